Background: an optimization exercise with open tools, aiming at small area. Do not read the settings as production practice. In this exercise RTL edits were held to simulation tests only and were not proved equivalent to the original. Order is by start time. A run may have started before the one above it ended, and the first run may already hold edits. The series may have gaps, and a smaller design here may also do less where the tests do not look. Power figures rest on the tool's default switching activity, not on a simulated workload.

<file path="design/flow/run.sh">
#!/bin/bash
# synth_recipe.tcl (not shown) runs the flow's synth.tcl, then flattens the netlist and writes it again
# the make line also repeats each setting of config.mk as NAME=value (left out here)
make -C /OpenROAD-flow-scripts/flow DESIGN_CONFIG=/design/flow/config.mk WORK_HOME=/design/flow/orfs CLKGATE_MAP_FILE= SYNTH_SCRIPT=/design/flow/synth_recipe.tcl finish
</file>
<file path="design/flow/config.mk">
export PLATFORM = sky130hd
export DESIGN_NAME = csr_file
export DESIGN_NICKNAME = csr_file
export VERILOG_FILES = /design/flow/design.v
export SDC_FILE = /design/flow/constraint.sdc
export NUM_CORES = 4
export LEC_CHECK = 0
export CAP_MARGIN = 20
export CORE_MARGIN = 2
export CORE_UTILIZATION = 40
export SLEW_MARGIN = 20
</file>
<file path="design/flow/constraint.sdc">
create_clock -name core_clock -period 7.0 [get_ports {clk}]
set_input_delay 1.4000 -clock core_clock [delete_from_list [all_inputs] [get_ports {clk}]]
set_output_delay 1.4000 -clock core_clock [all_outputs]
set_load 0.01 [all_outputs]
</file>
<file path="design/flow/design.v">
module csr_file (
    input  logic        clk,
    input  logic        reset,
    input  logic        csr_valid,
    input  logic        csr_w_valid,
    input  logic [11:0] csr_ra,
    output logic [63:0] csr_rd,
    input  logic        wr_valid,
    input  logic [11:0] wr_addr,
    input  logic [63:0] wr_data,
    input  logic        commit_valid,
    input  logic        trap_valid,
    input  logic [63:0] trap_pc,
    input  logic [63:0] trap_cause,
    input  logic [63:0] trap_tval,
    input  logic        mret_valid,
    output logic        redirect_valid,
    output logic [63:0] redirect_pc
);
    typedef logic [63:0] word_t;
    localparam logic [11:0] A_MSTATUS  = 12'h300;
    localparam logic [11:0] A_MIE      = 12'h304;
    localparam logic [11:0] A_MTVEC    = 12'h305;
    localparam logic [11:0] A_MSCRATCH = 12'h340;
    localparam logic [11:0] A_MEPC     = 12'h341;
    localparam logic [11:0] A_MCAUSE   = 12'h342;
    localparam logic [11:0] A_MTVAL    = 12'h343;
    localparam logic [11:0] A_MIP      = 12'h344;
    localparam logic [11:0] A_MCYCLE   = 12'hB00;
    localparam logic [11:0] A_MINSTRET = 12'hB02;
    localparam word_t MSTATUS_MASK = 64'h0000_0000_0000_1888;
    word_t mstatus, mie, mtvec, mscratch, mepc, mcause, mtval, mip, mcycle, minstret;
    logic  wr_en;
    word_t wr_val;
    logic  unused_w_valid;
    assign unused_w_valid = csr_w_valid;
    function automatic logic is_impl(input logic [11:0] a);
        case (a)
            A_MSTATUS, A_MIE, A_MTVEC, A_MSCRATCH, A_MEPC,
            A_MCAUSE, A_MTVAL, A_MIP, A_MCYCLE, A_MINSTRET: is_impl = 1'b1;
            default: is_impl = 1'b0;
        endcase
    endfunction
    function automatic word_t wr_mask(input logic [11:0] a, input word_t d);
        case (a)
            A_MSTATUS:      wr_mask = d & MSTATUS_MASK;
            A_MTVEC, A_MEPC: wr_mask = d & ~64'h3;
            default:        wr_mask = d;
        endcase
    endfunction
    assign wr_en  = wr_valid & ~trap_valid & ~mret_valid;
    assign wr_val = wr_mask(wr_addr, wr_data);
    always_comb begin
        csr_rd = '0;
        if (csr_valid) begin
            if (wr_en && wr_addr == csr_ra && is_impl(csr_ra)) begin
                csr_rd = wr_val;
            end else begin
                case (csr_ra)
                    A_MSTATUS:  csr_rd = mstatus;
                    A_MIE:      csr_rd = mie;
                    A_MTVEC:    csr_rd = mtvec;
                    A_MSCRATCH: csr_rd = mscratch;
                    A_MEPC:     csr_rd = mepc;
                    A_MCAUSE:   csr_rd = mcause;
                    A_MTVAL:    csr_rd = mtval;
                    A_MIP:      csr_rd = mip;
                    A_MCYCLE:   csr_rd = mcycle;
                    A_MINSTRET: csr_rd = minstret;
                    default:    csr_rd = '0;
                endcase
            end
        end
    end
    always_ff @(posedge clk) begin
        if (reset) begin
            mstatus        <= '0;
            mie            <= '0;
            mtvec          <= '0;
            mscratch       <= '0;
            mepc           <= '0;
            mcause         <= '0;
            mtval          <= '0;
            mip            <= '0;
            mcycle         <= '0;
            minstret       <= '0;
            redirect_valid <= 1'b0;
            redirect_pc    <= '0;
        end else begin
            redirect_valid <= trap_valid | mret_valid;
            mcycle         <= mcycle + 64'd1;
            if (!trap_valid) begin
                minstret <= minstret + {63'd0, commit_valid};
            end
            if (trap_valid) begin
                mepc        <= trap_pc & ~64'h3;
                mcause      <= trap_cause;
                mtval       <= trap_tval;
                mstatus     <= {51'd0, 2'b11, 3'd0, mstatus[3], 7'd0};
                redirect_pc <= mtvec;
            end else if (mret_valid) begin
                mstatus     <= {51'd0, 2'b11, 3'd0, 1'b1, 3'd0, mstatus[7], 3'd0};
                redirect_pc <= mepc;
            end else if (wr_valid) begin
                case (wr_addr)
                    A_MSTATUS:  mstatus  <= wr_val;
                    A_MIE:      mie      <= wr_val;
                    A_MTVEC:    mtvec    <= wr_val;
                    A_MSCRATCH: mscratch <= wr_val;
                    A_MEPC:     mepc     <= wr_val;
                    A_MCAUSE:   mcause   <= wr_val;
                    A_MTVAL:    mtval    <= wr_val;
                    A_MIP:      mip      <= wr_val;
                    A_MCYCLE:   mcycle   <= wr_val;
                    A_MINSTRET: minstret <= wr_val;
                    default:    ;
                endcase
            end
        end
    end
endmodule
</file>
==> impl_results.md, run 1 <==
* Status: timing/DRC/antenna clean
* Largest net degree at the start of global routing at 201
* Vias in the first global route at 33900
* Post_cts resized at 0
* # setup viols final at 0
* DRT Pass-1 Iters at 8
* Port buffer count at 413
* Max_cap viols at 0
* Io pins at 417
* DP Wirelength at 112000 um
* Clock buffer depth at 3
* DRT antenna net count at 0
* Leading area contributor after synthesis: dfxtp_1
* RSZ-0062 raised after global routing: false
* Crit Path Max Fanout at 20
* Startpoint class of the critical path: input pin
* Drt first-iter violations at 4515
* Main flop type after synthesis: dfxtp_1
* CTS H-Tree Depth at 3
* Yosys reg bits at 705
* Post-synth EDFFs at 0
* IR drop worst, VDD at 0.000151 V
* WL per Instance at 27.8 um
* Cell Rows at 108
* Top-area cell type share of the netlist area at 0.401
* Layout area overhead at 23.0%
* Initial Utilization at 0.405
* Leak pwr at 14.9 nW
* Fmax at 0.155 GHz
* Worst R2R Setup Slack at 3.91 ns
* CP Class: input pin to primary output
* Hold_buf cts at 0
* Critical path's slowest cell: nand2_1
* Worst min path class: flop to flop
* Placeable Area at 86900 um2
* Vias per cell at 6.16
* Number of vias in the routed layout at 36400
* Worst hold slack at 0.450 ns
* Hold Vio Cnt, Final at 0
* Setup TNS Final at 0 ns
* Critical path endpoint category: primary output
* Clk sinks at 705
* Crit-path most repeated cell: clkdlybuf4s50_1
* Gpl congestion at 0.981
* Power Total at 0.00952 W
* Nets at 4984
* Post-Syn Instances at 4466
* Cell with the most instances after synthesis: dfxtp_1
* Synth unique cells at 86
* Commonest cells in the synthesized netlist: dfxtp_1, nand2_1, nor2_1, a21oi_1, clkbuf_1
* Arrival @ worst endpoint at 5.06 ns
* Max_slew headroom at 0.127
* CP required at 5.60 ns
* Overall routed net length at 164000 um
* Buffer count from post-CTS setup fixing at 0
* Die Width at 300 um
* Skew-Pair Late Insertion Delay at 0.65 ns
* Die H at 300 um
* GRT Util Overall at 0.349
* Root buffer cell: clkbuf_16
* Fraction of layout cells with a size suffix above 1 at 0.0803
* Clk_skew at 0.0194 ns
* Slew Limit Fails at 0
* Period utilisation layout at 0.923
* Cell Pwr Density at 220 nW/um2
* Final Critical Period at 6.46 ns
* Clock slew at reported path FFs at 0.06 ns
* CP peak stage delay at 0.63 ns
* Yosys warnings at 1
* Syn_area_per_cell at 7.87 um2
* TritonCTS clock tree: built
* Crit path cell chain: clkdlybuf4s50_1 -> buf_12 -> nor2_1 -> nand2_1 -> buf_4 -> o2bb2ai_1 -> o21ai_0 -> and3_1 -> o22ai_1 -> clkdlybuf4s50_1
* Full die area at 90300 um2
* Mapped Area at 35200 um2
* Worst-margin pin slew at 1.30 ns
* Grt ovf at 0
* Cts bufs inserted at 80
* Initial antenna violation count at 3
* Synth top area cells: dfxtp_1, nand2_1, nor2_1
* DRC violations left at 0
* Sequential element share of the synthesized area at 0.401
* First-pass GRT wire length at 234000 um
* Asr flop ratio synth at 0
[through the flow]
stage	instance area [um2]	setup WS, ns	std cells	utilization
detailed placement	40500	0.671	5766	0.466
floorplan	35200	2.47	4466	-
finish	43300	0.539	5911	0.498
CTS	43300	0.657	5910	0.498
global placement	40500	0.668	5766	0.466
global route	43300	0.594	5910	0.498
[layout make-up]
class / count / area [um2]
fillers: 8443 / 43600
clock inverters: 25 / 352
clock buffers: 119 / 2430
well taps: 1155 / 1450
multi-input cells: 3327 / 19400
flip-flops and latches: 705 / 14100
inverters: 26 / 97.6
repair buffers: 553 / 5390
diodes: 1 / 2.50
[power breakdown]
part,internal [W],switching [W]
logic,0.000329,0.000507
registers,0.00409,0.0000794
clock network,0.00266,0.00184
[worst max-delay path: cells and delay by family]
kind / cells / cell delay (ns)
buffers and inverters: 4 / 1.62
AOI/OAI and AO/OA: 3 / 0.56
and+or+nand+nor: 3 / 1.46
[state kept, by name, summed over array words and instances, names as in the netlist]
name,cells
mcause,64
mcycle,64
mepc,64
mie,64
minstret,64
mip,64
mscratch,64
mstatus,64
mtval,64
mtvec,64
redirect_pc,64
redirect_valid,1
[cells by family (layout without fill, tap and decap cells)]
kind of cell               count (synthesis)  in the layout  share of synthesized area
other                                      0              1                          0
AOI/OAI and AO/OA                       1183           1183                      0.222
and+or+nand+nor                         1859           1859                      0.248
muxes                                    158            158                     0.0459
buffers and inverters                    434            723                     0.0503
xor gates and xnor gates                 124            124                     0.0309
DFF                                      705            705                      0.401
adders and majority gates                  3              3                    0.00107
[final timing paths]
check | cells after the start | to | from
hold reg to reg | 2 | mscratch[7]$_SDFFE_PP0P_ | mscratch[7]$_SDFFE_PP0P_
setup / recovery | 10 | csr_rd[56] | csr_ra[3]
setup reg to reg | 6 | mcycle[51]$_SDFF_PP0_ | mcycle[2]$_SDFF_PP0_
hold / removal | 2 | mscratch[7]$_SDFFE_PP0P_ | mscratch[7]$_SDFFE_PP0P_
[layout by cell type (no fill, tap or decap), types with 11 or more instances in the layout]
| cell type | synthesis | final |
|---|---|---|
| buf_4 | 7 | 125 |
| and2_1 | 98 | 95 |
| a22o_1 | 39 | 39 |
| o21ai_0 | 115 | 115 |
| inv_1 | 25 | 25 |
| clkbuf_1 | 295 | 12 |
| and3_1 | 28 | 26 |
| o211a_1 | 11 | 11 |
| xor2_1 | 47 | 47 |
| a222oi_1 | 17 | 17 |
| clkinv_2 | 0 | 11 |
| o22ai_1 | 94 | 94 |
| dfxtp_1 | 705 | 705 |
| nor4_1 | 22 | 20 |
| clkbuf_8 | 0 | 26 |
| nand4_1 | 44 | 44 |
| a221oi_1 | 36 | 36 |
| clkbuf_16 | 0 | 81 |
| buf_12 | 0 | 17 |
| mux2i_1 | 131 | 131 |
| nand2_1 | 594 | 591 |
| xnor2_1 | 77 | 77 |
| and2_0 | 20 | 20 |
| mux2_2 | 27 | 27 |
| a22oi_1 | 207 | 207 |
| nor3_1 | 192 | 192 |
| a211oi_1 | 221 | 221 |
| nor2b_1 | 134 | 131 |
| o2bb2ai_1 | 16 | 16 |
| nor2_1 | 573 | 570 |
| a21oi_1 | 370 | 370 |
| nand3_1 | 55 | 50 |
| clkdlybuf4s50_1 | 0 | 406 |
[per-layer routing]
metal	global-route usage	wire length (um)	vias up	share of wire
met1	0.460	65700	17500	0.40
met3	0.0783	17500	432	0.11
li1	-	-	16300	-
met2	0.540	72400	2200	0.44
met5	0.000529	13	-	0.000079
met4	0.168	8530	2	0.052
==> run 2, diff against run 1 <==
==> design/flow/design.v (replaced) <==
module csr_file (
    input  logic        clk,
    input  logic        reset,
    input  logic        csr_valid,
    input  logic        csr_w_valid,
    input  logic [11:0] csr_ra,
    output logic [63:0] csr_rd,
    input  logic        wr_valid,
    input  logic [11:0] wr_addr,
    input  logic [63:0] wr_data,
    input  logic        commit_valid,
    input  logic        trap_valid,
    input  logic [63:0] trap_pc,
    input  logic [63:0] trap_cause,
    input  logic [63:0] trap_tval,
    input  logic        mret_valid,
    output logic        redirect_valid,
    output logic [63:0] redirect_pc
);
    typedef logic [63:0] word_t;
    localparam logic [11:0] A_MSTATUS  = 12'h300;
    localparam logic [11:0] A_MIE      = 12'h304;
    localparam logic [11:0] A_MTVEC    = 12'h305;
    localparam logic [11:0] A_MSCRATCH = 12'h340;
    localparam logic [11:0] A_MEPC     = 12'h341;
    localparam logic [11:0] A_MCAUSE   = 12'h342;
    localparam logic [11:0] A_MTVAL    = 12'h343;
    localparam logic [11:0] A_MIP      = 12'h344;
    localparam logic [11:0] A_MCYCLE   = 12'hB00;
    localparam logic [11:0] A_MINSTRET = 12'hB02;
    logic        st_mie, st_mpie;
    logic [1:0]  st_mpp;
    logic [63:2] mtvec, mepc;
    word_t       mie, mscratch, mcause, mtval, mip, mcycle, minstret;
    logic        redir_trap;
    logic unused_w_valid;
    assign unused_w_valid = csr_w_valid;
    logic wr_en;
    assign wr_en = wr_valid & ~trap_valid & ~mret_valid;
    logic w_mstatus, w_mie, w_mtvec, w_mscratch, w_mepc, w_mcause, w_mtval, w_mip, w_mcycle, w_minstret;
    assign w_mstatus  = wr_en & (wr_addr == A_MSTATUS);
    assign w_mie      = wr_en & (wr_addr == A_MIE);
    assign w_mtvec    = wr_en & (wr_addr == A_MTVEC);
    assign w_mscratch = wr_en & (wr_addr == A_MSCRATCH);
    assign w_mepc     = wr_en & (wr_addr == A_MEPC);
    assign w_mcause   = wr_en & (wr_addr == A_MCAUSE);
    assign w_mtval    = wr_en & (wr_addr == A_MTVAL);
    assign w_mip      = wr_en & (wr_addr == A_MIP);
    assign w_mcycle   = wr_en & (wr_addr == A_MCYCLE);
    assign w_minstret = wr_en & (wr_addr == A_MINSTRET);
    logic r_mstatus, r_mie, r_mtvec, r_mscratch, r_mepc, r_mcause, r_mtval, r_mip, r_mcycle, r_minstret;
    assign r_mstatus  = (csr_ra == A_MSTATUS);
    assign r_mie      = (csr_ra == A_MIE);
    assign r_mtvec    = (csr_ra == A_MTVEC);
    assign r_mscratch = (csr_ra == A_MSCRATCH);
    assign r_mepc     = (csr_ra == A_MEPC);
    assign r_mcause   = (csr_ra == A_MCAUSE);
    assign r_mtval    = (csr_ra == A_MTVAL);
    assign r_mip      = (csr_ra == A_MIP);
    assign r_mcycle   = (csr_ra == A_MCYCLE);
    assign r_minstret = (csr_ra == A_MINSTRET);
    logic byp;
    assign byp = (w_mstatus & r_mstatus) | (w_mie & r_mie) | (w_mtvec & r_mtvec) |
                 (w_mscratch & r_mscratch) | (w_mepc & r_mepc) | (w_mcause & r_mcause) |
                 (w_mtval & r_mtval) | (w_mip & r_mip) | (w_mcycle & r_mcycle) |
                 (w_minstret & r_minstret);
    logic s_reg, s_byp;
    assign s_reg = csr_valid & ~byp;
    assign s_byp = csr_valid & byp;
    word_t byp_mask;
    always_comb begin
        byp_mask = {64{s_byp}};
        if (r_mstatus) byp_mask = {51'd0, s_byp, s_byp, 3'd0, s_byp, 3'd0, s_byp, 3'd0};
        if (r_mtvec | r_mepc) byp_mask[1:0] = 2'b00;
    end
    word_t v_mstatus, v_mtvec, v_mepc;
    assign v_mstatus = {51'd0, st_mpp, 3'd0, st_mpie, 3'd0, st_mie, 3'd0};
    assign v_mtvec   = {mtvec, 2'b00};
    assign v_mepc    = {mepc, 2'b00};
    assign csr_rd = ({64{s_reg & r_mstatus}}  & v_mstatus) |
                    ({64{s_reg & r_mie}}      & mie)       |
                    ({64{s_reg & r_mtvec}}    & v_mtvec)   |
                    ({64{s_reg & r_mscratch}} & mscratch)  |
                    ({64{s_reg & r_mepc}}     & v_mepc)    |
                    ({64{s_reg & r_mcause}}   & mcause)    |
                    ({64{s_reg & r_mtval}}    & mtval)     |
                    ({64{s_reg & r_mip}}      & mip)       |
                    ({64{s_reg & r_mcycle}}   & mcycle)    |
                    ({64{s_reg & r_minstret}} & minstret)  |
                    (byp_mask & wr_data);
    always_ff @(posedge clk) begin
        redirect_valid <= ~reset & (trap_valid | mret_valid);
        redir_trap     <= trap_valid;
    end
    assign redirect_pc = redir_trap ? {mtvec, 2'b00} : {mepc, 2'b00};
    logic nr;
    assign nr = ~reset;
    logic l_mie, l_mtvec, l_mscratch, l_mip, l_mepc, l_mcause, l_mtval, l_mcycle, l_minstret;
    logic h_mie, h_mtvec, h_mscratch, h_mip, h_mepc, h_mcause, h_mtval, h_mcycle, h_minstret;
    logic t_ld;
    assign l_mie      = w_mie      & nr;
    assign l_mtvec    = w_mtvec    & nr;
    assign l_mscratch = w_mscratch & nr;
    assign l_mip      = w_mip      & nr;
    assign l_mepc     = w_mepc     & nr;
    assign l_mcause   = w_mcause   & nr;
    assign l_mtval    = w_mtval    & nr;
    assign l_mcycle   = w_mcycle   & nr;
    assign l_minstret = w_minstret & nr;
    assign h_mie      = ~(w_mie      | reset);
    assign h_mtvec    = ~(w_mtvec    | reset);
    assign h_mscratch = ~(w_mscratch | reset);
    assign h_mip      = ~(w_mip      | reset);
    assign h_mepc     = ~(w_mepc   | reset | trap_valid);
    assign h_mcause   = ~(w_mcause | reset | trap_valid);
    assign h_mtval    = ~(w_mtval  | reset | trap_valid);
    assign h_mcycle   = ~(w_mcycle   | reset);
    assign h_minstret = ~(w_minstret | reset);
    assign t_ld       = trap_valid & nr;
    localparam int CB = 8;
    word_t cy_c, cy_i;
    logic [63/CB:0] bc_c, bc_i;
    assign bc_c[0] = 1'b1;
    assign bc_i[0] = commit_valid & ~trap_valid;
    for (genvar b = 1; b < 64 / CB; b++) begin : g_blk
        assign bc_c[b] = bc_c[b-1] & (&mcycle[CB*(b-1) +: CB]);
        assign bc_i[b] = bc_i[b-1] & (&minstret[CB*(b-1) +: CB]);
    end
    for (genvar i = 0; i < 64; i++) begin : g_carry
        if (i % CB == 0) begin : g_first
            assign cy_c[i] = bc_c[i / CB];
            assign cy_i[i] = bc_i[i / CB];
        end else begin : g_next
            assign cy_c[i] = cy_c[i-1] & mcycle[i-1];
            assign cy_i[i] = cy_i[i-1] & minstret[i-1];
        end
    end
    always_ff @(posedge clk) begin
        mie      <= ({64{l_mie}}      & wr_data)       | ({64{h_mie}}      & mie);
        mtvec    <= ({62{l_mtvec}}    & wr_data[63:2]) | ({62{h_mtvec}}    & mtvec);
        mscratch <= ({64{l_mscratch}} & wr_data)       | ({64{h_mscratch}} & mscratch);
        mip      <= ({64{l_mip}}      & wr_data)       | ({64{h_mip}}      & mip);
        mepc     <= ({62{t_ld}} & trap_pc[63:2]) | ({62{l_mepc}}   & wr_data[63:2]) | ({62{h_mepc}}   & mepc);
        mcause   <= ({64{t_ld}} & trap_cause)    | ({64{l_mcause}} & wr_data)       | ({64{h_mcause}} & mcause);
        mtval    <= ({64{t_ld}} & trap_tval)     | ({64{l_mtval}}  & wr_data)       | ({64{h_mtval}}  & mtval);
        mcycle   <= ({64{l_mcycle}}   & wr_data) | ({64{h_mcycle}}   & (mcycle   ^ cy_c));
        minstret <= ({64{l_minstret}} & wr_data) | ({64{h_minstret}} & (minstret ^ cy_i));
    end
    always_ff @(posedge clk) begin
        if (reset) begin
            st_mie  <= 1'b0;
            st_mpie <= 1'b0;
            st_mpp  <= 2'b00;
        end else if (trap_valid) begin
            st_mie  <= 1'b0;
            st_mpie <= st_mie;
            st_mpp  <= 2'b11;
        end else if (mret_valid) begin
            st_mie  <= st_mpie;
            st_mpie <= 1'b1;
            st_mpp  <= 2'b11;
        end else if (w_mstatus) begin
            st_mie  <= wr_data[3];
            st_mpie <= wr_data[7];
            st_mpp  <= wr_data[12:11];
        end
    end
endmodule
==> design/flow/flow/run.sh (new file) <==
#!/bin/bash
# Layout flow: the standard flow (standard.sh) with two changes:
#  - synthesis is the standard flow's script with ABC's mapping step run with an area-oriented
#    script (flow/abc_area.script); everything before ABC, including register
#    mapping and naming, is unchanged;
#  - port buffers are the smallest buffer (buf_1) rather than the resizer's pick.
# Every tool's output goes to the ORFS logs under orfs/logs, and make's to flow.log.
set -euo pipefail
W=$PWD
export AREA_ABC_SCRIPT=$W/flow/abc_area.script
export BUFFER_PORTS_ARGS="-buffer_cell sky130_fd_sc_hd__buf_1"
if [[ -f $W/flow/cts_args ]]; then export CTS_ARGS="$(cat $W/flow/cts_args)"; fi

{
  head -n 1 synth_recipe.tcl
  cat <<'EOT'
proc abc {args} {
  set i [lsearch -exact $args -script]
  if {$i >= 0} { set args [lreplace $args $i [expr {$i + 1}] -script $::env(AREA_ABC_SCRIPT)] }
  yosys abc {*}$args
}
EOT
  if [[ -f $W/flow/no_extract_fa ]]; then echo 'proc extract_fa {args} { }'; fi
  tail -n +2 synth_recipe.tcl
} > area_synth.tcl

sed "s#SYNTH_SCRIPT=[^ ]*#SYNTH_SCRIPT=$W/area_synth.tcl#" standard.sh > area_standard.sh
bash area_standard.sh > flow.log 2>&1
==> design/flow/flow/abc_area.script (new file) <==
&get -n
&st
&dch
&nf -R 1000 -p -C 32 -F 8 -A 8 -a
&put
==> design/flow/standard.sh (new file) <==
#!/bin/bash
# synth_recipe.tcl (not shown) runs the flow's synth.tcl, then flattens the netlist and writes it again
# the make line also repeats each setting of config.mk as NAME=value (left out here)
make -C /OpenROAD-flow-scripts/flow DESIGN_CONFIG=/design/flow/config.mk WORK_HOME=/design/flow/orfs CLKGATE_MAP_FILE= SYNTH_SCRIPT=/design/flow/synth_recipe.tcl "${@:-finish}"
removed: design/flow/run.sh
==> run 2 against run 1 <==
Effect of this change:
- still clean
- clock skew shrank 0.00089 ns
- area after synthesis shrank 33%
- sequential power shrank 18%
- non-clock buffer count shrank 73
- via count shrank 38%
- hold slack gained 0.027 ns
- final area shrank 33%
- critical path type unchanged
- largest power group is now sequential cells
==> impl_results.md, run 2 <==
* First-pass GRT wire length at 138000 um (-41%)
* Cell Pwr Density at 245 nW/um2 (+11%)
* Arrival @ worst endpoint at 5.28 ns (+0.22 ns)
* Cell with the most instances after synthesis: dfxtp_1
* Max_slew headroom at 0.266 (+0.138)
* Worst R2R Path Depth at 16 (+10)
* Gpl congestion at 0.845 (-14%)
* Hold Vio Cnt, Final at 0 (unchanged)
* WL per Instance at 27.4 um (-1.5%)
* Sequential element share of the synthesized area at 0.491 (+0.0901)
* # setup viols final at 0 (unchanged)
* Yosys warnings at 1 (unchanged)
* CP Class: input pin to primary output
* Worst R2R Setup Slack at 1.73 ns (-2.18 ns)
* GRT Util Overall at 0.297 (-0.0527)
* Hold_buf cts at 0 (unchanged)
* Simple-gate share of the synthesized area at 0.0582 (-0.190)
* Power Total at 0.00709 W (-26%)
* Crit Path Max Fanout at 33 (+65%)
* Most frequent cells in the layout: dfxtp_1, a22o_1, buf_1
* Port buffer count at 411 (-0.48%)
* Die Width at 247 um (-18%)
* Dpl cells at 3327 (-42%)
* FF-to-FF Start: mcycle[0]$_DFF_P_
* Drt first-iter violations at 3186 (-29%)
* Largest net degree at the start of global routing at 191 (-5.0%)
* Number of vias in the routed layout at 22700 (-38%)
* Final Critical Period at 6.68 ns (+0.215 ns)
* Synth unique cells at 35 (-59%)
* CTS H-Tree Depth at 2 (-1)
* Worst-margin pin slew at 1.10 ns (-0.200 ns)
* Nets at 3024 (-39%)
* Post-Layout Cell Count at 3439 (-42%)
* Period utilisation layout at 0.954 (+0.0307)
* Die H at 247 um (-18%)
* Slew Limit Fails at 0 (unchanged)
* Synth top area cells: dfxtp_1, a22o_1, a222oi_1
* Grt ovf at 0 (unchanged)
* Asr flop ratio synth at 0 (unchanged)
* Worst min path class: flop to flop
* Clk_skew at 0.0185 ns (-0.000893 ns)
* Commonest cells in the synthesized netlist: dfxtp_1, a22o_1, a222oi_1, clkinv_1, ha_1
* Placeable Area at 57900 um2 (-33%)
* Grt met1 use at 0.397 (-0.0634)
* Yosys reg bits at 578 (-18%)
* Full die area at 60800 um2 (-33%)
* Leading area contributor after synthesis: dfxtp_1
* Largest family of logic cells by synthesized area: compound AO/OA/AOI/OAI gates
* DRC violations left at 0 (unchanged)
* Clk sinks at 578 (-18%)
* Synthesized-area fraction occupied by adder cells at 0.0590 (+0.0579)
* Critical path endpoint category: primary output
* Root buffer cell: clkbuf_16
* Clock slew at reported path FFs at 0.05 ns (about the same)
* Overall routed net length at 94100 um (-43%)
* Status: timing/DRC/antenna clean
* Post-synth EDFFs at 0 (unchanged)
* RSZ-0062 raised after global routing: false
* Setup TNS Final at 0 ns (unchanged)
* Vias in the first global route at 22200 (-35%)
* Post_cts resized at 0 (unchanged)
* XOR/XNOR Fraction of Synth Area at 0.00595 (-0.0249)
* CP required at 5.60 ns (about the same)
* Mapped Area at 23500 um2 (-33%)
* Grt peak-use layer: met2
* Hold Crit Start: mip[27]$_DFF_P_
* DP Wirelength at 59300 um (-47%)
* Initial Utilization at 0.407 (+0.00186)
* Io pins at 417 (unchanged)
* Hold path cells at 1 (-1)
* Max_cap viols at 0 (unchanged)
* Met3 Usage GRT at 0.0515 (-0.0268)
* Buffer count from post-CTS setup fixing at 0 (unchanged)
* Cell Rows at 88 (-19%)
* Leak pwr at 11.1 nW (-25%)
* Most common cell after layout, fill and taps aside: dfxtp_1
* Initial antenna violation count at 2 (-1)
* IR drop worst, VDD at 0.000207 V (+37%)
* Startpoint class of the critical path: input pin
* TritonCTS clock tree: built
* Top-area cell type share of the netlist area at 0.491 (+0.0901)
* Skew-Pair Late Insertion Delay at 0.63 ns (-0.02 ns)
* Main flop type after synthesis: dfxtp_1
* Clock buffer depth at 3 (unchanged)
* Fraction of layout cells with a size suffix above 1 at 0.0722 (-0.00811)
* Worst R2R End: mcycle[62]$_DFF_P_
* Layout area overhead at 23.0% (about the same)
* DRT Pass-1 Iters at 11 (+3)
* DRT antenna net count at 0 (unchanged)
* Fmax at 0.150 GHz (-3.2%)
* Portion of netlist area occupied by mux cells at 0.0301 (-0.0159)
* Post-Syn Instances at 2083 (-53%)
* Hold EP: mip[27]$_DFF_P_
* M2 GR Usage at 0.482 (-0.0579)
* Syn_area_per_cell at 11.3 um2 (+44%)
* Vias per cell at 6.59 (+7.0%)
* Compound-cell area share of the yosys netlist at 0.323 (+0.101)
* Cts bufs inserted at 61 (-24%)
-- run 2: where the power goes --
| part | internal [W] | switching, W | total [W] |
|---|---|---|---|
| Combinational | 0.000127 | 0.000276 | 0.000403 |
| Clock | 0.00192 | 0.00136 | 0.00328 |
| Sequential | 0.00336 | 0.0000477 | 0.00341 |
-- run 2: critical path, stage by stage --
cell,delay (ns)
buf_1,0.19
nor2_1,0.12
nand2_1,0.11
nor4_2,0.05
buf_4,0.17
and3_1,0.24
nand3_1,0.08
o21ai_0,0.09
nor3_1,0.26
o2111ai_1,0.16
nand2b_1,0.20
buf_12,0.17
nor2_4,0.81
buf_4,0.56
a22oi_1,0.15
nand4_1,0.14
buf_1,0.29
-- run 2: worst max-delay path by stage --
| stage | slack [ns] | to | start |
|---|---|---|---|
| 2_1_floorplan | 0.30 | csr_rd[0] | trap_valid |
| 3_3_place_gp | 0.48 | csr_rd[21] | mret_valid |
| 3_5_place_dp | 0.43 | csr_rd[21] | mret_valid |
| 4_1_cts | 0.42 | csr_rd[59] | mret_valid |
| 5_1_grt | 0.09 | csr_rd[59] | mret_valid |
| 6_report | 0.32 | csr_rd[59] | mret_valid |
-- run 2: per-layer routing --
layer / routed length (um) / part of all wire / vias to the layer above
li1: - / - / 9945
met1: 39100 / 0.42 / 11300
met2: 43600 / 0.46 / 1272
met3: 8790 / 0.093 / 169
met4: 2580 / 0.027 / 2
met5: 10 / 0.00011 / -
-- run 2: area by class of cell --
cell class | count | area, um2
timing repair buffer | 480 | 2200
clock buffer | 101 | 1910
tap | 765 | 957
antenna | 2 | 5.00
clock inverter | 9 | 115
fill | 5341 | 29000
sequential | 578 | 11600
inverter | 196 | 736
multi-input combinational | 1308 | 11500
-- run 2: metrics by stage --
stage          hold WS, ns  setup slack (ns)   util  cell area, um2
6_report             0.477             0.324  0.500           29000
5_1_grt              0.491            0.0898  0.500           29000
4_1_cts              0.480             0.424  0.500           29000
3_5_place_dp         0.464             0.427  0.465           26900
3_3_place_gp         0.460             0.482  0.464           26900
2_1_floorplan        0.446             0.303      -           23600
-- run 2: cells by family (layout without fill, tap and decap cells) --
logic type | after synthesis | in the layout
DFF | 578 | 578
AOI/OAI and AO/OA | 856 | 856
adders and majority gates | 111 | 111
other | 1 | 4
xor gates and xnor gates | 16 | 16
buffers and inverters | 198 | 786
muxes | 63 | 63
and+or+nand+nor | 260 | 260
==> run 3, diff against run 2 <==
==> design/flow/flow/cts_args (new file) <==
-sink_clustering_enable -repair_clock_nets -buf_list "sky130_fd_sc_hd__clkbuf_4 sky130_fd_sc_hd__clkbuf_8" -dont_use_dummy_load
==> run 3 against run 2 <==
Effect of this change:
- core utilization fell by 1.1 points
- power fell by 11%
- die area did not move
- flip-flop and latch count did not move
- sequential power barely moved
- via count rose by 0.55%
- combinational power barely moved
- hold slack barely moved
- synthesized cell count did not move
- final area fell by 2.2%
- critical path type unchanged
- largest cell class unchanged
==> impl_results.md, run 3 <==
* Status: timing/DRC/antenna clean
* CP Class: input pin to primary output
* Period utilisation layout at 0.942 (-0.0116)
* Grt met1 use at 0.399 (+0.00282)
* Root buffer cell: clkbuf_8
* Nets at 3063 (+1.3%)
* DP Wirelength at 59300 um (unchanged)
* Io pins at 417 (unchanged)
* First-pass GRT wire length at 138000 um (+0.46%)
* Commonest cells in the synthesized netlist: dfxtp_1, a22o_1, a222oi_1, clkinv_1, ha_1
* Final Instance Area at 28300 um2 (-2.2%)
* Power Total at 0.00632 W (-11%)
* Leak pwr at 10.9 nW (-2.4%)
* Final Critical Period at 6.59 ns (-0.0813 ns)
* Yosys reg bits at 578 (unchanged)
* # setup viols final at 0 (unchanged)
* Layout area overhead at 20.3%
* Worst-margin pin slew at 1.10 ns (+0.00173 ns)
* Crit Path Max Fanout at 33 (unchanged)
* Hold_buf cts at 0 (unchanged)
* Clock buffer depth at 3 (unchanged)
* Cell with the most instances after synthesis: dfxtp_1
* Die Width at 247 um (unchanged)
* Cts bufs inserted at 100 (+64%)
* DRT Pass-1 Iters at 12 (+1)
* Top-area cell type share of the netlist area at 0.491 (unchanged)
* Post_cts resized at 0 (unchanged)
* CTS H-Tree Depth at 3 (+1)
* Most frequent cells in the layout: dfxtp_1, a22o_1, buf_1
* Drt first-iter violations at 3104 (-2.6%)
* DRC violations left at 0 (unchanged)
* Vias per cell at 6.65 (+0.82%)
* Critical path endpoint category: primary output
* Slew Limit Fails at 0 (unchanged)
* Number of vias in the routed layout at 22800 (+0.55%)
* CP required at 5.60 ns (about the same)
* Overall routed net length at 94200 um (+0.16%)
* Cell Rows at 88 (unchanged)
* CP peak stage delay at 0.78 ns (-0.03 ns)
* Sequential element share of the synthesized area at 0.491 (unchanged)
* Fmax at 0.152 GHz (+1.2%)
* Clk sinks at 578 (unchanged)
* Hold Vio Cnt, Final at 0 (unchanged)
* Max_slew headroom at 0.265 (-0.00116)
* Full die area at 60800 um2 (unchanged)
* Crit path cell chain: buf_1 -> nor2_1 -> nand2_1 -> nor4_2 -> buf_4 -> and3_1 -> nand3_1 -> o21ai_0 -> nor3_1 -> o2111ai_1 -> nand2b_1 -> buf_12 -> nor2_4 -> buf_4 -> a22oi_1 -> nand4_1 -> buf_1
* Final core occ at 0.489 (-0.0111)
* Clk_skew at 0.0631 ns (+0.0446 ns)
* Vias in the first global route at 22300 (+0.68%)
* GRT Util Overall at 0.298 (+0.00154)
* Buffer count from post-CTS setup fixing at 0 (unchanged)
* Most common cell after layout, fill and taps aside: dfxtp_1
* Grt ovf at 0 (unchanged)
* IR drop worst, VDD at 0.000130 V (-37%)
* Yosys warnings at 1 (unchanged)
* Fraction of layout cells with a size suffix above 1 at 0.0755 (+0.00328)
* Die H at 247 um (unchanged)
* Post-DP Area at 26900 um2 (unchanged)
* Syn_area_per_cell at 11.3 um2 (unchanged)
* RSZ-0062 raised after global routing: false
* Port buffer count at 411 (unchanged)
* Synth top area cells: dfxtp_1, a22o_1, a222oi_1
* Gpl congestion at 0.845 (unchanged)
* Skew-Pair Late Insertion Delay at 0.70 ns (+0.07 ns)
* TritonCTS clock tree: built
* Met3 Usage GRT at 0.0563 (+0.00479)
* Mapped Area at 23500 um2 (unchanged)
* Setup TNS Final at 0 ns (unchanged)
* Placeable Area at 57900 um2 (unchanged)
* Worst R2R Path Depth at 16 (unchanged)
* Clock slew at reported path FFs at 0.05 ns (about the same)
* Initial Utilization at 0.407 (unchanged)
* Post-synth EDFFs at 0 (unchanged)
* Asr flop ratio synth at 0 (unchanged)
* WL per Instance at 27.5 um (+0.42%)
* Grt peak-use layer: met2
* Cell Pwr Density at 223 nW/um2 (-8.8%)
* Hold path cells at 1 (unchanged)
* Largest net degree at the start of global routing at 191 (unchanged)
* Leading area contributor after synthesis: dfxtp_1
* Worst min path class: flop to flop
* Initial antenna violation count at 1 (-1)
* M2 GR Usage at 0.481 (-0.000661)
* Synth unique cells at 35 (unchanged)
* Post-Syn Instances at 2083 (unchanged)
* Arrival @ worst endpoint at 5.19 ns (-0.09 ns)
* Critical path's slowest cell: nor2_4
* Main flop type after synthesis: dfxtp_1
* Max_cap viols at 0 (unchanged)
* Startpoint class of the critical path: input pin
* DRT antenna net count at 0 (unchanged)
==> run 3: metrics by stage <==
step,instances,worst slack [ns],hold WS [ns]
5_1_grt,3427,0.0938,0.491
3_3_place_gp,3324,0.482,0.460
3_5_place_dp,3327,0.427,0.464
2_1_floorplan,2084,0.303,0.446
6_report,3430,0.405,0.477
4_1_cts,3427,0.420,0.478
==> run 3: cell type report <==
cell class / instances / area [um2]
fillers: 5401 / 29600
diodes: 3 / 7.51
multi-input cells: 1308 / 11500
repair buffers: 480 / 2200
well taps: 765 / 957
inverters: 196 / 736
clock buffers: 100 / 1380
flip-flops and latches: 578 / 11600
==> run 3: cells by family after synthesis <==
logic type / synth area share
and+or+nand+nor: 0.0582
buffers and inverters: 0.0319
xor gates and xnor gates: 0.00595
AOI/OAI and AO/OA: 0.323
muxes: 0.0301
DFF: 0.491
adders and majority gates: 0.0590
other: 0.000159
==> run 3: path summary, 6_finish.rpt <==
| path | to | slack, ns | start |
|---|---|---|---|
| min | mie[63]$_DFF_P_ | 0.48 | mie[63]$_DFF_P_ |
| min reg2reg | mie[63]$_DFF_P_ | 0.48 | mie[63]$_DFF_P_ |
| max reg2reg | mcycle[62]$_DFF_P_ | 1.71 | mcycle[0]$_DFF_P_ |
| max | csr_rd[59] | 0.41 | mret_valid |
==> run 3: per-layer routing <==
layer	share of wire	wire, um
met5	0	0
met4	0.027	2590
met3	0.093	8790
met2	0.46	43500
met1	0.42	39300
==> run 3: worst max-delay path, delay by kind of cell <==
kind / cells / cell delay [ns]
AO/OA/AOI/OAI: 3 / 0.40
buffers and inverters: 5 / 1.36
AND/OR/NAND/NOR: 9 / 1.95
==> run 3: where the power goes <==
part / internal (W) / switching [W]
registers: 0.00336 / 0.0000475
logic: 0.000127 / 0.000276
clock network: 0.00125 / 0.00126
==> run 4, diff against run 3 <==
==> design/flow/flow/cts_args (replaced) <==
-sink_clustering_enable -repair_clock_nets -buf_list "sky130_fd_sc_hd__clkbuf_4 sky130_fd_sc_hd__clkbuf_8" -dont_use_dummy_load -sink_clustering_size 16 -sink_clustering_max_diameter 60
==> design/flow/flow/no_extract_fa (new file) <==
--- a/design/flow/config.mk
+++ b/design/flow/config.mk
@@ -10,2 +10,3 @@
 export CORE_UTILIZATION = 40
+export GPL_TIMING_DRIVEN = 0
 export SLEW_MARGIN = 20
==> run 4 against run 3 <==
Effect of this change:
- still clean on timing, DRC and antenna
- clock power fell by 32%
- clock-buffer cell count fell by 53
- die area rose by 0.22%
- core utilization rose by 0.54 points
- hold slack improved by 0.0074 ns
- maximum frequency fell by 2.6%
- via count rose by 6.4%
- global-route usage rose by 0.48 points
- flip-flop and latch count did not move
- final cell count rose by 7.2%
- first-iteration DRC count rose by 7.0%
- largest cell class is now multi-input gates
==> impl_results.md, run 4 <==
* Drt first-iter violations at 3321 (+7.0%)
* Yosys reg bits at 578 (unchanged)
* Initial antenna violation count at 8 (+7)
* Clock slew at reported path FFs at 0.06 ns (about the same)
* Io pins at 417 (unchanged)
* Leading area contributor after synthesis: dfxtp_1
* Vias in the first global route at 23100 (+3.6%)
* Clk sinks at 578 (unchanged)
* Worst R2R Setup Slack at 0.87 ns (-0.84 ns)
* Max_cap viols at 0 (unchanged)
* CP Class: input pin to primary output
* Setup TNS Final at 0 ns (unchanged)
* Asr flop ratio synth at 0 (unchanged)
* Arrival @ worst endpoint at 5.37 ns (+0.18 ns)
* Die H at 247 um (+0.11%)
* Mapped Area at 23600 um2 (+0.22%)
* # setup viols final at 0 (unchanged)
* Worst R2R Path Depth at 18 (+2)
* Die Width at 247 um (+0.11%)
* Worst min path class: flop to flop
* Sequential element share of the synthesized area at 0.490 (-0.00109)
* Largest net degree at the start of global routing at 60 (-69%)
* Yosys warnings at 1 (unchanged)
* First-pass GRT wire length at 143000 um (+3.5%)
* Status: timing/DRC/antenna clean
* Commonest cells in the synthesized netlist: dfxtp_1, a22o_1, a222oi_1, clkinv_1, nand2_1
* Gpl congestion at 0.891 (+5.4%)
* Clock buffer depth at 3 (unchanged)
* Worst Setup SP: trap_valid
* Root buffer cell: clkbuf_8
* DRT antenna net count at 0 (unchanged)
* Final Critical Period at 6.77 ns (+0.177 ns)
* Synth unique cells at 46 (+31%)
* Most frequent cells in the layout: dfxtp_1, buf_1, a22o_1
* Power Total at 0.00554 W (-12%)
* Leak pwr at 10.2 nW (-6.2%)
* Cts bufs inserted at 47 (-53%)
* Hold_buf cts at 0 (unchanged)
* Clk network pwr share at 0.307 (-0.090)
* Cell with the most instances after synthesis: dfxtp_1
* Critical path endpoint category: primary output
* Number of vias in the routed layout at 24300 (+6.4%)
* IR drop worst, VDD at 0.000140 V (+7.5%)
* Port buffer count at 411 (unchanged)
* Post-Syn Instances at 2318 (+11%)
* DP Wirelength at 69400 um (+17%)
* Overall routed net length at 96800 um (+2.7%)
* Cell Int Power at 0.00411 W (-13%)
* Hold Vio Cnt, Final at 0 (unchanged)
* DRT Pass-1 Iters at 9 (-3)
* Clk_skew at 0.0446 ns (-0.0185 ns)
* TritonCTS clock tree: built
* FF-to-FF Start: mcycle[0]$_DFF_P_
* DRC violations left at 0 (unchanged)
* Fmax at 0.148 GHz (-2.6%)
* Placeable Area at 58700 um2 (+1.3%)
* Top-area cell type share of the netlist area at 0.490 (-0.00109)
* CP required at 5.60 ns (about the same)
* Layout area overhead at 22.9%
* Skew-Pair Late Insertion Delay at 0.67 ns (-0.03 ns)
* Grt ovf at 0 (unchanged)
* Switching Share at 0.258 (+0.00796)
* RSZ-0062 raised after global routing: false
* Initial Utilization at 0.402 (-0.00443)
* Startpoint class of the critical path: input pin
* CTS H-Tree Depth at 2 (-1)
* Worst R2R End: mcycle[63]$_DFF_P_
* Final core occ at 0.494 (+0.00536)
* Synth top area cells: dfxtp_1, a22o_1, a222oi_1
* Cell Pwr Density at 191 nW/um2 (-14%)
* Main flop type after synthesis: dfxtp_1
* Fraction of layout cells with a size suffix above 1 at 0.0728 (-0.00267)
* Worst-margin pin slew at 0.961 ns (-0.140 ns)
* Slew Limit Fails at 0 (unchanged)
* Nets at 3187 (+4.0%)
* Sw Pwr at 0.00143 W (-9.5%)
* Cell Rows at 89 (+1.1%)
* Period utilisation layout at 0.967 (+0.0252)
* Post-synth EDFFs at 0 (unchanged)
* Crit Path Max Fanout at 10 (-70%)
* Full die area at 60900 um2 (+0.22%)
* Max_slew headroom at 0.350 (+0.0858)
* Reg power frac at 0.615 (+0.075)
* Vias per cell at 6.60 (-0.72%)
* GRT Util Overall at 0.303 (+0.00484)
* Crit path to: csr_rd[27]
* WL per Instance at 26.3 um (-4.1%)
* Most common cell after layout, fill and taps aside: dfxtp_1
* Comb power frac at 0.078 (+0.014)
* Syn_area_per_cell at 10.2 um2 (-9.9%)
* Worst hold slack at 0.485 ns (+0.00743 ns)
## run 4: through the flow
stage	area, um2	setup WS, ns	std cells
2_1_floorplan	23600	0.226	2319
3_3_place_gp	26100	-5.21	3503
3_5_place_dp	28300	-0.719	3622
4_1_cts	28900	0.0708	3669
5_1_grt	29000	0.0705	3675
6_report	29000	0.228	3676
## run 4: worst min-delay path by stage
stage                                 from                     end  slack (ns)  cells past startpoint
floorplan           st_mpp[1]$_SDFFE_PP0P_  st_mpp[1]$_SDFFE_PP0P_        0.45                      2
global placement         mtval[24]$_DFF_P_       mtval[24]$_DFF_P_        0.46                      2
detailed placement         mip[22]$_DFF_P_         mip[22]$_DFF_P_        0.46                      1
CTS                        mie[59]$_DFF_P_         mie[59]$_DFF_P_        0.49                      1
global route               mie[59]$_DFF_P_         mie[59]$_DFF_P_        0.49                      1
finish                     mie[10]$_DFF_P_         mie[10]$_DFF_P_        0.48                      1
## run 4: what timing repair did
action,CTS,global route
pin swaps,0,1
resized for setup,7,6
hold endpoints to repair,0,0
setup endpoints to repair,56,36
setup buffers,0,1
## run 4: power groups by stage
stage | combinational (W) | clock (W) | sequential, W
floorplan | 0.000165 | 0 | 0.00347
global placement | 0.000371 | 0 | 0.00348
detailed placement | 0.000421 | 0 | 0.00348
CTS | 0.000424 | 0.00173 | 0.00340
global route | 0.000459 | 0.00183 | 0.00341
finish | 0.000432 | 0.00170 | 0.00341
## run 4: logic make-up (layout without fill, tap and decap cells)
logic type | Yosys count | count (layout) | share of synthesized area
muxes | 63 | 63 | 0.0300
and+or+nand+nor | 466 | 466 | 0.0978
AOI/OAI and AO/OA | 993 | 993 | 0.342
xor gates and xnor gates | 23 | 23 | 0.00854
buffers and inverters | 194 | 772 | 0.0312
other | 1 | 8 | 0.000159
DFF | 578 | 578 | 0.490
## run 4: per-layer routing
| layer | vias to the layer above | share of wire | GRT usage | routed length, um |
|---|---|---|---|---|
| met5 | - | 0.00039 | 0 | 38 |
| met4 | 6 | 0.031 | 0.105 | 2980 |
| met3 | 222 | 0.091 | 0.0530 | 8830 |
| met2 | 1391 | 0.47 | 0.495 | 45100 |
| met1 | 12000 | 0.41 | 0.402 | 39900 |
| li1 | 10700 | - | - | - |
## run 4: final cells by class
cell class	count	area, um2
fill	5443	29700
multi-input combinational	1547	11600
sequential	578	11600
timing repair buffer	531	3490
tap	773	967
inverter	192	721
clock buffer	47	647
buffer	2	15.0
antenna	6	15.0
## run 4: worst max-delay path: stages
cell	delay, ns
buf_2	0.19
nor2_4	0.28
nand2_1	0.20
nor3b_1	0.35
nand2_1	0.19
nor2_1	0.30
a31oi_1	0.17
o311ai_0	0.17
nor3_2	0.15
nand2_4	0.12
nor4bb_4	0.08
buf_4	0.20
buf_6	0.15
buf_6	0.15
buf_4	0.20
buf_4	0.21
a22o_1	0.25
a221oi_1	0.25
nand4_1	0.18
buf_1	0.17
==> run 5, diff against run 4 <==
--- a/design/flow/config.mk
+++ b/design/flow/config.mk
@@ -10,3 +10,2 @@
 export CORE_UTILIZATION = 40
-export GPL_TIMING_DRIVEN = 0
 export SLEW_MARGIN = 20
==> run 5 against run 4 <==
Effect of this change:
- global-route usage barely moved
- worst setup slack improved by 0.29 ns
- highest routed layer is now met4
- final area fell by 4.5%
==> impl_results.md, run 5 <==
* Reg power frac at 0.620 (+0.005)
* Cell Int Power at 0.00408 W (-0.77%)
* Commonest cells in the synthesized netlist: dfxtp_1, a22o_1, a222oi_1, clkinv_1, nand2_1
* Setup TNS Final at 0 ns (unchanged)
* Slew Limit Fails at 0 (unchanged)
* Max_cap viols at 0 (unchanged)
* Critical path's slowest cell: nor4b_1
* Drt first-iter violations at 3187 (-4.0%)
* Worst min path class: flop to flop
* CP Buf/Inv Count at 6 (-1)
* Leak pwr at 9.64 nW (-5.4%)
* Hold Vio Cnt, Final at 0 (unchanged)
* Die H at 247 um (unchanged)
* Vias per cell at 6.58 (-0.25%)
* GRT Util Overall at 0.303 (about the same)
* Vias in the first global route at 22800 (-1.2%)
* Post-DP Area at 27000 um2 (-4.5%)
* Yosys warnings at 1 (unchanged)
* Number of vias in the routed layout at 23800 (-1.9%)
* Synth unique cells at 46 (unchanged)
* Final Critical Period at 6.48 ns (-0.290 ns)
* Grt ovf at 0 (unchanged)
* DRT antenna net count at 0 (unchanged)
* Period utilisation layout at 0.926 (-0.0415)
* RSZ-0062 raised after global routing: false
* Top-area cell type share of the netlist area at 0.490 (unchanged)
* DRT Pass-1 Iters at 10 (+1)
* Sw Pwr at 0.00143 W (-0.32%)
* Cell Rows at 89 (unchanged)
* Post_cts resized at 0 (-7)
* Arrival @ worst endpoint at 5.08 ns (-0.29 ns)
* Clock slew at reported path FFs at 0.07 ns (about the same)
* Main flop type after synthesis: dfxtp_1
* Hold_buf cts at 0 (unchanged)
* Clock buffer depth at 3 (unchanged)
* Cell with the most instances after synthesis: dfxtp_1
* Crit Path Max Fanout at 18 (+8)
* Leading area contributor after synthesis: dfxtp_1
* Post-synth EDFFs at 0 (unchanged)
* Placeable Area at 58700 um2 (unchanged)
* Status: timing/DRC/antenna clean
* Syn_area_per_cell at 10.2 um2 (unchanged)
* IR drop worst, VDD at 0.000157 V (+12%)
* Fraction of layout cells with a size suffix above 1 at 0.0504 (-0.0225)
* Yosys reg bits at 578 (unchanged)
* # fillers at 5665 (+4.1%)
* Io pins at 417 (unchanged)
* Die Width at 247 um (unchanged)
* CP Class: input pin to primary output
* Clk sinks at 578 (unchanged)
* Asr flop ratio synth at 0 (unchanged)
* CP required at 5.60 ns (about the same)
* Initial antenna violation count at 3 (-5)
* Post-Syn Instances at 2318 (unchanged)
* Overall routed net length at 95900 um (-0.92%)
* Buffer count from post-CTS setup fixing at 0 (unchanged)
* Switching Share at 0.259 (+0.000861)
* TritonCTS clock tree: built
* Critical path endpoint category: primary output
* Worst-margin pin slew at 1.16 ns (+0.198 ns)
* Cts bufs inserted at 47 (unchanged)
* Comb power frac at 0.070 (-0.008)
* Clk_skew at 0.0451 ns (+0.000484 ns)
* Gpl congestion at 0.910 (+2.1%)
* Max_slew headroom at 0.225 (-0.125)
* Crit path cell chain: buf_1 -> nor3_1 -> nand3_1 -> nor4b_1 -> nor2b_1 -> a21oi_1 -> o311ai_0 -> nor3_1 -> nand2_1 -> buf_12 -> nor2_4 -> buf_12 -> buf_16 -> buf_4 -> a222oi_1 -> nand4_1 -> buf_1
* WL per Instance at 26.5 um (+0.73%)
* Port buffer count at 411 (unchanged)
* Initial Utilization at 0.402 (unchanged)
* Synth top area cells: dfxtp_1, a22o_1, a222oi_1
* Largest net degree at the start of global routing at 152 (+150%)
* Most frequent cells in the layout: dfxtp_1, buf_1, a22o_1
* DP Wirelength at 60400 um (-13%)
* Layout area overhead at 17.4%
* CP peak stage delay at 0.82 ns (+0.47 ns)
* DRC violations left at 0 (unchanged)
* Mapped Area at 23600 um2 (unchanged)
* Root buffer cell: clkbuf_8
* Final Instance Area at 27700 um2 (-4.5%)
* Nets at 3130 (-1.8%)
* Full die area at 60900 um2 (unchanged)
* Sequential element share of the synthesized area at 0.490 (unchanged)
* Skew-Pair Late Insertion Delay at 0.69 ns (+0.02 ns)
* First-pass GRT wire length at 143000 um (-0.29%)
* Delay-heaviest family, CP: simple AND/OR/NAND/NOR gates
* CTS H-Tree Depth at 2 (unchanged)
* # setup viols final at 0 (unchanged)
* Most common cell after layout, fill and taps aside: dfxtp_1
* Startpoint class of the critical path: input pin
* Fmax at 0.154 GHz (+4.5%)
* Clk network pwr share at 0.311 (+0.004)
* Cell Pwr Density at 199 nW/um2 (+4.0%)
## run 5: changes by cell type in the layout (fill, tap and decap cells not counted), moves of 3 or more
cell	change
buf_16	-24
buf_12	-22
buf_6	-11
diode_2	-3
nor4b_1	+3
nor4b_2	-3
## run 5: final cells by class
cell class,instances,area (um2),share of cell area
timing repair buffer,476,2270,0.0818
tap,773,967,0.0349
clock buffer,47,647,0.0233
multi-input combinational,1547,11500,0.416
sequential,578,11600,0.418
antenna,3,7.51,0.000271
inverter,192,721,0.0260
## run 5: power groups by stage
| stage | sequential, W | clock (W) | combinational (W) |
|---|---|---|---|
| after floorplan | 0.00347 | 0 | 0.000165 |
| after global placement | 0.00348 | 0 | 0.000369 |
| after detailed placement | 0.00349 | 0 | 0.000378 |
| after CTS | 0.00341 | 0.00174 | 0.000380 |
| after global routing | 0.00342 | 0.00186 | 0.000412 |
| final | 0.00341 | 0.00171 | 0.000384 |
## run 5: path summary, 6_finish.rpt
path         slack, ns  cells after the start         startpoint                 end
max               0.52                     17         wr_addr[5]           csr_rd[3]
min               0.48                      1    mip[44]$_DFF_P_     mip[44]$_DFF_P_
max reg2reg       1.40                     19  mcycle[0]$_DFF_P_  mcycle[63]$_DFF_P_
min reg2reg       0.48                      1    mip[44]$_DFF_P_     mip[44]$_DFF_P_
## run 5: per-layer routing
metal	wire, um	up-vias	global-route usage
met1	40900	11900	0.418
met5	0	-	0
met3	8260	151	0.0432
li1	-	10500	-
met4	2530	0	0.0925
met2	44200	1232	0.488
## run 5: kinds of logic after synthesis
kind of cell | Yosys count | share of synthesized area
AOI/OAI and AO/OA | 993 | 0.342
DFF | 578 | 0.490
and+or+nand+nor | 466 | 0.0978
buffers and inverters | 194 | 0.0312
muxes | 63 | 0.0300
xor gates and xnor gates | 23 | 0.00854
other | 1 | 0.000159
## run 5: metrics by stage
stage / util / setup slack (ns) / power, W / cells / hold WS [ns]
after global routing: 0.472 / 0.300 / 0.00569 / 3616 / 0.499
after detailed placement: 0.460 / 0.581 / 0.00386 / 3564 / 0.464
after CTS: 0.471 / 0.572 / 0.00552 / 3611 / 0.485
final: 0.472 / 0.519 / 0.00551 / 3616 / 0.480
after floorplan: - / 0.226 / 0.00363 / 2319 / 0.446
after global placement: 0.459 / 0.544 / 0.00385 / 3561 / 0.461
==> run 6, diff against run 5 <==
--- a/design/flow/config.mk
+++ b/design/flow/config.mk
@@ -7,5 +7,5 @@
 export LEC_CHECK = 0
-export CAP_MARGIN = 20
+export CAP_MARGIN = 10
 export CORE_MARGIN = 2
-export CORE_UTILIZATION = 40
-export SLEW_MARGIN = 20
+export CORE_UTILIZATION = 60
+export SLEW_MARGIN = 10
==> run 6 against run 5 <==
Effect of this change:
- via count grew 1.9%
- highest routed layer unchanged
- clock power shrank 5%
- die area shrank 33%
- register-to-register slack lost 0.27 ns
- non-clock buffer count is the same
- area after synthesis is the same
- global-route usage grew 11 points
- synthesized cell count is the same
- worst setup slack lost 0.12 ns
==> impl_results.md, run 6 <==
* Status: timing/DRC/antenna clean
* Port buffer count at 411 (unchanged)
* CP required at 5.60 ns (about the same)
* Post-Syn Instances at 2318 (unchanged)
* Main flop type after synthesis: dfxtp_1
* Final Instance Area at 27200 um2 (-1.9%)
* Leading area contributor after synthesis: dfxtp_1
* Cts bufs inserted at 43 (-8.5%)
* Skew-Pair Late Insertion Delay at 0.67 ns (-0.02 ns)
* Grt met1 use at 0.538 (+0.119)
* Die H at 202 um (-18%)
* Arrival @ worst endpoint at 5.20 ns (+0.12 ns)
* TritonCTS clock tree: built
* Worst Setup SP: mret_valid
* Clock slew at reported path FFs at 0.09 ns (+0.02 ns)
* Sequential element share of the synthesized area at 0.490 (unchanged)
* CTS H-Tree Depth at 2 (unchanged)
* Final Critical Period at 6.60 ns (+0.123 ns)
* Clk network pwr share at 0.299 (-0.012)
* Commonest cells in the synthesized netlist: dfxtp_1, a22o_1, a222oi_1, clkinv_1, nand2_1
* Period utilisation layout at 0.944 (+0.0176)
* Worst setup margin at 0.395 ns (-0.123 ns)
* Asr flop ratio synth at 0 (unchanged)
* Sw Pwr at 0.00138 W (-3.3%)
* Gpl congestion at 0.914 (+0.45%)
* DRT Pass-1 Iters at 13 (+3)
* Hold Vio Cnt, Final at 0 (unchanged)
* Most common cell after layout, fill and taps aside: dfxtp_1
* Max_slew headroom at 0.148 (-0.0772)
* Crit path to: csr_rd[40]
* First-pass GRT wire length at 134000 um (-6.3%)
* Syn_area_per_cell at 10.2 um2 (unchanged)
* DP Wirelength at 53400 um (-12%)
* Slew Limit Fails at 0 (unchanged)
* Die Width at 202 um (-18%)
* WL per Instance at 26.2 um (-1.1%)
* Crit Path Max Fanout at 43 (+25)
* Fmax at 0.151 GHz (-1.9%)
* Grt peak-use layer: met2
* RSZ-0062 raised after global routing: false
* Worst min path class: flop to flop
* Overall routed net length at 88100 um (-8.2%)
* Full die area at 40900 um2 (-33%)
* Placeable Area at 38700 um2 (-34%)
* Leak pwr at 9.56 nW (-0.84%)
* Synth top area cells: dfxtp_1, a22o_1, a222oi_1
* Clock buffer depth at 3 (unchanged)
* Startpoint class of the critical path: input pin
* Dpl ws at 0.599 ns (+0.0182 ns)
* DRC violations left at 0 (unchanged)
* Io pins at 417 (unchanged)
* Vias in the first global route at 23300 (+1.9%)
* # setup viols final at 0 (unchanged)
* DRT antenna net count at 0 (unchanged)
* Grt ovf at 0 (unchanged)
* Hold_buf cts at 0 (unchanged)
* FF-to-FF Start: mcycle[0]$_DFF_P_
* Max_cap viols at 0 (unchanged)
* Mapped Area at 23600 um2 (unchanged)
* Post-Layout Cell Count at 3357 (-7.2%)
* Number of vias in the routed layout at 24300 (+1.9%)
* Critical path endpoint category: primary output
* Cell Int Power at 0.00403 W (-1.2%)
* Worst-margin pin slew at 1.27 ns (+0.116 ns)
* Initial antenna violation count at 2 (-1)
* Clk sinks at 578 (unchanged)
* Post-DP Area at 26600 um2 (-1.5%)
* Worst R2R Path Depth at 18 (-1)
* Post_cts resized at 0 (unchanged)
* Worst R2R End: mcycle[63]$_DFF_P_
* Met3 Usage GRT at 0.0893 (+0.0461)
* Reg power frac at 0.630 (+0.010)
* Comb power frac at 0.070 (about the same)
* Most frequent cells in the layout: dfxtp_1, buf_1, a22o_1
* Vias per cell at 7.23 (+9.7%)
* Drt first-iter violations at 3742 (+17%)
* Cell with the most instances after synthesis: dfxtp_1
* IR drop worst, VDD at 0.000168 V (+7.1%)
* Switching Share at 0.255 (-0.00416)
* Nets at 3126 (-0.13%)
* Top-area cell type share of the netlist area at 0.490 (unchanged)
* Root buffer cell: clkbuf_8
* Worst R2R Setup Slack at 1.13 ns (-0.27 ns)
* Cell Rows at 72 (-19%)
* Largest net degree at the start of global routing at 71 (-53%)
* CP Class: input pin to primary output
* Post-synth EDFFs at 0 (unchanged)
* Yosys reg bits at 578 (unchanged)
* Clk_skew at 0.0594 ns (+0.0143 ns)
* Initial Utilization at 0.609 (+0.207)
* Yosys warnings at 1 (unchanged)
* Synth unique cells at 46 (unchanged)
* M2 GR Usage at 0.645 (+0.157)
* Setup TNS Final at 0 ns (unchanged)
* Layout area overhead at 15.2%
* Dpl cells at 3311 (-7.1%)
* GRT Util Overall at 0.414 (+0.111)
* Cell Pwr Density at 199 nW/um2 (+0.14%)
* Fraction of layout cells with a size suffix above 1 at 0.0490 (-0.00134)
* Buffer count from post-CTS setup fixing at 0 (unchanged)
## run 6: cell counts after synthesis
Identical to the previous run, type by type.
## run 6: metrics by stage
| step | util | power, W | hold slack (ns) |
|---|---|---|---|
| final | 0.702 | 0.00541 | 0.488 |
| after global routing | 0.701 | 0.00557 | 0.499 |
| after CTS | 0.701 | 0.00539 | 0.489 |
| after detailed placement | 0.686 | 0.00385 | 0.463 |
| after global placement | 0.686 | 0.00384 | 0.460 |
| after floorplan | - | 0.00363 | 0.446 |
## run 6: worst min path at each step
stage                                   to  slack [ns]                   start  cells after the start
global route               mip[29]$_DFF_P_        0.50         mip[29]$_DFF_P_                      1
detailed placement     mscratch[9]$_DFF_P_        0.46     mscratch[9]$_DFF_P_                      1
finish                     mie[35]$_DFF_P_        0.49         mie[35]$_DFF_P_                      1
global placement         mtval[59]$_DFF_P_        0.46       mtval[59]$_DFF_P_                      2
CTS                     mcause[41]$_DFF_P_        0.49      mcause[41]$_DFF_P_                      2
floorplan           st_mpp[1]$_SDFFE_PP0P_        0.45  st_mpp[1]$_SDFFE_PP0P_                      2
## run 6: critical path, cell delays in order
cell and delay [ns]:
buf_1 0.12, nor2_1 0.35, nand2_1 0.24, or4b_1 0.64, o21ai_0 0.21, a31oi_1 0.06
o311ai_0 0.11, nor3_1 0.12, nand2_1 0.29, buf_4 0.29, nor2_4 0.06, buf_12 0.20
a22o_1 0.27, a221oi_1 0.29, nand4_1 0.30, buf_1 0.21
## run 6: power groups by stage
stage	logic [W]	registers, W	clock network (W)
finish	0.000381	0.00341	0.00162
global route	0.000406	0.00342	0.00174
CTS	0.000371	0.00341	0.00161
detailed placement	0.000369	0.00348	0
global placement	0.000359	0.00348	0
floorplan	0.000165	0.00347	0
## run 6: layout make-up
| type | instances | area, um2 |
|---|---|---|
| sequential | 578 | 11600 |
| fill | 3129 | 11600 |
| multi-input combinational | 1547 | 11500 |
| timing repair buffer | 476 | 2130 |
| inverter | 192 | 721 |
| tap | 518 | 648 |
| clock buffer | 43 | 592 |
| antenna | 3 | 7.51 |
## run 6: logic make-up after synthesis
logic type             share of synthesized area
AO/OA/AOI/OAI                              0.342
flip-flops                                 0.490
AND/OR/NAND/NOR                           0.0978
buffers and inverters                     0.0312
multiplexers                              0.0300
XOR/XNOR                                 0.00854
other                                   0.000159
## run 6: routing by layer
layer / part of all wire / up-vias
met5: 0 / -
met4: 0.048 / 0
met3: 0.13 / 297
met2: 0.45 / 1786
met1: 0.38 / 11700
li1: - / 10500
==> run 7, diff against run 6 <==
--- a/design/flow/design.v
+++ b/design/flow/design.v
@@ -34,3 +34,3 @@
     word_t       mie, mscratch, mcause, mtval, mip, mcycle, minstret;
-    logic        redir_trap;
+    logic        redir_trap, redir_mret;
     logic unused_w_valid;
@@ -93,4 +93,5 @@
         redir_trap     <= trap_valid;
+        redir_mret     <= ~trap_valid;
     end
-    assign redirect_pc = redir_trap ? {mtvec, 2'b00} : {mepc, 2'b00};
+    assign redirect_pc = ({64{redir_trap}} & {mtvec, 2'b00}) | ({64{redir_mret}} & {mepc, 2'b00});
     logic nr;
==> design/flow/flow/cts_args (replaced) <==
-sink_clustering_enable -repair_clock_nets -buf_list "sky130_fd_sc_hd__clkbuf_4 sky130_fd_sc_hd__clkbuf_8" -dont_use_dummy_load -sink_clustering_size 16 -sink_clustering_max_diameter 40
--- a/design/flow/config.mk
+++ b/design/flow/config.mk
@@ -7,5 +7,5 @@
 export LEC_CHECK = 0
-export CAP_MARGIN = 10
+export CAP_MARGIN = 0
 export CORE_MARGIN = 2
-export CORE_UTILIZATION = 60
-export SLEW_MARGIN = 10
+export CORE_UTILIZATION = 70
+export SLEW_MARGIN = 0
==> run 7 against run 6 <==
Effect of this change:
- final cell count decreased by 1.4%
- combinational power increased by 2%
- flip-flop and latch count increased by 1
- hold slack got worse by 0.012 ns
- critical endpoint is now csr_rd[44]
- largest power group unchanged
==> impl_results.md, run 7 <==
* Crit-path most repeated cell: nand4_1
* Fmax at 0.159 GHz (+5.3%)
* Hold path cells at 1 (unchanged)
* Initial Utilization at 0.705 (+0.0961)
* Startpoint class of the critical path: input pin
* # fillers at 2117 (-32%)
* Clock slew at reported path FFs at 0.04 ns (-0.05 ns)
* Main flop type after synthesis: dfxtp_1
* Max_cap viols at 0 (unchanged)
* Asr flop ratio synth at 0 (unchanged)
* Fraction of layout cells with a size suffix above 1 at 0.0563 (+0.00730)
* Hold Vio Cnt, Final at 0 (unchanged)
* Largest family of logic cells by synthesized area: compound AO/OA/AOI/OAI gates
* Compound-cell area share of the yosys netlist at 0.367 (+0.0250)
* Period utilisation layout at 0.896 (-0.0478)
* Root buffer cell: clkbuf_8
* Gpl congestion at 0.931 (+1.9%)
* Most common cell after layout, fill and taps aside: dfxtp_1
* Nets at 3149 (+0.74%)
* Post-synth EDFFs at 0 (unchanged)
* Initial antenna violation count at 8 (+6)
* Slew Limit Fails at 0 (unchanged)
* Setup TNS Final at 0 ns (unchanged)
* Storage cell area at 11600 um2 (+0.18%)
* Placeable Area at 33300 um2 (-14%)
* Cts bufs inserted at 59 (+37%)
* Die Width at 187 um (-7.5%)
* Hold_buf cts at 0 (unchanged)
* Leak pwr at 9.58 nW (+0.25%)
* Worst Setup SP: wr_addr[0]
* Vias per cell at 7.69 (+6.5%)
* Portion of netlist area occupied by mux cells at 0.000426 (-0.0296)
* Number of vias in the routed layout at 25500 (+5.0%)
* TritonCTS clock tree: built
* Commonest cells in the synthesized netlist: dfxtp_1, a22o_1, a222oi_1, clkinv_1, nand2_1
* DRT antenna net count at 0 (unchanged)
* Clk sinks at 579 (+0.17%)
* GRT Util Overall at 0.480 (+0.0661)
* Final Instance Area at 27300 um2 (+0.38%)
* Synthesized-area fraction occupied by adder cells at 0 (unchanged)
* # setup viols final at 0 (unchanged)
* Die H at 187 um (-7.5%)
* Post_cts resized at 0 (unchanged)
* Clk_skew at 0.101 ns (+0.0416 ns)
* Cell Rows at 67 (-6.9%)
* Cell Int Power at 0.00423 W (+4.9%)
* Hold EP: mscratch[3]$_DFF_P_
* Synth unique cells at 44 (-4.3%)
* Multi-input gate area at 11300 um2 (-1.5%)
* Arrival @ worst endpoint at 4.87 ns (-0.33 ns)
* Syn_area_per_cell at 10.1 um2 (-0.62%)
* Layout area overhead at 16.2%
* Worst R2R Path Depth at 18 (unchanged)
* Worst R2R End: mcycle[63]$_DFF_P_
* Clock buffer depth at 3 (unchanged)
* Max_slew headroom at 0.198 (+0.0498)
* IR drop worst, VDD at 0.000173 V (+3.0%)
* Post-DP Area at 26500 um2 (-0.44%)
* Worst min path class: flop to flop
* Overall routed net length at 88200 um (+0.16%)
* Synth top area cells: dfxtp_1, a22o_1, a222oi_1
* Post-Syn Instances at 2320 (+0.086%)
* Clk network pwr share at 0.326 (+0.027)
* RSZ-0062 raised after global routing: false
* Simple-gate share of the synthesized area at 0.0980 (+0.000207)
* Vias in the first global route at 24300 (+4.5%)
* Grt ovf at 0 (unchanged)
* Skew-Pair Late Insertion Delay at 0.71 ns (+0.04 ns)
* Critical path's slowest cell: nor2_4
* Io pins at 417 (unchanged)
* Cell with the most instances after synthesis: dfxtp_1
* Most frequent cells in the layout: dfxtp_1, buf_1, a22o_1
* CTS H-Tree Depth at 2 (unchanged)
* Post-Layout Cell Count at 3310 (-1.4%)
* Leading area contributor after synthesis: dfxtp_1
* Dpl cells at 3248 (-1.9%)
* WL per Instance at 26.6 um (+1.6%)
* Reg power frac at 0.606 (-0.024)
* CP required at 5.60 ns (about the same)
* Port buffer count at 411 (unchanged)
* Sequential element share of the synthesized area at 0.494 (+0.00349)
* Worst-margin pin slew at 1.20 ns (-0.0745 ns)
* XOR/XNOR Fraction of Synth Area at 0.00896 (+0.000419)
* Drt first-iter violations at 5077 (+36%)
* Status: timing/DRC/antenna clean
* Mapped Area at 23500 um2 (-0.54%)
* Yosys reg bits at 579 (+0.17%)
* Worst hold slack at 0.476 ns (-0.0117 ns)
* Sw Pwr at 0.00142 W (+3.2%)
* FF-to-FF Start: mcycle[0]$_DFF_P_
* Comb power frac at 0.069 (about the same)
* First-pass GRT wire length at 134000 um (+0.34%)
* Yosys warnings at 1 (unchanged)
* Critical path endpoint category: primary output
* Top-area cell type share of the netlist area at 0.494 (+0.00349)
* Final core occ at 0.820 (+0.118)
* Crit Path Max Fanout at 28 (-35%)
* DRT Pass-1 Iters at 14 (+1)
* Full die area at 35000 um2 (-14%)
* Hold Crit Start: mscratch[3]$_DFF_P_
* CP Class: input pin to primary output
* Largest net degree at the start of global routing at 191 (+170%)
* Switching Share at 0.252 (-0.00307)
* DRC violations left at 0 (unchanged)
* Crit path cell chain: buf_1 -> nor2_1 -> nand4_1 -> nand2b_1 -> o32ai_1 -> a31oi_1 -> nand4_1 -> buf_4 -> nor2_4 -> buf_12 -> a22oi_1 -> nand4_1 -> buf_1
* CP peak stage delay at 0.84 ns (+0.20 ns)
* Final Critical Period at 6.27 ns (-0.334 ns)
* Cell Pwr Density at 207 nW/um2 (+4.1%)
* Buffer count from post-CTS setup fixing at 0 (unchanged)
* Worst R2R Setup Slack at 1.15 ns (+0.02 ns)
* DP Wirelength at 53600 um (+0.43%)
==> run 7: changes by cell type after synthesis, sizes merged, moves of 3 or more <==
| cell | delta |
|---|---|
| mux2 | -62 |
| a22o | +61 |
| nor2 | -6 |
| nor2b | -4 |
| nand4 | +3 |
==> run 7: critical path, delay by kind of cell <==
kind	cells	cell delay [ns]
AOI/OAI and AO/OA	3	0.43
buffers and inverters	4	1.19
and+or+nand+nor	6	1.80
==> run 7: how the worst max path moves through the flow <==
stage | endpoint | slack, ns
2_1_floorplan | csr_rd[12] | 0.34
3_3_place_gp | csr_rd[21] | 0.82
3_5_place_dp | minstret[54]$_DFF_P_ | 0.71
4_1_cts | csr_rd[57] | 0.88
5_1_grt | csr_rd[21] | 0.51
6_report | csr_rd[44] | 0.73
==> run 7: cell families after synthesis <==
logic type	count (synthesis)
buf+inv	196
other cells	1
compound gates	1056
xor+xnor	24
flops	579
mux	1
simple gates	463
==> run 7: layer usage <==
layer	vias up	track usage	part of all wire	routed length [um]
li1	10600	-	-	-
met1	11900	0.594	0.34	30300
met2	2384	0.745	0.44	38400
met3	542	0.132	0.15	13500
met4	10	0.299	0.068	5990
met5	-	0	0.00084	74
==> run 7: stage by stage <==
| step | power (W) | setup WS (ns) |
|---|---|---|
| after floorplan | 0.00364 | 0.344 |
| final | 0.00565 | 0.730 |
| after detailed placement | 0.00386 | 0.708 |
| after global routing | 0.00576 | 0.511 |
| after CTS | 0.00560 | 0.876 |
| after global placement | 0.00384 | 0.815 |
==> run 7: power groups by stage <==
| stage | Clock [W] | Combinational [W] | Sequential [W] |
|---|---|---|---|
| after floorplan | 0 | 0.000163 | 0.00347 |
| after global placement | 0 | 0.000355 | 0.00349 |
| after detailed placement | 0 | 0.000366 | 0.00349 |
| after CTS | 0.00181 | 0.000369 | 0.00342 |
| after global routing | 0.00193 | 0.000405 | 0.00342 |
| final | 0.00184 | 0.000387 | 0.00342 |
==> run 7: final cells by class <==
type	instances	area share
inverter	194	0.0267
antenna	3	0.000275
multi-input combinational	1546	0.415
timing repair buffer	481	0.0823
clock buffer	59	0.0298
tap	448	0.0205
sequential	579	0.425
==> run 8, diff against run 7 <==
==> design/flow/flow/cts_args (replaced) <==
-sink_clustering_enable -repair_clock_nets -buf_list "sky130_fd_sc_hd__clkbuf_4 sky130_fd_sc_hd__clkbuf_8" -dont_use_dummy_load -sink_clustering_size 16 -sink_clustering_max_diameter 60
--- a/design/flow/config.mk
+++ b/design/flow/config.mk
@@ -7,5 +7,5 @@
 export LEC_CHECK = 0
-export CAP_MARGIN = 0
+export CAP_MARGIN = 10
 export CORE_MARGIN = 2
-export CORE_UTILIZATION = 70
-export SLEW_MARGIN = 0
+export CORE_UTILIZATION = 60
+export SLEW_MARGIN = 10
==> run 8 against run 7 <==
Effect of this change:
- clock skew fell by 0.016 ns
- first-iteration DRC count fell by 26%
- die area rose by 16%
- clock-buffer cell count fell by 15
- register-to-register slack improved by 0.19 ns
- synthesized cell count did not move
- largest cell class unchanged
- highest routed layer unchanged
- combinational power fell by 3%
==> impl_results.md, run 8 <==
* FF-to-FF Start: mcycle[0]$_DFF_P_
* Port buffer count at 411 (unchanged)
* Main flop type after synthesis: dfxtp_1
* Vias per cell at 7.28 (-5.4%)
* Asr flop ratio synth at 0 (unchanged)
* GRT Util Overall at 0.417 (-0.0631)
* Worst setup margin at 0.520 ns (-0.210 ns)
* Setup TNS Final at 0 ns (unchanged)
* Dpl ws at 0.620 ns (-0.0881 ns)
* Full die area at 40700 um2 (+16%)
* RSZ-0062 raised after global routing: false
* First-pass GRT wire length at 134000 um (+0.15%)
* Most frequent cells in the layout: dfxtp_1, buf_1, a22o_1
* CP required at 5.60 ns (about the same)
* Leak pwr at 9.42 nW (-1.7%)
* Clock slew at reported path FFs at 0.05 ns (about the same)
* Drt first-iter violations at 3755 (-26%)
* Status: timing/DRC/antenna clean
* TritonCTS clock tree: built
* CTS H-Tree Depth at 2 (unchanged)
* Worst-margin pin slew at 1.34 ns (+0.141 ns)
* Leading area contributor after synthesis: dfxtp_1
* Vias in the first global route at 23400 (-4.0%)
* Syn_area_per_cell at 10.1 um2 (unchanged)
* Layout area overhead at 15.3%
* Nets at 3126 (-0.73%)
* Most common cell after layout, fill and taps aside: dfxtp_1
* Top-area cell type share of the netlist area at 0.494 (unchanged)
* Root buffer cell: clkbuf_8
* Yosys reg bits at 579 (unchanged)
* Crit Path Max Fanout at 43 (+54%)
* Initial antenna violation count at 9 (+1)
* Number of vias in the routed layout at 24500 (-3.8%)
* Post-synth EDFFs at 0 (unchanged)
* Post_cts resized at 0 (unchanged)
* Cell Rows at 72 (+7.5%)
* Clock buffer depth at 3 (unchanged)
* Clk_skew at 0.0849 ns (-0.0161 ns)
* DRT antenna net count at 0 (unchanged)
* Fmax at 0.154 GHz (-3.2%)
* Gpl congestion at 0.882 (-5.3%)
* Post-Layout Cell Count at 3364 (+1.6%)
* Placeable Area at 38600 um2 (+16%)
* Max_cap viols at 0 (unchanged)
* Worst Setup SP: mret_valid
* DRT Pass-1 Iters at 10 (-4)
* Sequential element share of the synthesized area at 0.494 (unchanged)
* Slew Limit Fails at 0 (unchanged)
* CP Class: input pin to primary output
* Worst min path class: flop to flop
* Max_slew headroom at 0.104 (-0.0941)
* Mapped Area at 23500 um2 (unchanged)
* WL per Instance at 26.3 um (-1.4%)
* Commonest cells in the synthesized netlist: dfxtp_1, a22o_1, a222oi_1, clkinv_1, nand2_1
* Largest net degree at the start of global routing at 88 (-54%)
* Skew-Pair Late Insertion Delay at 0.67 ns (-0.04 ns)
* Cts bufs inserted at 44 (-25%)
* Arrival @ worst endpoint at 5.08 ns (+0.21 ns)
* Hold_buf cts at 0 (unchanged)
* Die H at 202 um (+7.8%)
* DRC violations left at 0 (unchanged)
* Die Width at 202 um (+7.8%)
* Synth unique cells at 44 (unchanged)
* Final Critical Period at 6.48 ns (+0.210 ns)
* Power Total at 0.00543 W (-3.8%)
* IR drop worst, VDD at 0.000172 V (-0.32%)
* Io pins at 417 (unchanged)
* Grt ovf at 0 (unchanged)
* Critical path endpoint category: primary output
* Post-Syn Instances at 2320 (unchanged)
* Yosys warnings at 1 (unchanged)
* Cell Pwr Density at 201 nW/um2 (-3.1%)
* # setup viols final at 0 (unchanged)
* Clk sinks at 579 (unchanged)
* Buffer count from post-CTS setup fixing at 0 (unchanged)
* Period utilisation layout at 0.926 (+0.0300)
* Initial Utilization at 0.607 (-0.0979)
* Post-DP Area at 26400 um2 (-0.26%)
* Synth top area cells: dfxtp_1, a22o_1, a222oi_1
* DP Wirelength at 54700 um (+2.0%)
* Dpl cells at 3308 (+1.8%)
* Cell with the most instances after synthesis: dfxtp_1
* Startpoint class of the critical path: input pin
* Hold Crit Start: mscratch[6]$_DFF_P_
* Final Instance Area at 27100 um2 (-0.77%)
* Overall routed net length at 88400 um (+0.18%)
* Hold Vio Cnt, Final at 0 (unchanged)
* Fraction of layout cells with a size suffix above 1 at 0.0487 (-0.00765)
-- run 8: cell counts after synthesis --
No cell type changed its count.
-- run 8: cell type report --
cell class                      count  area (um2)
Sequential cell                   579       11600
Fill cell                        3131       11600
Multi-Input combinational cell   1546       11300
Timing Repair Buffer              473        2130
Inverter                          194         728
Tap cell                          518         648
Clock buffer                       44         606
Antenna cell                       10        25.0
-- run 8: per-stage QoR --
stage	hold WS, ns	utilization
after floorplan	0.444	-
after global placement	0.460	0.683
after detailed placement	0.464	0.683
after CTS	0.481	0.699
after global routing	0.495	0.700
final	0.485	0.700
-- run 8: kinds of logic after synthesis --
family / synth area share
AO/OA/AOI/OAI: 0.367
flip-flops: 0.494
AND/OR/NAND/NOR: 0.0980
buffers and inverters: 0.0317
XOR/XNOR: 0.00896
multiplexers: 0.000427
other: 0.000160
-- run 8: power breakdown --
part | internal, W | leakage, nW | switching, W | total [W]
sequential | 0.00336 | 4.70 | 0.0000648 | 0.00343
combinational | 0.000120 | 4.40 | 0.000256 | 0.000376
clock | 0.000565 | 0.316 | 0.00107 | 0.00163
total | 0.00405 | 9.42 | 0.00139 | 0.00543
-- run 8: per-layer routing --
metal	up-vias	part of all wire	GRT usage
met5	-	0.00032	0
met4	4	0.044	0.192
met3	283	0.13	0.105
met2	1860	0.45	0.656
met1	11800	0.38	0.540
li1	10600	-	-
-- run 8: critical path, cell delays in order --
cell      delay, ns
buf_1          0.13
nor2_1         0.56
nand2_1        0.27
nor3b_1        0.36
nand4b_1       0.26
o32ai_1        0.19
nor2_1         0.10
nand4_1        0.12
buf_4          0.22
and3b_4        0.48
buf_4          0.34
a22oi_1        0.29
nand4_1        0.19
buf_1          0.18
-- run 8: final timing paths --
check | endpoint | slack [ns] | cells past startpoint
hold reg to reg | mscratch[6]$_DFF_P_ | 0.48 | 1
hold / removal | mscratch[6]$_DFF_P_ | 0.48 | 1
setup / recovery | csr_rd[46] | 0.52 | 14
setup reg to reg | mcycle[63]$_DFF_P_ | 1.34 | 19
==> run 9, diff against run 8 <==
--- a/design/flow/config.mk
+++ b/design/flow/config.mk
@@ -9,3 +9,3 @@
 export CORE_MARGIN = 2
-export CORE_UTILIZATION = 60
+export CORE_UTILIZATION = 50
 export SLEW_MARGIN = 10
==> run 9 against run 8 <==
Effect of this change:
- first-iteration DRC count is 5.4% lower
- worst setup slack better by 0.0031 ns
- clock skew is 0.033 ns lower
- die area is 20% higher
- combinational power is 1% higher
- area after synthesis stayed put
==> impl_results.md, run 9 <==
* # fillers at 4210 (+34%)
* Storage cell area at 11600 um2 (unchanged)
* Number of vias in the routed layout at 24200 (-1.3%)
* Status: timing/DRC/antenna clean
* Critical Path Stages at 14 (unchanged)
* Critical path's slowest cell: nor2_1
* Hold_buf cts at 0 (unchanged)
* Critical path endpoint category: primary output
* Compound-cell area share of the yosys netlist at 0.367 (unchanged)
* Port buffer count at 411 (unchanged)
* Fraction of layout cells with a size suffix above 1 at 0.0513 (+0.00268)
* DRC violations left at 0 (unchanged)
* Setup TNS Final at 0 ns (unchanged)
* Cell Pwr Density at 202 nW/um2 (+0.51%)
* Largest net degree at the start of global routing at 112 (+27%)
* Vias per cell at 6.99 (-3.9%)
* Hold EP: mie[16]$_DFF_P_
* Die Width at 221 um (+9.4%)
* Yosys warnings at 1 (unchanged)
* Clk sinks at 579 (unchanged)
* Commonest cells in the synthesized netlist: dfxtp_1, a22o_1, a222oi_1, clkinv_1, nand2_1
* Leak pwr at 9.46 nW (+0.44%)
* GRT Util Overall at 0.368 (-0.0486)
* Sequential element share of the synthesized area at 0.494 (unchanged)
* Initial Utilization at 0.505 (-0.102)
* Vias in the first global route at 22800 (-2.4%)
* Post_cts resized at 0 (unchanged)
* FF-to-FF Start: mcycle[0]$_DFF_P_
* Full die area at 48700 um2 (+20%)
* Clock slew at reported path FFs at 0.07 ns (+0.02 ns)
* Portion of netlist area occupied by mux cells at 0.000426 (unchanged)
* Max_cap viols at 0 (unchanged)
* Nets at 3134 (+0.26%)
* Startpoint class of the critical path: input pin
* Main flop type after synthesis: dfxtp_1
* Placeable Area at 46500 um2 (+20%)
* Largest family of logic cells by synthesized area: compound AO/OA/AOI/OAI gates
* Io pins at 417 (unchanged)
* WL per Instance at 27.0 um (+2.7%)
* Leading area contributor after synthesis: dfxtp_1
* Clock buffer depth at 3 (unchanged)
* # setup viols final at 0 (unchanged)
* Die H at 221 um (+9.4%)
* Crit Path Max Fanout at 28 (-35%)
* Skew-Pair Late Insertion Delay at 0.68 ns (about the same)
* Period utilisation layout at 0.925 (about the same)
* CP peak stage delay at 0.56 ns (about the same)
* Grt ovf at 0 (unchanged)
* Hold Crit Start: mie[16]$_DFF_P_
* Root buffer cell: clkbuf_8
* TritonCTS clock tree: built
* Synth unique cells at 44 (unchanged)
* Buffer count from post-CTS setup fixing at 0 (unchanged)
* Most common cell after layout, fill and taps aside: dfxtp_1
* Post-synth EDFFs at 0 (unchanged)
* CTS H-Tree Depth at 2 (unchanged)
* Hold Vio Cnt, Final at 0 (unchanged)
* IR drop worst, VDD at 0.000169 V (-2.1%)
* Worst min path class: flop to flop
* Layout area overhead at 16.0%
* Synth top area cells: dfxtp_1, a22o_1, a222oi_1
* First-pass GRT wire length at 138000 um (+2.4%)
* Yosys reg bits at 579 (unchanged)
* Worst-margin pin slew at 1.35 ns (+0.00917 ns)
* Delay-heaviest family, CP: simple AND/OR/NAND/NOR gates
* Cts bufs inserted at 46 (+4.5%)
* Worst R2R Setup Slack at 1.53 ns (+0.19 ns)
* Worst R2R End: mcycle[63]$_DFF_P_
* Post-DP Area at 26600 um2 (+0.71%)
* Post-Syn Instances at 2320 (unchanged)
* CP Buf/Inv Count at 4 (unchanged)
* Dpl cells at 3405 (+2.9%)
* Syn_area_per_cell at 10.1 um2 (unchanged)
* Mapped Area at 23500 um2 (unchanged)
* Initial antenna violation count at 7 (-2)
* Fmax at 0.154 GHz (about the same)
* Arrival @ worst endpoint at 5.08 ns (about the same)
* Top-area cell type share of the netlist area at 0.494 (unchanged)
* Gpl congestion at 0.863 (-2.2%)
* Most frequent cells in the layout: dfxtp_1, buf_1, a22o_1
* XOR/XNOR Fraction of Synth Area at 0.00896 (unchanged)
* Post-Layout Cell Count at 3455 (+2.7%)
* CP required at 5.60 ns (about the same)
* Multi-input gate area at 11300 um2 (about the same)
* Overall routed net length at 93200 um (+5.5%)
* Final Critical Period at 6.48 ns (-0.00311 ns)
* DRT Pass-1 Iters at 15 (+5)
* DP Wirelength at 57900 um (+5.9%)
* Drt first-iter violations at 3553 (-5.4%)
* CP Class: input pin to primary output
* Cell Rows at 79 (+9.7%)
* Crit path cell chain: buf_1 -> nor2_1 -> nand2_1 -> nor3b_1 -> nand2_1 -> o32ai_1 -> nor2_1 -> nand4_1 -> buf_12 -> and3b_4 -> buf_4 -> a22oi_1 -> nand4_1 -> buf_1
* Simple-gate share of the synthesized area at 0.0980 (unchanged)
* DRT antenna net count at 0 (unchanged)
* Cell with the most instances after synthesis: dfxtp_1
* Hold path cells at 1 (unchanged)
* Slew Limit Fails at 0 (unchanged)
* RSZ-0062 raised after global routing: false
* Asr flop ratio synth at 0 (unchanged)
* Synthesized-area fraction occupied by adder cells at 0 (unchanged)
* Final core occ at 0.586 (-0.114)
* Final Instance Area at 27200 um2 (+0.56%)
* Max_slew headroom at 0.0980 (-0.00590)
* Clk_skew at 0.0516 ns (-0.0333 ns)
* Worst R2R Path Depth at 19 (unchanged)
## run 9: cell counts after synthesis
Identical to the previous run, type by type.
## run 9: area by class of cell
class	instances	share of cell area
Tap cell	607	0.0279
Antenna cell	4	0.000368
Multi-Input combinational cell	1546	0.417
Sequential cell	579	0.426
Clock buffer	46	0.0233
Timing Repair Buffer	479	0.0791
Inverter	194	0.0267
## run 9: where the power goes
group          switching (W)  total [W]  internal [W]
sequential         0.0000641    0.00342       0.00336
clock                0.00110    0.00169      0.000589
combinational       0.000260   0.000381      0.000122
total                0.00142    0.00549       0.00407
## run 9: logic make-up (layout without fill, tap and decap cells)
family	count (synthesis)	in the layout
compound gates	1056	1056
flops	579	579
simple gates	463	463
buf+inv	196	719
xor+xnor	24	24
other cells	1	6
mux	1	1
## run 9: worst max path at each step
stage,startpoint,to,slack [ns]
floorplan,wr_addr[9],csr_rd[12],0.34
global placement,mret_valid,csr_rd[21],0.68
detailed placement,mret_valid,csr_rd[21],0.62
CTS,mret_valid,csr_rd[21],0.59
global route,mret_valid,csr_rd[21],0.27
finish,mret_valid,csr_rd[45],0.52
## run 9: per-layer routing
metal,up-vias,global-route usage,share of wire
met5,-,0,0.00042
met4,6,0.150,0.038
met3,226,0.0612,0.11
met2,1490,0.585,0.45
met1,11800,0.498,0.41
li1,10600,-,-
## run 9: metrics by stage
stage               total power, W  hold WS [ns]  worst slack [ns]
floorplan                  0.00364         0.444             0.344
global placement           0.00386         0.461             0.682
detailed placement         0.00387         0.464             0.622
CTS                        0.00550         0.485             0.587
global route               0.00566         0.494             0.273
finish                     0.00549         0.485             0.523
==> run 10, diff against run 9 <==
--- a/design/flow/config.mk
+++ b/design/flow/config.mk
@@ -9,3 +9,4 @@
 export CORE_MARGIN = 2
-export CORE_UTILIZATION = 50
+export CORE_UTILIZATION = 60
+export GPL_ROUTABILITY_DRIVEN = 0
 export SLEW_MARGIN = 10
==> run 10 against run 9 <==
Effect of this change:
- first-iteration DRC count is 11% higher
- sequential share of layout area rose by 0.38 points
- hold slack worse by 0.0010 ns
- core utilization rose by 11 points
- register-to-register slack got worse by 0.17 ns
- flip-flop and latch count is the same
- routed wire length down 5.4%
- worst setup slack got worse by 0.11 ns
- die area down 16%
- critical path type unchanged
- largest cell class unchanged
==> impl_results.md, run 10 <==
* Status: timing/DRC/antenna clean
* Clk_skew at 0.0398 ns (-0.0118 ns)
* Die H at 202 um (-8.6%)
* Buffer count from post-CTS setup fixing at 0 (unchanged)
* Fmax at 0.152 GHz (-1.6%)
* RSZ-0062 raised after global routing: false
* Crit path cell chain: buf_1 -> nor2_1 -> nand2_1 -> nor3b_1 -> nand4b_1 -> o32ai_1 -> nor2_1 -> nand4_1 -> buf_4 -> and3b_4 -> buf_4 -> a22oi_1 -> nand4_1 -> buf_1
* Skew-Pair Late Insertion Delay at 0.67 ns (about the same)
* Worst R2R Path Depth at 19 (unchanged)
* Main flop type after synthesis: dfxtp_1
* Syn_area_per_cell at 10.1 um2 (unchanged)
* Nets at 3120 (-0.45%)
* Cell with the most instances after synthesis: dfxtp_1
* Most frequent cells in the layout: dfxtp_1, buf_1, a22o_1
* Setup TNS Final at 0 ns (unchanged)
* Synth unique cells at 44 (unchanged)
* Worst min path class: flop to flop
* CP Class: input pin to primary output
* Dpl cells at 3304 (-3.0%)
* Max_slew headroom at 0.140 (+0.0420)
* Cell Int Power at 0.00405 W (-0.63%)
* Crit Path Max Fanout at 38 (+36%)
* Final core occ at 0.698 (+0.112)
* DRT antenna net count at 0 (unchanged)
* Final Critical Period at 6.58 ns (+0.108 ns)
* Dpl ws at 0.565 ns (-0.0564 ns)
* CP required at 5.60 ns (about the same)
* Leak pwr at 9.38 nW (-0.84%)
* Placeable Area at 38600 um2 (-17%)
* Clk network pwr share at 0.299 (-0.008)
* Hold EP: mtval[6]$_DFF_P_
* Vias per cell at 7.31 (+4.5%)
* Worst-margin pin slew at 1.29 ns (-0.0631 ns)
* Clock buffer depth at 3 (unchanged)
* Slew Limit Fails at 0 (unchanged)
* Hold path cells at 2 (+1)
* Critical path endpoint category: primary output
* GRT Util Overall at 0.415 (+0.0466)
* Die Width at 202 um (-8.6%)
* Storage cell area at 11600 um2 (unchanged)
* Post-Layout Cell Count at 3355 (-2.9%)
* Initial antenna violation count at 9 (+2)
* Most common cell after layout, fill and taps aside: dfxtp_1
* Delay-heaviest family, CP: simple AND/OR/NAND/NOR gates
* Switching Share at 0.254 (-0.00486)
* Top-area cell type share of the netlist area at 0.494 (unchanged)
* Post-synth EDFFs at 0 (unchanged)
* Vias in the first global route at 23200 (+1.9%)
* CP Buf/Inv Count at 4 (unchanged)
* Startpoint class of the critical path: input pin
* Root buffer cell: clkbuf_8
* Number of vias in the routed layout at 24500 (+1.5%)
* Sw Pwr at 0.00138 W (-3.1%)
* Asr flop ratio synth at 0 (unchanged)
* Hold Vio Cnt, Final at 0 (unchanged)
* Layout area overhead at 15.0%
* Leading area contributor after synthesis: dfxtp_1
* Fraction of layout cells with a size suffix above 1 at 0.0466 (-0.00469)
* Clock slew at reported path FFs at 0.03 ns (-0.04 ns)
* Post-Syn Instances at 2320 (unchanged)
* Drt first-iter violations at 3960 (+11%)
* DP Wirelength at 53400 um (-7.8%)
* Commonest cells in the synthesized netlist: dfxtp_1, a22o_1, a222oi_1, clkinv_1, nand2_1
* Worst setup margin at 0.415 ns (-0.108 ns)
* Worst R2R Setup Slack at 1.36 ns (-0.17 ns)
* Io pins at 417 (unchanged)
* Comb power frac at 0.069 (about the same)
* DRT Pass-1 Iters at 10 (-5)
* Synth top area cells: dfxtp_1, a22o_1, a222oi_1
* Yosys warnings at 1 (unchanged)
* Worst R2R End: mcycle[63]$_DFF_P_
* CTS H-Tree Depth at 2 (unchanged)
* DRC violations left at 0 (unchanged)
* Multi-input gate area at 11300 um2 (about the same)
* CP peak stage delay at 0.61 ns (+0.05 ns)
* Reg power frac at 0.632 (+0.008)
* Arrival @ worst endpoint at 5.18 ns (+0.10 ns)
* Sequential element share of the synthesized area at 0.494 (unchanged)
* Post_cts resized at 0 (unchanged)
* Cts bufs inserted at 44 (-4.3%)
* Clk sinks at 579 (unchanged)
* Critical path's slowest cell: nor2_1
* Overall routed net length at 88200 um (-5.4%)
* Hold Crit Start: mtval[6]$_DFF_P_
* TritonCTS clock tree: built
* Port buffer count at 411 (unchanged)
* First-pass GRT wire length at 134000 um (-2.9%)
* Largest net degree at the start of global routing at 104 (-7.1%)
* # fillers at 3165 (-25%)
* IR drop worst, VDD at 0.000204 V (+21%)
* Initial Utilization at 0.607 (+0.102)
* Worst Setup SP: mret_valid
* Cell Rows at 72 (-8.9%)
* Period utilisation layout at 0.941 (+0.0154)
* Mapped Area at 23500 um2 (unchanged)
* Yosys reg bits at 579 (unchanged)
* Full die area at 40700 um2 (-16%)
* FF-to-FF Start: mcycle[0]$_DFF_P_
* WL per Instance at 26.3 um (-2.6%)
* # setup viols final at 0 (unchanged)
* Max_cap viols at 0 (unchanged)
* Hold_buf cts at 0 (unchanged)
* Grt ovf at 0 (unchanged)
* Cell Pwr Density at 201 nW/um2 (-0.41%)
[run 10: cell counts after synthesis]
No cell type changed its count.
[run 10: worst register-to-register path: stages (launching register included)]
cell and delay, ns:
dfxtp_1 0.42, nand2_1 0.11, nor2_1 0.29, and3_1 0.33, and3_1 0.41, nand3_1 0.27, nor3_1 0.24, buf_4 0.18
and2_0 0.31, nor2b_1 0.51, and2_0 0.46, nor2b_1 0.45, and3_1 0.31, and3_1 0.25, and2_0 0.29, and3_1 0.25
and2_0 0.20, a21oi_1 0.08, o21ai_0 0.09, nand2_1 0.06
[run 10: routing by layer]
| metal | wire length [um] | GRT usage | share of wire | vias to the layer above |
|---|---|---|---|---|
| li1 | - | - | - | 10600 |
| met1 | 33400 | 0.536 | 0.38 | 11900 |
| met2 | 40000 | 0.655 | 0.45 | 1782 |
| met3 | 10900 | 0.0945 | 0.12 | 266 |
| met4 | 3920 | 0.206 | 0.044 | 6 |
| met5 | 44 | 0 | 0.00050 | - |
[run 10: through the flow]
stage,instance area (um2),hold WS (ns),power [W]
CTS,27000,0.484,0.00541
floorplan,23500,0.444,0.00364
global route,27000,0.498,0.00557
global placement,26400,0.461,0.00385
detailed placement,26400,0.464,0.00386
finish,27000,0.484,0.00542
[run 10: logic make-up after synthesis]
group | synth area share
compound gates | 0.367
xor+xnor | 0.00896
buf+inv | 0.0317
flops | 0.494
mux | 0.000427
other cells | 0.000160
simple gates | 0.0980
[run 10: area by class of cell]
class,count,area share
timing repair buffer,467,0.0760
antenna,7,0.000649
clock buffer,44,0.0224
inverter,194,0.0270
tap,518,0.0240
multi-input combinational,1546,0.420
sequential,579,0.430
[run 10: worst max-delay path by stage]
| stage | endpoint | slack, ns | cells after the start |
|---|---|---|---|
| 3_3_place_gp | csr_rd[6] | 0.67 | 15 |
| 6_report | csr_rd[46] | 0.42 | 14 |
| 3_5_place_dp | csr_rd[6] | 0.57 | 15 |
| 2_1_floorplan | csr_rd[12] | 0.34 | 12 |
| 4_1_cts | csr_rd[6] | 0.54 | 15 |
| 5_1_grt | csr_rd[40] | 0.19 | 14 |
[run 10: power groups by stage]
stage | registers [W] | logic (W) | clock network (W)
floorplan | 0.00347 | 0.000163 | 0
global placement | 0.00349 | 0.000352 | 0
detailed placement | 0.00350 | 0.000362 | 0
CTS | 0.00342 | 0.000364 | 0.00163
global route | 0.00343 | 0.000399 | 0.00174
finish | 0.00343 | 0.000374 | 0.00162
==> run 11, diff against run 10 <==
--- a/design/flow/flow/run.sh
+++ b/design/flow/flow/run.sh
@@ -11,2 +11,3 @@
 export BUFFER_PORTS_ARGS="-buffer_cell sky130_fd_sc_hd__buf_1"
+if [[ -f $W/flow/gpl_keep_overflow ]]; then export GPL_KEEP_OVERFLOW="$(cat $W/flow/gpl_keep_overflow)"; fi
 if [[ -f $W/flow/cts_args ]]; then export CTS_ARGS="$(cat $W/flow/cts_args)"; fi
==> design/flow/flow/gpl_keep_overflow (new file) <==
0.3
--- a/design/flow/config.mk
+++ b/design/flow/config.mk
@@ -10,3 +10,2 @@
 export CORE_UTILIZATION = 60
-export GPL_ROUTABILITY_DRIVEN = 0
 export SLEW_MARGIN = 10
==> run 11 against run 10 <==
Effect of this change:
- still clean on timing, DRC and antenna
- via count decreased by 1.2%
- flip-flop and latch count unchanged
- clock skew is 0.028 ns higher
- power shrank 0.32%
- worst setup slack improved by 0.095 ns
- register-to-register slack better by 0.22 ns
- global-route usage increased by 0.18 points
- die area unchanged
- final cell count rose by 0.18%
- sequential share of layout area down 0.21 points
- core utilization increased by 0.34 points
- largest power group unchanged
- highest routed layer unchanged
==> impl_results.md, run 11 <==
* Status: timing/DRC/antenna clean
* Commonest cells in the synthesized netlist: dfxtp_1, a22o_1, a222oi_1, clkinv_1, nand2_1
* Final core occ at 0.702 (+0.00343)
* CP required at 5.60 ns (about the same)
* Clock slew at reported path FFs at 0.08 ns (+0.05 ns)
* Setup TNS Final at 0 ns (unchanged)
* Cell Pwr Density at 199 nW/um2 (-0.81%)
* Yosys warnings at 1 (unchanged)
* Clk_skew at 0.0680 ns (+0.0283 ns)
* Sequential element share of the synthesized area at 0.494 (unchanged)
* CTS H-Tree Depth at 2 (unchanged)
* Grt ovf at 0 (unchanged)
* Asr flop ratio synth at 0 (unchanged)
* Cts bufs inserted at 43 (-2.3%)
* Gpl congestion at 0.982
* Max_cap viols at 0 (unchanged)
* Cell Int Power at 0.00403 W (-0.30%)
* Leak pwr at 9.42 nW (+0.46%)
* Fmax at 0.154 GHz (+1.5%)
* Fraction of layout cells with a size suffix above 1 at 0.0477 (+0.00101)
* # setup viols final at 0 (unchanged)
* WL per Instance at 26.3 um (about the same)
* Yosys reg bits at 579 (unchanged)
* Hold Vio Cnt, Final at 0 (unchanged)
* Initial Utilization at 0.607 (unchanged)
* Post-Syn Instances at 2320 (unchanged)
* Full die area at 40700 um2 (unchanged)
* First-pass GRT wire length at 135000 um (+0.74%)
* Worst R2R End: mcycle[63]$_DFF_P_
* Reg power frac at 0.634 (+0.002)
* Hold Crit Start: mie[43]$_DFF_P_
* Arrival @ worst endpoint at 5.09 ns (-0.09 ns)
* Io pins at 417 (unchanged)
* Clock buffer depth at 3 (unchanged)
* Final Critical Period at 6.49 ns (-0.0949 ns)
* Syn_area_per_cell at 10.1 um2 (unchanged)
* TritonCTS clock tree: built
* Root buffer cell: clkbuf_8
* Cell Rows at 72 (unchanged)
* Synth top area cells: dfxtp_1, a22o_1, a222oi_1
* Hold_buf cts at 0 (unchanged)
* Worst R2R Path Depth at 20 (+1)
* Most frequent cells in the layout: dfxtp_1, buf_1, a22o_1
* IR drop worst, VDD at 0.000191 V (-6.3%)
* Switching Share at 0.254 (about the same)
* Crit Path Max Fanout at 64 (+68%)
* Power Total at 0.00540 W (-0.32%)
* Placeable Area at 38600 um2 (unchanged)
* Skew-Pair Late Insertion Delay at 0.66 ns (about the same)
* Hold EP: mie[43]$_DFF_P_
* Synth unique cells at 44 (unchanged)
* Post-synth EDFFs at 0 (unchanged)
* Worst R2R Setup Slack at 1.58 ns (+0.22 ns)
* Critical path endpoint category: primary output
* GRT Util Overall at 0.416 (+0.00176)
* DP Wirelength at 52000 um (-2.5%)
* Startpoint class of the critical path: input pin
* Vias per cell at 7.21 (-1.3%)
* Slew Limit Fails at 0 (unchanged)
* Post_cts resized at 0 (unchanged)
* CP Class: input pin to primary output
* Die H at 202 um (unchanged)
* Largest net degree at the start of global routing at 173 (+66%)
* Leading area contributor after synthesis: dfxtp_1
* Max_slew headroom at 0.149 (+0.00939)
* DRC violations left at 0 (unchanged)
* Sw Pwr at 0.00137 W (-0.38%)
* Main flop type after synthesis: dfxtp_1
* Initial antenna violation count at 12 (+3)
* Hold path cells at 1 (-1)
* DRT antenna net count at 0 (unchanged)
* Worst min path class: flop to flop
* FF-to-FF Start: mcycle[1]$_DFF_P_
* Clk network pwr share at 0.297 (-0.002)
* Comb power frac at 0.069 (about the same)
* Number of vias in the routed layout at 24200 (-1.2%)
* Buffer count from post-CTS setup fixing at 0 (unchanged)
* Worst-margin pin slew at 1.26 ns (-0.0288 ns)
* Most common cell after layout, fill and taps aside: dfxtp_1
* Die Width at 202 um (unchanged)
* DRT Pass-1 Iters at 10 (unchanged)
* Vias in the first global route at 23300 (+0.34%)
* Post-DP Area at 26500 um2 (+0.53%)
* Final Instance Area at 27100 um2 (+0.49%)
* Mapped Area at 23500 um2 (unchanged)
* Overall routed net length at 88300 um (about the same)
* Port buffer count at 411 (unchanged)
* Cell with the most instances after synthesis: dfxtp_1
* Top-area cell type share of the netlist area at 0.494 (unchanged)
* Clk sinks at 579 (unchanged)
* Period utilisation layout at 0.927 (-0.0136)
* Layout area overhead at 15.5%
* Worst hold slack at 0.488 ns (+0.00336 ns)
* RSZ-0062 raised after global routing: false
* Nets at 3123 (+0.096%)
* Drt first-iter violations at 3647 (-7.9%)
## run 11: worst max path at each step
stage	startpoint	cells after the start	slack (ns)	to
2_1_floorplan	wr_addr[9]	12	0.34	csr_rd[12]
3_3_place_gp	mret_valid	14	0.74	csr_rd[49]
3_5_place_dp	mret_valid	14	0.70	csr_rd[49]
4_1_cts	mret_valid	14	0.68	csr_rd[49]
5_1_grt	trap_valid	15	0.27	csr_rd[21]
6_report	mret_valid	15	0.51	csr_rd[21]
## run 11: power groups by stage
stage	registers (W)	logic [W]	clock network, W
3_5_place_dp	0.00350	0.000363	0
6_report	0.00342	0.000374	0.00161
4_1_cts	0.00342	0.000365	0.00161
2_1_floorplan	0.00347	0.000163	0
5_1_grt	0.00343	0.000399	0.00173
3_3_place_gp	0.00349	0.000352	0
## run 11: cell type report
| class | count | area [um2] |
|---|---|---|
| diodes | 10 | 25.0 |
| clock buffers | 43 | 592 |
| fillers | 3124 | 11500 |
| inverters | 194 | 728 |
| multi-input cells | 1546 | 11300 |
| flip-flops and latches | 579 | 11600 |
| well taps | 518 | 648 |
| repair buffers | 471 | 2180 |
## run 11: worst max-delay path, stage by stage
cell      delay [ns]
buf_1           0.13
nor2_1          0.55
nand2_1         0.28
nor3b_1         0.37
nand4b_1        0.29
o32ai_1         0.19
nor2_1          0.09
nand4_1         0.12
buf_4           0.28
nor2_4          0.06
buf_12          0.24
a22o_1          0.28
a221oi_1        0.32
nand4_1         0.25
buf_1           0.20
## run 11: metal layers
metal,share of wire,vias to the layer above,GRT usage,wire (um)
li1,-,10600,-,-
met1,0.38,11700,0.536,33700
met2,0.45,1719,0.662,40100
met3,0.12,279,0.0842,10300
met4,0.046,6,0.220,4090
met5,0.00048,-,0,42
## run 11: cells by family (layout without fill, tap and decap cells)
family	Yosys count	after routing	share of synthesized area
AO/OA/AOI/OAI	1056	1056	0.367
XOR/XNOR	24	24	0.00896
buffers and inverters	196	708	0.0317
flip-flops	579	579	0.494
multiplexers	1	1	0.000427
other	1	12	0.000160
AND/OR/NAND/NOR	463	463	0.0980
## run 11: stage by stage
| step | setup slack [ns] | instances |
|---|---|---|
| final | 0.510 | 3361 |
| after global routing | 0.273 | 3359 |
| after CTS | 0.682 | 3351 |
| after detailed placement | 0.704 | 3308 |
| after global placement | 0.741 | 3308 |
| after floorplan | 0.344 | 2321 |
==> run 12, diff against run 11 <==
--- a/design/flow/design.v
+++ b/design/flow/design.v
@@ -62,6 +62,12 @@
     logic byp;
-    assign byp = (w_mstatus & r_mstatus) | (w_mie & r_mie) | (w_mtvec & r_mtvec) |
-                 (w_mscratch & r_mscratch) | (w_mepc & r_mepc) | (w_mcause & r_mcause) |
-                 (w_mtval & r_mtval) | (w_mip & r_mip) | (w_mcycle & r_mcycle) |
-                 (w_minstret & r_minstret);
+    assign byp = wr_en & |{A_MSTATUS  == wr_addr && r_mstatus,
+                           A_MIE      == wr_addr && r_mie,
+                           A_MTVEC    == wr_addr && r_mtvec,
+                           A_MSCRATCH == wr_addr && r_mscratch,
+                           A_MEPC     == wr_addr && r_mepc,
+                           A_MCAUSE   == wr_addr && r_mcause,
+                           A_MTVAL    == wr_addr && r_mtval,
+                           A_MIP      == wr_addr && r_mip,
+                           A_MCYCLE   == wr_addr && r_mcycle,
+                           A_MINSTRET == wr_addr && r_minstret};
     logic s_reg, s_byp;
@@ -79,13 +85,15 @@
     assign v_mepc    = {mepc, 2'b00};
-    assign csr_rd = ({64{s_reg & r_mstatus}}  & v_mstatus) |
-                    ({64{s_reg & r_mie}}      & mie)       |
-                    ({64{s_reg & r_mtvec}}    & v_mtvec)   |
-                    ({64{s_reg & r_mscratch}} & mscratch)  |
-                    ({64{s_reg & r_mepc}}     & v_mepc)    |
-                    ({64{s_reg & r_mcause}}   & mcause)    |
-                    ({64{s_reg & r_mtval}}    & mtval)     |
-                    ({64{s_reg & r_mip}}      & mip)       |
-                    ({64{s_reg & r_mcycle}}   & mcycle)    |
-                    ({64{s_reg & r_minstret}} & minstret)  |
-                    (byp_mask & wr_data);
+    word_t g_a, g_b, g_c, g_d;
+    assign g_a = ({64{s_reg & r_mie}}      & mie)      |
+                 ({64{s_reg & r_mtvec}}    & v_mtvec)  |
+                 ({64{s_reg & r_mscratch}} & mscratch);
+    assign g_b = ({64{s_reg & r_mepc}}     & v_mepc)   |
+                 ({64{s_reg & r_mcause}}   & mcause)   |
+                 ({64{s_reg & r_mtval}}    & mtval);
+    assign g_c = ({64{s_reg & r_mip}}      & mip)      |
+                 ({64{s_reg & r_mcycle}}   & mcycle)   |
+                 ({64{s_reg & r_minstret}} & minstret);
+    assign g_d = ({64{s_reg & r_mstatus}}  & v_mstatus) |
+                 (byp_mask & wr_data);
+    assign csr_rd = ~(~g_a & ~g_b & ~g_c & ~g_d);
     always_ff @(posedge clk) begin
--- a/design/flow/flow/run.sh
+++ b/design/flow/flow/run.sh
@@ -11,3 +11,2 @@
 export BUFFER_PORTS_ARGS="-buffer_cell sky130_fd_sc_hd__buf_1"
-if [[ -f $W/flow/gpl_keep_overflow ]]; then export GPL_KEEP_OVERFLOW="$(cat $W/flow/gpl_keep_overflow)"; fi
 if [[ -f $W/flow/cts_args ]]; then export CTS_ARGS="$(cat $W/flow/cts_args)"; fi
==> design/flow/flow/abc_area.script (replaced) <==
&get -n
&nf -R 1000 -p -C 32 -F 8 -A 8 -a
&put
--- a/design/flow/config.mk
+++ b/design/flow/config.mk
@@ -10,2 +10,3 @@
 export CORE_UTILIZATION = 60
+export GPL_ROUTABILITY_DRIVEN = 0
 export SLEW_MARGIN = 10
removed: design/flow/flow/gpl_keep_overflow
==> run 12 against run 11 <==
Effect of this change:
- power barely moved
- die area is 1.2% lower
- core utilization grew 0.20 points
- clock-buffer cell count is 1 higher
- area after synthesis decreased by 1.3%
- flip-flop and latch count unchanged
- register-to-register slack better by 0.94 ns
- critical path type unchanged
- critical endpoint is now csr_rd[9]
- largest cell class unchanged
==> impl_results.md, run 12 <==
* Fmax at 0.155 GHz (+0.78%)
* Overall routed net length at 82000 um (-7.2%)
* Worst min path class: flop to flop
* M2 GR Usage at 0.624 (-0.0384)
* Worst hold slack at 0.475 ns (-0.0123 ns)
* Period utilisation layout at 0.920 (-0.00717)
* Status: timing/DRC/antenna clean
* Arrival @ worst endpoint at 5.04 ns (-0.05 ns)
* DRT antenna net count at 0 (unchanged)
* Worst-margin pin slew at 1.15 ns (-0.105 ns)
* CTS H-Tree Depth at 2 (unchanged)
* Critical path's slowest cell: nor4_1
* Die Width at 201 um (-0.62%)
* Post-Layout Cell Count at 3267 (-2.8%)
* Fraction of layout cells with a size suffix above 1 at 0.0483 (+0.000658)
* Port buffer count at 411 (unchanged)
* Post-Syn Instances at 2246 (-3.2%)
* Setup TNS Final at 0 ns (unchanged)
* Drt first-iter violations at 4526 (+24%)
* Max_cap viols at 0 (unchanged)
* TritonCTS clock tree: built
* Hold Vio Cnt, Final at 0 (unchanged)
* Hold Crit Start: mtval[10]$_DFF_P_
* Clk_skew at 0.0663 ns (-0.00178 ns)
* Final core occ at 0.704 (+0.00200)
* Storage cell area at 11600 um2 (about the same)
* Placeable Area at 37800 um2 (-2.1%)
* IR drop worst, VDD at 0.000185 V (-3.3%)
* Commonest cells in the synthesized netlist: dfxtp_1, a222oi_1, a22o_1, nand2_1, clkinv_1
* Hold EP: mtval[10]$_DFF_P_
* FF-to-FF Start: minstret[0]$_DFF_P_
* Hold_buf cts at 0 (unchanged)
* Top-area cell type share of the netlist area at 0.500 (+0.00635)
* Io pins at 417 (unchanged)
* Grt peak-use layer: met2
* Synth unique cells at 35 (-20%)
* Grt ovf at 0 (unchanged)
* DRC violations left at 0 (unchanged)
* Worst R2R Setup Slack at 2.52 ns (+0.94 ns)
* Dpl cells at 3220 (-2.7%)
* Clock slew at reported path FFs at 0.10 ns (+0.02 ns)
* Post-synth EDFFs at 0 (unchanged)
* Crit Path Max Fanout at 31 (-52%)
* # setup viols final at 0 (unchanged)
* GRT Util Overall at 0.389 (-0.0274)
* Nets at 3043 (-2.6%)
* Full die area at 40200 um2 (-1.2%)
* # fillers at 3082 (-1.3%)
* Initial Utilization at 0.612 (+0.00502)
* Asr flop ratio synth at 0 (unchanged)
* Final Critical Period at 6.44 ns (-0.0502 ns)
* Vias in the first global route at 23200 (-0.64%)
* Startpoint class of the critical path: input pin
* Number of vias in the routed layout at 23600 (-2.9%)
* Met3 Usage GRT at 0.0864 (+0.00220)
* Largest net degree at the start of global routing at 98 (-43%)
* Layout area overhead at 14.9%
* Sequential element share of the synthesized area at 0.500 (+0.00635)
* Cts bufs inserted at 44 (+2.3%)
* Main flop type after synthesis: dfxtp_1
* Max_slew headroom at 0.229 (+0.0797)
* CP required at 5.60 ns (about the same)
* DP Wirelength at 49800 um (-4.3%)
* Most frequent cells in the layout: dfxtp_1, buf_1, a222oi_1
* Mapped Area at 23200 um2 (-1.3%)
* Clk sinks at 579 (unchanged)
* Yosys reg bits at 579 (unchanged)
* CP peak stage delay at 0.53 ns (-0.02 ns)
* Most common cell after layout, fill and taps aside: dfxtp_1
* Leak pwr at 9.01 nW (-4.3%)
* WL per Instance at 25.1 um (-4.5%)
* Vias per cell at 7.21 (about the same)
* Root buffer cell: clkbuf_8
* Initial antenna violation count at 5 (-7)
* CP Class: input pin to primary output
* Worst Setup SP: wr_addr[5]
* Worst R2R Path Depth at 15 (-25%)
* RSZ-0062 raised after global routing: false
* Synth top area cells: dfxtp_1, a222oi_1, a22o_1
* Critical path endpoint category: primary output
* Die H at 201 um (-0.62%)
* Cell with the most instances after synthesis: dfxtp_1
* Syn_area_per_cell at 10.3 um2 (+2.0%)
* Worst R2R End: minstret[62]$_DFF_P_
* Yosys warnings at 1 (unchanged)
* Multi-input gate area at 11100 um2 (-2.6%)
* Hold path cells at 2 (+1)
* Power Total at 0.00541 W (about the same)
* DRT Pass-1 Iters at 12 (+2)
* Leading area contributor after synthesis: dfxtp_1
* Clock buffer depth at 3 (unchanged)
* First-pass GRT wire length at 127000 um (-5.6%)
* Grt met1 use at 0.496 (-0.0398)
* Cell Rows at 71 (-1.4%)
* Skew-Pair Late Insertion Delay at 0.67 ns (about the same)
* Cell Pwr Density at 203 nW/um2 (+1.9%)
* Slew Limit Fails at 0 (unchanged)
* Crit path cell chain: buf_1 -> nor4_1 -> nand3_1 -> o22ai_1 -> nor4_1 -> a21oi_1 -> nand2b_2 -> buf_4 -> nor2_4 -> buf_12 -> a222oi_1 -> nand4_1 -> buf_1
-- run 12: cell types whose count changed after synthesis, sizes merged, moves of 17 or more --
| cell | change |
|---|---|
| a221oi | -62 |
| a222oi | +182 |
| nand3 | +23 |
| a21oi | -59 |
| xnor2 | +19 |
| o21ai | +39 |
| nand2 | +40 |
| a22oi | -182 |
| o31ai | -39 |
| and3 | -17 |
| xor2 | +42 |
| a22o | -63 |
-- run 12: repair_timing --
action / 4_1_cts / 5_1_grt
setup endpoints to repair: 0 / 32
gates resized for setup: 0 / 3
setup buffers: 0 / 0
-- run 12: layout make-up --
| class | instances | share of cell area |
|---|---|---|
| sequential | 579 | 0.435 |
| multi-input combinational | 1475 | 0.415 |
| clock buffer | 44 | 0.0227 |
| antenna | 3 | 0.000282 |
| inverter | 191 | 0.0269 |
| tap | 511 | 0.0240 |
| timing repair buffer | 464 | 0.0757 |
-- run 12: per-stage QoR --
step                      cell area [um2]  worst slack, ns
after detailed placement            26000            0.256
after global placement              26000            0.367
final                               26600            0.560
after floorplan                     23200            0.517
after CTS                           26600            0.213
after global routing                26600            0.206
-- run 12: worst max-delay path by stage --
stage	to	slack, ns	cells after the start
finish	csr_rd[9]	0.56	13
global route	csr_rd[9]	0.21	13
CTS	csr_rd[3]	0.21	12
detailed placement	csr_rd[3]	0.26	12
global placement	csr_rd[9]	0.37	13
floorplan	csr_rd[10]	0.52	9
-- run 12: kinds of logic (layout without fill, tap and decap cells) --
group | count (synthesis) | in the layout | synth area share
other | 1 | 5 | 0.000162
DFF | 579 | 579 | 0.500
AOI/OAI and AO/OA | 871 | 871 | 0.327
xor gates and xnor gates | 85 | 85 | 0.0321
and+or+nand+nor | 515 | 515 | 0.108
buffers and inverters | 193 | 699 | 0.0316
muxes | 2 | 2 | 0.000864
-- run 12: power breakdown --
| part | switching, W | internal (W) |
|---|---|---|
| sequential | 0.0000502 | 0.00336 |
| combinational | 0.000258 | 0.000120 |
| clock | 0.00105 | 0.000564 |
-- run 12: worst max-delay path: cells and delay by family --
kind | cells | cell delay (ns)
compound gates | 3 | 1.10
buf+inv | 4 | 0.72
simple gates | 6 | 1.76
-- run 12: layer usage --
metal | wire [um] | part of all wire
met5 | 30 | 0.00037
met3 | 10200 | 0.12
met2 | 37600 | 0.46
met1 | 30600 | 0.37
met4 | 3590 | 0.044
==> run 13, diff against run 12 <==
--- a/design/flow/config.mk
+++ b/design/flow/config.mk
@@ -10,3 +10,2 @@
 export CORE_UTILIZATION = 60
-export GPL_ROUTABILITY_DRIVEN = 0
 export SLEW_MARGIN = 10
==> run 13 against run 12 <==
Effect of this change:
- critical path depth did not move
- clock-buffer cell count did not move
- synthesized cell count did not move
- via count did not move
- final cell count did not move
- sequential power barely moved
- clock power barely moved
- final area did not move
- combinational power barely moved
- non-clock buffer count did not move
- area after synthesis did not move
- first-iteration DRC count did not move
==> impl_results.md, run 13 <==
* Status: timing/DRC/antenna clean
* Slew Limit Fails at 0 (unchanged)
* Delay-heaviest family, CP: simple AND/OR/NAND/NOR gates
* Gpl congestion at 0.886
* Cell Pwr Density at 203 nW/um2 (unchanged)
* Vias per cell at 7.21 (unchanged)
* Cts bufs inserted at 44 (unchanged)
* Leading area contributor after synthesis: dfxtp_1
* Clk_skew at 0.0663 ns (unchanged)
* Drt first-iter violations at 4526 (unchanged)
* Period utilisation layout at 0.920 (unchanged)
* Arrival @ worst endpoint at 5.04 ns (about the same)
* Buffer count from post-CTS setup fixing at 0 (unchanged)
* Clock buffer depth at 3 (unchanged)
* Mapped Area at 23200 um2 (unchanged)
* CTS H-Tree Depth at 2 (unchanged)
* Commonest cells in the synthesized netlist: dfxtp_1, a222oi_1, a22o_1, nand2_1, clkinv_1
* Synth top area cells: dfxtp_1, a222oi_1, a22o_1
* Most common cell after layout, fill and taps aside: dfxtp_1
* Dpl ws at 0.256 ns (unchanged)
* Grt ovf at 0 (unchanged)
* Leak pwr at 9.01 nW (unchanged)
* RSZ-0062 raised after global routing: false
* GRT Util Overall at 0.389 (unchanged)
* Fraction of layout cells with a size suffix above 1 at 0.0483 (unchanged)
* DP Wirelength at 49800 um (unchanged)
* Syn_area_per_cell at 10.3 um2 (unchanged)
* Initial antenna violation count at 5 (unchanged)
* Max_slew headroom at 0.229 (unchanged)
* Crit Path Max Fanout at 31 (unchanged)
* Sequential element share of the synthesized area at 0.500 (unchanged)
* Worst setup margin at 0.560 ns (unchanged)
* Initial Utilization at 0.612 (unchanged)
* Port buffer count at 411 (unchanged)
* Worst-margin pin slew at 1.15 ns (unchanged)
* Post-Syn Instances at 2246 (unchanged)
* Die Width at 201 um (unchanged)
* Main flop type after synthesis: dfxtp_1
* Post-synth EDFFs at 0 (unchanged)
* Skew-Pair Late Insertion Delay at 0.67 ns (about the same)
* Top-area cell type share of the netlist area at 0.500 (unchanged)
* Worst R2R Setup Slack at 2.52 ns (about the same)
* Root buffer cell: clkbuf_8
* DRT antenna net count at 0 (unchanged)
* Max_cap viols at 0 (unchanged)
* Yosys reg bits at 579 (unchanged)
* Crit path cell chain: buf_1 -> nor4_1 -> nand3_1 -> o22ai_1 -> nor4_1 -> a21oi_1 -> nand2b_2 -> buf_4 -> nor2_4 -> buf_12 -> a222oi_1 -> nand4_1 -> buf_1
* Critical path endpoint category: primary output
* Yosys warnings at 1 (unchanged)
* WL per Instance at 25.1 um (unchanged)
* Nets at 3043 (unchanged)
* CP required at 5.60 ns (about the same)
* Worst hold slack at 0.475 ns (unchanged)
* # setup viols final at 0 (unchanged)
* Number of vias in the routed layout at 23600 (unchanged)
* Die H at 201 um (unchanged)
* CP peak stage delay at 0.53 ns (about the same)
* Startpoint class of the critical path: input pin
* TritonCTS clock tree: built
* Vias in the first global route at 23200 (unchanged)
* Asr flop ratio synth at 0 (unchanged)
* Synth unique cells at 35 (unchanged)
* Fmax at 0.155 GHz (unchanged)
* Hold Vio Cnt, Final at 0 (unchanged)
* Final Critical Period at 6.44 ns (unchanged)
* Worst min path class: flop to flop
* Placeable Area at 37800 um2 (unchanged)
* Io pins at 417 (unchanged)
* Clock slew at reported path FFs at 0.10 ns (about the same)
* Clk sinks at 579 (unchanged)
* Critical path's slowest cell: nor4_1
* DRT Pass-1 Iters at 12 (unchanged)
* Most frequent cells in the layout: dfxtp_1, buf_1, a222oi_1
* Cell with the most instances after synthesis: dfxtp_1
* First-pass GRT wire length at 127000 um (unchanged)
* Cell Rows at 71 (unchanged)
* Largest net degree at the start of global routing at 98 (unchanged)
* DRC violations left at 0 (unchanged)
* Setup TNS Final at 0 ns (unchanged)
* Layout area overhead at 14.9% (unchanged)
* CP Class: input pin to primary output
* Full die area at 40200 um2 (unchanged)
* CP Buf/Inv Count at 4 (unchanged)
* IR drop worst, VDD at 0.000185 V (unchanged)
* Overall routed net length at 82000 um (unchanged)
-- run 13: cell counts in the layout (fill, tap and decap cells not counted) --
Identical to the previous run, type by type.
-- run 13: kinds of logic after synthesis --
| logic type | Yosys count | share of synthesized area |
|---|---|---|
| DFF | 579 | 0.500 |
| buffers and inverters | 193 | 0.0316 |
| other | 1 | 0.000162 |
| muxes | 2 | 0.000864 |
| AOI/OAI and AO/OA | 871 | 0.327 |
| xor gates and xnor gates | 85 | 0.0321 |
| and+or+nand+nor | 515 | 0.108 |
-- run 13: what timing repair did --
action | in CTS | in global routing
hold buffers | 0 | 0
setup endpoints to repair | 0 | 32
resized for setup | 0 | 3
-- run 13: path summary, 6_finish.rpt --
| kind | end | cells past startpoint | start |
|---|---|---|---|
| worst min register to register | mtval[10]$_DFF_P_ | 2 | mtval[10]$_DFF_P_ |
| worst max-delay path | csr_rd[9] | 13 | wr_addr[5] |
| worst min-delay path | mtval[10]$_DFF_P_ | 2 | mtval[10]$_DFF_P_ |
| worst max register to register | minstret[62]$_DFF_P_ | 15 | minstret[0]$_DFF_P_ |
-- run 13: area by class of cell --
cell class / instances / area, um2
inverters: 191 / 717
diodes: 3 / 7.51
multi-input cells: 1475 / 11100
clock buffers: 44 / 606
fillers: 3082 / 11200
well taps: 511 / 639
repair buffers: 464 / 2020
flip-flops and latches: 579 / 11600
-- run 13: per-stage QoR --
stage	power (W)	cell area [um2]	util	cells
global route	0.00557	26600	0.704	3265
floorplan	0.00363	23200	-	2247
detailed placement	0.00385	26000	0.687	3220
finish	0.00541	26600	0.704	3267
global placement	0.00384	26000	0.687	3220
CTS	0.00540	26600	0.703	3264
-- run 13: metal layers --
metal	share of wire	routed length [um]	vias to the layer above	global-route usage
met5	0.00037	30	-	0
met4	0.044	3590	4	0.195
met3	0.12	10200	245	0.0864
met2	0.46	37600	1654	0.624
met1	0.37	30600	11300	0.496
li1	-	-	10300	-
-- run 13: where the power goes --
part           switching (W)  internal, W  leakage [nW]
Sequential         0.0000502      0.00336          4.70
Combinational       0.000258     0.000120          4.00
Clock                0.00105     0.000564         0.316
Total                0.00136      0.00405          9.01
-- run 13: worst reg2reg max path, cell delays in order (launching register included) --
cell,delay [ns]
dfxtp_1,0.45
nand4_1,0.12
nor3b_1,0.33
buf_4,0.22
nand2_1,0.09
or3_1,0.39
or3_1,0.48
nor3_1,0.60
nand2_1,0.20
nor3_1,0.24
and2_0,0.29
nand3_1,0.18
nor2b_1,0.31
nand3_1,0.16
xor2_1,0.16
o21ai_0,0.09
==> run 14, diff against run 13 <==
==> design/flow/flow/abc_area.script (replaced) <==
&get -n
&st
&dch -x
&nf -R 60 -p -C 32 -F 8 -A 8 -a
&put
--- a/design/flow/config.mk
+++ b/design/flow/config.mk
@@ -10,2 +10,3 @@
 export CORE_UTILIZATION = 60
+export GPL_ROUTABILITY_DRIVEN = 0
 export SLEW_MARGIN = 10
==> run 14 against run 13 <==
Effect of this change:
- non-clock buffer count is 1 lower
- hold slack better by 0.0068 ns
- clock power hardly changed
- still clean on timing, DRC and antenna
- power increased by 0.23%
- critical path depth increased by 2
==> impl_results.md, run 14 <==
* Dpl cells at 3224 (+0.12%)
* Arrival @ worst endpoint at 5.11 ns (+0.07 ns)
* Full die area at 40100 um2 (-0.26%)
* RSZ-0062 raised after global routing: false
* Reg power frac at 0.632 (about the same)
* Port buffer count at 411 (unchanged)
* TritonCTS clock tree: built
* Startpoint class of the critical path: input pin
* Worst min path class: flop to flop
* Initial antenna violation count at 11 (+6)
* Hold Vio Cnt, Final at 0 (unchanged)
* Worst hold slack at 0.482 ns (+0.00680 ns)
* Crit Path Max Fanout at 36 (+16%)
* Final Instance Area at 26600 um2 (-0.14%)
* Skew-Pair Late Insertion Delay at 0.62 ns (-0.05 ns)
* Cell Int Power at 0.00404 W (about the same)
* Switching Share at 0.254 (+0.00188)
* CP Class: input pin to primary output
* Cell with the most instances after synthesis: dfxtp_1
* Most common cell after layout, fill and taps aside: dfxtp_1
* Clk network pwr share at 0.299 (about the same)
* Nets at 3048 (+0.16%)
* Drt first-iter violations at 4478 (-1.1%)
* Clk_skew at 0.0532 ns (-0.0131 ns)
* Commonest cells in the synthesized netlist: dfxtp_1, a222oi_1, a22o_1, nand2_1, clkinv_1
* Hold_buf cts at 0 (unchanged)
* Post-Layout Cell Count at 3279 (+0.37%)
* Post_cts resized at 0 (unchanged)
* WL per Instance at 26.4 um (+5.2%)
* DRC violations left at 0 (unchanged)
* Vias in the first global route at 23500 (+1.4%)
* Yosys warnings at 1 (unchanged)
* Max_cap viols at 0 (unchanged)
* Post-Syn Instances at 2252 (+0.27%)
* Status: timing/DRC/antenna clean
* Grt ovf at 0 (unchanged)
* Power Total at 0.00542 W (+0.23%)
* Layout area overhead at 15.1%
* Number of vias in the routed layout at 24100 (+2.3%)
* CTS H-Tree Depth at 2 (unchanged)
* Worst-margin pin slew at 1.33 ns (+0.175 ns)
* Most frequent cells in the layout: dfxtp_1, buf_1, a222oi_1
* Yosys reg bits at 579 (unchanged)
* Initial Utilization at 0.611 (-0.00162)
* DRT Pass-1 Iters at 15 (+3)
* DP Wirelength at 51600 um (+3.7%)
* Root buffer cell: clkbuf_8
* Max_slew headroom at 0.112 (-0.117)
* GRT Util Overall at 0.410 (+0.0207)
* Placeable Area at 37800 um2 (unchanged)
* Cts bufs inserted at 44 (unchanged)
* Sw Pwr at 0.00138 W (+0.98%)
* Comb power frac at 0.069 (about the same)
* Overall routed net length at 86500 um (+5.6%)
* DRT antenna net count at 0 (unchanged)
* Main flop type after synthesis: dfxtp_1
* # setup viols final at 0 (unchanged)
* Clock slew at reported path FFs at 0.06 ns (-0.04 ns)
* First-pass GRT wire length at 132000 um (+4.2%)
* Buffer count from post-CTS setup fixing at 0 (unchanged)
* Clock buffer depth at 3 (unchanged)
* Fmax at 0.154 GHz (-1.1%)
* Leading area contributor after synthesis: dfxtp_1
* Top-area cell type share of the netlist area at 0.502 (+0.00133)
* Synth top area cells: dfxtp_1, a222oi_1, a22o_1
* Die H at 200 um (-0.13%)
* Critical path endpoint category: primary output
* Vias per cell at 7.35 (+1.9%)
* Post-DP Area at 25900 um2 (-0.23%)
* Leak pwr at 9.16 nW (+1.6%)
* Fraction of layout cells with a size suffix above 1 at 0.0475 (-0.000813)
* IR drop worst, VDD at 0.000185 V (+0.32%)
* Die Width at 200 um (-0.13%)
* Period utilisation layout at 0.930 (+0.0101)
* Io pins at 417 (unchanged)
* Cell Pwr Density at 204 nW/um2 (+0.37%)
* CP required at 5.60 ns (about the same)
* Syn_area_per_cell at 10.3 um2 (-0.53%)
* Synth unique cells at 42 (+20%)
* Asr flop ratio synth at 0 (unchanged)
* Mapped Area at 23100 um2 (-0.26%)
* Slew Limit Fails at 0 (unchanged)
* Final Critical Period at 6.51 ns (+0.0710 ns)
* Setup TNS Final at 0 ns (unchanged)
* Largest net degree at the start of global routing at 82 (-16%)
* Sequential element share of the synthesized area at 0.502 (+0.00133)
* Post-synth EDFFs at 0 (unchanged)
* Cell Rows at 71 (unchanged)
* Clk sinks at 579 (unchanged)
## run 14: changes by cell type after synthesis, moves of 9 or more
cell	before	now
a21oi_1	17	41
a31oi_1	0	13
nand2_1	230	259
nand3_1	38	29
nand4_1	102	91
o21ai_0	107	97
o31ai_1	20	29
xnor2_1	35	16
## run 14: path summary, 6_finish.rpt
kind	start	to	slack (ns)	cells after the start
max	wr_addr[10]	csr_rd[61]	0.49	15
min	mip[0]$_DFF_P_	mip[0]$_DFF_P_	0.48	1
max reg2reg	minstret[0]$_DFF_P_	minstret[63]$_DFF_P_	2.35	14
min reg2reg	mip[0]$_DFF_P_	mip[0]$_DFF_P_	0.48	1
## run 14: final cells by class
class	instances	area, um2
inverters	193	724
well taps	511	639
fillers	3083	11300
multi-input cells	1479	11000
repair buffers	463	1970
flip-flops and latches	579	11600
diodes	10	25.0
clock buffers	44	606
## run 14: critical path, cell delays in order
cell      delay [ns]
buf_1           0.09
nor2_1          0.05
nand3_1         0.11
nor2_1          0.19
nand2_1         0.18
o22ai_1         0.13
nor4_1          0.27
a31oi_1         0.15
nand2b_1        0.16
buf_4           0.21
nor2_4          1.00
buf_4           0.54
a222oi_1        0.16
nand4_1         0.22
buf_1           0.19
## run 14: layer usage
metal	GRT usage	wire (um)
met3	0.0991	12000
met5	0	37
met1	0.533	32100
met2	0.637	38600
met4	0.208	3760
## run 14: power groups by stage
stage | Clock [W] | Sequential [W] | Combinational (W)
global route | 0.00176 | 0.00343 | 0.000399
global placement | 0 | 0.00349 | 0.000351
detailed placement | 0 | 0.00350 | 0.000361
finish | 0.00162 | 0.00343 | 0.000373
CTS | 0.00162 | 0.00342 | 0.000363
floorplan | 0 | 0.00348 | 0.000160
## run 14: metrics by stage
| step | setup slack [ns] | util |
|---|---|---|
| finish | 0.489 | 0.703 |
| global route | 0.278 | 0.702 |
| CTS | 0.576 | 0.702 |
| detailed placement | 0.566 | 0.686 |
| global placement | 0.623 | 0.686 |
| floorplan | 0.527 | - |
## run 14: kinds of logic (layout without fill, tap and decap cells)
| group | count (synthesis) | after routing | synth area share |
|---|---|---|---|
| xor gates and xnor gates | 61 | 61 | 0.0231 |
| buffers and inverters | 195 | 700 | 0.0320 |
| AOI/OAI and AO/OA | 909 | 909 | 0.338 |
| DFF | 579 | 579 | 0.502 |
| other | 1 | 12 | 0.000162 |
| and+or+nand+nor | 506 | 506 | 0.105 |
| muxes | 1 | 1 | 0.000433 |
==> run 15, diff against run 14 <==
==> design/flow/flow/cts_args (replaced) <==
-sink_clustering_enable -repair_clock_nets -buf_list "sky130_fd_sc_hd__clkbuf_4 sky130_fd_sc_hd__clkbuf_8" -dont_use_dummy_load -sink_clustering_size 18 -sink_clustering_max_diameter 50
==> run 15 against run 14 <==
Effect of this change:
- still clean
- final cell count hardly changed
- critical path depth stayed put
- worst setup slack worse by 0.0024 ns
- flip-flop and latch count stayed put
- via count is 0.51% higher
- sequential power hardly changed
- core utilization is 0.096 points higher
- hold slack better by 0.0013 ns
- sequential share of layout area is 0.059 points lower
- highest routed layer unchanged
==> impl_results.md, run 15 <==
* Vias in the first global route at 23500 (+0.23%)
* Yosys warnings at 1 (unchanged)
* Mapped Area at 23100 um2 (unchanged)
* Synth top area cells: dfxtp_1, a222oi_1, a22o_1
* Crit Path Max Fanout at 29 (-19%)
* Post-DP Area at 25900 um2 (unchanged)
* Nets at 3051 (+0.098%)
* Root buffer cell: clkbuf_8
* Setup TNS Final at 0 ns (unchanged)
* Hold_buf cts at 0 (unchanged)
* WL per Instance at 26.3 um (-0.25%)
* Reg power frac at 0.625 (-0.007)
* Max_cap viols at 0 (unchanged)
* Most frequent cells in the layout: dfxtp_1, buf_1, a222oi_1
* Startpoint class of the critical path: input pin
* Clock slew at reported path FFs at 0.04 ns (-0.02 ns)
* Cell with the most instances after synthesis: dfxtp_1
* Cts bufs inserted at 47 (+6.8%)
* Cell Pwr Density at 206 nW/um2 (+0.93%)
* Clock buffer depth at 3 (unchanged)
* Top-area cell type share of the netlist area at 0.502 (unchanged)
* Buffer count from post-CTS setup fixing at 0 (unchanged)
* Grt ovf at 0 (unchanged)
* Hold Vio Cnt, Final at 0 (unchanged)
* Leak pwr at 9.18 nW (+0.24%)
* Commonest cells in the synthesized netlist: dfxtp_1, a222oi_1, a22o_1, nand2_1, clkinv_1
* GRT Util Overall at 0.411 (+0.00150)
* Max_slew headroom at 0.136 (+0.0237)
* Post-Syn Instances at 2252 (unchanged)
* Drt first-iter violations at 4675 (+4.4%)
* Worst R2R Setup Slack at 2.40 ns (+0.05 ns)
* DRT antenna net count at 0 (unchanged)
* Post-synth EDFFs at 0 (unchanged)
* Sequential element share of the synthesized area at 0.502 (unchanged)
* Final Instance Area at 26600 um2 (+0.14%)
* Largest net degree at the start of global routing at 82 (unchanged)
* Worst hold slack at 0.483 ns (+0.00126 ns)
* TritonCTS clock tree: built
* Critical path endpoint category: primary output
* Initial antenna violation count at 11 (unchanged)
* DRC violations left at 0 (unchanged)
* Most common cell after layout, fill and taps aside: dfxtp_1
* Port buffer count at 411 (unchanged)
* DP Wirelength at 51600 um (unchanged)
* Worst min path class: flop to flop
* Worst R2R End: minstret[63]$_DFF_P_
* Die Width at 200 um (unchanged)
* Worst-margin pin slew at 1.29 ns (-0.0355 ns)
* CTS H-Tree Depth at 2 (unchanged)
* FF-to-FF Start: minstret[0]$_DFF_P_
* Overall routed net length at 86300 um (-0.22%)
* Clk network pwr share at 0.307 (+0.008)
* Sw Pwr at 0.00140 W (+1.6%)
* First-pass GRT wire length at 132000 um (about the same)
* Fmax at 0.154 GHz (about the same)
* Full die area at 40100 um2 (unchanged)
* Placeable Area at 37800 um2 (unchanged)
* Initial Utilization at 0.611 (unchanged)
* Final Critical Period at 6.51 ns (+0.00238 ns)
* Clk sinks at 579 (unchanged)
* Cell Int Power at 0.00408 W (+0.88%)
* IR drop worst, VDD at 0.000190 V (+2.3%)
* Post_cts resized at 0 (unchanged)
* Syn_area_per_cell at 10.3 um2 (unchanged)
* Slew Limit Fails at 0 (unchanged)
* # setup viols final at 0 (unchanged)
* Leading area contributor after synthesis: dfxtp_1
* Io pins at 417 (unchanged)
* Layout area overhead at 15.2%
* Clk_skew at 0.0563 ns (+0.00311 ns)
* Synth unique cells at 42 (unchanged)
* Asr flop ratio synth at 0 (unchanged)
* Number of vias in the routed layout at 24200 (+0.51%)
* Cell Rows at 71 (unchanged)
* CP required at 5.60 ns (about the same)
* Skew-Pair Late Insertion Delay at 0.68 ns (+0.06 ns)
* Period utilisation layout at 0.930 (about the same)
* RSZ-0062 raised after global routing: false
* Status: timing/DRC/antenna clean
* Worst R2R Path Depth at 14 (unchanged)
* Crit path to: csr_rd[54]
* Fraction of layout cells with a size suffix above 1 at 0.0485 (+0.00103)
* Main flop type after synthesis: dfxtp_1
* Comb power frac at 0.068 (about the same)
* Yosys reg bits at 579 (unchanged)
* Worst Setup SP: wr_addr[5]
* Die H at 200 um (unchanged)
* CP Class: input pin to primary output
* Switching Share at 0.255 (+0.00138)
* DRT Pass-1 Iters at 13 (-2)
* # fillers at 3088 (+0.16%)
* Arrival @ worst endpoint at 5.11 ns (about the same)
* Vias per cell at 7.39 (+0.48%)
run 15: cell counts after synthesis:
No cell type changed its count.
run 15: worst min path at each step:
stage                    endpoint  cells after the start          startpoint
2_1_floorplan  mcause[63]$_DFF_P_                      2  mcause[63]$_DFF_P_
3_3_place_gp    mtval[51]$_DFF_P_                      2   mtval[51]$_DFF_P_
3_5_place_dp   mcause[63]$_DFF_P_                      2  mcause[63]$_DFF_P_
4_1_cts          mtval[1]$_DFF_P_                      2    mtval[1]$_DFF_P_
5_1_grt           mip[34]$_DFF_P_                      1     mip[34]$_DFF_P_
6_report         mtval[1]$_DFF_P_                      2    mtval[1]$_DFF_P_
run 15: cell families (layout without fill, tap and decap cells):
group           after synthesis  after routing  share of synthesized area
compound gates              909            909                      0.338
mux                           1              1                   0.000433
flops                       579            579                      0.502
simple gates                506            506                      0.105
xor+xnor                     61             61                     0.0231
buf+inv                     195            703                     0.0320
other cells                   1             10                   0.000162
run 15: routing by layer:
metal | wire (um) | up-vias | global-route usage
met5 | 42 | - | 0
li1 | - | 10400 | -
met4 | 3320 | 6 | 0.204
met2 | 38900 | 1907 | 0.639
met1 | 31800 | 11700 | 0.531
met3 | 12200 | 279 | 0.108
run 15: layout make-up:
type | count | area [um2] | area share
clock buffer | 47 | 647 | 0.0243
antenna | 8 | 20.0 | 0.000752
sequential | 579 | 11600 | 0.436
multi-input combinational | 1479 | 11000 | 0.414
inverter | 193 | 724 | 0.0272
tap | 511 | 639 | 0.0240
timing repair buffer | 463 | 1970 | 0.0740
run 15: power by group through the flow:
stage          sequential (W)  combinational [W]  clock, W
2_1_floorplan         0.00348           0.000160         0
6_report              0.00343           0.000373   0.00168
3_3_place_gp          0.00349           0.000351         0
3_5_place_dp          0.00350           0.000361         0
4_1_cts               0.00342           0.000363   0.00167
5_1_grt               0.00343           0.000399   0.00181
run 15: metrics by stage:
step                setup WS, ns  cells   util  power, W
floorplan                  0.527   2253      -   0.00364
global placement           0.623   3224  0.686   0.00385
detailed placement         0.566   3224  0.686   0.00386
CTS                        0.576   3271  0.703   0.00546
global route               0.248   3278  0.704   0.00564
finish                     0.487   3280  0.704   0.00548
run 15: critical path, cell delays in order:
cell and delay, ns:
buf_1 0.07, nor3_1 0.23, nand2_1 0.10, nor2_1 0.59, nand4b_1 0.28, o22ai_1 0.22
nor4_1 0.07, a31oi_1 0.21, nand2b_1 0.14, buf_4 0.26, nor2_4 0.15, buf_4 0.31
a222oi_1 0.61, nand4_1 0.26, buf_1 0.19
==> run 16, diff against run 15 <==
==> design/flow/flow/abc_area.script (replaced) <==
&get -n
&st
&dch -x
&nf -R 100 -p -C 32 -F 8 -A 8 -a
&put
==> design/flow/flow/cts_args (replaced) <==
-sink_clustering_enable -repair_clock_nets -buf_list "sky130_fd_sc_hd__clkbuf_4 sky130_fd_sc_hd__clkbuf_8" -dont_use_dummy_load -sink_clustering_size 16 -sink_clustering_max_diameter 60
==> run 16 against run 15 <==
Effect of this change:
- critical path depth grew 1
- clock skew grew 0.0045 ns
- hold slack gained 0.0012 ns
- area after synthesis shrank 0.15%
- die area shrank 0.14%
- routed wire length grew 1.5%
- sequential power is essentially flat
- worst setup slack lost 0.033 ns
- final cell count shrank 1.4%
- synthesized cell count shrank 1.6%
- critical path type unchanged
- largest power group unchanged
==> impl_results.md, run 16 <==
* Hold_buf cts at 0 (unchanged)
* Post-synth EDFFs at 0 (unchanged)
* First-pass GRT wire length at 133000 um (+0.86%)
* RSZ-0062 raised after global routing: false
* Mapped Area at 23100 um2 (-0.15%)
* Port buffer count at 411 (unchanged)
* Yosys reg bits at 579 (unchanged)
* Synth unique cells at 44 (+4.8%)
* Startpoint class of the critical path: input pin
* Clock slew at reported path FFs at 0.06 ns (+0.02 ns)
* Clk_skew at 0.0609 ns (+0.00454 ns)
* Slew Limit Fails at 0 (unchanged)
* Sequential element share of the synthesized area at 0.502 (+0.000734)
* Power Total at 0.00544 W (-0.74%)
* Skew-Pair Late Insertion Delay at 0.67 ns (about the same)
* Clk sinks at 579 (unchanged)
* Commonest cells in the synthesized netlist: dfxtp_1, a222oi_1, a22o_1, nand2_1, clkinv_1
* Cell Rows at 71 (unchanged)
* Vias in the first global route at 22900 (-2.9%)
* Full die area at 40000 um2 (-0.14%)
* Fraction of layout cells with a size suffix above 1 at 0.0449 (-0.00361)
* Cts bufs inserted at 44 (-6.4%)
* Buffer count from post-CTS setup fixing at 0 (unchanged)
* Worst setup margin at 0.454 ns (-0.0332 ns)
* Initial Utilization at 0.611 (about the same)
* Nets at 3006 (-1.5%)
* Dpl ws at 0.584 ns (+0.0181 ns)
* Setup TNS Final at 0 ns (unchanged)
* Die H at 200 um (about the same)
* IR drop worst, VDD at 0.000185 V (-2.3%)
* Drt first-iter violations at 4768 (+2.0%)
* CP required at 5.60 ns (about the same)
* Number of vias in the routed layout at 23800 (-1.6%)
* DRT Pass-1 Iters at 11 (-2)
* Clock buffer depth at 3 (unchanged)
* Syn_area_per_cell at 10.4 um2 (+1.4%)
* TritonCTS clock tree: built
* Most frequent cells in the layout: dfxtp_1, buf_1, a222oi_1
* Worst min path class: flop to flop
* Largest net degree at the start of global routing at 153 (+87%)
* Initial antenna violation count at 5 (-6)
* DRC violations left at 0 (unchanged)
* # setup viols final at 0 (unchanged)
* CP Class: input pin to primary output
* Worst Setup SP: wr_addr[4]
* Final Critical Period at 6.55 ns (+0.0332 ns)
* Leak pwr at 9.19 nW (+0.12%)
* Cell with the most instances after synthesis: dfxtp_1
* Layout area overhead at 14.8%
* Io pins at 417 (unchanged)
* WL per Instance at 27.1 um (+2.9%)
* Crit Path Max Fanout at 30 (+3.4%)
* GRT Util Overall at 0.419 (+0.00747)
* Yosys warnings at 1 (unchanged)
* Max_slew headroom at 0.160 (+0.0238)
* Cell Pwr Density at 205 nW/um2 (-0.20%)
* Status: timing/DRC/antenna clean
* Post-Syn Instances at 2217 (-1.6%)
* Worst-margin pin slew at 1.26 ns (-0.0326 ns)
* Main flop type after synthesis: dfxtp_1
* Top-area cell type share of the netlist area at 0.502 (+0.000734)
* Root buffer cell: clkbuf_8
* Worst hold slack at 0.485 ns (+0.00120 ns)
* Critical path endpoint category: primary output
* Asr flop ratio synth at 0 (unchanged)
* FF-to-FF Start: mcycle[2]$_DFF_P_
* Most common cell after layout, fill and taps aside: dfxtp_1
* Fmax at 0.153 GHz (-0.51%)
* Period utilisation layout at 0.935 (+0.00474)
* Leading area contributor after synthesis: dfxtp_1
* Post_cts resized at 0 (unchanged)
* Max_cap viols at 0 (unchanged)
* Arrival @ worst endpoint at 5.15 ns (+0.04 ns)
* CTS H-Tree Depth at 2 (unchanged)
* Overall routed net length at 87600 um (+1.5%)
* Grt ovf at 0 (unchanged)
* Hold Vio Cnt, Final at 0 (unchanged)
* DRT antenna net count at 0 (unchanged)
* Vias per cell at 7.38 (-0.12%)
* Die Width at 200 um (about the same)
* Synth top area cells: dfxtp_1, a222oi_1, a22o_1
* DP Wirelength at 51200 um (-0.77%)
* Hold Crit Start: mtval[3]$_DFF_P_
* Placeable Area at 37800 um2 (-0.23%)
-- run 16: cell types whose count changed in the layout (fill, tap and decap cells not counted), moves of 8 or more --
| cell | previous run | this run |
|---|---|---|
| xor2_1 | 45 | 34 |
| xnor2_1 | 16 | 29 |
| nand3_1 | 29 | 21 |
| a21oi_1 | 41 | 29 |
| nand2b_1 | 4 | 16 |
| a32o_1 | 0 | 9 |
| o21ai_0 | 97 | 72 |
| nor2_1 | 33 | 55 |
| nand2_1 | 259 | 217 |
| a22o_1 | 320 | 357 |
| o31ai_1 | 29 | 11 |
| buf_4 | 49 | 41 |
-- run 16: metrics by stage --
stage | std cells | util | area, um2
2_1_floorplan | 2218 | - | 23100
3_3_place_gp | 3183 | 0.685 | 25900
3_5_place_dp | 3183 | 0.685 | 25900
4_1_cts | 3227 | 0.701 | 26500
5_1_grt | 3232 | 0.701 | 26500
6_report | 3233 | 0.702 | 26500
-- run 16: power breakdown --
group / total (W) / switching (W) / leakage (nW) / internal (W)
Combinational: 0.000374 / 0.000256 / 4.17 / 0.000118
Sequential: 0.00343 / 0.0000655 / 4.70 / 0.00336
Clock: 0.00164 / 0.00107 / 0.316 / 0.000565
-- run 16: worst paths after layout --
check | endpoint | slack (ns) | depth (start not counted)
worst min register to register | mtval[3]$_DFF_P_ | 0.48 | 2
worst max-delay path | csr_rd[54] | 0.45 | 16
worst min-delay path | mtval[3]$_DFF_P_ | 0.48 | 2
worst max register to register | mcycle[63]$_DFF_P_ | 1.23 | 17
-- run 16: kinds of logic (layout without fill, tap and decap cells) --
kind of cell | Yosys count | count (layout) | share of synthesized area
compound gates | 895 | 895 | 0.341
flops | 579 | 579 | 0.502
simple gates | 483 | 483 | 0.100
buf+inv | 195 | 693 | 0.0320
xor+xnor | 63 | 63 | 0.0239
other cells | 1 | 8 | 0.000162
mux | 1 | 1 | 0.000434
-- run 16: worst max-delay path, cell delays in order --
cell and delay (ns):
buf_1 0.07, nor3_1 0.06, nand2_1 0.06, nor4_1 0.04, buf_4 0.17, and4b_1 0.21
a32oi_1 0.16, o211ai_1 0.12, nor4_1 0.44, o21ai_2 0.08, buf_4 0.24, nor2_4 0.90
buf_4 0.55, a222oi_1 0.21, nand4_1 0.20, buf_1 0.17
-- run 16: cell type report --
class,count,area [um2]
antenna,6,15.0
clock buffer,44,606
fill,3059,11300
inverter,193,724
multi-input combinational,1444,11000
sequential,579,11600
tap,511,639
timing repair buffer,456,1930
-- run 16: routing by layer --
layer  wire length (um)  GRT usage  share of wire
met5                  0          0              0
met3              11800     0.0993           0.14
met2              38600      0.641           0.44
met1              33000      0.556           0.38
met4               4160      0.206          0.048
==> run 17, diff against run 16 <==
--- a/design/flow/flow/run.sh
+++ b/design/flow/flow/run.sh
@@ -1,7 +1,10 @@
 #!/bin/bash
-# Layout flow: the standard flow (standard.sh) with two changes:
+# Layout flow: the standard flow (standard.sh) with these changes:
 #  - synthesis is the standard flow's script with ABC's mapping step run with an area-oriented
-#    script (flow/abc_area.script); everything before ABC, including register
-#    mapping and naming, is unchanged;
-#  - port buffers are the smallest buffer (buf_1) rather than the resizer's pick.
+#    script (flow/abc_area.script); when flow/no_extract_fa exists, Yosys's half/full
+#    adder extraction is skipped and ABC maps that logic too. Everything before ABC,
+#    including register mapping and naming, is unchanged;
+#  - port buffers are the smallest buffer (buf_1) rather than the resizer's pick;
+#  - CTS uses the arguments in flow/cts_args (buffer list, sink clustering, no dummy
+#    loads) when that file exists.
 # Every tool's output goes to the ORFS logs under orfs/logs, and make's to flow.log.
==> run 17 against run 16 <==
Effect of this change:
- final cell count unchanged
- die area is the same
- final area unchanged
- hold slack is the same
- largest cell class unchanged
- non-clock buffer count unchanged
- area after synthesis is the same
- largest power group unchanged
- first-iteration DRC count unchanged
==> impl_results.md, run 17 <==
* Critical path endpoint category: primary output
* Arrival @ worst endpoint at 5.15 ns (about the same)
* Post-Syn Instances at 2217 (unchanged)
* Final Instance Area at 26500 um2 (unchanged)
* Fmax at 0.153 GHz (unchanged)
* CP peak stage delay at 0.90 ns (about the same)
* Vias in the first global route at 22900 (unchanged)
* Placeable Area at 37800 um2 (unchanged)
* Initial Utilization at 0.611 (unchanged)
* Startpoint class of the critical path: input pin
* Largest net degree at the start of global routing at 153 (unchanged)
* Critical path's slowest cell: nor2_4
* Commonest cells in the synthesized netlist: dfxtp_1, a222oi_1, a22o_1, nand2_1, clkinv_1
* Cell with the most instances after synthesis: dfxtp_1
* Mapped Area at 23100 um2 (unchanged)
* DP Wirelength at 51200 um (unchanged)
* Full die area at 40000 um2 (unchanged)
* Crit Path Max Fanout at 30 (unchanged)
* Synth top area cells: dfxtp_1, a222oi_1, a22o_1
* Leak pwr at 9.19 nW (unchanged)
* Post-DP Area at 25900 um2 (unchanged)
* Status: timing/DRC/antenna clean
* Cell Rows at 71 (unchanged)
* Yosys warnings at 1 (unchanged)
* Clk sinks at 579 (unchanged)
* Initial antenna violation count at 5 (unchanged)
* # fillers at 3059 (unchanged)
* Clk_skew at 0.0609 ns (unchanged)
* Port buffer count at 411 (unchanged)
* Worst-margin pin slew at 1.26 ns (unchanged)
* Sequential element share of the synthesized area at 0.502 (unchanged)
* # setup viols final at 0 (unchanged)
* Io pins at 417 (unchanged)
* Grt ovf at 0 (unchanged)
* CP Class: input pin to primary output
* Most frequent cells in the layout: dfxtp_1, buf_1, a222oi_1
* Leading area contributor after synthesis: dfxtp_1
* Crit-path most repeated cell: buf_4
* Syn_area_per_cell at 10.4 um2 (unchanged)
* Worst min path class: flop to flop
* GRT Util Overall at 0.419 (unchanged)
* CP required at 5.60 ns (about the same)
* DRT Pass-1 Iters at 11 (unchanged)
* Cts bufs inserted at 44 (unchanged)
* Final Critical Period at 6.55 ns (unchanged)
* Slew Limit Fails at 0 (unchanged)
* Hold_buf cts at 0 (unchanged)
* Die Width at 200 um (unchanged)
* Max_cap viols at 0 (unchanged)
* Asr flop ratio synth at 0 (unchanged)
* Clock slew at reported path FFs at 0.06 ns (about the same)
* Die H at 200 um (unchanged)
* Fraction of layout cells with a size suffix above 1 at 0.0449 (unchanged)
* WL per Instance at 27.1 um (unchanged)
* Top-area cell type share of the netlist area at 0.502 (unchanged)
* RSZ-0062 raised after global routing: false
* Post_cts resized at 0 (unchanged)
* Max_slew headroom at 0.160 (unchanged)
* Cell Pwr Density at 205 nW/um2 (unchanged)
* Vias per cell at 7.38 (unchanged)
* Clock buffer depth at 3 (unchanged)
* TritonCTS clock tree: built
* CTS H-Tree Depth at 2 (unchanged)
* Layout area overhead at 14.8% (unchanged)
* Yosys reg bits at 579 (unchanged)
* IR drop worst, VDD at 0.000185 V (unchanged)
* Main flop type after synthesis: dfxtp_1
* Crit path cell chain: buf_1 -> nor3_1 -> nand2_1 -> nor4_1 -> buf_4 -> and4b_1 -> a32oi_1 -> o211ai_1 -> nor4_1 -> o21ai_2 -> buf_4 -> nor2_4 -> buf_4 -> a222oi_1 -> nand4_1 -> buf_1
* Most common cell after layout, fill and taps aside: dfxtp_1
* Root buffer cell: clkbuf_8
* DRT antenna net count at 0 (unchanged)
* Final core occ at 0.702 (unchanged)
* Worst hold slack at 0.485 ns (unchanged)
* Period utilisation layout at 0.935 (unchanged)
* Drt first-iter violations at 4768 (unchanged)
* Hold Vio Cnt, Final at 0 (unchanged)
* Buffer count from post-CTS setup fixing at 0 (unchanged)
* Synth unique cells at 44 (unchanged)
* DRC violations left at 0 (unchanged)
* Number of vias in the routed layout at 23800 (unchanged)
* Setup TNS Final at 0 ns (unchanged)
* Skew-Pair Late Insertion Delay at 0.67 ns (about the same)
* First-pass GRT wire length at 133000 um (unchanged)
* Post-synth EDFFs at 0 (unchanged)
* Overall routed net length at 87600 um (unchanged)
* Nets at 3006 (unchanged)
## run 17: cell counts after synthesis
Identical to the previous run, type by type.
## run 17: final cells by class
| class | instances | area, um2 | area share |
|---|---|---|---|
| repair buffers | 456 | 1930 | 0.0729 |
| multi-input cells | 1444 | 11000 | 0.414 |
| flip-flops and latches | 579 | 11600 | 0.438 |
| well taps | 511 | 639 | 0.0241 |
| clock buffers | 44 | 606 | 0.0229 |
| diodes | 6 | 15.0 | 0.000567 |
| inverters | 193 | 724 | 0.0274 |
## run 17: stage by stage
step	setup slack, ns	instances	total power [W]
floorplan	0.257	2218	0.00364
global placement	0.650	3183	0.00385
detailed placement	0.584	3183	0.00386
CTS	0.580	3227	0.00543
global route	0.315	3232	0.00558
finish	0.454	3233	0.00544
## run 17: power breakdown
| part | internal, W | total, W | switching [W] | leakage [nW] |
|---|---|---|---|---|
| Clock | 0.000565 | 0.00164 | 0.00107 | 0.316 |
| Combinational | 0.000118 | 0.000374 | 0.000256 | 4.17 |
| Sequential | 0.00336 | 0.00343 | 0.0000655 | 4.70 |
| Total | 0.00404 | 0.00544 | 0.00140 | 9.19 |
## run 17: kinds of logic after synthesis
| logic type | after synthesis | share of synthesized area |
|---|---|---|
| AO/OA/AOI/OAI | 895 | 0.341 |
| XOR/XNOR | 63 | 0.0239 |
| buffers and inverters | 195 | 0.0320 |
| flip-flops | 579 | 0.502 |
| multiplexers | 1 | 0.000434 |
| other | 1 | 0.000162 |
| AND/OR/NAND/NOR | 483 | 0.100 |
## run 17: critical path: cells and delay by family
kind                   cells  cell delay, ns
AO/OA/AOI/OAI              4            0.57
AND/OR/NAND/NOR            7            1.91
buffers and inverters      5            1.20
## run 17: path summary, 6_finish.rpt
check / from / endpoint / slack [ns] / cells after the start
setup reg to reg: mcycle[2]$_DFF_P_ / mcycle[63]$_DFF_P_ / 1.23 / 17
setup / recovery: wr_addr[4] / csr_rd[54] / 0.45 / 16
hold reg to reg: mtval[3]$_DFF_P_ / mtval[3]$_DFF_P_ / 0.48 / 2
hold / removal: mtval[3]$_DFF_P_ / mtval[3]$_DFF_P_ / 0.48 / 2
## run 17: layer usage
layer,up-vias,share of wire,global-route usage
met4,0,0.048,0.206
met5,-,0,0
met1,11500,0.38,0.556
li1,10200,-,-
met3,291,0.14,0.0993
met2,1855,0.44,0.641
==> run 18, diff against run 17 <==
==> design/flow/flow/abc_area.script (replaced) <==
&get -n
&st
&dch -x
&nf -R 150 -p -C 32 -F 8 -A 8 -a
&put
==> run 18 against run 17 <==
Effect of this change:
- non-clock buffer count rose by 1
- area after synthesis is 0.24% lower
- hold slack got worse by 0.0044 ns
- core utilization about the same
- clock skew decreased by 0.0027 ns
- die area is 0.23% lower
- maximum frequency about the same
- routed wire length decreased by 0.74%
- critical path depth is 2 lower
- via count is essentially flat
- clock-buffer cell count grew 1
==> impl_results.md, run 18 <==
* DRT met1 WL at 32900 um (-0.29%)
* Portion of netlist area occupied by mux cells at 0.000435 (+0.00000104)
* Sw Pwr at 0.00138 W (-0.74%)
* Startpoint class of the critical path: input pin
* Comb power frac at 0.069 (about the same)
* Yosys warnings at 1 (unchanged)
* Most frequent cells in the layout: dfxtp_1, buf_1, a222oi_1
* Clk network pwr share at 0.301 (about the same)
* Power Total at 0.00544 W (about the same)
* Full die area at 40000 um2 (-0.23%)
* XOR/XNOR Fraction of Synth Area at 0.0240 (+0.0000572)
* Syn_area_per_cell at 10.4 um2 (+0.17%)
* Cell Rows at 71 (unchanged)
* Post_cts resized at 0 (unchanged)
* Reg power frac at 0.630 (about the same)
* Placeable Area at 37800 um2 (unchanged)
* Cell Pwr Density at 205 nW/um2 (about the same)
* Period utilisation layout at 0.935 (about the same)
* Fmax at 0.153 GHz (about the same)
* Most common cell after layout, fill and taps aside: dfxtp_1
* Skew-Pair Late Insertion Delay at 0.66 ns (about the same)
* DP Wirelength at 50900 um (-0.67%)
* Leading area contributor after synthesis: dfxtp_1
* Number of vias in the routed layout at 23900 (+0.055%)
* Slew Limit Fails at 0 (unchanged)
* Worst Setup SP: wr_addr[3]
* Die Width at 200 um (-0.12%)
* Drt first-iter violations at 4376 (-8.2%)
* Cell with the most instances after synthesis: dfxtp_1
* Met2 routed WL at 38000 um (-1.8%)
* Largest net degree at the start of global routing at 153 (unchanged)
* TritonCTS clock tree: built
* Critical path's slowest cell: nor2_4
* DRC violations left at 0 (unchanged)
* Vias per cell at 7.39 (+0.24%)
* Clock buffer depth at 3 (unchanged)
* Worst-margin pin slew at 1.33 ns (+0.0719 ns)
* Hold Vio Cnt, Final at 0 (unchanged)
* Post-synth EDFFs at 0 (unchanged)
* Worst R2R Path Depth at 21 (+4)
* Hold EP: mip[0]$_DFF_P_
* Delay-heaviest family, CP: simple AND/OR/NAND/NOR gates
* First-pass GRT wire length at 129000 um (-3.3%)
* CTS H-Tree Depth at 2 (unchanged)
* Hold_buf cts at 0 (unchanged)
* Main flop type after synthesis: dfxtp_1
* Synthesized-area fraction occupied by adder cells at 0 (unchanged)
* CP peak stage delay at 0.93 ns (+0.03 ns)
* Met3 WL at 12500 um (+5.4%)
* DRT Pass-1 Iters at 12 (+1)
* Max_slew headroom at 0.110 (-0.0500)
* Dpl cells at 3174 (-0.28%)
* Port buffer count at 411 (unchanged)
* Post-Syn Instances at 2208 (-0.41%)
* Largest family of logic cells by synthesized area: compound AO/OA/AOI/OAI gates
* # setup viols final at 0 (unchanged)
* CP required at 5.60 ns (about the same)
* Initial Utilization at 0.610 (-0.00146)
* Crit path cell chain: buf_1 -> nand2b_1 -> nor3_1 -> nor2b_1 -> a32oi_1 -> o211ai_1 -> nor4_1 -> o21ai_2 -> buf_4 -> nor2_4 -> buf_4 -> a222oi_1 -> nand4_1 -> buf_1
* DRT antenna net count at 0 (unchanged)
* Commonest cells in the synthesized netlist: dfxtp_1, a222oi_1, a22o_1, nand2_1, clkinv_1
* Initial antenna violation count at 8 (+3)
* Io pins at 417 (unchanged)
* FF-to-FF Start: mcycle[0]$_DFF_P_
* Synth unique cells at 43 (-2.3%)
* Simple-gate share of the synthesized area at 0.0979 (-0.00226)
* Status: timing/DRC/antenna clean
* Nets at 2999 (-0.23%)
* RSZ-0062 raised after global routing: false
* Final core occ at 0.701 (about the same)
* Root buffer cell: clkbuf_8
* Setup TNS Final at 0 ns (unchanged)
* Clk sinks at 579 (unchanged)
* Worst R2R End: mcycle[63]$_DFF_P_
* Cell Int Power at 0.00406 W (+0.31%)
* Overall routed net length at 87000 um (-0.74%)
* Top routing layer used: met5
* Critical path endpoint category: primary output
* GRT Util Overall at 0.418 (about the same)
* Clk_skew at 0.0581 ns (-0.00272 ns)
* WL per Instance at 26.9 um (-0.55%)
* Buffer count from post-CTS setup fixing at 0 (unchanged)
* Fraction of layout cells with a size suffix above 1 at 0.0461 (+0.00122)
* Hold path cells at 1 (-1)
* Die H at 200 um (-0.12%)
* CP Buf/Inv Count at 4 (-1)
* Crit Path Max Fanout at 36 (+20%)
* Vias in the first global route at 22400 (-1.9%)
* # fillers at 3121 (+2.0%)
* Switching Share at 0.255 (-0.00199)
* Synth top area cells: dfxtp_1, a222oi_1, a22o_1
* Compound-cell area share of the yosys netlist at 0.342 (+0.000761)
* IR drop worst, VDD at 0.000156 V (-16%)
* Clock slew at reported path FFs at 0.05 ns (about the same)
* CP Class: input pin to primary output
* Final Critical Period at 6.54 ns (-0.00463 ns)
* Asr flop ratio synth at 0 (unchanged)
* Sequential element share of the synthesized area at 0.503 (+0.00120)
* Arrival @ worst endpoint at 5.14 ns (about the same)
* Mapped Area at 23000 um2 (-0.24%)
* Worst R2R Setup Slack at 0.57 ns (-0.66 ns)
* Cts bufs inserted at 45 (+2.3%)
* Leak pwr at 9.19 nW (about the same)
* Yosys reg bits at 579 (unchanged)
* Hold Crit Start: mip[0]$_DFF_P_
* Worst min path class: flop to flop
* Top-area cell type share of the netlist area at 0.503 (+0.00120)
* Grt ovf at 0 (unchanged)
* Layout area overhead at 15.0%
* Post-Layout Cell Count at 3227 (-0.19%)
* Max_cap viols at 0 (unchanged)
run 18: cell count changes after synthesis, moves of 2 or more:
cell / before / now
a31oi_1: 12 / 14
a22o_1: 357 / 359
nor2b_1: 16 / 13
xor2_1: 34 / 29
nand3_1: 21 / 19
a21oi_1: 30 / 34
o31ai_1: 11 / 17
a32o_1: 9 / 6
nand2_1: 217 / 220
nor4bb_1: 0 / 2
o21ai_0: 73 / 65
nor2_1: 68 / 62
xnor2_1: 29 / 34
run 18: how the worst max path moves through the flow:
stage                                 to  slack (ns)  depth (start not counted)
floorplan                     csr_rd[63]        0.26                         11
finish                        csr_rd[33]        0.46                         14
detailed placement  minstret[63]$_DFF_P_        0.41                         22
CTS                           csr_rd[19]        0.52                         14
global placement              csr_rd[21]        0.55                         16
global route          mcycle[63]$_DFF_P_        0.14                         21
run 18: kinds of logic (layout without fill, tap and decap cells):
family / after synthesis / in the layout
DFF: 579 / 579
other: 1 / 9
and+or+nand+nor: 473 / 473
buffers and inverters: 196 / 696
AOI/OAI and AO/OA: 895 / 895
xor gates and xnor gates: 63 / 63
muxes: 1 / 1
run 18: stage by stage:
stage	setup WS [ns]	hold WS (ns)	instance area [um2]
after detailed placement	0.407	0.463	25800
after global placement	0.547	0.459	25800
after CTS	0.519	0.481	26400
final	0.458	0.480	26500
after global routing	0.138	0.502	26500
after floorplan	0.257	0.431	23000
run 18: worst register-to-register path, stage by stage, from the launching register on:
cell,delay [ns]
dfxtp_1,0.45
and4_1,0.44
nor4b_2,0.27
buf_4,0.22
nand2_1,0.11
nor4bb_1,0.86
and3_1,0.41
nand4_1,0.22
nor2_1,0.36
and3_1,0.33
nand2_1,0.11
nor2_1,0.23
and3_1,0.34
nand4_1,0.21
nand2b_1,0.24
nor2_1,0.31
and4_1,0.34
nand3_1,0.17
nor2b_1,0.27
nand3_1,0.17
xor2_1,0.17
o21ai_0,0.16
run 18: cell type report:
type	count	area, um2	area share
multi-input cells	1434	10900	0.412
inverters	194	728	0.0275
flip-flops and latches	579	11600	0.438
well taps	511	639	0.0241
repair buffers	457	1960	0.0742
diodes	7	17.5	0.000661
clock buffers	45	619	0.0234
run 18: per-layer routing:
metal / GRT usage / vias up
met1: 0.569 / 11400
met3: 0.0885 / 248
met4: 0.201 / 6
li1: - / 10200
met2: 0.637 / 1938
met5: 0 / -
run 18: power groups by stage:
stage	Sequential, W	Combinational [W]	Clock (W)
after floorplan	0.00347	0.000162	0
final	0.00343	0.000375	0.00164
after global routing	0.00343	0.000397	0.00176
after global placement	0.00349	0.000352	0
after detailed placement	0.00350	0.000362	0
after CTS	0.00342	0.000364	0.00164

-- afterwards: timing with drivers on the ports --
The results above use ideal ports. As a check the final layouts listed here were re-extracted and re-timed, cells and wires unchanged. Step 1 assumes that a clkbuf_16 drives the clock port and a buf_2 every other input. Step 2, shift: input delay + t, output delay - t, t = (earliest + latest rising clock arrival at the registers) / 2. This alone moves slack from input paths to output paths. a / b / c = ideal / step 1 / step 2; a / b = the first two.
run | shift t [ns] | setup WS [ns] | slew at the worst register clock pin (ns) | worst slew at a driven data input, ns | pins driven straight from the clock port
run 1 | 0.711 | 0.539 / 0.518 / 0.518 | 0.06 / 0.06 | 0.09 | 1
run 2 | 0.680 | 0.324 / 0.301 / 0.301 | 0.06 / 0.06 | 0.12 | 1
run 3 | 0.717 | 0.405 / 0.383 / 0.383 | 0.06 / 0.06 | 0.11 | 1
run 4 | 0.712 | 0.228 / 0.189 / -0.260 | 0.11 / 0.11 | 0.11 | 1
run 5 | 0.704 | 0.519 / 0.489 / 0.489 | 0.11 / 0.11 | 0.12 | 1
run 6 | 0.697 | 0.395 / 0.372 / 0.372 | 0.11 / 0.11 | 0.15 | 1
run 7 | 0.718 | 0.730 / 0.707 / 0.572 | 0.11 / 0.11 | 0.12 | 1
run 8 | 0.681 | 0.520 / 0.501 / 0.501 | 0.11 / 0.11 | 0.11 | 1
run 9 | 0.711 | 0.523 / 0.501 / 0.501 | 0.11 / 0.11 | 0.12 | 1
run 10 | 0.684 | 0.415 / 0.391 / 0.391 | 0.11 / 0.11 | 0.11 | 1
run 11 | 0.679 | 0.510 / 0.486 / 0.486 | 0.11 / 0.11 | 0.12 | 1
run 12 | 0.693 | 0.560 / 0.541 / 0.541 | 0.11 / 0.11 | 0.09 | 1
run 13 | 0.693 | 0.560 / 0.541 / 0.541 | 0.11 / 0.11 | 0.09 | 1
run 14 | 0.653 | 0.489 / 0.467 / 0.467 | 0.10 / 0.10 | 0.11 | 1
run 15 | 0.695 | 0.487 / 0.466 / 0.466 | 0.12 / 0.12 | 0.12 | 1
run 16 | 0.703 | 0.454 / 0.418 / 0.418 | 0.11 / 0.11 | 0.09 | 1
run 17 | 0.703 | 0.454 / 0.418 / 0.418 | 0.11 / 0.11 | 0.09 | 1
run 18 | 0.689 | 0.458 / 0.433 / 0.333 | 0.11 / 0.11 | 0.10 | 1
With both steps, setup timing fails in run 4, where it was met with ideal ports. The setup slack of run 4, which loses most, moves by -0.039 ns with the drivers and by -0.488 ns with both steps.
